This is an optimization exercise on Yosys and OpenROAD, whose aim is small area, a short achievable clock period and few clock cycles per item, not a production implementation. Where RTL was checked, it was by simulation tests only, not by an equivalence proof against the original. Order is by start time. A run may have started before the one above it ended, and the first run may already hold edits. Not every run is shown, and edits may drop behaviour that the tests do not exercise. Only the layout flow was run in runs 4 to 13, 18, 20, 21 and 28 to 30; the RTL was not checked for function there. Power and IR drop assume default switching activity.

## flow/design.v

```verilog
package rrss_pkg;
  localparam int NUM_SLOTS  = 16;
  localparam int SLOT_W     = 4;
  localparam logic [7:0] TIME_SLICE_RST = 8'd16;
  localparam logic [1:0] ACT_TICK  = 2'd0;
  localparam logic [1:0] ACT_SLEEP = 2'd1;
  localparam logic [1:0] ACT_EXIT  = 2'd2;
  localparam logic [1:0] ACT_FORK  = 2'd3;
endpackage
module round_robin_sleep_scheduler_unit (
  input  logic                clk_i,
  input  logic                rst_ni,
  input  logic                start,
  input  logic [17:0]         item_i,
  output logic                busy,
  input  logic                cfg_we_i,
  input  logic [7:0]          cfg_wdata_i,
  output logic                done_o,
  output logic [8:0]          result_o
);
  localparam int N = rrss_pkg::NUM_SLOTS;
  logic [N-1:0]  alive_q, blk_q;
  logic [15:0]   wake_q [0:N-1];
  logic [15:0]   step_q;
  logic [3:0]    cur_q;
  logic [7:0]    slice_q;
  logic [7:0]    ts_q;
  logic          done_q;
  logic [3:0]    new_slot_q;
  logic          failed_q;
  logic [1:0]    act;
  logic [15:0]   ticks;
  logic          is_tick, is_sleep, is_exit, is_fork;
  logic          step, charge, sw;
  logic [N-1:0]  cur_oh, after_cur;
  logic [N-1:0]  eq, cand, cand_hi, first_hi, first_all, pick_oh;
  logic          any_hi, any_cand;
  logic [3:0]    found_idx, pick_idx;
  logic [N-1:0]  dead, first_dead;
  logic [3:0]    dead_idx;
  logic          any_dead;
  logic [15:0]   wake_new;
  assign act      = item_i[17:16];
  assign ticks    = item_i[15:0];
  assign is_tick  = (act == rrss_pkg::ACT_TICK);
  assign is_sleep = (act == rrss_pkg::ACT_SLEEP);
  assign is_exit  = (act == rrss_pkg::ACT_EXIT);
  assign is_fork  = (act == rrss_pkg::ACT_FORK);
  assign step   = start & (is_tick | is_exit | (is_sleep & (|ticks)));
  assign charge = is_tick & (slice_q != ts_q);
  assign sw     = step & ~charge;
  always_comb begin
    for (int i = 0; i < N; i++) begin
      cur_oh[i]    = (cur_q == 4'(i));
      after_cur[i] = (4'(i) > cur_q);
      eq[i]        = (wake_q[i] == step_q);
    end
  end
  assign cand    = alive_q & (~blk_q | eq) & ~cur_oh & ~16'b1;
  assign cand_hi = cand & after_cur;
  always_comb begin
    for (int i = 0; i < N; i++) begin
      first_hi[i]   = cand_hi[i] & ~|(cand_hi & ((16'b1 << i) - 16'b1));
      first_all[i]  = cand[i] & ~|(cand & ((16'b1 << i) - 16'b1));
      first_dead[i] = dead[i] & ~|(dead & ((16'b1 << i) - 16'b1));
    end
  end
  assign any_hi   = |cand_hi;
  assign any_cand = |cand;
  always_comb begin
    found_idx = '0;
    dead_idx  = '0;
    for (int i = 0; i < N; i++) begin
      if ((any_hi ? first_hi[i] : first_all[i])) found_idx = found_idx | 4'(i);
      if (first_dead[i]) dead_idx = dead_idx | 4'(i);
    end
  end
  assign pick_oh  = any_cand ? (any_hi ? first_hi : first_all)
                             : (is_tick ? cur_oh : 16'b1);
  assign pick_idx = any_cand ? found_idx : (is_tick ? cur_q : 4'd0);
  assign dead     = ~alive_q;
  assign any_dead = |dead;
  assign wake_new = step_q + ticks;
  always_ff @(posedge clk_i or negedge rst_ni) begin
    if (!rst_ni) begin
      alive_q <= 16'b1;
      blk_q   <= '0;
    end else begin
      for (int i = 0; i < N; i++) begin
        if (step) begin
          if (cur_oh[i]) begin
            if (is_sleep) blk_q[i] <= 1'b1;
            if (is_exit) alive_q[i] <= 1'b0;
          end else if (blk_q[i] & eq[i]) begin
            blk_q[i] <= 1'b0;
          end
          if (sw & pick_oh[i]) begin
            alive_q[i] <= 1'b1;
            blk_q[i]   <= 1'b0;
          end
        end
        if (start & is_fork & first_dead[i]) begin
          alive_q[i] <= 1'b1;
        end
      end
    end
  end
  always_ff @(posedge clk_i) begin
    for (int i = 0; i < N; i++) begin
      if (cur_oh[i]) wake_q[i] <= wake_new;
    end
  end
  always_ff @(posedge clk_i or negedge rst_ni) begin
    if (!rst_ni) begin
      step_q  <= '0;
      cur_q   <= '0;
      slice_q <= '0;
      ts_q    <= rrss_pkg::TIME_SLICE_RST;
      done_q  <= 1'b0;
    end else begin
      if (cfg_we_i) ts_q <= cfg_wdata_i;
      if (step) step_q <= step_q + 16'd1;
      if (sw) begin
        cur_q   <= pick_idx;
        slice_q <= 8'd1;
      end else if (step) begin
        slice_q <= slice_q + 8'd1;
      end
      done_q <= start;
    end
  end
  always_ff @(posedge clk_i) begin
    if (start) begin
      new_slot_q <= (is_fork & any_dead) ? dead_idx : 4'd0;
      failed_q   <= is_fork & ~any_dead;
    end
  end
  assign busy     = 1'b0;
  assign done_o   = done_q;
  assign result_o = {cur_q, new_slot_q, failed_q};
endmodule
```

## flow/run.sh

```bash
#!/bin/bash
# synth_recipe.tcl (not shown) runs the flow's synth.tcl, then flattens the netlist and writes it again
# the make line also repeats each setting of config.mk as NAME=value (left out here)
make -C /OpenROAD-flow-scripts/flow DESIGN_CONFIG=/design/flow/config.mk WORK_HOME=/design/flow/orfs CLKGATE_MAP_FILE= SYNTH_SCRIPT=/design/flow/synth_recipe.tcl finish
```

## flow/config.mk

```make
export PLATFORM = sky130hd
export DESIGN_NAME = round_robin_sleep_scheduler_unit
export DESIGN_NICKNAME = round_robin_sleep_scheduler_unit
export VERILOG_FILES = /design/flow/design.v
export SDC_FILE = /design/flow/constraint.sdc
export NUM_CORES = 4
export LEC_CHECK = 0
export CAP_MARGIN = 20
export CORE_MARGIN = 2
export CORE_UTILIZATION = 40
export SLEW_MARGIN = 20
```

## flow/constraint.sdc

```tcl
create_clock -name core_clock -period 8.0 [get_ports {clk_i}]
set_input_delay 1.6000 -clock core_clock [delete_from_list [all_inputs] [get_ports {clk_i}]]
set_output_delay 1.6000 -clock core_clock [all_outputs]
set_load 0.01 [all_outputs]
```

==> impl_metrics.ini, run 1 <==
[min_path]
hp-class = flip-flop to flip-flop

[synth]
synthCells = 1221
synth_area_leaders = edfxtp_1, xnor2_1, dfrtp_1, xor2_1, nand4_1
synth_top_area_share_pct = 46.88
synth_top_area_cell = edfxtp_1
syn_area_per_cell_um2 = 12.85
ys.flop_type = edfxtp_1
synth-edff-count = 245
synth_warnings = 2
yosysUniqueCellTypes = 91
netlist_area_um2 = 15700
yosysSeqAreaShare_pct = 57.73
synthArstFlopShare_pct = 21.73
yosys-top-cells-count = edfxtp_1, xnor2_1, xor2_1
synth-seq-cells = 313
yosys.cell_count.top_type = edfxtp_1

[floorplanning]
core_area_um2 = 38650
die_h_um = 202.1
pin_count = 41
dieArea_um2 = 40840
die_w_um = 202.1
row_count = 72
start_util_pct = 40.61

[cts]
cts_setup_buffers = 0
clockRootBuffer = clkbuf_16
clk_pin_slew_ns = 0.06
numCtsBuffers = 35
ctsHoldBuffers = 0
clock_path_buffers = 3
insertion_delay_ns = 0.54
post_cts_resized = 0
cts_tree = done
clock-sinks = 313
cts_max_level = 2

[routing]
wirelength_met1_um = 19300
wl_per_cell_um = 23.26
wl_met2_um = 18890
ant_nets = 0
wl_met3_um = 2435
drc = 0
via_per_inst = 5.622
totalWireLength_um = 42360
drt-initial-drc-count = 927
dr_total_vias = 10240
top_layer = met4
drtPass1Iterations = 6

[finish]
drive_gt1_share_pct = 10.90
num_antenna_cells = 0
register_area_um2 = 9061
area_growth_pct = 12.76
finish.utilization_pct = 45.79
nNetsFinal = 1325
nFillCells = 3472
multiInputGateArea_um2 = 6121

[flow_run]
max-cap-violations = 0

[global_route]
overflow = 0
grtUsageTotal_pct = 21.05
grt_pass1_wl_um = 63950
first_global_vias = 10190
grt_antenna_before_repair = 0
grt_max_degree = 69

[critical_path]
end_kind = flip-flop
arrival_ns = 5.41
cpPeakStageDelay_ns = 0.83
path_delay_family = simple AND/OR/NAND/NOR gates
worstPathCellList = clkdlybuf4s50_1 > or4b_2 > nor4_1 > nor2_1 > buf_4 > nand2_1 > nor4_4 > and2_1 > o21ai_0 > o21ba_1 > nor2_1
required_ns = 8.46
worstPathMaxFanout = 20
critPathLaunchType = primary input
cp_common_cell = nor2_1
critPathSlowestCell = clkdlybuf4s50_1
path_class = primary input to flip-flop
crit_buf_inv = 2

[sta]
skew_ns = 0.02655
fin_hold_ws_ns = 0.5213
rsz0062_at_grt = no
setup_tns_ns = 0
relSlewSlack_pct = 24.88
finalSetupViolations = 0
fin_crit_sh_pct = 61.85
max_freq_ghz = 0.2021
final-max-slew-violation-count = 0
final-hold-violation-count = 0
worst_pin_slew_ns = 1.116
period_minus_slack_ns = 4.948

[outcome]
status = no timing/DRC/antenna violations

[power]
power.density_nw_per_um2 = 323.4
p_leak_nw = 6.046
ir_drop_uv = 132.0

[placed_design]
dp_hpwl_um = 28340
place_congestion = 0.9381
port_buffers = 39
## area by class of cell
| type | instances | area share (%) |
|---|---|---|
| Clock buffer | 45 | 5.218 |
| Inverter | 33 | 0.6999 |
| Multi-Input combinational cell | 822 | 34.59 |
| Tap cell | 518 | 3.662 |
| Timing Repair Buffer | 72 | 3.592 |
| Sequential cell | 313 | 51.20 |
| Clock inverter | 18 | 1.039 |
## state kept, by name, indices dropped and copies added (netlist names)
name and count:
cur_q 4, alive_q 16, slice_q 8, step_q 16, new_slot_q 4, failed_q 1, done_q 1, blk_q 15
ts_q 8, wake_q 240
## cells in the final DEF (no fill, tap or decap), types with 36 or more instances in the layout
| cell type | Yosys | final |
|---|---|---|
| nor4_1 | 36 | 36 |
| nand2_1 | 56 | 56 |
| clkdlybuf4s50_1 | 0 | 38 |
| xor2_1 | 71 | 70 |
| dfrtp_1 | 66 | 66 |
| nor2_1 | 59 | 56 |
| nand4_1 | 63 | 63 |
| edfxtp_1 | 245 | 245 |
| xnor2_1 | 202 | 202 |
| o21ai_0 | 52 | 52 |
## where the power goes
| part | switching (mW) | total, mW | leakage, nW | internal (mW) |
|---|---|---|---|---|
| logic | 1.14 | 1.76 | 2.43 | 0.614 |
| registers | 0.218 | 2.39 | 3.07 | 2.17 |
| clock network | 0.657 | 1.58 | 0.540 | 0.920 |
| total | 2.02 | 5.72 | 6.05 | 3.71 |
## worst register-to-register path, delay by kind of cell (launching register included)
| family | cells | cell delay [ns] |
|---|---|---|
| AO/OA/AOI/OAI | 5 | 2.00 |
| XOR/XNOR | 1 | 0.15 |
| buffers and inverters | 1 | 0.36 |
| flip-flops | 1 | 0.80 |
| AND/OR/NAND/NOR | 4 | 0.77 |
## path summary, 6_finish.rpt
path                       startpoint         to  slack (ns)  cells after the start
max                        item_i[16]  blk_q[11]        3.05                     11
min                          blk_q[5]   blk_q[5]        0.52                      2
max reg2reg                 step_q[5]   cur_q[0]        3.78                     11
min reg2reg                  blk_q[5]   blk_q[5]        0.52                      2
max in group asynchronous      rst_ni  step_q[2]        6.16                      1
min in group asynchronous      rst_ni   cur_q[3]        1.20                      1
## kinds of logic (layout without fill, tap and decap cells)
| group | Yosys count | in the layout | share of synthesized area, % |
|---|---|---|---|
| AO/OA/AOI/OAI | 192 | 192 | 9.622 |
| AND/OR/NAND/NOR | 329 | 329 | 11.62 |
| XOR/XNOR | 274 | 274 | 15.34 |
| flip-flops | 313 | 313 | 57.73 |
| adder cells (fa/ha/maj) | 18 | 18 | 1.483 |
| buffers and inverters | 86 | 168 | 3.611 |
| other | 1 | 1 | 0.02389 |
| multiplexers | 8 | 8 | 0.5740 |
## through the flow
step	power, mW	cell area, um^2	setup slack, ns	std cells
finish	5.723	17700	3.052	1821
global route	6.005	17700	2.707	1821
CTS	5.740	17690	2.707	1821
detailed placement	4.165	16580	2.297	1758
global placement	4.138	16580	2.318	1758
floorplan	3.579	15700	3.541	1221
## per-layer routing
metal / vias up / global-route usage, %
met5: - / 0
met4: 0 / 8.850
met3: 79 / 3.080
met2: 328 / 32.39
met1: 5168 / 29.83
li1: 4663 / -
Testbench counts, summed over its fixed seeds: cycles 8,000, items 8,000.
==> run 2: changes to the inputs <==
--- a/flow/config.mk
+++ b/flow/config.mk
@@ -6,6 +6,8 @@
 export NUM_CORES = 4
 export LEC_CHECK = 0
+export ABC_CLOCK_PERIOD_IN_PS = 2500
 export CAP_MARGIN = 20
 export CORE_MARGIN = 2
-export CORE_UTILIZATION = 40
+export CORE_UTILIZATION = 60
+export SETUP_SLACK_MARGIN = 5
 export SLEW_MARGIN = 20
==> run 2 against run 1 <==
Power increased by 17%. Sequential power about the same. Combinational power increased by 58%. Flip-flop and latch count unchanged. Core utilization increased by 35 points. First-iteration DRC count increased by 35%. Worst setup slack improved by 1.3 ns. Clock power decreased by 5%. Critical path depth increased by 4. Clock skew decreased by 0.0079 ns. Sequential share of layout area decreased by 7.7 points. Non-clock buffer count increased by 191.
==> impl_metrics.ini, run 2 <==
[synth]
synth_xor_xnor_area_share_pct = 15.34
ys.flop_type = edfxtp_1
synth_comb_area_leader = XOR/XNOR gates
synth_top_area_share_pct = 46.88
yosys-top-cells-count = edfxtp_1, xnor2_1, xor2_1
synthCells = 1221
synth_warnings = 2
yosysSeqAreaShare_pct = 57.73
synth_fa_ha_area_share_pct = 1.483
synth-edff-count = 245
syn_area_per_cell_um2 = 12.85
synth_area_leaders = edfxtp_1, xnor2_1, dfrtp_1, xor2_1, nand4_1
synth-compound-area-share_pct = 9.622
yosys.cell_count.top_type = edfxtp_1
synthArstFlopShare_pct = 21.73
netlist_area_um2 = 15700
synth-seq-cells = 313
synth_top_area_cell = edfxtp_1
synthMuxAreaShare_pct = 0.5740
yosysUniqueCellTypes = 91
synth-simple-area-share_pct = 11.62

[critical_path]
path_class = primary input to flip-flop
cp_common_cell = o21ai_2
critPathLaunchType = primary input
worstPathMaxFanout = 8
r2r_start = step_q[6]
r2r_slack_ns = 4.68
required_ns = 8.35
worstPathCellList = buf_8 > ha_4 > inv_2 > fa_2 > nor2b_2 > o21ai_2 > a21boi_2 > o21ai_2 > a21boi_2 > o21ai_2 > a21boi_2 > o21ai_2 > a2111o_1 > o211ai_1 > buf_4
arrival_ns = 4.02
r2r.worst_path.cells = 13
end_kind = flip-flop
critPathSlowestCell = fa_2
cpPeakStageDelay_ns = 0.38
reg2reg_to = cur_q[0]

[sta]
rsz0062_at_grt = yes
max_freq_ghz = 0.2723
fin_hold_ws_ns = 0.5326
setup_tns_ns = 0
final-hold-violation-count = 0
final-max-slew-violation-count = 0
period_minus_slack_ns = 3.672
worst_pin_slew_ns = 1.074
fin_crit_sh_pct = 45.90
relSlewSlack_pct = 28.04
skew_ns = 0.01861
finalSetupViolations = 0

[routing]
drc = 0
dr_total_vias = 11590
drt-initial-drc-count = 1251
wl_per_cell_um = 26.25
via_per_inst = 6.336
totalWireLength_um = 48010
drtPass1Iterations = 6
ant_nets = 0

[global_route]
grt_antenna_before_repair = 0
grt_max_degree = 69
first_global_vias = 10930
grt_pass1_wl_um = 68260
overflow = 0
grtUsageTotal_pct = 33.38

[finish]
largest_reg_flops = 240
num_antenna_cells = 0
largestRegisters = wake_q (240), alive_q (16), step_q (16)
nNetsFinal = 1517
most-common-layout-cells = edfxtp_1, xnor2_1, buf_4
nFillCells = 1458
drive_gt1_share_pct = 35.21
regMostFlops = wake_q
area_growth_pct = 32.98
final_common_cell = edfxtp_1

[min_path]
holdPathStages = 1
min_to = ts_q[6]
hp-class = flip-flop to flip-flop
worstHoldStart = ts_q[6]

[floorplanning]
core_area_um2 = 25840
pin_count = 41
start_util_pct = 60.75
dieArea_um2 = 27470
die_w_um = 165.7
die_h_um = 165.7
row_count = 59

[placed_design]
place_congestion = 0.9150
port_buffers = 39
dp_hpwl_um = 28550

[cts]
clockRootBuffer = clkbuf_16
numCtsBuffers = 35
clk_pin_slew_ns = 0.06
clock-sinks = 313
clock_path_buffers = 3
cts_max_level = 2
insertion_delay_ns = 0.51
cts_tree = done

[power]
ir_drop_uv = 274.0
p_leak_nw = 7.638
power.density_nw_per_um2 = 319.5

[flow_run]
max-cap-violations = 0

[outcome]
status = no timing/DRC/antenna violations
run 2: changes by cell type in the layout (fill, tap and decap cells not counted), sizes merged, moves of 3 or more:
cell,before,now
clkdlybuf4s50,38,13
dlygate4sd2,0,4
clkdlybuf4s15,0,3
buf,34,235
clkbuf,45,48
clkinv,11,17
run 2: timing repair:
item                                    in CTS  in global routing
endpoints found under the hold margin        0                  0
endpoints found under the setup margin     288                229
cloned                                       5                  3
resized for setup                          244                149
pin swaps                                   70                 76
setup buffers                              101                 91
hold buffers                                 0                  0
run 2: layout make-up:
cell class,instances,area [um^2],share of cell area [%]
Inverter,33,127.6,0.6115
Multi-Input combinational cell,823,7500,35.93
Clock inverter,20,132.6,0.6355
Clock buffer,42,932.1,4.466
Sequential cell,313,9079,43.50
Timing Repair Buffer,263,2681,12.85
Tap cell,335,419.2,2.008
run 2: kinds of logic (layout without fill, tap and decap cells):
group                    after synthesis  count (layout)
other                                  1               1
adder cells (fa/ha/maj)               18              18
AO/OA/AOI/OAI                        192             192
XOR/XNOR                             274             274
multiplexers                           8               8
buffers and inverters                 86             358
AND/OR/NAND/NOR                      329             330
flip-flops                           313             313
run 2: worst max path at each step:
stage / startpoint / to / slack [ns] / cells past startpoint
floorplan: item_i[0] / wake_q[10][14] / 4.07 / 13
global placement: item_i[1] / wake_q[12][15] / 2.91 / 12
detailed placement: item_i[1] / wake_q[12][15] / 2.83 / 12
CTS: item_i[0] / wake_q[12][14] / 4.29 / 15
global route: item_i[0] / wake_q[12][14] / 4.21 / 15
finish: item_i[0] / wake_q[12][14] / 4.33 / 15
run 2: per-stage QoR:
step / utilization (%) / setup slack [ns] / cell area (um^2) / power (mW) / std cells
after floorplan: - / 4.069 / 16010 / 3.625 / 1221
after global placement: 64.00 / 2.909 / 16540 / 4.204 / 1567
after detailed placement: 64.01 / 2.835 / 16540 / 4.225 / 1567
after CTS: 75.16 / 4.288 / 19420 / 6.156 / 1735
after global routing: 80.78 / 4.214 / 20870 / 6.900 / 1829
final: 80.78 / 4.328 / 20870 / 6.669 / 1829
run 2: per-layer routing:
metal	vias up	track usage, %	share of wire [%]
li1	5057	-	-
met1	5720	46.85	39
met2	649	51.85	46
met3	162	7.078	10
met4	0	12.63	4.5
met5	-	0	0
run 2: worst max-delay path, delay by kind of cell:
kind	cells	cell delay, ns
compound gates	9	1.40
fa+ha+maj	2	0.52
simple gates	1	0.15
buf+inv	3	0.36
run 2: power breakdown:
group,switching [mW],internal (mW)
Combinational,1.60,1.18
Clock,0.634,0.864
Sequential,0.214,2.18
==> run 3: changes to the inputs <==
--- a/flow/config.mk
+++ b/flow/config.mk
@@ -6,8 +6,8 @@
 export NUM_CORES = 4
 export LEC_CHECK = 0
-export ABC_CLOCK_PERIOD_IN_PS = 2500
+export ABC_CLOCK_PERIOD_IN_PS = 3000
 export CAP_MARGIN = 20
 export CORE_MARGIN = 2
-export CORE_UTILIZATION = 60
-export SETUP_SLACK_MARGIN = 5
+export CORE_UTILIZATION = 40
+export SETUP_SLACK_MARGIN = 4.5
 export SLEW_MARGIN = 20
==> run 3 against run 2 <==
Critical endpoint is now wake_q[9][14]. Sequential share of layout area is 4.2 points higher. Core utilization decreased by 32 points. Critical path type unchanged. Combinational power shrank 25%. Sequential power about the same.
==> impl_metrics.ini, run 3 <==
[power]
p_clk_share_pct = 26.8
ir_drop_uv = 188.0
pwr-share-seq_pct = 39.2
p_int_mw = 3.924
power.density_nw_per_um2 = 322.0
p_comb_share_pct = 34.0
switching_share_pct = 35.88
p_leak_nw = 6.650
switchingPower_mw = 2.195

[floorplanning]
die_w_um = 202.1
row_count = 72
dieArea_um2 = 40840
die_h_um = 202.1
core_area_um2 = 38650
start_util_pct = 40.61
pin_count = 41

[outcome]
status = no timing/DRC/antenna violations

[sta]
relSlewSlack_pct = 25.60
rsz0062_at_grt = yes
skew_ns = 0.01780
fin_crit_sh_pct = 47.91
fin_hold_ws_ns = 0.5197
finalSetupViolations = 0
worst_pin_slew_ns = 1.115
final-max-slew-violation-count = 0
final-hold-violation-count = 0
max_freq_ghz = 0.2609
period_minus_slack_ns = 3.833
setup_tns_ns = 0

[cts]
clock_path_buffers = 3
cts_max_level = 2
clk_pin_slew_ns = 0.06
clockRootBuffer = clkbuf_16
numCtsBuffers = 36
ctsHoldBuffers = 0
insertion_delay_ns = 0.54
clock-sinks = 313
cts_tree = done

[placed_design]
port_buffers = 39
dp_hpwl_um = 29630
place_congestion = 0.8740

[critical_path]
worstPathMaxFanout = 7
critPathLaunchType = primary input
required_ns = 8.38
arrival_ns = 4.22
path_class = primary input to flip-flop
end_kind = flip-flop
r2r_slack_ns = 4.58

[synth]
syn_area_per_cell_um2 = 12.85
ys.flop_type = edfxtp_1
synth_warnings = 2
synth-edff-count = 245
yosysSeqAreaShare_pct = 57.73
synth-seq-cells = 313
synth_area_leaders = edfxtp_1, xnor2_1, dfrtp_1, xor2_1, nand4_1
synth_top_area_cell = edfxtp_1
synthCells = 1221
netlist_area_um2 = 15700
synth_top_area_share_pct = 46.88
yosysUniqueCellTypes = 91
yosys-top-cells-count = edfxtp_1, xnor2_1, xor2_1
synthArstFlopShare_pct = 21.73
yosys.cell_count.top_type = edfxtp_1

[finish]
nFillCells = 3378
register_area_um2 = 9069
nNetsFinal = 1379
multiInputGateArea_um2 = 6769
final_common_cell = edfxtp_1
area_growth_pct = 21.06
drive_gt1_share_pct = 20.69
largestRegisters = wake_q (240), alive_q (16), step_q (16)
largest_reg_flops = 240
most-common-layout-cells = edfxtp_1, xnor2_1, xor2_1
num_antenna_cells = 0
regMostFlops = wake_q

[global_route]
first_global_vias = 10380
grt_max_degree = 69
overflow = 0
grt_antenna_before_repair = 1
grt_pass1_wl_um = 68260
grtUsageTotal_pct = 22.58

[routing]
ant_nets = 0
drc = 0
via_per_inst = 5.722
totalWireLength_um = 46630
dr_total_vias = 10730
drtPass1Iterations = 5
wl_per_cell_um = 24.86
drt-initial-drc-count = 935

[min_path]
hp-class = flip-flop to flip-flop

[flow_run]
max-cap-violations = 0
## run 3: metrics by stage
stage	utilization, %	std cells	instance area (um^2)	worst slack [ns]	total power [mW]
global placement	43.14	1752	16670	2.875	4.189
CTS	47.98	1849	18540	4.089	5.987
floorplan	-	1221	15850	4.069	3.599
detailed placement	43.14	1752	16670	2.812	4.210
finish	49.16	1876	19000	4.167	6.119
global route	49.16	1876	19000	4.065	6.371
## run 3: cells by family after synthesis
kind of cell,share of synthesized area (%)
compound gates,9.622
fa+ha+maj,1.483
buf+inv,3.611
flops,57.73
mux,0.5740
other cells,0.02389
simple gates,11.62
xor+xnor,15.34
## run 3: power groups by stage
stage                     registers (mW)  logic, mW  clock network, mW
after floorplan                     2.33       1.27                  0
after global placement              2.40       1.79                  0
after detailed placement            2.41       1.80                  0
after CTS                           2.38       1.93               1.67
after global routing                2.42       2.21               1.74
final                               2.40       2.08               1.64
## run 3: path summary, 6_finish.rpt
check	from	to	cells past startpoint
hold / removal	blk_q[5]	blk_q[5]	2
setup / recovery	item_i[0]	wake_q[9][14]	15
min in group asynchronous	rst_ni	cur_q[1]	1
hold reg to reg	blk_q[5]	blk_q[5]	2
max in group asynchronous	rst_ni	cur_q[0]	1
setup reg to reg	step_q[6]	cur_q[3]	13
## run 3: repair_timing
action | 4_1_cts | 5_1_grt
gates cloned | 4 | 1
setup buffers | 28 | 26
setup endpoints to repair | 241 | 145
endpoints found under the hold margin | 0 | 0
pin swaps | 34 | 43
gates resized for setup | 96 | 60
## run 3: final cells by class
type                    instances  share of cell area [%]
inverters                      33                  0.6519
clock inverters                16                  0.8561
flip-flops and latches        313                   47.73
repair buffers                123                   6.460
multi-input cells             824                   35.62
clock buffers                  49                   5.268
well taps                     518                   3.411
## run 3: worst max-delay path, stage by stage
cell and delay, ns:
buf_8 0.09, ha_4 0.13, inv_2 0.03, fa_2 0.38, nor2b_2 0.16, o21ai_2 0.09, a21boi_2 0.18, o21ai_2 0.10
a21boi_2 0.17, o21ai_2 0.08, a21boi_2 0.18, o21ai_2 0.11, a2111o_1 0.38, o211ai_1 0.24, buf_4 0.27
## run 3: layer usage
| layer | GRT usage, % | part of all wire, % |
|---|---|---|
| met1 | 32.55 | 45 |
| met2 | 35.44 | 46 |
| met3 | 3.015 | 5.7 |
| met4 | 7.143 | 3.2 |
| met5 | 0 | 0.028 |
==> run 4: changes to the inputs <==
--- a/flow/design.v
+++ b/flow/design.v
@@ -23,4 +23,7 @@
   logic [15:0]   wake_q [0:N-1];
   logic [15:0]   step_q;
+  logic [15:0]   ticks_q;
+  logic [3:0]    last_q;
+  logic          tone_q;
   logic [3:0]    cur_q;
   logic [7:0]    slice_q;
@@ -33,5 +36,5 @@
   logic          is_tick, is_sleep, is_exit, is_fork;
   logic          step, charge, sw;
-  logic [N-1:0]  cur_oh, after_cur;
+  logic [N-1:0]  cur_oh, after_cur, last_oh;
   logic [N-1:0]  eq, cand, cand_hi, first_hi, first_all, pick_oh;
   logic          any_hi, any_cand;
@@ -54,5 +57,6 @@
       cur_oh[i]    = (cur_q == 4'(i));
       after_cur[i] = (4'(i) > cur_q);
-      eq[i]        = (wake_q[i] == step_q);
+      last_oh[i]   = (last_q == 4'(i));
+      eq[i]        = last_oh[i] ? tone_q : (wake_q[i] == step_q);
     end
   end
@@ -81,5 +85,5 @@
   assign dead     = ~alive_q;
   assign any_dead = |dead;
-  assign wake_new = step_q + ticks;
+  assign wake_new = step_q + ticks_q - 16'd1;
   always_ff @(posedge clk_i or negedge rst_ni) begin
     if (!rst_ni) begin
@@ -107,6 +111,15 @@
   end
   always_ff @(posedge clk_i) begin
+    ticks_q <= ticks;
+    tone_q  <= (ticks == 16'd1);
     for (int i = 0; i < N; i++) begin
-      if (cur_oh[i]) wake_q[i] <= wake_new;
+      if (last_oh[i]) wake_q[i] <= wake_new;
+    end
+  end
+  always_ff @(posedge clk_i or negedge rst_ni) begin
+    if (!rst_ni) begin
+      last_q <= '0;
+    end else begin
+      last_q <= cur_q;
     end
   end
--- a/flow/config.mk
+++ b/flow/config.mk
@@ -10,4 +10,4 @@
 export CORE_MARGIN = 2
 export CORE_UTILIZATION = 40
-export SETUP_SLACK_MARGIN = 4.5
+export SETUP_SLACK_MARGIN = 5
 export SLEW_MARGIN = 20
==> run 4 against run 3 <==
Global-route usage rose by 1.2 points. Design area increased by 18%. Die area is 5.8% higher. Clock skew up 0.0035 ns. Count of clock-buffer cells in the layout rose by 2. Critical path depth fell by 3. Sequential power increased by 5%. Cell count increased by 16%. Via count rose by 17%. Hold slack gained 0.0084 ns. Register-to-register slack improved by 0.12 ns. Combinational power increased by 38%. Critical endpoint is now blk_q[7]. Highest routed layer is now met4.
==> impl_metrics.ini, run 4 <==
[synth]
synth-seq-cells = 334
synth_top_area_cell = edfxtp_1
yosys.cell_count.top_type = xnor2_1
synth_top_area_share_pct = 44.27
synth_area_leaders = edfxtp_1, xnor2_1, dfrtp_1, nand4_1, ha_1
yosysSeqAreaShare_pct = 57.18
yosys-top-cells-count = xnor2_1, edfxtp_1, nand2_1
synth-edff-count = 245
syn_area_per_cell_um2 = 12.00
synth_warnings = 2
synthArstFlopShare_pct = 21.56
ys.flop_type = edfxtp_1
yosysUniqueCellTypes = 88
synthCells = 1385
netlist_area_um2 = 16620

[finish]
num_antenna_cells = 0
drive_gt1_share_pct = 32.61
area_growth_pct = 34.77
most-common-layout-cells = edfxtp_1, xnor2_1, buf_4
nNetsFinal = 1684
final_common_cell = edfxtp_1
regMostFlops = wake_q
largest_reg_flops = 240

[routing]
ant_nets = 0
drtPass1Iterations = 5
wl_per_cell_um = 24.33
drc = 0
dr_total_vias = 12510
via_per_inst = 5.734
totalWireLength_um = 53100
drt-initial-drc-count = 1199

[global_route]
overflow = 0
use_met1_pct = 31.92
grt_pass1_wl_um = 77680
grt_use_met2_pct = 39.74
top_usage_layer = met2
first_global_vias = 12260
grt_max_degree = 73
grtUsageTotal_pct = 23.82
globalRouteMet3Util_pct = 3.737
grt_antenna_before_repair = 0

[critical_path]
path_delay_family = compound AO/OA/AOI/OAI gates
arrival_ns = 3.72
end_kind = flip-flop
cpPeakStageDelay_ns = 0.48
path_class = flip-flop to flip-flop
required_ns = 8.42
worstPathMaxFanout = 17
critPathSlowestCell = dfrtp_2
crit_buf_inv = 2
worstPathCellList = nand2b_2 > or2_4 > inv_6 > a31oi_2 > o211ai_1 > a32oi_4 > a211oi_4 > a31oi_4 > buf_6 > nor2_4 > a22oi_2 > a22o_1
critPathLaunchType = flip-flop

[cts]
numCtsBuffers = 36
ctsHoldBuffers = 0
clockRootBuffer = clkbuf_16
cts_max_level = 2
clock_path_buffers = 3
cts_tree = done
clk_pin_slew_ns = 0.06
clock-sinks = 334
insertion_delay_ns = 0.54

[power]
p_leak_nw = 7.943
power_mw = 7.099
power.density_nw_per_um2 = 317.0
p_clk_share_pct = 24.1
p_int_mw = 4.540
pwr-share-seq_pct = 35.6
switching_share_pct = 36.06
ir_drop_uv = 418.7
p_comb_share_pct = 40.3
switchingPower_mw = 2.560

[floorplanning]
die_w_um = 207.8
row_count = 74
die_h_um = 207.8
core_area_um2 = 40920
pin_count = 41
dieArea_um2 = 43190
start_util_pct = 40.61

[sta]
max_freq_ghz = 0.3034
relSlewSlack_pct = 34.99
skew_ns = 0.02135
fin_crit_sh_pct = 41.20
rsz0062_at_grt = yes
finalSetupViolations = 0
final-max-slew-violation-count = 0
final-hold-violation-count = 0
setup_tns_ns = 0
worst_pin_slew_ns = 0.9741
period_minus_slack_ns = 3.296

[flow_run]
max-cap-violations = 0

[outcome]
status = no timing/DRC/antenna violations

[placed_design]
dp_hpwl_um = 30210
place_congestion = 0.9680
port_buffers = 39

[min_path]
hp-class = flip-flop to flip-flop
-- run 4: final cells by class --
| class | count | area, um^2 |
|---|---|---|
| inverter | 79 | 325.3 |
| multi-input combinational | 913 | 7998 |
| clock inverter | 15 | 182.7 |
| clock buffer | 51 | 1028 |
| tap | 532 | 665.6 |
| fill | 3346 | 18530 |
| sequential | 334 | 9525 |
| timing repair buffer | 258 | 2671 |
-- run 4: final timing paths --
path                            startpoint         to  slack [ns]  cells after the start
worst max-delay path             last_q[1]   blk_q[7]        4.70                     12
worst min-delay path               ts_q[5]    ts_q[5]        0.53                      1
worst max register to register   last_q[1]   blk_q[7]        4.70                     12
worst min register to register     ts_q[5]    ts_q[5]        0.53                      1
max in group asynchronous           rst_ni  step_q[7]        6.32                      1
min in group asynchronous           rst_ni   cur_q[3]        1.07                      1
-- run 4: cell families (layout without fill, tap and decap cells) --
| logic type | count (synthesis) | after routing | synth area share, % |
|---|---|---|---|
| other | 1 | 1 | 0.02257 |
| buffers and inverters | 140 | 403 | 3.975 |
| adder cells (fa/ha/maj) | 32 | 32 | 2.454 |
| AND/OR/NAND/NOR | 378 | 380 | 12.21 |
| multiplexers | 15 | 15 | 0.9713 |
| flip-flops | 334 | 334 | 57.18 |
| XOR/XNOR | 278 | 278 | 14.65 |
| AO/OA/AOI/OAI | 207 | 207 | 8.538 |
-- run 4: per-layer routing --
layer | wire (um) | share of wire (%) | vias up
met5 | 0 | 0 | -
met4 | 1788 | 3.4 | 0
met3 | 4224 | 8.0 | 127
met2 | 25490 | 48 | 618
met1 | 21600 | 41 | 6292
li1 | - | - | 5474
-- run 4: what timing repair did --
| action | 4_1_cts | 5_1_grt |
|---|---|---|
| pin swaps | 121 | 59 |
| gates cloned | 8 | 2 |
| gates resized for setup | 372 | 78 |
| setup endpoints to repair | 203 | 133 |
| setup buffers | 154 | 22 |
| hold endpoints to repair | 0 | 0 |
-- run 4: power groups by stage --
stage                     sequential, mW  combinational [mW]  clock, mW
after floorplan                     2.49                1.22          0
after global placement              2.55                1.88          0
after detailed placement            2.56                1.90          0
after CTS                           2.51                2.68       1.73
after global routing                2.55                2.99       1.79
final                               2.53                2.86       1.71
-- run 4: stage by stage --
step	setup WS [ns]	area, um^2	hold slack, ns	std cells	util, %
after detailed placement	3.139	17870	0.5092	1930	43.67
final	4.704	22400	0.5280	2182	54.73
after global placement	3.209	17860	0.5028	1929	43.64
after global routing	4.610	22400	0.5399	2182	54.73
after CTS	4.728	21810	0.5263	2158	53.31
after floorplan	4.722	16930	0.4300	1385	-
==> run 5: changes to the inputs <==
--- a/flow/config.mk
+++ b/flow/config.mk
@@ -10,4 +10,4 @@
 export CORE_MARGIN = 2
 export CORE_UTILIZATION = 40
-export SETUP_SLACK_MARGIN = 5
+export SETUP_SLACK_MARGIN = 4.5
 export SLEW_MARGIN = 20
==> run 5 against run 4 <==
Still clean. Global-route usage shrank 1.8 points. Clock power fell by 6%. Sequential share of layout area up 5.0 points. Critical endpoint is now alive_q[9]. Largest power group is now registers.
==> impl_metrics.ini, run 5 <==
[cts]
numCtsBuffers = 37
insertion_delay_ns = 0.53
clockRootBuffer = clkbuf_16
cts_tree = done
clock_path_buffers = 3
clk_pin_slew_ns = 0.06
ctsHoldBuffers = 0
cts_max_level = 2
clock-sinks = 334

[routing]
drt-initial-drc-count = 1150
totalWireLength_um = 48750
wl_per_cell_um = 23.65
via_per_inst = 5.636
drtPass1Iterations = 5
drc = 0
dr_total_vias = 11620
ant_nets = 0

[synth]
yosysSeqAreaShare_pct = 57.18
synthCells = 1385
synth-edff-count = 245
synth_top_area_cell = edfxtp_1
yosys.cell_count.top_type = xnor2_1
yosysUniqueCellTypes = 88
synth_top_area_share_pct = 44.27
synth_area_leaders = edfxtp_1, xnor2_1, dfrtp_1, nand4_1, ha_1
synth-seq-cells = 334
synthArstFlopShare_pct = 21.56
syn_area_per_cell_um2 = 12.00
yosys-top-cells-count = xnor2_1, edfxtp_1, nand2_1
ys.flop_type = edfxtp_1
synth_warnings = 2
netlist_area_um2 = 16620

[finish]
nFillCells = 3697
register_area_um2 = 9522
post-route-cell-area_um2 = 20050
nNetsFinal = 1563
area_growth_pct = 20.64
regMostFlops = wake_q
largest_reg_flops = 240
most-common-layout-cells = xnor2_1, edfxtp_1, nand2_1
num_antenna_cells = 0
drive_gt1_share_pct = 18.44
final_common_cell = xnor2_1
finish.utilization_pct = 48.99
multiInputGateArea_um2 = 7054

[sta]
finalWorstSetupSlack_ns = 4.500
max_freq_ghz = 0.2857
finalSetupViolations = 0
fin_crit_sh_pct = 43.75
relSlewSlack_pct = 34.24
setup_tns_ns = 0
period_minus_slack_ns = 3.500
rsz0062_at_grt = yes
worst_pin_slew_ns = 0.9864
final-max-slew-violation-count = 0
skew_ns = 0.01715
final-hold-violation-count = 0

[floorplanning]
dieArea_um2 = 43190
pin_count = 41
die_h_um = 207.8
core_area_um2 = 40920
row_count = 74
die_w_um = 207.8
start_util_pct = 40.61

[global_route]
first_global_vias = 11430
grt_pass1_wl_um = 71790
grt_antenna_before_repair = 1
overflow = 0
grtUsageTotal_pct = 22.02
grt_max_degree = 73

[placed_design]
place_congestion = 0.9699
dp_hpwl_um = 29870
port_buffers = 39
dp_slack_ns = 3.455
placed_area_um2 = 17700

[critical_path]
path_class = flip-flop to flip-flop
end_kind = flip-flop
required_ns = 8.40
worstPathMaxFanout = 26
critPathSlowestCell = or4b_4
cp_common_cell = buf_4
worstPathCellList = buf_4 > or4b_4 > nand2_1 > nor4b_2 > a21oi_4 > o2111ai_4 > nor3_4 > buf_4 > buf_4 > a21oi_2 > a32o_1 > a221o_1
critPathLaunchType = flip-flop
cpPeakStageDelay_ns = 0.59
arrival_ns = 3.90

[outcome]
status = no timing/DRC/antenna violations

[power]
power.density_nw_per_um2 = 315.1
ir_drop_uv = 334.3
p_leak_nw = 6.979

[min_path]
hp-class = flip-flop to flip-flop

[flow_run]
max-cap-violations = 0
-- run 5: cell types whose count changed in the layout (fill, tap and decap cells not counted), sizes merged, moves of 3 or more --
| cell | before | now |
|---|---|---|
| buf | 234 | 96 |
| clkdlybuf4s50 | 9 | 20 |
| clkbuf | 52 | 44 |
| clkinv | 11 | 17 |
| dlymetal6s2s | 1 | 6 |
| inv | 78 | 81 |
-- run 5: path summary, 6_finish.rpt --
kind / startpoint / to / slack (ns) / cells past startpoint
setup / recovery: cur_q[1] / alive_q[9] / 4.50 / 12
hold / removal: step_q[15] / step_q[15] / 0.49 / 1
setup reg to reg: cur_q[1] / alive_q[9] / 4.50 / 12
hold reg to reg: step_q[15] / step_q[15] / 0.49 / 1
max in group asynchronous: rst_ni / ts_q[4] / 6.37 / 2
min in group asynchronous: rst_ni / alive_q[14] / 0.99 / 1
-- run 5: area by class of cell --
cell class	instances	area share [%]
clock buffer	44	4.899
clock inverter	23	0.7489
inverter	79	1.548
multi-input combinational	913	35.19
sequential	334	47.49
tap	532	3.320
timing repair buffer	136	6.803
-- run 5: cells by family (layout without fill, tap and decap cells) --
family	after synthesis	count (layout)	share of synthesized area [%]
AND/OR/NAND/NOR	378	379	12.21
flip-flops	334	334	57.18
XOR/XNOR	278	278	14.65
AO/OA/AOI/OAI	207	208	8.538
buffers and inverters	140	282	3.975
adder cells (fa/ha/maj)	32	32	2.454
multiplexers	15	15	0.9713
other	1	1	0.02257
-- run 5: where the power goes --
part | switching [mW] | internal, mW
Sequential | 0.188 | 2.36
Clock | 0.699 | 0.913
Combinational | 1.40 | 0.758
Total | 2.29 | 4.03
-- run 5: worst max-delay path: cells and delay by family, from the launching register on --
family          cells  cell delay [ns]
compound gates      5             1.28
buf+inv             3             0.56
flops               1             0.37
simple gates        4             1.13
-- run 5: repair_timing --
| item | 4_1_cts | 5_1_grt |
|---|---|---|
| pin swaps | 20 | 31 |
| endpoints found under the setup margin | 126 | 92 |
| setup buffers | 24 | 26 |
| gates resized for setup | 94 | 72 |
| endpoints found under the hold margin | 0 | 0 |
| cloned | 3 | 1 |
-- run 5: per-layer routing --
layer	GRT usage, %	share of wire [%]
met2	34.32	46
met3	3.631	7.8
met4	7.801	3.1
met5	0	0.027
met1	31.10	44
-- run 5: through the flow --
| stage | hold WS (ns) | total power [mW] | cells |
|---|---|---|---|
| 2_1_floorplan | 0.4300 | 3.650 | 1385 |
| 3_3_place_gp | 0.4586 | 4.397 | 1939 |
| 3_5_place_dp | 0.4591 | 4.410 | 1939 |
| 4_1_cts | 0.4920 | 6.190 | 2033 |
| 5_1_grt | 0.5245 | 6.547 | 2061 |
| 6_report | 0.4912 | 6.318 | 2061 |
==> run 6: changes to the inputs <==
--- a/flow/design.v
+++ b/flow/design.v
@@ -20,11 +20,12 @@
 );
   localparam int N = rrss_pkg::NUM_SLOTS;
-  logic [N-1:0]  alive_q, blk_q;
+  logic [N-1:0]  alive_q, blk_q, eq_q;
   logic [15:0]   wake_q [0:N-1];
   logic [15:0]   step_q;
   logic [15:0]   ticks_q;
+  logic          k1_q, k2_q;
   logic [3:0]    last_q;
-  logic          tone_q;
   logic [3:0]    cur_q;
+  logic [N-1:0]  cur_oh_q, above_q;
   logic [7:0]    slice_q;
   logic [7:0]    ts_q;
@@ -36,12 +37,13 @@
   logic          is_tick, is_sleep, is_exit, is_fork;
   logic          step, charge, sw;
-  logic [N-1:0]  cur_oh, after_cur, last_oh;
-  logic [N-1:0]  eq, cand, cand_hi, first_hi, first_all, pick_oh;
+  logic [N-1:0]  last_oh, eq1;
+  logic [N-1:0]  cand, cand_hi, pre_hi, pre_all, first_hi, first_all;
+  logic [N-1:0]  found_oh, found_above, pick_oh, pick_above;
   logic          any_hi, any_cand;
   logic [3:0]    found_idx, pick_idx;
-  logic [N-1:0]  dead, first_dead;
+  logic [N-1:0]  dead, pre_dead, first_dead;
   logic [3:0]    dead_idx;
   logic          any_dead;
-  logic [15:0]   wake_new;
+  logic [15:0]   step_inc, wake_new;
   assign act      = item_i[17:16];
   assign ticks    = item_i[15:0];
@@ -53,34 +55,41 @@
   assign charge = is_tick & (slice_q != ts_q);
   assign sw     = step & ~charge;
+  assign step_inc = step_q + 16'd1;
   always_comb begin
     for (int i = 0; i < N; i++) begin
-      cur_oh[i]    = (cur_q == 4'(i));
-      after_cur[i] = (4'(i) > cur_q);
-      last_oh[i]   = (last_q == 4'(i));
-      eq[i]        = last_oh[i] ? tone_q : (wake_q[i] == step_q);
+      last_oh[i] = (last_q == 4'(i));
+      eq1[i]     = (wake_q[i] == step_inc);
     end
   end
-  assign cand    = alive_q & (~blk_q | eq) & ~cur_oh & ~16'b1;
-  assign cand_hi = cand & after_cur;
+  assign cand    = alive_q & (~blk_q | eq_q) & ~cur_oh_q & ~16'b1;
+  assign cand_hi = cand & above_q;
   always_comb begin
-    for (int i = 0; i < N; i++) begin
-      first_hi[i]   = cand_hi[i] & ~|(cand_hi & ((16'b1 << i) - 16'b1));
-      first_all[i]  = cand[i] & ~|(cand & ((16'b1 << i) - 16'b1));
-      first_dead[i] = dead[i] & ~|(dead & ((16'b1 << i) - 16'b1));
+    pre_hi[0]   = 1'b0;
+    pre_all[0]  = 1'b0;
+    pre_dead[0] = 1'b0;
+    for (int i = 1; i < N; i++) begin
+      pre_hi[i]   = pre_hi[i-1]   | cand_hi[i-1];
+      pre_all[i]  = pre_all[i-1]  | cand[i-1];
+      pre_dead[i] = pre_dead[i-1] | dead[i-1];
     end
   end
+  assign first_hi   = cand_hi & ~pre_hi;
+  assign first_all  = cand & ~pre_all;
+  assign first_dead = dead & ~pre_dead;
   assign any_hi   = |cand_hi;
   assign any_cand = |cand;
+  assign found_oh    = any_hi ? first_hi : first_all;
+  assign found_above = any_hi ? pre_hi : pre_all;
   always_comb begin
     found_idx = '0;
     dead_idx  = '0;
     for (int i = 0; i < N; i++) begin
-      if ((any_hi ? first_hi[i] : first_all[i])) found_idx = found_idx | 4'(i);
+      if (found_oh[i]) found_idx = found_idx | 4'(i);
       if (first_dead[i]) dead_idx = dead_idx | 4'(i);
     end
   end
-  assign pick_oh  = any_cand ? (any_hi ? first_hi : first_all)
-                             : (is_tick ? cur_oh : 16'b1);
-  assign pick_idx = any_cand ? found_idx : (is_tick ? cur_q : 4'd0);
+  assign pick_oh    = any_cand ? found_oh : (is_tick ? cur_oh_q : 16'b1);
+  assign pick_above = any_cand ? found_above : (is_tick ? above_q : ~16'b1);
+  assign pick_idx   = any_cand ? found_idx : (is_tick ? cur_q : 4'd0);
   assign dead     = ~alive_q;
   assign any_dead = |dead;
@@ -93,8 +102,8 @@
       for (int i = 0; i < N; i++) begin
         if (step) begin
-          if (cur_oh[i]) begin
+          if (cur_oh_q[i]) begin
             if (is_sleep) blk_q[i] <= 1'b1;
             if (is_exit) alive_q[i] <= 1'b0;
-          end else if (blk_q[i] & eq[i]) begin
+          end else if (blk_q[i] & eq_q[i]) begin
             blk_q[i] <= 1'b0;
           end
@@ -112,29 +121,36 @@
   always_ff @(posedge clk_i) begin
     ticks_q <= ticks;
-    tone_q  <= (ticks == 16'd1);
+    k1_q    <= (ticks == 16'd1);
+    k2_q    <= (ticks == 16'd2);
     for (int i = 0; i < N; i++) begin
       if (last_oh[i]) wake_q[i] <= wake_new;
+      if (cur_oh_q[i]) begin
+        eq_q[i] <= (ticks == 16'd1);
+      end else if (last_oh[i]) begin
+        eq_q[i] <= step ? k2_q : k1_q;
+      end else if (step) begin
+        eq_q[i] <= eq1[i];
+      end
     end
   end
   always_ff @(posedge clk_i or negedge rst_ni) begin
     if (!rst_ni) begin
-      last_q <= '0;
-    end else begin
-      last_q <= cur_q;
-    end
-  end
-  always_ff @(posedge clk_i or negedge rst_ni) begin
-    if (!rst_ni) begin
-      step_q  <= '0;
-      cur_q   <= '0;
-      slice_q <= '0;
-      ts_q    <= rrss_pkg::TIME_SLICE_RST;
-      done_q  <= 1'b0;
+      step_q   <= '0;
+      last_q   <= '0;
+      cur_q    <= '0;
+      cur_oh_q <= 16'b1;
+      above_q  <= ~16'b1;
+      slice_q  <= '0;
+      ts_q     <= rrss_pkg::TIME_SLICE_RST;
+      done_q   <= 1'b0;
     end else begin
       if (cfg_we_i) ts_q <= cfg_wdata_i;
-      if (step) step_q <= step_q + 16'd1;
+      if (step) step_q <= step_inc;
+      last_q <= cur_q;
       if (sw) begin
-        cur_q   <= pick_idx;
-        slice_q <= 8'd1;
+        cur_q    <= pick_idx;
+        cur_oh_q <= pick_oh;
+        above_q  <= pick_above;
+        slice_q  <= 8'd1;
       end else if (step) begin
         slice_q <= slice_q + 8'd1;
==> run 6 against run 5 <==
Cell count increased by 11%. Flip-flop and latch count increased by 47. Clock skew increased by 0.0040 ns. Synthesized cell count increased by 13%. Hold slack got worse by 0.054 ns. Clock power increased by about 20%. Design area increased by 8.5%. Non-clock buffer count decreased by 30. Register-to-register slack improved by 0.09 ns. Via count increased by 7.3%. Highest routed layer is now met4.
==> impl_metrics.ini, run 6 <==
[synth]
yosys-top-cells-count = edfxtp_1, xnor2_1, xor2_1
synth_top_area_share_pct = 42.42
netlist_area_um2 = 18410
ys.flop_type = edfxtp_1
synthCells = 1568
synth-seq-cells = 381
yosysUniqueCellTypes = 73
yosysSeqAreaShare_pct = 58.50
syn_area_per_cell_um2 = 11.74
synthArstFlopShare_pct = 27.03
synth_warnings = 2
synth-edff-count = 260
yosys.cell_count.top_type = edfxtp_1
synth_area_leaders = edfxtp_1, dfrtp_1, xnor2_1, xor2_1, dfstp_2
synth_top_area_cell = edfxtp_1

[floorplanning]
start_util_pct = 40.56
core_area_um2 = 45380
pin_count = 41
dieArea_um2 = 47740
die_h_um = 218.5
row_count = 78
die_w_um = 218.5

[critical_path]
r2r.worst_path.cells = 8
reg2reg_to = alive_q[8]
required_ns = 8.31
critPathLaunchType = primary input
path_class = primary input to flip-flop
end_kind = flip-flop
r2r_start = cur_oh_q[9]
arrival_ns = 3.76
r2r_slack_ns = 4.59
worstPathMaxFanout = 11

[placed_design]
place_congestion = 0.9210
placed_area_um2 = 19750
port_buffers = 39
dp_hpwl_um = 32010

[global_route]
first_global_vias = 12400
grtUsageTotal_pct = 20.82
overflow = 0
grt_max_degree = 56
grt_pass1_wl_um = 74680
grt_antenna_before_repair = 0

[finish]
regMostFlops = wake_q
multiInputGateArea_um2 = 7545
nNetsFinal = 1712
area_growth_pct = 18.18
nFillCells = 4057
num_antenna_cells = 0
drive_gt1_share_pct = 14.85
register_area_um2 = 10770
finish.utilization_pct = 47.93
largest_reg_flops = 240
final_common_cell = edfxtp_1
most-common-layout-cells = edfxtp_1, xor2_1, xnor2_1
post-route-cell-area_um2 = 21750

[routing]
totalWireLength_um = 48900
drt-initial-drc-count = 1124
ant_nets = 0
drtPass1Iterations = 5
wl_met3_um = 2410
via_per_inst = 5.458
wl_met2_um = 23920
top_layer = met4
wirelength_met1_um = 20880
dr_total_vias = 12470
wl_per_cell_um = 21.41
drc = 0

[sta]
fin_crit_sh_pct = 43.17
max_freq_ghz = 0.2895
setup_tns_ns = 0
period_minus_slack_ns = 3.454
rsz0062_at_grt = yes
worst_pin_slew_ns = 1.123
relSlewSlack_pct = 25.15
skew_ns = 0.02116
final-max-slew-violation-count = 0
final-hold-violation-count = 0
finalSetupViolations = 0

[cts]
insertion_delay_ns = 0.57
ctsHoldBuffers = 0
clk_pin_slew_ns = 0.06
cts_tree = done
clock_path_buffers = 3
cts_max_level = 2
clock-sinks = 381
numCtsBuffers = 43
clockRootBuffer = clkbuf_16

[min_path]
min_to = last_q[1]
worstHoldStart = cur_q[1]
hp-class = flip-flop to flip-flop
holdPathStages = 0

[power]
p_leak_nw = 7.989
power.density_nw_per_um2 = 372.4
ir_drop_uv = 253.6

[outcome]
status = no timing/DRC/antenna violations

[flow_run]
max-cap-violations = 0
==> run 6: cells by family (layout without fill, tap and decap cells) <==
family | count (synthesis) | in the layout | synth area share, %
AOI/OAI and AO/OA | 223 | 223 | 7.750
xor gates and xnor gates | 291 | 291 | 13.89
adders and majority gates | 32 | 32 | 2.216
buffers and inverters | 142 | 257 | 3.229
DFF | 381 | 381 | 58.50
muxes | 9 | 10 | 0.5507
other | 1 | 1 | 0.02037
and+or+nand+nor | 489 | 489 | 13.84
==> run 6: stage by stage <==
| step | cells | power [mW] | hold slack (ns) | setup slack (ns) |
|---|---|---|---|---|
| after floorplan | 1568 | 4.926 | 0.4344 | 4.631 |
| after detailed placement | 2177 | 6.003 | 0.4188 | 2.718 |
| after global placement | 2177 | 5.952 | 0.4357 | 2.789 |
| final | 2284 | 8.101 | 0.4369 | 4.546 |
| after global routing | 2284 | 8.534 | 0.4538 | 4.477 |
| after CTS | 2268 | 8.061 | 0.4403 | 4.507 |
==> run 6: worst max-delay path, stage by stage <==
cell and delay [ns]:
clkdlybuf4s50_1 0.43, nor4_2 0.25, nand4_1 0.15, buf_6 0.17, o21a_4 0.22, buf_12 0.15
mux2_4 0.38, and2_4 0.19, a31oi_4 0.13, o21ai_1 0.08
==> run 6: power breakdown <==
group | internal, mW | total (mW) | switching [mW]
registers | 2.90 | 3.15 | 0.251
logic | 1.09 | 3.01 | 1.92
clock network | 1.14 | 1.94 | 0.796
==> run 6: routing by layer <==
metal  global-route usage (%)  vias up
li1                         -     5758
met1                    27.32     6214
met2                    35.05      395
met3                    2.784       99
met4                    7.891        0
met5                        0        -
==> run 6: worst max-delay path by stage <==
stage                     slack (ns)        endpoint  depth (start not counted)  startpoint
final                           4.55         eq_q[3]                         10  item_i[11]
after global routing            4.48         eq_q[5]                         10  item_i[11]
after CTS                       4.51   wake_q[4][14]                         12   step_q[2]
after detailed placement        2.72        cur_q[3]                          9  item_i[16]
after global placement          2.79      alive_q[1]                         10  item_i[16]
after floorplan                 4.63  wake_q[10][11]                         15   step_q[0]
==> run 6: cell type report <==
type	count	share of cell area, %
Inverter	72	1.242
Clock buffer	67	5.913
Multi-Input combinational cell	1046	34.69
Tap cell	600	3.451
Sequential cell	381	49.50
Timing Repair Buffer	106	4.671
Clock inverter	12	0.5349
==> run 6: what timing repair did <==
item                                    CTS  global route
cloned                                    3             0
endpoints found under the setup margin  201           142
pin swaps                                 7             7
resized for setup                        47            30
setup buffers                             9            16
==> run 7: changes to the inputs <==
--- a/flow/config.mk
+++ b/flow/config.mk
@@ -6,8 +6,8 @@
 export NUM_CORES = 4
 export LEC_CHECK = 0
-export ABC_CLOCK_PERIOD_IN_PS = 3000
+export ABC_CLOCK_PERIOD_IN_PS = 2500
 export CAP_MARGIN = 20
 export CORE_MARGIN = 2
 export CORE_UTILIZATION = 40
-export SETUP_SLACK_MARGIN = 4.5
+export SETUP_SLACK_MARGIN = 5
 export SLEW_MARGIN = 20
==> run 7 against run 6 <==
Combinational power up 13%. Clock power down 5%. First-iteration DRC count up 3.7%. Sequential power about the same. Via count up 1.7%. Register-to-register slack better by 0.44 ns. Routed wire length up 4.3%. Critical path depth down 2. Worst setup slack better by 0.31 ns. Global-route usage up 0.33 points. Flip-flop and latch count unchanged. Largest cell class unchanged.
==> impl_metrics.ini, run 7 <==
[floorplanning]
dieArea_um2 = 47740
die_w_um = 218.5
row_count = 78
die_h_um = 218.5
start_util_pct = 40.56
core_area_um2 = 45380
pin_count = 41

[critical_path]
critPathLaunchType = primary input
r2r.worst_path.cells = 13
end_kind = flip-flop
arrival_ns = 3.45
worstPathMaxFanout = 22
path_class = primary input to flip-flop
r2r_start = step_q[3]
required_ns = 8.30
crit_path_start = item_i[16]

[synth]
yosysSeqAreaShare_pct = 58.50
synth_top_area_share_pct = 42.42
netlist_area_um2 = 18410
yosysUniqueCellTypes = 73
syn_area_per_cell_um2 = 11.74
synth_area_leaders = edfxtp_1, dfrtp_1, xnor2_1, xor2_1, dfstp_2
yosys.cell_count.top_type = edfxtp_1
synthCells = 1568
synth-seq-cells = 381
synthArstFlopShare_pct = 27.03
ys.flop_type = edfxtp_1
yosys-top-cells-count = edfxtp_1, xnor2_1, xor2_1
synth_warnings = 2
synth-edff-count = 260
synth_top_area_cell = edfxtp_1

[routing]
drt-initial-drc-count = 1166
totalWireLength_um = 50990
dr_total_vias = 12680
drtPass1Iterations = 7
ant_nets = 0
wl_per_cell_um = 22.00
drc = 0
via_per_inst = 5.468

[outcome]
status = no timing/DRC/antenna violations

[finish]
num_antenna_cells = 0
area_growth_pct = 21.82
largest_reg_flops = 240
fin_cells = 2318
drive_gt1_share_pct = 20.78
final_common_cell = edfxtp_1
regMostFlops = wake_q
nNetsFinal = 1747
finish.utilization_pct = 49.41
most-common-layout-cells = edfxtp_1, xor2_1, xnor2_1

[power]
p_leak_nw = 8.120
power_mw = 8.407
power.density_nw_per_um2 = 374.9
ir_drop_uv = 560.1

[flow_run]
max-cap-violations = 0

[global_route]
grt_pass1_wl_um = 75560
grt_max_degree = 62
grtUsageTotal_pct = 21.15
overflow = 0
grt_antenna_before_repair = 1
first_global_vias = 12420

[sta]
final-hold-violation-count = 0
fin_crit_sh_pct = 39.30
worst_pin_slew_ns = 0.9862
setup_tns_ns = 0
rsz0062_at_grt = yes
max_freq_ghz = 0.3180
skew_ns = 0.02023
relSlewSlack_pct = 34.20
period_minus_slack_ns = 3.144
final-max-slew-violation-count = 0
finalSetupViolations = 0

[placed_design]
place_congestion = 0.9033
dpl.cell_count = 2178
port_buffers = 39
dp_hpwl_um = 32070

[cts]
clock_path_buffers = 3
insertion_delay_ns = 0.57
cts_max_level = 2
numCtsBuffers = 43
clock-sinks = 381
clk_pin_slew_ns = 0.05
clockRootBuffer = clkbuf_16
cts_tree = done

[min_path]
holdPathStages = 0
hp-class = flip-flop to flip-flop
worstHoldStart = cur_q[1]
-- run 7: cell counts after synthesis --
Identical to the previous run, type by type.
-- run 7: power breakdown --
part | internal (mW) | switching [mW]
clock | 1.04 | 0.798
sequential | 2.90 | 0.252
combinational | 1.32 | 2.09
-- run 7: stage by stage --
step / worst slack (ns) / cell area (um^2) / hold WS (ns)
after CTS: 4.877 / 21980 / 0.4184
after detailed placement: 2.509 / 19790 / 0.4101
after floorplan: 4.732 / 18530 / 0.4344
final: 4.856 / 22420 / 0.4137
after global routing: 4.812 / 22420 / 0.4369
after global placement: 2.523 / 19790 / 0.4186
-- run 7: worst paths after layout --
kind                                      end  slack (ns)
worst min register to register      last_q[1]        0.41
max in group asynchronous         cur_oh_q[4]        5.60
worst max register to register  wake_q[6][15]        5.03
worst max-delay path                  eq_q[3]        4.86
worst min-delay path                last_q[1]        0.41
min in group asynchronous             ts_q[7]        1.08
-- run 7: final cells by class --
cell class,instances,area [um^2]
clock buffers,55,1142
inverters,72,290.3
flip-flops and latches,381,10780
fillers,4019,22960
well taps,600,750.7
clock inverters,23,147.6
repair buffers,138,1315
multi-input cells,1049,7996
-- run 7: kinds of logic (layout without fill, tap and decap cells) --
group | Yosys count | in the layout | share of synthesized area [%]
flops | 381 | 381 | 58.50
fa+ha+maj | 32 | 32 | 2.216
other cells | 1 | 1 | 0.02037
compound gates | 223 | 223 | 7.750
mux | 9 | 10 | 0.5507
simple gates | 489 | 491 | 13.84
buf+inv | 142 | 288 | 3.229
xor+xnor | 291 | 292 | 13.89
-- run 7: routing by layer --
| metal | vias up | GRT usage (%) | routed length (um) |
|---|---|---|---|
| met3 | 88 | 2.770 | 2889 |
| li1 | 5846 | - | - |
| met1 | 6307 | 27.63 | 21370 |
| met2 | 434 | 36.05 | 25130 |
| met5 | - | 0 | 0 |
| met4 | 0 | 7.483 | 1605 |
-- run 7: critical path, stage by stage --
cell and delay, ns:
buf_4 0.24, or3b_4 0.45, o21a_4 0.24, buf_12 0.14, mux2_4 0.38, and2_4 0.18, a31oi_1 0.14, o21ai_1 0.07
-- run 7: what timing repair did --
action	in CTS	in global routing
hold buffers	0	0
setup buffers	37	18
endpoints found under the setup margin	266	151
resized for setup	171	75
pin swaps	38	37
gates cloned	5	2
==> run 8: changes to the inputs <==
--- a/flow/config.mk
+++ b/flow/config.mk
@@ -6,8 +6,10 @@
 export NUM_CORES = 4
 export LEC_CHECK = 0
-export ABC_CLOCK_PERIOD_IN_PS = 2500
+export ABC_CLOCK_PERIOD_IN_PS = 3000
 export CAP_MARGIN = 20
 export CORE_MARGIN = 2
-export CORE_UTILIZATION = 40
+export CORE_UTILIZATION = 50
+export CTS_BUF_LIST = sky130_fd_sc_hd__clkbuf_8
+export CTS_CLUSTER_SIZE = 30
 export SETUP_SLACK_MARGIN = 5
 export SLEW_MARGIN = 20
==> run 8 against run 7 <==
Clock power down 5%. Clock skew up 0.0037 ns. Non-clock buffer count up 11. Critical path depth up 3. Core utilization up 12 points. Synthesized area unchanged. Flip-flop and latch count unchanged. Largest power group unchanged. Register-to-register slack worse by 0.09 ns. Critical endpoint is now eq_q[11].
==> impl_metrics.ini, run 8 <==
[outcome]
status = no timing/DRC/antenna violations

[routing]
ant_nets = 0
totalWireLength_um = 50550
drt-initial-drc-count = 1039
dr_total_vias = 12910
drc = 0
drtPass1Iterations = 5
via_per_inst = 5.763
wl_per_cell_um = 22.57

[global_route]
overflow = 0
grt_max_degree = 60
grt_antenna_before_repair = 0
grt_pass1_wl_um = 76440
grtUsageTotal_pct = 26.74
first_global_vias = 12800

[power]
p_int_mw = 5.198
switching_share_pct = 37.70
ir_drop_uv = 347.4
pwr-share-seq_pct = 37.7
p_comb_share_pct = 41.5
p_leak_nw = 8.304
switchingPower_mw = 3.145
p_clk_share_pct = 20.8
power.density_nw_per_um2 = 373.4

[synth]
yosys.cell_count.top_type = edfxtp_1
syn_area_per_cell_um2 = 11.74
synth_area_leaders = edfxtp_1, dfrtp_1, xnor2_1, xor2_1, dfstp_2
synth_top_area_cell = edfxtp_1
yosys-top-cells-count = edfxtp_1, xnor2_1, xor2_1
yosysUniqueCellTypes = 73
yosysSeqAreaShare_pct = 58.50
synthArstFlopShare_pct = 27.03
synth_warnings = 2
ys.flop_type = edfxtp_1
synth_top_area_share_pct = 42.42
synthCells = 1568
netlist_area_um2 = 18410
synth-edff-count = 260
synth-seq-cells = 381

[cts]
clock-sinks = 381
clockRootBuffer = clkbuf_8
clk_pin_slew_ns = 0.06
cts_max_level = 3
cts_tree = done
insertion_delay_ns = 0.62
clock_path_buffers = 3
numCtsBuffers = 67

[sta]
fin_crit_sh_pct = 38.27
max_freq_ghz = 0.3267
rsz0062_at_grt = yes
worst_pin_slew_ns = 0.9942
final-hold-violation-count = 0
finalSetupViolations = 0
relSlewSlack_pct = 33.39
skew_ns = 0.02388
period_minus_slack_ns = 3.061
final-max-slew-violation-count = 0
setup_tns_ns = 0

[floorplanning]
dieArea_um2 = 38360
start_util_pct = 50.52
core_area_um2 = 36430
pin_count = 41
die_w_um = 195.9
row_count = 70
die_h_um = 195.9

[finish]
area_growth_pct = 21.39
nFillCells = 2911
finish.utilization_pct = 61.32
most-common-layout-cells = edfxtp_1, xor2_1, xnor2_1
final_common_cell = edfxtp_1
largest_reg_flops = 240
regMostFlops = wake_q
nNetsFinal = 1780
drive_gt1_share_pct = 22.35
num_antenna_cells = 0

[min_path]
min_to = above_q[14]
hp-class = flip-flop to flip-flop
worstHoldStart = above_q[14]
holdPathStages = 2

[critical_path]
crit_buf_inv = 2
critPathSlowestCell = nor4_4
required_ns = 8.46
worstPathCellList = buf_12 > ha_4 > xor2_4 > buf_12 > xnor2_4 > nand4_1 > nor3_1 > nand3_1 > nor4_4 > nand4_1 > o21ai_1
r2r_slack_ns = 4.94
end_kind = flip-flop
path_depth = 11
arrival_ns = 3.53
cpPeakStageDelay_ns = 0.46
r2r.worst_path.cells = 11
critPathLaunchType = flip-flop
reg2reg_to = eq_q[11]
path_class = flip-flop to flip-flop
r2r_start = step_q[0]
path_delay_family = simple AND/OR/NAND/NOR gates
worstPathMaxFanout = 5
crit_path_start = step_q[0]

[placed_design]
place_congestion = 0.9304
port_buffers = 39
dp_hpwl_um = 31710

[flow_run]
max-cap-violations = 0
## run 8: cell counts after synthesis
No cell type changed its count.
## run 8: timing repair
action	CTS	global route
endpoints found under the hold margin	0	0
endpoints found under the setup margin	264	139
hold buffers	0	0
setup buffers	35	29
gates resized for setup	156	95
cloned	6	1
pin swaps	28	32
## run 8: worst reg2reg max path, stage by stage, from the launching register on
cell     delay, ns
dfrtp_1       0.39
buf_12        0.15
ha_4          0.19
xor2_4        0.21
buf_12        0.16
xnor2_4       0.11
nand4_1       0.28
nor3_1        0.26
nand3_1       0.16
nor4_4        0.46
nand4_1       0.36
o21ai_1       0.18
## run 8: cells by family (layout without fill, tap and decap cells)
group	after synthesis	count (layout)	share of synthesized area (%)
AND/OR/NAND/NOR	489	489	13.84
flip-flops	381	381	58.50
XOR/XNOR	291	292	13.89
AO/OA/AOI/OAI	223	223	7.750
buffers and inverters	142	344	3.229
adder cells (fa/ha/maj)	32	32	2.216
multiplexers	9	10	0.5507
other	1	1	0.02037
## run 8: per-layer routing
layer	wire length [um]	track usage, %	vias to the layer above
li1	-	-	5924
met1	20910	34.00	6388
met2	24390	44.29	474
met3	3107	5.260	123
met4	2138	12.65	0
met5	0	0	-
## run 8: power groups by stage
stage          sequential [mW]  clock (mW)  combinational, mW
6_report                  3.15        1.74               3.46
5_1_grt                   3.18        1.85               3.73
4_1_cts                   3.14        1.77               3.16
3_5_place_dp              3.18           0               2.82
3_3_place_gp              3.17           0               2.80
2_1_floorplan             3.07           0               1.87
## run 8: metrics by stage
stage / total power [mW] / area, um^2 / cells / setup WS, ns / hold WS (ns)
3_3_place_gp: 5.966 / 19650 / 2046 / 2.806 / 0.4487
6_report: 8.343 / 22340 / 2240 / 4.939 / 0.4643
2_1_floorplan: 4.948 / 18530 / 1568 / 4.732 / 0.4344
4_1_cts: 8.065 / 21780 / 2210 / 4.815 / 0.4610
3_5_place_dp: 5.998 / 19650 / 2046 / 2.675 / 0.4306
5_1_grt: 8.765 / 22340 / 2240 / 4.899 / 0.5011
## run 8: how the worst max path moves through the flow
stage and endpoint:
2_1_floorplan eq_q[12], 3_3_place_gp alive_q[1], 3_5_place_dp cur_q[3], 4_1_cts eq_q[11]
5_1_grt wake_q[12][15], 6_report eq_q[11]
## run 8: cell type report
| cell class | count | area, um^2 | area share [%] |
|---|---|---|---|
| clock buffer | 77 | 1060 | 4.743 |
| sequential | 381 | 10780 | 48.24 |
| tap | 468 | 585.6 | 2.621 |
| timing repair buffer | 149 | 1439 | 6.440 |
| inverter | 72 | 277.8 | 1.243 |
| multi-input combinational | 1047 | 7974 | 35.69 |
| clock inverter | 46 | 229.0 | 1.025 |
==> run 9: changes to the inputs <==
==> flow/design.v: back to that of run 4 <==
--- a/flow/config.mk
+++ b/flow/config.mk
@@ -12,4 +12,4 @@
 export CTS_BUF_LIST = sky130_fd_sc_hd__clkbuf_8
 export CTS_CLUSTER_SIZE = 30
-export SETUP_SLACK_MARGIN = 5
+export SETUP_SLACK_MARGIN = 4.8
 export SLEW_MARGIN = 20
==> run 9 against run 8 <==
Still clean. Hold slack improved by 0.060 ns. Count of clock-buffer cells in the layout fell by 17. Sequential share of layout area fell by 4.6 points. Routed wire length rose by 1.6%. Synthesized cell count fell by 12%. Sequential power fell by about 20%. Global-route usage rose by 1.9 points. Critical path type unchanged. Largest cell class unchanged.
==> impl_metrics.ini, run 9 <==
[floorplanning]
dieArea_um2 = 34710
core_area_um2 = 32620
start_util_pct = 50.95
pin_count = 41
die_h_um = 186.3
row_count = 66
die_w_um = 186.3

[synth]
yosysUniqueCellTypes = 88
synthCells = 1385
synthArstFlopShare_pct = 21.56
synth_top_area_share_pct = 44.27
synth_top_area_cell = edfxtp_1
syn_area_per_cell_um2 = 12.00
yosysSeqAreaShare_pct = 57.18
synth_warnings = 2
netlist_area_um2 = 16620
synth-seq-cells = 334
synth_area_leaders = edfxtp_1, xnor2_1, dfrtp_1, nand4_1, ha_1
ys.flop_type = edfxtp_1
yosys-top-cells-count = xnor2_1, edfxtp_1, nand2_1
synth-edff-count = 245
yosys.cell_count.top_type = xnor2_1

[global_route]
grt_pass1_wl_um = 74150
grt_max_degree = 73
first_global_vias = 11790
grtUsageTotal_pct = 28.61
grt_antenna_before_repair = 1
overflow = 0

[flow_run]
max-cap-violations = 0

[placed_design]
placed_area_um2 = 17620
dp_hpwl_um = 29720
place_congestion = 0.9774
port_buffers = 39

[routing]
drt-initial-drc-count = 1310
ant_nets = 0
dr_total_vias = 12470
drc = 0
drtPass1Iterations = 8
wl_per_cell_um = 24.09
totalWireLength_um = 51340
via_per_inst = 5.849

[sta]
final-hold-violation-count = 0
relSlewSlack_pct = 32.07
worst_pin_slew_ns = 1.019
period_minus_slack_ns = 3.243
max_freq_ghz = 0.3084
setup_tns_ns = 0
finalSetupViolations = 0
skew_ns = 0.02881
rsz0062_at_grt = yes
fin_crit_sh_pct = 40.53
final-max-slew-violation-count = 0

[critical_path]
required_ns = 8.48
worstPathMaxFanout = 16
r2r.worst_path.cells = 13
arrival_ns = 3.72
critPathLaunchType = flip-flop
path_class = flip-flop to flip-flop
end_kind = flip-flop

[finish]
register_area_um2 = 9544
area_growth_pct = 31.61
num_antenna_cells = 0
multiInputGateArea_um2 = 7810
most-common-layout-cells = edfxtp_1, xnor2_1, buf_4
drive_gt1_share_pct = 31.26
final_common_cell = edfxtp_1
finish.utilization_pct = 67.05
nFillCells = 2395
post-route-cell-area_um2 = 21870
nNetsFinal = 1704
regMostFlops = wake_q
largest_reg_flops = 240

[outcome]
status = no timing/DRC/antenna violations

[power]
p_leak_nw = 7.875
pwr-share-seq_pct = 37.7
power_mw = 6.705
ir_drop_uv = 481.5
p_comb_share_pct = 41.0
switchingPower_mw = 2.520
p_clk_share_pct = 21.3
p_int_mw = 4.185
power.density_nw_per_um2 = 306.5
switching_share_pct = 37.58

[cts]
insertion_delay_ns = 0.61
cts_tree = done
clockRootBuffer = clkbuf_8
cts_max_level = 2
ctsHoldBuffers = 0
numCtsBuffers = 56
clock_path_buffers = 3
clk_pin_slew_ns = 0.06
clock-sinks = 334

[min_path]
holdPathStages = 1
hp-class = flip-flop to flip-flop
run 9: cell types whose count changed after synthesis, sizes merged, moves of 15 or more:
| cell | delta |
|---|---|
| nand4 | +17 |
| dfrtp | -15 |
| edfxtp | -15 |
| nor2 | -17 |
| clkbuf | -27 |
| dfstp | -16 |
| buf | +18 |
| xor2 | -108 |
| xnor2 | +95 |
| a21oi | -15 |
| nand3 | -18 |
| nand2 | -21 |
| nor4 | -15 |
run 9: worst max-delay path, cell delays in order, from the launching register on:
cell and delay (ns):
dfrtp_2 0.42, buf_12 0.16, or4b_4 0.55, nand2_4 0.10
nor4b_2 0.06, a21oi_4 0.30, o221ai_4 0.20, buf_6 0.17
nor3_2 0.21, a31oi_1 0.13, buf_4 0.18, nor3b_4 0.30
a22oi_2 0.15, a22o_1 0.19
run 9: path summary, 6_finish.rpt:
kind	to	from	slack (ns)
max in group asynchronous	step_q[15]	rst_ni	6.04
min	ts_q[6]	ts_q[6]	0.52
max	blk_q[6]	cur_q[3]	4.76
min reg2reg	ts_q[6]	ts_q[6]	0.52
min in group asynchronous	alive_q[14]	rst_ni	1.15
max reg2reg	blk_q[6]	cur_q[3]	4.76
run 9: stage by stage:
step	setup slack, ns	hold WS, ns	cells
floorplan	4.722	0.4300	1385
CTS	4.590	0.5291	2059
global placement	3.280	0.5100	1839
finish	4.757	0.5243	2131
detailed placement	3.141	0.5075	1839
global route	4.611	0.5400	2131
run 9: cells by family after synthesis:
logic type                 count (synthesis)  synth area share (%)
other                                      1               0.02257
xor gates and xnor gates                 278                 14.65
muxes                                     15                0.9713
AOI/OAI and AO/OA                        207                 8.538
and+or+nand+nor                          378                 12.21
DFF                                      334                 57.18
adders and majority gates                 32                 2.454
buffers and inverters                    140                 3.975
run 9: power groups by stage:
stage,clock (mW),combinational [mW],sequential (mW)
final,1.43,2.75,2.53
after global routing,1.54,2.88,2.55
after CTS,1.45,2.39,2.52
after detailed placement,0,1.82,2.59
after global placement,0,1.80,2.58
after floorplan,0,1.19,2.49
run 9: layout make-up:
| class | instances | area share [%] |
|---|---|---|
| sequential | 334 | 43.64 |
| multi-input combinational | 914 | 35.71 |
| timing repair buffer | 257 | 11.84 |
| clock buffer | 60 | 3.776 |
| tap | 442 | 2.528 |
| inverter | 79 | 1.476 |
| clock inverter | 45 | 1.035 |
run 9: per-layer routing:
layer,up-vias,track usage (%),share of wire [%]
met1,6146,42.02,42
met2,673,42.98,45
met4,0,8.092,2.8
met5,-,0,0
li1,5536,-,-
met3,110,6.112,10
run 9: repair_timing:
| action | in CTS | in global routing |
|---|---|---|
| pin swaps | 58 | 85 |
| setup buffers | 108 | 70 |
| resized for setup | 228 | 163 |
| endpoints found under the hold margin | 0 | 0 |
| endpoints found under the setup margin | 193 | 124 |
| cloned | 7 | 1 |
==> run 10: changes to the inputs <==
==> flow/design.v (replaced) <==
package rrss_pkg;
  localparam int NUM_SLOTS  = 16;
  localparam int SLOT_W     = 4;
  localparam logic [7:0] TIME_SLICE_RST = 8'd16;
  localparam logic [1:0] ACT_TICK  = 2'd0;
  localparam logic [1:0] ACT_SLEEP = 2'd1;
  localparam logic [1:0] ACT_EXIT  = 2'd2;
  localparam logic [1:0] ACT_FORK  = 2'd3;
endpackage
module round_robin_sleep_scheduler_unit (
  input  logic                clk_i,
  input  logic                rst_ni,
  input  logic                start,
  input  logic [17:0]         item_i,
  output logic                busy,
  input  logic                cfg_we_i,
  input  logic [7:0]          cfg_wdata_i,
  output logic                done_o,
  output logic [8:0]          result_o
);
  localparam int N = rrss_pkg::NUM_SLOTS;
  logic [N-1:0]  blk_q, rdy_q;
  logic [15:0]   wake_q [0:N-1];
  logic [15:0]   step_q;
  logic [15:0]   ticks_q;
  logic          k2_q;
  logic [3:0]    last_q;
  logic [3:0]    cur_q;
  logic [N-1:0]  cur_oh_q, above_q;
  logic [7:0]    slice_q;
  logic [7:0]    ts_q;
  logic          done_q;
  logic [3:0]    new_slot_q;
  logic          failed_q;
  logic [1:0]    act;
  logic [15:0]   ticks;
  logic          is_tick, is_sleep, is_exit, is_fork;
  logic          step, charge, sw;
  logic [N-1:0]  last_oh, due;
  logic [N-1:0]  cand, cand_hi, pre_hi, pre_all, first_hi, first_all;
  logic [N-1:0]  found_oh, found_above, pick_oh, pick_above;
  logic          any_hi, any_cand;
  logic [3:0]    found_idx, pick_idx;
  logic [N-1:0]  dead, pre_dead, first_dead;
  logic [3:0]    dead_idx;
  logic          any_dead;
  logic [15:0]   step_inc, wake_new;
  assign act      = item_i[17:16];
  assign ticks    = item_i[15:0];
  assign is_tick  = (act == rrss_pkg::ACT_TICK);
  assign is_sleep = (act == rrss_pkg::ACT_SLEEP);
  assign is_exit  = (act == rrss_pkg::ACT_EXIT);
  assign is_fork  = (act == rrss_pkg::ACT_FORK);
  assign step   = start & (is_tick | is_exit | (is_sleep & (|ticks)));
  assign charge = is_tick & (slice_q != ts_q);
  assign sw     = step & ~charge;
  assign step_inc = step_q + 16'd1;
  always_comb begin
    for (int i = 0; i < N; i++) begin
      last_oh[i] = (last_q == 4'(i));
      due[i]     = last_oh[i] ? k2_q : (wake_q[i] == step_inc);
    end
  end
  assign cand    = rdy_q & ~cur_oh_q & ~16'b1;
  assign cand_hi = cand & above_q;
  always_comb begin
    pre_hi[0]   = 1'b0;
    pre_all[0]  = 1'b0;
    pre_dead[0] = 1'b0;
    for (int i = 1; i < N; i++) begin
      pre_hi[i]   = pre_hi[i-1]   | cand_hi[i-1];
      pre_all[i]  = pre_all[i-1]  | cand[i-1];
      pre_dead[i] = pre_dead[i-1] | dead[i-1];
    end
  end
  assign first_hi   = cand_hi & ~pre_hi;
  assign first_all  = cand & ~pre_all;
  assign first_dead = dead & ~pre_dead;
  assign any_hi   = |cand_hi;
  assign any_cand = |cand;
  assign found_oh    = any_hi ? first_hi : first_all;
  assign found_above = any_hi ? pre_hi : pre_all;
  always_comb begin
    found_idx = '0;
    dead_idx  = '0;
    for (int i = 0; i < N; i++) begin
      if (found_oh[i]) found_idx = found_idx | 4'(i);
      if (first_dead[i]) dead_idx = dead_idx | 4'(i);
    end
  end
  assign pick_oh    = any_cand ? found_oh : (is_tick ? cur_oh_q : 16'b1);
  assign pick_above = any_cand ? found_above : (is_tick ? above_q : ~16'b1);
  assign pick_idx   = any_cand ? found_idx : (is_tick ? cur_q : 4'd0);
  assign dead     = ~blk_q & ~rdy_q;
  assign any_dead = |dead;
  assign wake_new = step_q + ticks_q - 16'd1;
  always_ff @(posedge clk_i or negedge rst_ni) begin
    if (!rst_ni) begin
      blk_q <= '0;
      rdy_q <= 16'b1;
    end else begin
      for (int i = 0; i < N; i++) begin
        if (step) begin
          if (cur_oh_q[i]) begin
            if (is_sleep) begin
              blk_q[i] <= 1'b1;
              rdy_q[i] <= (i == 0) | (ticks == 16'd1);
            end
            if (is_exit) rdy_q[i] <= 1'b0;
          end else if (blk_q[i]) begin
            blk_q[i] <= ~rdy_q[i];
            rdy_q[i] <= rdy_q[i] | due[i];
          end
          if (sw & pick_oh[i]) begin
            blk_q[i] <= 1'b0;
            rdy_q[i] <= 1'b1;
          end
        end
        if (start & is_fork & first_dead[i]) begin
          rdy_q[i] <= 1'b1;
        end
      end
      blk_q[0] <= 1'b0;
    end
  end
  always_ff @(posedge clk_i) begin
    ticks_q <= ticks;
    k2_q    <= (ticks == 16'd2);
    for (int i = 0; i < N; i++) begin
      if (last_oh[i]) wake_q[i] <= wake_new;
    end
  end
  always_ff @(posedge clk_i or negedge rst_ni) begin
    if (!rst_ni) begin
      step_q   <= '0;
      last_q   <= '0;
      cur_q    <= '0;
      cur_oh_q <= 16'b1;
      above_q  <= ~16'b1;
      slice_q  <= '0;
      ts_q     <= rrss_pkg::TIME_SLICE_RST;
      done_q   <= 1'b0;
    end else begin
      if (cfg_we_i) ts_q <= cfg_wdata_i;
      if (step) step_q <= step_inc;
      last_q <= cur_q;
      if (sw) begin
        cur_q    <= pick_idx;
        cur_oh_q <= pick_oh;
        above_q  <= pick_above;
        slice_q  <= 8'd1;
      end else if (step) begin
        slice_q <= slice_q + 8'd1;
      end
      done_q <= start;
    end
  end
  always_ff @(posedge clk_i) begin
    if (start) begin
      new_slot_q <= (is_fork & any_dead) ? dead_idx : 4'd0;
      failed_q   <= is_fork & ~any_dead;
    end
  end
  assign busy     = 1'b0;
  assign done_o   = done_q;
  assign result_o = {cur_q, new_slot_q, failed_q};
endmodule
--- a/flow/config.mk
+++ b/flow/config.mk
@@ -10,6 +10,4 @@
 export CORE_MARGIN = 2
 export CORE_UTILIZATION = 50
-export CTS_BUF_LIST = sky130_fd_sc_hd__clkbuf_8
-export CTS_CLUSTER_SIZE = 30
-export SETUP_SLACK_MARGIN = 4.8
+export SETUP_SLACK_MARGIN = 5
 export SLEW_MARGIN = 20
==> run 10 against run 9 <==
Hold slack got worse by 0.11 ns. Critical path depth rose by 2. Synthesized area rose by 15%. Global-route usage barely moved. Critical endpoint is now wake_q[15][13]. Sequential share of layout area fell by 0.57 points. Register-to-register slack improved by 0.07 ns. Power rose by 32%. Clock skew fell by 0.010 ns. Non-clock buffer count fell by 43. Cell count rose by 14%. Still clean. Fmax rose by 2.1%.
==> impl_metrics.ini, run 10 <==
[cts]
numCtsBuffers = 42
cts_tree = done
clockRootBuffer = clkbuf_16
insertion_delay_ns = 0.58
ctsHoldBuffers = 0
clock-sinks = 365
clk_pin_slew_ns = 0.06
clock_path_buffers = 3
cts_max_level = 2

[finish]
largest_reg_flops = 240
regMostFlops = wake_q
final_common_cell = edfxtp_1
area_growth_pct = 25.66
finish.utilization_pct = 63.76
drive_gt1_share_pct = 25.52
nFillCells = 2998
post-route-cell-area_um2 = 23960
nNetsFinal = 1940
num_antenna_cells = 0
most-common-layout-cells = edfxtp_1, xnor2_1, buf_4

[placed_design]
dp_hpwl_um = 36610
place_congestion = 0.9451
placed_area_um2 = 20400
port_buffers = 39

[routing]
ant_nets = 0
totalWireLength_um = 57620
dr_total_vias = 14340
drtPass1Iterations = 6
wl_per_cell_um = 23.82
drt-initial-drc-count = 1420
drc = 0
via_per_inst = 5.928

[critical_path]
end_kind = flip-flop
path_delay_family = adder cells
arrival_ns = 3.49
critPathLaunchType = flip-flop
required_ns = 8.32
critPathSlowestCell = dfrtp_1
crit_buf_inv = 5
worstPathCellList = inv_2 > ha_4 > inv_4 > ha_4 > inv_2 > fa_2 > nor2b_2 > o31a_1 > o211ai_1 > a21oi_2 > nor3_2 > buf_4 > or3_4 > xnor2_4 > buf_12
path_class = flip-flop to flip-flop
cpPeakStageDelay_ns = 0.40
worstPathMaxFanout = 8

[global_route]
grt_antenna_before_repair = 0
first_global_vias = 13490
overflow = 0
grt_pass1_wl_um = 83880
grtUsageTotal_pct = 28.59
grt_max_degree = 63

[sta]
period_minus_slack_ns = 3.176
final-hold-violation-count = 0
skew_ns = 0.01881
rsz0062_at_grt = yes
relSlewSlack_pct = 36.24
final-max-slew-violation-count = 0
setup_tns_ns = 0
max_freq_ghz = 0.3149
finalSetupViolations = 0
worst_pin_slew_ns = 0.9564
fin_hold_ws_ns = 0.4177
fin_crit_sh_pct = 39.70

[outcome]
status = no timing/DRC/antenna violations

[synth]
synth_fa_ha_area_share_pct = 2.402
synth-simple-area-share_pct = 14.53
synth_top_area_cell = edfxtp_1
synth_area_leaders = edfxtp_1, dfrtp_1, xnor2_1, xor2_1, dfstp_2
yosys.cell_count.top_type = edfxtp_1
synth-edff-count = 245
ys.flop_type = edfxtp_1
synthArstFlopShare_pct = 28.22
synth_xor_xnor_area_share_pct = 13.08
synth_warnings = 2
netlist_area_um2 = 19070
yosysSeqAreaShare_pct = 54.01
synth_comb_area_leader = simple AND/OR/NAND/NOR gates
synthMuxAreaShare_pct = 1.011
synth_top_area_share_pct = 38.59
syn_area_per_cell_um2 = 11.30
yosysUniqueCellTypes = 99
synth-compound-area-share_pct = 11.18
synth-seq-cells = 365
yosys-top-cells-count = edfxtp_1, xnor2_1, nor2_1
synthCells = 1688

[floorplanning]
pin_count = 41
die_w_um = 199.3
dieArea_um2 = 39710
start_util_pct = 50.74
row_count = 71
core_area_um2 = 37580
die_h_um = 199.3

[power]
ir_drop_uv = 258.8
power.density_nw_per_um2 = 370.7
p_leak_nw = 8.747

[min_path]
hp-class = flip-flop to flip-flop

[flow_run]
max-cap-violations = 0
## run 10: repair_timing
action | in CTS | in global routing
gates resized for setup | 183 | 127
setup endpoints to repair | 250 | 121
hold endpoints to repair | 0 | 0
pin swaps | 53 | 62
gates cloned | 7 | 7
setup buffers | 62 | 64
## run 10: cell type report
type                       count  area [um^2]  area share (%)
timing repair buffer         214         2083           8.695
tap                          511        639.4           2.668
clock inverter                22        170.2          0.7102
inverter                      84        329.1           1.373
multi-input combinational   1167         9274           38.70
clock buffer                  56         1145           4.778
sequential                   365        10320           43.07
## run 10: stage by stage
stage | std cells | setup WS [ns] | total power, mW
floorplan | 1688 | 4.567 | 5.187
global placement | 2200 | 2.772 | 6.321
finish | 2419 | 4.824 | 8.882
global route | 2419 | 4.706 | 9.294
detailed placement | 2201 | 2.674 | 6.355
CTS | 2348 | 4.820 | 8.573
## run 10: report_power, final
group	internal [mW]	leakage [nW]	total [mW]	switching (mW)
sequential	2.84	3.62	3.21	0.373
clock	1.07	0.652	1.86	0.782
combinational	1.47	4.48	3.81	2.34
## run 10: worst register-to-register path: stages, from the launching register on
cell and delay, ns:
dfrtp_1 0.40, inv_2 0.09, ha_4 0.20, inv_4 0.05, ha_4 0.13, inv_2 0.03
fa_2 0.37, nor2b_2 0.14, o31a_1 0.20, o211ai_1 0.16, a21oi_2 0.23, nor3_2 0.08
buf_4 0.13, or3_4 0.35, xnor2_4 0.17, buf_12 0.17
## run 10: worst paths after layout
check / from / endpoint / slack (ns) / cells past startpoint
min in group asynchronous: rst_ni / ts_q[7] / 1.04 / 1
max: step_q[1] / wake_q[15][13] / 4.82 / 15
max reg2reg: step_q[1] / wake_q[15][13] / 4.82 / 15
min: cur_q[0] / last_q[0] / 0.42 / 0
max in group asynchronous: rst_ni / last_q[3] / 5.61 / 2
min reg2reg: cur_q[0] / last_q[0] / 0.42 / 0
## run 10: per-layer routing
layer	wire, um	up-vias	global-route usage (%)
met3	3743	139	5.114
met5	0	-	0
met1	24240	7070	38.74
met2	27370	572	45.77
li1	-	6558	-
met4	2264	0	11.25
## run 10: kinds of logic after synthesis
group                    Yosys count
AO/OA/AOI/OAI                    326
XOR/XNOR                         273
adder cells (fa/ha/maj)           36
buffers and inverters            162
flip-flops                       365
multiplexers                      18
other                              1
AND/OR/NAND/NOR                  507
==> run 11: changes to the inputs <==
--- a/flow/config.mk
+++ b/flow/config.mk
@@ -6,5 +6,5 @@
 export NUM_CORES = 4
 export LEC_CHECK = 0
-export ABC_CLOCK_PERIOD_IN_PS = 3000
+export ABC_AREA = 1
 export CAP_MARGIN = 20
 export CORE_MARGIN = 2
==> run 11 against run 10 <==
Design area is 4.6% lower. Highest routed layer unchanged. Non-clock buffer count is 109 lower. Combinational power is 4% lower. Count of clock-buffer cells in the layout is 2 lower. Via count is 5.6% higher. Worst setup slack better by 0.27 ns. Power hardly changed. Largest cell class unchanged. Synthesized area is 2.3% higher. Hold slack better by 0.028 ns. Sequential power is 1% lower. Still clean on timing, DRC and antenna. Register-to-register slack better by 0.27 ns. Critical path type is now flip-flop to primary output. Sequential share of layout area is 2.0 points higher.
==> impl_metrics.ini, run 11 <==
[power]
power_mw = 8.881
p_leak_nw = 9.719
power.density_nw_per_um2 = 388.3
ir_drop_uv = 185.0

[critical_path]
reg2reg_to = wake_q[4][13]
r2r_start = step_q[0]
path_class = flip-flop to primary output
critPathLaunchType = flip-flop
r2r_slack_ns = 5.10
path_delay_family = flip-flops
worstPathCellList = dlygate4sd2_1
required_ns = 6.40
worstPathMaxFanout = 3
critPathSlowestCell = dfrtp_2
crit_path_start = cur_q[0]
r2r.worst_path.cells = 16
end_kind = primary output
arrival_ns = 1.30
crit_buf_inv = 1
cpPeakStageDelay_ns = 0.44

[routing]
dr_total_vias = 15150
drc = 0
drtPass1Iterations = 8
via_per_inst = 5.441
drt-initial-drc-count = 1277
wl_per_cell_um = 20.78
totalWireLength_um = 57850
ant_nets = 0

[synth]
synth_top_area_cell = edfxtp_1
synth_warnings = 2
yosys-top-cells-count = nand2_1, inv_1, edfxtp_1
yosysSeqAreaShare_pct = 52.79
synth_area_leaders = edfxtp_1, dfrtp_1, nand2_1, inv_1, nor2_1
syn_area_per_cell_um2 = 9.193
synthCells = 2122
ys.flop_type = edfxtp_1
yosys.cell_count.top_type = nand2_1
synth_top_area_share_pct = 37.71
synthArstFlopShare_pct = 28.22
yosysUniqueCellTypes = 69
synth-edff-count = 245
synth-seq-cells = 365
netlist_area_um2 = 19510

[floorplanning]
start_util_pct = 50.59
die_h_um = 201.5
row_count = 72
pin_count = 41
die_w_um = 201.5
dieArea_um2 = 40610
core_area_um2 = 38560

[sta]
max_freq_ghz = 0.3443
finalSetupViolations = 0
relSlewSlack_pct = 26.14
final-max-slew-violation-count = 0
period_minus_slack_ns = 2.904
rsz0062_at_grt = no
finalWorstSetupSlack_ns = 5.096
skew_ns = 0.02343
fin_crit_sh_pct = 36.30
final-hold-violation-count = 0
fin_hold_ws_ns = 0.4458
setup_tns_ns = 0
worst_pin_slew_ns = 1.107

[global_route]
grt_pass1_wl_um = 87050
grt_antenna_before_repair = 0
first_global_vias = 14460
top_usage_layer = met2
grt_max_degree = 57
grtUsageTotal_pct = 28.61
use_met1_pct = 39.24
overflow = 0
grt_use_met2_pct = 45.96
globalRouteMet3Util_pct = 4.227

[placed_design]
dp_hpwl_um = 38030
dpl.cell_count = 2648
placed_area_um2 = 20410
place_congestion = 0.9244
dp_slack_ns = 2.999
port_buffers = 39

[cts]
cts_tree = done
clock_path_buffers = 3
clock-sinks = 365
insertion_delay_ns = 0.57
ctsHoldBuffers = 0
clk_pin_slew_ns = 0.06
clockRootBuffer = clkbuf_16
cts_max_level = 2
numCtsBuffers = 43

[finish]
nNetsFinal = 2298
most-common-layout-cells = nand2_1, inv_1, edfxtp_1
nFillCells = 3384
area_growth_pct = 17.23
fin_cells = 2784
final_common_cell = nand2_1
finish.utilization_pct = 59.31
multiInputGateArea_um2 = 8427
register_area_um2 = 10300
drive_gt1_share_pct = 15.36
largest_reg_flops = 240
num_antenna_cells = 0
post-route-cell-area_um2 = 22870
regMostFlops = wake_q

[min_path]
hp-class = flip-flop to flip-flop
min_to = last_q[1]
holdPathStages = 0
worstHoldStart = cur_q[1]

[outcome]
status = no timing/DRC/antenna violations

[flow_run]
max-cap-violations = 0
run 11: changes by cell type in the layout (fill, tap and decap cells not counted), sizes merged, moves of 17 or more:
cell,before,now
xnor2,171,63
nor4,48,1
inv,86,274
nand4,33,53
nor2b,17,0
buf,178,65
a21oi,74,48
nand3,52,98
o21ai,93,119
nand2,97,520
nor2,111,253
nand2b,24,0
run 11: repair_timing:
action                                  CTS  global route
pin swaps                                30            38
cloned                                    7             2
resized for setup                       104            82
endpoints found under the setup margin  235           134
setup buffers                            31            17
run 11: per-layer routing:
layer | wire length, um | part of all wire, %
met5 | 0 | 0
met2 | 26660 | 46
met4 | 2309 | 4.0
met3 | 4090 | 7.1
met1 | 24790 | 43
run 11: cell type report:
class,instances,share of cell area [%]
clock inverter,25,1.302
timing repair buffer,105,4.267
sequential,365,45.05
multi-input combinational,1440,36.85
inverter,277,4.623
clock buffer,54,5.072
tap,518,2.834
run 11: kinds of logic after synthesis:
logic type	Yosys count	share of synthesized area, %
simple gates	1000	22.87
flops	365	52.79
buf+inv	323	7.075
compound gates	233	7.075
xor+xnor	156	7.363
fa+ha+maj	36	2.348
mux	8	0.4618
other cells	1	0.01922
run 11: power breakdown:
group          total, mW  internal (mW)  leakage, nW  switching, mW
combinational       3.66           1.21         5.35           2.45
clock               2.05           1.25        0.717          0.802
sequential          3.17           2.90         3.65          0.261
run 11: how the worst max path moves through the flow:
stage / to / slack [ns] / cells after the start
finish: result_o[5] / 5.10 / 1
floorplan: blk_q[14] / 4.96 / 13
global placement: slice_q[6] / 2.98 / 15
detailed placement: slice_q[6] / 3.00 / 15
global route: wake_q[6][13] / 4.98 / 16
CTS: rdy_q[6] / 5.00 / 12
==> run 12: changes to the inputs <==
==> flow/design.v (replaced) <==
package rrss_pkg;
  localparam int NUM_SLOTS  = 16;
  localparam int SLOT_W     = 4;
  localparam logic [7:0] TIME_SLICE_RST = 8'd16;
  localparam logic [1:0] ACT_TICK  = 2'd0;
  localparam logic [1:0] ACT_SLEEP = 2'd1;
  localparam logic [1:0] ACT_EXIT  = 2'd2;
  localparam logic [1:0] ACT_FORK  = 2'd3;
endpackage
module rrss_ctrl (
  input  logic        start,
  input  logic [17:0] item_i,
  input  logic        ne_i,        
  output logic        step_o,      
  output logic        sw_o,        
  output logic        tick_o,
  output logic        sleep_o,
  output logic        fork_o,      
  output logic        t1_o         
);
  logic [1:0]  act;
  logic [15:0] ticks;
  assign act   = item_i[17:16];
  assign ticks = item_i[15:0];
  assign tick_o  = (act == rrss_pkg::ACT_TICK);
  assign sleep_o = (act == rrss_pkg::ACT_SLEEP);
  assign fork_o  = start & (act == rrss_pkg::ACT_FORK);
  assign step_o  = start & (act != rrss_pkg::ACT_FORK) & ((act != rrss_pkg::ACT_SLEEP) | (|ticks));
  assign sw_o    = step_o & ~(tick_o & ne_i);
  assign t1_o    = (ticks == 16'd1);
endmodule
module rrss_datapath (
  input  logic [15:0]     blk_i,
  input  logic [15:0]     rdy_i,
  input  logic [16*16-1:0] wake_i,
  input  logic [15:0]     step_i,
  input  logic [15:0]     ticks_i,
  input  logic            k2_i,
  input  logic [3:0]      last_i,
  input  logic [3:0]      cur_i,
  input  logic [15:0]     above_i,
  input  logic [7:0]      slice_i,
  input  logic [7:0]      ts_i,
  output logic [15:0]     cd_blk_o,      
  output logic [15:0]     cd_rdy_o,
  output logic [15:0]     last_oh_o,
  output logic [15:0]     cur_oh_o,
  output logic [15:0]     found_oh_o,    
  output logic [15:0]     found_above_o,
  output logic [3:0]      found_idx_o,
  output logic            any_cand_o,
  output logic [15:0]     first_dead_o,
  output logic [3:0]      dead_idx_o,
  output logic            any_dead_o,
  output logic            ne_o,
  output logic [15:0]     step_inc_o,
  output logic [15:0]     wake_new_o,
  output logic [7:0]      slice_inc_o
);
  localparam int N = rrss_pkg::NUM_SLOTS;
  logic [N-1:0] due, cand, cand_hi, pre_hi, pre_all, first_hi, first_all, dead, pre_dead;
  logic         any_hi;
  assign step_inc_o  = step_i + 16'd1;
  assign wake_new_o  = step_i + ticks_i - 16'd1;
  assign slice_inc_o = slice_i + 8'd1;
  assign ne_o        = (slice_i != ts_i);
  always_comb begin
    for (int i = 0; i < N; i++) begin
      last_oh_o[i] = (last_i == 4'(i));
      cur_oh_o[i]  = (cur_i == 4'(i));
      due[i]       = last_oh_o[i] ? k2_i : (wake_i[16*i +: 16] == step_inc_o);
    end
  end
  assign cd_blk_o = blk_i & ~rdy_i;
  assign cd_rdy_o = rdy_i | (blk_i & due);
  assign cand    = rdy_i & ~16'b1;
  assign cand_hi = cand & above_i;
  assign dead    = ~blk_i & ~rdy_i;
  always_comb begin
    pre_hi[0]   = 1'b0;
    pre_all[0]  = 1'b0;
    pre_dead[0] = 1'b0;
    for (int i = 1; i < N; i++) begin
      pre_hi[i]   = pre_hi[i-1]   | cand_hi[i-1];
      pre_all[i]  = pre_all[i-1]  | cand[i-1];
      pre_dead[i] = pre_dead[i-1] | dead[i-1];
    end
  end
  assign first_hi     = cand_hi & ~pre_hi;
  assign first_all    = cand & ~pre_all;
  assign first_dead_o = dead & ~pre_dead;
  assign any_hi     = |cand_hi;
  assign any_cand_o = |cand;
  assign any_dead_o = |dead;
  assign found_oh_o    = any_hi ? first_hi : first_all;
  assign found_above_o = any_hi ? pre_hi : pre_all;
  always_comb begin
    found_idx_o = '0;
    dead_idx_o  = '0;
    for (int i = 0; i < N; i++) begin
      if (found_oh_o[i]) found_idx_o = found_idx_o | 4'(i);
      if (first_dead_o[i]) dead_idx_o = dead_idx_o | 4'(i);
    end
  end
endmodule
module round_robin_sleep_scheduler_unit (
  input  logic                clk_i,
  input  logic                rst_ni,
  input  logic                start,
  input  logic [17:0]         item_i,
  output logic                busy,
  input  logic                cfg_we_i,
  input  logic [7:0]          cfg_wdata_i,
  output logic                done_o,
  output logic [8:0]          result_o
);
  localparam int N = rrss_pkg::NUM_SLOTS;
  logic [N-1:0]    blk_q, rdy_q;
  logic [16*N-1:0] wake_q;
  logic [15:0]     step_q;
  logic [15:0]     ticks_q;
  logic            k2_q;
  logic [3:0]      last_q;
  logic [3:0]      cur_q;
  logic [N-1:0]    above_q;
  logic [7:0]      slice_q;
  logic [7:0]      ts_q;
  logic            done_q;
  logic [3:0]      new_slot_q;
  logic            failed_q;
  logic            step, sw, tick, sleep, fork_acc, t1, ne;
  logic [N-1:0]    cd_blk, cd_rdy, last_oh, cur_oh, found_oh, found_above, first_dead;
  logic [3:0]      found_idx, dead_idx;
  logic            any_cand, any_dead;
  logic [15:0]     step_inc, wake_new;
  logic [7:0]      slice_inc;
  logic [N-1:0]    pick_oh, pick_above;
  logic [3:0]      pick_idx;
  rrss_ctrl u_ctrl (
    .start   (start),
    .item_i  (item_i),
    .ne_i    (ne),
    .step_o  (step),
    .sw_o    (sw),
    .tick_o  (tick),
    .sleep_o (sleep),
    .fork_o  (fork_acc),
    .t1_o    (t1)
  );
  rrss_datapath u_dp (
    .blk_i         (blk_q),
    .rdy_i         (rdy_q),
    .wake_i        (wake_q),
    .step_i        (step_q),
    .ticks_i       (ticks_q),
    .k2_i          (k2_q),
    .last_i        (last_q),
    .cur_i         (cur_q),
    .above_i       (above_q),
    .slice_i       (slice_q),
    .ts_i          (ts_q),
    .cd_blk_o      (cd_blk),
    .cd_rdy_o      (cd_rdy),
    .last_oh_o     (last_oh),
    .cur_oh_o      (cur_oh),
    .found_oh_o    (found_oh),
    .found_above_o (found_above),
    .found_idx_o   (found_idx),
    .any_cand_o    (any_cand),
    .first_dead_o  (first_dead),
    .dead_idx_o    (dead_idx),
    .any_dead_o    (any_dead),
    .ne_o          (ne),
    .step_inc_o    (step_inc),
    .wake_new_o    (wake_new),
    .slice_inc_o   (slice_inc)
  );
  assign pick_oh    = any_cand ? found_oh : (tick ? cur_oh : 16'b1);
  assign pick_above = any_cand ? found_above : (tick ? above_q : ~16'b1);
  assign pick_idx   = any_cand ? found_idx : (tick ? cur_q : 4'd0);
  always_ff @(posedge clk_i or negedge rst_ni) begin
    if (!rst_ni) begin
      blk_q <= '0;
      rdy_q <= 16'b1;
    end else begin
      for (int i = 0; i < N; i++) begin
        if (step) begin
          if (sw & pick_oh[i]) begin
            blk_q[i] <= 1'b1;
            rdy_q[i] <= 1'b0;
          end else if (cur_oh[i]) begin
            blk_q[i] <= sleep | ~sw;
            rdy_q[i] <= (tick & sw) | (sleep & t1);
          end else begin
            blk_q[i] <= cd_blk[i];
            rdy_q[i] <= cd_rdy[i];
          end
        end else if (fork_acc & first_dead[i]) begin
          rdy_q[i] <= 1'b1;
        end
      end
      blk_q[0] <= 1'b0;
      if (step) begin
        if (sw & pick_oh[0]) begin
          rdy_q[0] <= 1'b1;
        end else if (cur_oh[0]) begin
          rdy_q[0] <= ~(sleep | tick) ? 1'b0 : 1'b1;
        end
      end
    end
  end
  always_ff @(posedge clk_i) begin
    ticks_q <= item_i[15:0];
    k2_q    <= (item_i[15:0] == 16'd2);
    for (int i = 0; i < N; i++) begin
      if (last_oh[i]) wake_q[16*i +: 16] <= wake_new;
    end
  end
  always_ff @(posedge clk_i or negedge rst_ni) begin
    if (!rst_ni) begin
      step_q   <= '0;
      last_q   <= '0;
      cur_q    <= '0;
      above_q  <= ~16'b1;
      slice_q  <= '0;
      ts_q     <= rrss_pkg::TIME_SLICE_RST;
      done_q   <= 1'b0;
    end else begin
      if (cfg_we_i) ts_q <= cfg_wdata_i;
      if (step) step_q <= step_inc;
      last_q <= cur_q;
      if (sw) begin
        cur_q    <= pick_idx;
        above_q  <= pick_above;
        slice_q  <= 8'd1;
      end else if (step) begin
        slice_q <= slice_inc;
      end
      done_q <= start;
    end
  end
  always_ff @(posedge clk_i) begin
    if (start) begin
      new_slot_q <= (fork_acc & any_dead) ? dead_idx : 4'd0;
      failed_q   <= fork_acc & ~any_dead;
    end
  end
  assign busy     = 1'b0;
  assign done_o   = done_q;
  assign result_o = {cur_q, new_slot_q, failed_q};
endmodule
==> run 12 against run 11 <==
Still clean on timing, DRC and antenna. Core utilization grew 0.67 points. Critical path type is now flip-flop to flip-flop. Sequential share of layout area shrank 0.92 points. Sequential power shrank 2%. Combinational power shrank 6.8%. Hold slack gained 0.022 ns. Clock skew grew 0.0046 ns. Design area shrank 1.9%. Power shrank 4.9%. Synthesized area shrank 3.6%.
==> impl_metrics.ini, run 12 <==
[power]
power.density_nw_per_um2 = 376.6
switching_share_pct = 39.53
p_comb_share_pct = 40.4
p_int_mw = 5.110
ir_drop_uv = 321.0
switchingPower_mw = 3.340
p_clk_share_pct = 23.0
pwr-share-seq_pct = 36.7
p_leak_nw = 9.566

[placed_design]
port_buffers = 39
place_congestion = 0.9138
placed_area_um2 = 19830
dp_slack_ns = 2.506
dp_hpwl_um = 35960

[finish]
area_growth_pct = 19.25
nNetsFinal = 2303
drive_gt1_share_pct = 16.07
most-common-layout-cells = nand2_1, inv_1, edfxtp_1
final_common_cell = nand2_1
post-route-cell-area_um2 = 22440
regMostFlops = wake_q
largest_reg_flops = 240

[cts]
clock-sinks = 349
clk_pin_slew_ns = 0.06
cts_tree = done
cts_max_level = 2
numCtsBuffers = 39
clock_path_buffers = 3
insertion_delay_ns = 0.58
clockRootBuffer = clkbuf_16

[global_route]
grt_antenna_before_repair = 0
grt_pass1_wl_um = 80000
first_global_vias = 13760
overflow = 0
grt_max_degree = 64
grtUsageTotal_pct = 27.41

[min_path]
hp-class = flip-flop to flip-flop
min_to = above_q[7]
holdPathStages = 2
worstHoldStart = above_q[7]

[routing]
dr_total_vias = 14800
drc = 0
drt-initial-drc-count = 1228
wl_per_cell_um = 19.37
drtPass1Iterations = 5
totalWireLength_um = 53940
ant_nets = 0
via_per_inst = 5.317

[critical_path]
crit_buf_inv = 3
path_class = flip-flop to flip-flop
r2r_slack_ns = 5.06
end_kind = flip-flop
worstPathCellList = inv_2 > ha_1 > inv_1 > ha_2 > nand3_1 > nand3_1 > a21oi_1 > o21ai_2 > a21boi_4 > o21ai_2 > nand3_1 > nand2_2 > xor2_4 > buf_12
r2r_start = step_q[3]
required_ns = 8.31
path_delay_family = compound AO/OA/AOI/OAI gates
critPathLaunchType = flip-flop
r2r.worst_path.cells = 14
cp_common_cell = nand3_1
cpPeakStageDelay_ns = 0.41
reg2reg_to = wake_q[60]
worstPathMaxFanout = 15
arrival_ns = 3.25
critPathSlowestCell = dfrtp_1

[sta]
fin_crit_sh_pct = 36.78
finalWorstSetupSlack_ns = 5.058
worst_pin_slew_ns = 0.9740
final-max-slew-violation-count = 0
skew_ns = 0.02799
period_minus_slack_ns = 2.942
relSlewSlack_pct = 34.85
rsz0062_at_grt = yes
setup_tns_ns = 0
max_freq_ghz = 0.3399
final-hold-violation-count = 0
finalSetupViolations = 0

[floorplanning]
start_util_pct = 50.30
row_count = 71
core_area_um2 = 37400
pin_count = 41
die_h_um = 198.0
dieArea_um2 = 39190
die_w_um = 198.0

[synth]
yosysSeqAreaShare_pct = 52.60
yosys-top-cells-count = nand2_1, inv_1, edfxtp_1
synth-edff-count = 245
synth_top_area_cell = edfxtp_1
synth_top_area_share_pct = 39.11
synth_area_leaders = edfxtp_1, nand2_1, dfrtp_1, inv_1, nor2_1
yosysUniqueCellTypes = 64
syn_area_per_cell_um2 = 8.874
synthCells = 2120
netlist_area_um2 = 18810
yosys.cell_count.top_type = nand2_1
synthArstFlopShare_pct = 24.93
synth_warnings = 2
ys.flop_type = edfxtp_1
synth-seq-cells = 349

[flow_run]
max-cap-violations = 0

[outcome]
status = no timing/DRC/antenna violations
## run 12: cell types whose count changed after synthesis, moves of 9 or more
| cell | change |
|---|---|
| inv_1 | +20 |
| buf_2 | +11 |
| nor3_1 | -9 |
| buf_6 | -10 |
| nand4_1 | -15 |
| a21oi_1 | -15 |
| nand3_1 | +28 |
| nand3b_1 | -9 |
| nor2_1 | -13 |
| dfrtp_1 | -15 |
| or2_2 | +20 |
| nand2_1 | +63 |
| or2_0 | +9 |
## run 12: how the worst max path moves through the flow
stage	depth (start not counted)	start	to
final	14	step_q[3]	wake_q[60]
after global routing	14	step_q[2]	wake_q[76]
after CTS	14	step_q[3]	wake_q[44]
after detailed placement	12	item_i[5]	rdy_q[1]
after global placement	12	item_i[5]	rdy_q[1]
after floorplan	11	item_i[3]	blk_q[9]
## run 12: cell type report
type                       instances  area [um^2]
fill                            3220        14960
sequential                       349         9902
multi-input combinational       1436         8185
timing repair buffer             124         1171
inverter                         288         1124
clock buffer                      54         1074
tap                              511        639.4
clock inverter                    18        306.5
timing repair inverter             3        31.28
antenna                            1        2.502
## run 12: power by group through the flow
| stage | clock network (mW) | registers (mW) | logic, mW |
|---|---|---|---|
| after floorplan | 0 | 3.04 | 2.11 |
| after global placement | 0 | 3.13 | 3.00 |
| after detailed placement | 0 | 3.14 | 3.05 |
| after CTS | 1.97 | 3.09 | 3.21 |
| after global routing | 2.04 | 3.14 | 3.79 |
| final | 1.94 | 3.10 | 3.41 |
## run 12: repair_timing
| action | 4_1_cts | 5_1_grt |
|---|---|---|
| hold buffers | 0 | 0 |
| cloned | 7 | 4 |
| pin swaps | 22 | 28 |
| setup endpoints to repair | 204 | 152 |
| setup buffers | 32 | 24 |
| resized for setup | 108 | 90 |
## run 12: metrics by stage
step	util [%]	instances	hold WS (ns)	power, mW
detailed placement	53.03	2644	0.4626	6.193
global route	59.98	2783	0.4830	8.967
finish	59.99	2784	0.4682	8.450
global placement	52.99	2644	0.4590	6.134
floorplan	-	2120	0.4465	5.144
CTS	58.47	2755	0.4713	8.261
## run 12: routing by layer
metal | GRT usage [%] | wire length, um | share of wire [%] | vias up
li1 | - | - | - | 7116
met1 | 41.23 | 25060 | 46 | 7110
met2 | 39.74 | 23300 | 43 | 513
met3 | 6.387 | 4428 | 8.2 | 63
met4 | 7.185 | 1144 | 2.1 | 0
met5 | 0 | 0 | 0 | -
## run 12: worst register-to-register path, cell delays in order (launching register included)
cell and delay [ns]:
dfrtp_1 0.41, inv_2 0.09, ha_1 0.28, inv_1 0.04
ha_2 0.39, nand3_1 0.10, nand3_1 0.12, a21oi_1 0.09
o21ai_2 0.30, a21boi_4 0.13, o21ai_2 0.21, nand3_1 0.14
nand2_2 0.13, xor2_4 0.08, buf_12 0.16
## run 12: kinds of logic after synthesis
group	after synthesis	synth area share, %
muxes	3	0.1796
buffers and inverters	339	7.263
and+or+nand+nor	1067	24.93
DFF	349	52.60
other	1	0.01993
adders and majority gates	32	2.168
xor gates and xnor gates	149	7.409
AOI/OAI and AO/OA	180	5.427
==> run 13: changes to the inputs <==
--- a/flow/config.mk
+++ b/flow/config.mk
@@ -12,2 +12,3 @@
 export SETUP_SLACK_MARGIN = 5
 export SLEW_MARGIN = 20
+export SYNTH_HIERARCHICAL = 1
==> run 13 against run 12 <==
Cell count up 11%. Count of clock-buffer cells in the layout up 3. Sequential share of layout area down 0.44 points. Global-route usage down 0.55 points. Hold slack better by 0.021 ns. Clock power about the same. Die area up 9.8%. Via count up 8.4%. Critical endpoint is now wake_q[29].
==> impl_metrics.ini, run 13 <==
[routing]
totalWireLength_um = 57780
wl_per_cell_um = 18.76
drc = 0
drtPass1Iterations = 5
drt-initial-drc-count = 1318
dr_total_vias = 16050
ant_nets = 0
via_per_inst = 5.209

[floorplanning]
pin_count = 41
die_h_um = 207.5
start_util_pct = 50.70
row_count = 74
core_area_um2 = 40830
die_w_um = 207.5
dieArea_um2 = 43040

[critical_path]
end_kind = flip-flop
r2r.worst_path.cells = 13
arrival_ns = 3.29
worstPathCellList = inv_1 > ha_1 > inv_1 > ha_1 > inv_1 > fa_2 > nor3_2 > nor2_2 > o21ai_1 > a21boi_2 > o21ai_2 > xor2_2 > buf_12
path_class = flip-flop to flip-flop
critPathLaunchType = flip-flop
critPathSlowestCell = dfrtp_1
cp_common_cell = inv_1
reg2reg_to = wake_q[29]
r2r_slack_ns = 5.03
r2r_start = step_q[1]
cpPeakStageDelay_ns = 0.44
required_ns = 8.32
worstPathMaxFanout = 16

[global_route]
grt_pass1_wl_um = 88220
grt_max_degree = 73
grt_antenna_before_repair = 0
grtUsageTotal_pct = 26.86
overflow = 0
first_global_vias = 15150

[flow_run]
max-cap-violations = 0

[cts]
cts_tree = done
clockRootBuffer = clkbuf_16
insertion_delay_ns = 0.58
numCtsBuffers = 43
clock-sinks = 365
clk_pin_slew_ns = 0.06
cts_max_level = 2
clock_path_buffers = 3

[finish]
num_antenna_cells = 0
nNetsFinal = 2576
nFillCells = 3580
regMostFlops = wake_q
area_growth_pct = 14.85
largest_reg_flops = 256
drive_gt1_share_pct = 13.74
most-common-layout-cells = nand2_1, inv_1, nor2_1
final_common_cell = nand2_1

[placed_design]
port_buffers = 39
dp_hpwl_um = 38560
place_congestion = 0.9089

[synth]
netlist_area_um2 = 20700
syn_area_per_cell_um2 = 8.518
synthCells = 2430
synth_warnings = 8

[sta]
rsz0062_at_grt = yes
final-max-slew-violation-count = 0
finalSetupViolations = 0
skew_ns = 0.01736
setup_tns_ns = 0
fin_crit_sh_pct = 37.14
max_freq_ghz = 0.3365
worst_pin_slew_ns = 0.9876
final-hold-violation-count = 0
relSlewSlack_pct = 33.92
period_minus_slack_ns = 2.971

[min_path]
holdPathStages = 0
min_to = last_q[1]
worstHoldStart = cur_q[1]
hp-class = flip-flop to flip-flop

[power]
power.density_nw_per_um2 = 313.8
p_leak_nw = 10.88
ir_drop_uv = 221.5
power_mw = 7.459

[outcome]
status = no timing/DRC/antenna violations
[run 13: metal layers]
metal | up-vias | global-route usage (%) | wire, um
li1 | 7831 | - | -
met1 | 7612 | 36.33 | 24790
met2 | 512 | 43.54 | 26930
met3 | 90 | 5.930 | 4452
met4 | 0 | 7.833 | 1607
met5 | - | 0 | 0
[run 13: through the flow]
| stage | setup slack [ns] | hold WS (ns) | utilization, % | cell area (um^2) | cells |
|---|---|---|---|---|---|
| final | 5.029 | 0.4888 | 58.22 | 23770 | 3080 |
| after global routing | 4.889 | 0.4882 | 58.22 | 23770 | 3080 |
| after CTS | 4.844 | 0.4811 | 57.25 | 23380 | 3063 |
| after detailed placement | 3.433 | 0.4924 | 52.92 | 21610 | 2964 |
| after global placement | 3.492 | 0.4899 | 52.88 | 21590 | 2964 |
| after floorplan | 5.058 | 0.4366 | - | 20720 | 2433 |
[run 13: worst max-delay path: cells and delay by family, from the launching register on]
family	cells	cell delay, ns
flops	1	0.44
buf+inv	4	0.37
xor+xnor	1	0.11
compound gates	3	0.59
simple gates	2	0.32
fa+ha+maj	3	0.90
[run 13: layout make-up]
cell class | instances | area [um^2] | share of cell area (%)
clock buffers | 57 | 1160 | 4.879
clock inverters | 22 | 198.9 | 0.8368
inverters | 364 | 1376 | 5.789
multi-input cells | 1641 | 8995 | 37.83
flip-flops and latches | 365 | 10390 | 43.70
well taps | 532 | 665.6 | 2.800
repair buffers | 99 | 989.7 | 4.163
[run 13: how the worst max path moves through the flow]
stage                    from          end  slack (ns)  cells after the start
global route        step_q[1]   wake_q[29]        4.89                     13
floorplan           step_q[0]  wake_q[109]        5.06                     12
finish              step_q[1]   wake_q[29]        5.03                     13
CTS                 step_q[3]  wake_q[188]        4.84                     12
detailed placement  step_q[0]  wake_q[221]        3.43                     12
global placement    step_q[0]  wake_q[221]        3.49                     12
[run 13: what timing repair did]
action                                  4_1_cts  5_1_grt
hold buffers                                  0        0
endpoints found under the hold margin         0        0
resized for setup                            74       56
gates cloned                                  3        1
setup buffers                                17       16
endpoints found under the setup margin      302      162
pin swaps                                     9       14
[run 13: power breakdown]
part,internal (mW),total [mW],switching (mW)
logic,0.841,2.59,1.75
clock network,1.12,1.92,0.804
registers,2.68,2.95,0.265
==> run 14: changes to the inputs <==
--- a/flow/design.v
+++ b/flow/design.v
@@ -38,5 +38,4 @@
   input  logic            k2_i,
   input  logic [3:0]      last_i,
-  input  logic [3:0]      cur_i,
   input  logic [15:0]     above_i,
   input  logic [7:0]      slice_i,
@@ -62,5 +61,5 @@
   logic         any_hi;
   assign step_inc_o  = step_i + 16'd1;
-  assign wake_new_o  = step_i + ticks_i - 16'd1;
+  assign wake_new_o  = step_i + ticks_i - 16'd2;
   assign slice_inc_o = slice_i + 8'd1;
   assign ne_o        = (slice_i != ts_i);
@@ -68,6 +67,6 @@
     for (int i = 0; i < N; i++) begin
       last_oh_o[i] = (last_i == 4'(i));
-      cur_oh_o[i]  = (cur_i == 4'(i));
-      due[i]       = last_oh_o[i] ? k2_i : (wake_i[16*i +: 16] == step_inc_o);
+      cur_oh_o[i]  = ~above_i[i] & ((i == N-1) | above_i[(i+1) % N]);
+      due[i]       = last_oh_o[i] ? k2_i : (wake_i[16*i +: 16] == step_i);
     end
   end
@@ -156,5 +155,4 @@
     .k2_i          (k2_q),
     .last_i        (last_q),
-    .cur_i         (cur_q),
     .above_i       (above_q),
     .slice_i       (slice_q),
--- a/flow/config.mk
+++ b/flow/config.mk
@@ -7,4 +7,5 @@
 export LEC_CHECK = 0
 export ABC_AREA = 1
+export ABC_CLOCK_PERIOD_IN_PS = 8000
 export CAP_MARGIN = 20
 export CORE_MARGIN = 2
@@ -12,3 +13,2 @@
 export SETUP_SLACK_MARGIN = 5
 export SLEW_MARGIN = 20
-export SYNTH_HIERARCHICAL = 1
==> run 14 against run 13 <==
Largest cell class unchanged. Routed wire length down 3.3%. Die area down 11%. Still clean on timing, DRC and antenna. First-iteration DRC count is 13% higher. Highest routed layer unchanged. Count of clock-buffer cells in the layout shrank 8. Design area shrank 9.3%.
==> impl_metrics.ini, run 14 <==
[cts]
numCtsBuffers = 39
clockRootBuffer = clkbuf_16
clock_path_buffers = 3
insertion_delay_ns = 0.56
clk_pin_slew_ns = 0.06
clock-sinks = 349
cts_max_level = 2
cts_tree = done

[sta]
fin_hold_ws_ns = 0.4712
skew_ns = 0.01931
rsz0062_at_grt = yes
setup_tns_ns = 0
max_freq_ghz = 0.3430
finalWorstSetupSlack_ns = 5.085
final-max-slew-violation-count = 0
worst_pin_slew_ns = 1.016
relSlewSlack_pct = 32.24
finalSetupViolations = 0
fin_crit_sh_pct = 36.44
final-hold-violation-count = 0
period_minus_slack_ns = 2.915

[min_path]
hp-class = flip-flop to flip-flop

[floorplanning]
die_h_um = 195.8
start_util_pct = 50.46
die_w_um = 195.8
pin_count = 41
core_area_um2 = 36430
row_count = 70
dieArea_um2 = 38320

[critical_path]
critPathSlowestCell = clkdlybuf4s50_1
worstPathCellList = clkdlybuf4s50_1 > inv_1 > nand3_2 > nor2_2 > nand3_2 > nand2_2 > buf_12 > inv_16 > nand3b_1 > buf_6 > buf_8 > a21oi_1 > o21ai_1
critPathLaunchType = primary input
worstPathMaxFanout = 20
arrival_ns = 3.35
path_delay_family = buffers and inverters
end_kind = flip-flop
cpPeakStageDelay_ns = 0.49
crit_buf_inv = 6
path_class = primary input to flip-flop
cp_common_cell = nand3_2
required_ns = 8.44

[finish]
nFillCells = 3250
area_growth_pct = 17.27
drive_gt1_share_pct = 12.09
finish.utilization_pct = 59.18
nNetsFinal = 2233
final_common_cell = nand2_1
post-route-cell-area_um2 = 21560
most-common-layout-cells = nand2_1, nor2_1, edfxtp_1
fin_cells = 2669
regMostFlops = wake_q
num_antenna_cells = 0
largest_reg_flops = 240

[synth]
synth_area_leaders = edfxtp_1, nand2_1, dfrtp_1, xor2_1, nor2_1
yosys-top-cells-count = nand2_1, nor2_1, inv_1
synth_top_area_cell = edfxtp_1
yosys.cell_count.top_type = nand2_1
synth_warnings = 2
yosysSeqAreaShare_pct = 53.82
synth-seq-cells = 349
netlist_area_um2 = 18390
synth-edff-count = 245
synth_top_area_share_pct = 40.02
yosysUniqueCellTypes = 57
synthArstFlopShare_pct = 24.93
syn_area_per_cell_um2 = 8.886
ys.flop_type = edfxtp_1
synthCells = 2069

[global_route]
overflow = 0
grtUsageTotal_pct = 29.70
first_global_vias = 14080
grt_pass1_wl_um = 84240
grt_antenna_before_repair = 0
grt_max_degree = 56

[placed_design]
dp_hpwl_um = 36700
dp_slack_ns = 2.934
place_congestion = 0.9333
dpl.cell_count = 2561
port_buffers = 39
placed_area_um2 = 19440

[routing]
totalWireLength_um = 55900
ant_nets = 0
wl_per_cell_um = 20.94
via_per_inst = 5.461
drt-initial-drc-count = 1489
dr_total_vias = 14580
drc = 0
drtPass1Iterations = 6

[power]
p_leak_nw = 9.469
power.density_nw_per_um2 = 369.9
ir_drop_uv = 236.8
power_mw = 7.975

[flow_run]
max-cap-violations = 0

[outcome]
status = no timing/DRC/antenna violations
==> run 14: cell count changes in the layout (fill, tap and decap cells not counted), sizes merged, moves of 10 or more <==
cell,change
a21oi,+11
buf,+10
edfxtp,-16
inv,-110
nand2,-184
nand3,-62
nand3b,-13
nor2,-52
nor3,+13
o21ai,+32
xnor3,-15
xor2,+47
==> run 14: repair_timing <==
| action | CTS | global route |
|---|---|---|
| gates resized for setup | 94 | 59 |
| hold buffers | 0 | 0 |
| pin swaps | 11 | 14 |
| setup buffers | 15 | 15 |
| endpoints found under the setup margin | 276 | 171 |
| gates cloned | 5 | 2 |
==> run 14: final timing paths <==
check                           from          to  depth (start not counted)  slack (ns)
hold reg to reg             cur_q[2]   last_q[2]                          0        0.47
setup / recovery           item_i[1]    blk_q[7]                         13        5.08
max in group asynchronous     rst_ni    cur_q[3]                          2        5.82
setup reg to reg           step_q[1]  wake_q[47]                         14        5.15
hold / removal              cur_q[2]   last_q[2]                          0        0.47
min in group asynchronous     rst_ni      done_q                          1        1.00
==> run 14: cells by family after synthesis <==
group / count (synthesis) / synth area share (%)
AOI/OAI and AO/OA: 169 / 4.954
and+or+nand+nor: 1016 / 23.16
buffers and inverters: 317 / 6.955
DFF: 349 / 53.82
muxes: 4 / 0.2450
adders and majority gates: 32 / 2.219
other: 1 / 0.02040
xor gates and xnor gates: 181 / 8.623
==> run 14: final cells by class <==
cell class	count	area, um^2	area share [%]
clock inverters	22	198.9	0.9227
flip-flops and latches	349	9902	45.93
multi-input cells	1406	7630	35.39
repair buffers	111	1116	5.176
clock buffers	49	1054	4.886
repair inverters	1	8.758	0.04062
well taps	468	585.6	2.716
inverters	263	1066	4.944
==> run 14: metal layers <==
metal | vias up | global-route usage (%) | part of all wire [%] | routed length [um]
met3 | 89 | 5.673 | 8.6 | 4789
met4 | 0 | 7.997 | 2.1 | 1172
met5 | - | 0 | 0 | 0
met1 | 7042 | 42.86 | 45 | 25000
met2 | 582 | 46.24 | 45 | 24940
li1 | 6863 | - | - | -
==> run 14: report_power, final <==
group	switching, mW	total (mW)	internal [mW]
combinational	2.22	3.19	0.969
sequential	0.287	3.02	2.73
clock	0.739	1.77	1.03
total	3.25	7.97	4.73
Testbench counts for the RTL of run 14, summed over its fixed seeds: cycles 8,000, items 8,000.
==> run 15: changes to the inputs <==
--- a/flow/config.mk
+++ b/flow/config.mk
@@ -7,5 +7,4 @@
 export LEC_CHECK = 0
 export ABC_AREA = 1
-export ABC_CLOCK_PERIOD_IN_PS = 8000
 export CAP_MARGIN = 20
 export CORE_MARGIN = 2
==> run 15 against run 14 <==
Global-route usage did not move. Core utilization did not move. Flip-flop and latch count did not move. Critical path type unchanged. Largest power group unchanged.
==> impl_metrics.ini, run 15 <==
[cts]
clk_pin_slew_ns = 0.06
insertion_delay_ns = 0.56
numCtsBuffers = 39
cts_max_level = 2
cts_tree = done
clockRootBuffer = clkbuf_16
clock_path_buffers = 3
clock-sinks = 349

[global_route]
grt_max_degree = 56
overflow = 0
first_global_vias = 14080
grt_antenna_before_repair = 0
grtUsageTotal_pct = 29.70
grt_pass1_wl_um = 84240

[routing]
wl_per_cell_um = 20.94
totalWireLength_um = 55900
ant_nets = 0
drtPass1Iterations = 6
drt-initial-drc-count = 1489
dr_total_vias = 14580
drc = 0
via_per_inst = 5.461

[critical_path]
worstPathMaxFanout = 20
critPathSlowestCell = clkdlybuf4s50_1
crit_buf_inv = 6
path_delay_family = buffers and inverters
path_class = primary input to flip-flop
cpPeakStageDelay_ns = 0.49
critPathLaunchType = primary input
arrival_ns = 3.35
worstPathCellList = clkdlybuf4s50_1 > inv_1 > nand3_2 > nor2_2 > nand3_2 > nand2_2 > buf_12 > inv_16 > nand3b_1 > buf_6 > buf_8 > a21oi_1 > o21ai_1
cp_common_cell = nand3_2
end_kind = flip-flop
required_ns = 8.44

[finish]
largest_reg_flops = 240
num_antenna_cells = 0
multiInputGateArea_um2 = 7630
area_growth_pct = 17.27
post-route-cell-area_um2 = 21560
register_area_um2 = 9902
regMostFlops = wake_q
fin_cells = 2669
most-common-layout-cells = nand2_1, nor2_1, edfxtp_1
final_common_cell = nand2_1
nFillCells = 3250
nNetsFinal = 2233
drive_gt1_share_pct = 12.09

[power]
p_leak_nw = 9.469
power_mw = 7.975
power.density_nw_per_um2 = 369.9
ir_drop_uv = 236.8

[placed_design]
port_buffers = 39
dp_hpwl_um = 36700
dpl.cell_count = 2561
place_congestion = 0.9333
placed_area_um2 = 19440

[floorplanning]
pin_count = 41
start_util_pct = 50.46
die_h_um = 195.8
die_w_um = 195.8
row_count = 70
core_area_um2 = 36430
dieArea_um2 = 38320

[synth]
synthMuxAreaShare_pct = 0.2450
synth_top_area_share_pct = 40.02
synth-compound-area-share_pct = 4.954
yosysUniqueCellTypes = 57
synth_comb_area_leader = simple AND/OR/NAND/NOR gates
syn_area_per_cell_um2 = 8.886
synth-edff-count = 245
synth-seq-cells = 349
synthCells = 2069
synth_xor_xnor_area_share_pct = 8.623
synth_area_leaders = edfxtp_1, nand2_1, dfrtp_1, xor2_1, nor2_1
yosysSeqAreaShare_pct = 53.82
yosys.cell_count.top_type = nand2_1
ys.flop_type = edfxtp_1
yosys-top-cells-count = nand2_1, nor2_1, inv_1
synthArstFlopShare_pct = 24.93
synth-simple-area-share_pct = 23.16
netlist_area_um2 = 18390
synth_warnings = 2
synth_fa_ha_area_share_pct = 2.219
synth_top_area_cell = edfxtp_1

[outcome]
status = no timing/DRC/antenna violations

[flow_run]
max-cap-violations = 0

[sta]
skew_ns = 0.01931
rsz0062_at_grt = yes
relSlewSlack_pct = 32.24
finalSetupViolations = 0
period_minus_slack_ns = 2.915
max_freq_ghz = 0.3430
worst_pin_slew_ns = 1.016
final-hold-violation-count = 0
setup_tns_ns = 0
fin_crit_sh_pct = 36.44
final-max-slew-violation-count = 0
fin_hold_ws_ns = 0.4712

[min_path]
hp-class = flip-flop to flip-flop
## run 15: per-layer routing
metal / vias to the layer above / track usage, % / part of all wire (%) / wire (um)
met5: - / 0 / 0 / 0
met1: 7042 / 42.86 / 45 / 25000
met2: 582 / 46.24 / 45 / 24940
met3: 89 / 5.673 / 8.6 / 4789
met4: 0 / 7.997 / 2.1 / 1172
li1: 6863 / - / - / -
## run 15: metrics by stage
step / setup slack, ns / util [%]
after floorplan: 5.010 / -
after global placement: 3.052 / 53.33
after detailed placement: 2.934 / 53.36
after CTS: 4.962 / 58.27
after global routing: 4.961 / 59.18
final: 5.085 / 59.18
## run 15: worst paths after layout
kind | startpoint | end | slack [ns] | cells past startpoint
setup / recovery | item_i[1] | blk_q[7] | 5.08 | 13
max in group asynchronous | rst_ni | cur_q[3] | 5.82 | 2
hold / removal | cur_q[2] | last_q[2] | 0.47 | 0
min in group asynchronous | rst_ni | done_q | 1.00 | 1
setup reg to reg | step_q[1] | wake_q[47] | 5.15 | 14
hold reg to reg | cur_q[2] | last_q[2] | 0.47 | 0
## run 15: power by group
part           switching, mW  leakage, nW  internal (mW)  total [mW]
registers              0.287         3.39           2.73        3.02
logic                   2.22         5.47          0.969        3.19
clock network          0.739        0.616           1.03        1.77
## run 15: layout make-up
cell class,instances,share of cell area (%)
tap,468,2.716
timing repair inverter,1,0.04062
clock buffer,49,4.886
sequential,349,45.93
multi-input combinational,1406,35.39
timing repair buffer,111,5.176
clock inverter,22,0.9227
inverter,263,4.944
## run 15: repair_timing
action	4_1_cts	5_1_grt
setup endpoints to repair	276	171
hold buffers	0	0
gates resized for setup	94	59
setup buffers	15	15
pin swaps	11	14
cloned	5	2
## run 15: cells by family after synthesis
kind of cell	after synthesis
AND/OR/NAND/NOR	1016
other	1
buffers and inverters	317
multiplexers	4
flip-flops	349
AO/OA/AOI/OAI	169
adder cells (fa/ha/maj)	32
XOR/XNOR	181
==> run 16: changes to the inputs <==
==> flow/flow/run.sh (new file) <==
#!/bin/bash
set -euo pipefail
export SETUP_SLACK_MARGIN=5.5
bash standard.sh > standard_flow.log 2>&1
==> flow/standard.sh (new file) <==
#!/bin/bash
# synth_recipe.tcl (not shown) runs the flow's synth.tcl, then flattens the netlist and writes it again
# the make line also repeats each setting of config.mk as NAME=value (left out here)
make -C /OpenROAD-flow-scripts/flow DESIGN_CONFIG=/design/flow/config.mk WORK_HOME=/design/flow/orfs CLKGATE_MAP_FILE= SYNTH_SCRIPT=/design/flow/synth_recipe.tcl "${@:-finish}"
--- a/flow/config.mk
+++ b/flow/config.mk
@@ -10,4 +10,3 @@
 export CORE_MARGIN = 2
 export CORE_UTILIZATION = 50
-export SETUP_SLACK_MARGIN = 5
 export SLEW_MARGIN = 20
removed: flow/run.sh
==> run 16 against run 15 <==
Sequential share of layout area fell by 3.6 points. Synthesized area is the same. Clock power increased by 3%. Critical path type is now flip-flop to flip-flop. Critical endpoint is now wake_q[79]. Largest cell class unchanged. Highest routed layer unchanged.
==> impl_metrics.ini, run 16 <==
[critical_path]
end_kind = flip-flop
r2r_slack_ns = 5.28
worstPathMaxFanout = 7
worstPathCellList = buf_12 > clkinvlp_4 > ha_4 > inv_2 > ha_4 > nand2_1 > o21ai_4 > a21oi_2 > o21ai_4 > nand4_1 > nand2_2 > xnor2_4 > buf_12
required_ns = 8.31
path_class = flip-flop to flip-flop
critPathSlowestCell = dfrtp_1
cpPeakStageDelay_ns = 0.37
critPathLaunchType = flip-flop
arrival_ns = 3.03
r2r.worst_path.cells = 13

[synth]
synth_area_leaders = edfxtp_1, nand2_1, dfrtp_1, xor2_1, nor2_1
yosysSeqAreaShare_pct = 53.82
synth-seq-cells = 349
yosys.cell_count.top_type = nand2_1
synth_top_area_cell = edfxtp_1
netlist_area_um2 = 18390
yosys-top-cells-count = nand2_1, nor2_1, inv_1
synth-edff-count = 245
synth_top_area_share_pct = 40.02
synthCells = 2069
ys.flop_type = edfxtp_1
synth_warnings = 2
synthArstFlopShare_pct = 24.93
syn_area_per_cell_um2 = 8.886
yosysUniqueCellTypes = 57

[power]
ir_drop_uv = 414.3
power.density_nw_per_um2 = 368.9
p_leak_nw = 10.17
p_clk_share_pct = 21.2
p_int_mw = 5.161
pwr-share-seq_pct = 34.6
switchingPower_mw = 3.476
power_mw = 8.638
switching_share_pct = 40.24
p_comb_share_pct = 44.2

[floorplanning]
pin_count = 41
start_util_pct = 50.46
die_h_um = 195.8
die_w_um = 195.8
dieArea_um2 = 38320
row_count = 70
core_area_um2 = 36430

[outcome]
status = no timing/DRC/antenna violations

[finish]
regMostFlops = wake_q
finish.utilization_pct = 64.25
nFillCells = 2932
most-common-layout-cells = nand2_1, nor2_1, edfxtp_1
post-route-cell-area_um2 = 23410
final_common_cell = nand2_1
drive_gt1_share_pct = 21.84
area_growth_pct = 27.34
largest_reg_flops = 240
num_antenna_cells = 0
nNetsFinal = 2318

[cts]
clock_path_buffers = 3
cts_tree = done
clk_pin_slew_ns = 0.06
clockRootBuffer = clkbuf_16
cts_max_level = 2
numCtsBuffers = 41
clock-sinks = 349
insertion_delay_ns = 0.57

[placed_design]
dp_hpwl_um = 34470
dp_slack_ns = 2.933
placed_area_um2 = 19540
place_congestion = 0.9142
port_buffers = 39

[min_path]
holdPathStages = 2
hp-class = flip-flop to flip-flop

[global_route]
overflow = 0
grt_antenna_before_repair = 1
grt_max_degree = 59
first_global_vias = 14310
grtUsageTotal_pct = 29.87
grt_pass1_wl_um = 84830

[sta]
max_freq_ghz = 0.3676
worst_pin_slew_ns = 0.9338
relSlewSlack_pct = 37.74
final-max-slew-violation-count = 0
final-hold-violation-count = 0
fin_crit_sh_pct = 34.01
period_minus_slack_ns = 2.720
skew_ns = 0.01573
rsz0062_at_grt = yes
finalWorstSetupSlack_ns = 5.280
setup_tns_ns = 0
finalSetupViolations = 0

[routing]
wl_per_cell_um = 20.93
ant_nets = 0
totalWireLength_um = 57710
via_per_inst = 5.466
drc = 0
dr_total_vias = 15070
drtPass1Iterations = 6
drt-initial-drc-count = 1410

[flow_run]
max-cap-violations = 0
run 16: changes by cell type in the layout (fill, tap and decap cells not counted), moves of 13 or more:
cell           delta
nand2_1          -29
nand2_4          +13
nand3_2          +15
buf_4            +38
nand2_2          +13
nand3_1          -16
dlygate4sd2_1    -13
o21ai_0          -13
buf_12           +13
buf_6            +41
run 16: critical path, delay by kind of cell, from the launching register on:
family          cells  cell delay, ns
compound gates      3            0.43
xor+xnor            1            0.13
fa+ha+maj           2            0.62
buf+inv             4            0.54
flops               1            0.37
simple gates        3            0.37
run 16: final cells by class:
cell class / instances / area (um^2) / area share (%)
Timing Repair Buffer: 190 / 2044 / 8.733
Clock buffer: 57 / 1157 / 4.944
Multi-Input combinational cell: 1406 / 8403 / 35.89
Inverter: 263 / 1112 / 4.751
Clock inverter: 19 / 150.1 / 0.6413
Timing Repair inverter: 5 / 52.55 / 0.2245
Sequential cell: 349 / 9906 / 42.31
Tap cell: 468 / 585.6 / 2.501
run 16: per-layer routing:
layer / global-route usage, % / vias up / wire, um
li1: - / 7043 / -
met1: 41.20 / 7251 / 24340
met2: 46.89 / 666 / 26180
met3: 6.687 / 110 / 5429
met4: 10.30 / 0 / 1765
met5: 0 / - / 0
run 16: stage by stage:
step / cells / hold slack (ns)
after floorplan: 2069 / 0.4348
after global placement: 2556 / 0.4754
after detailed placement: 2556 / 0.4701
after CTS: 2714 / 0.5053
after global routing: 2757 / 0.5268
final: 2757 / 0.5078
run 16: power groups by stage:
stage | logic [mW] | clock network [mW] | registers, mW
floorplan | 1.81 | 0 | 2.93
global placement | 2.76 | 0 | 3.03
detailed placement | 2.79 | 0 | 3.04
CTS | 3.51 | 1.85 | 2.98
global route | 4.11 | 1.92 | 3.03
finish | 3.82 | 1.83 | 2.99
run 16: logic make-up after synthesis:
kind of cell    count (synthesis)  share of synthesized area (%)
mux                             4                         0.2450
buf+inv                       317                          6.955
flops                         349                          53.82
simple gates                 1016                          23.16
other cells                     1                        0.02040
fa+ha+maj                      32                          2.219
compound gates                169                          4.954
xor+xnor                      181                          8.623
run 16: final timing paths:
check | end | from
max | wake_q[79] | step_q[4]
min | above_q[6] | above_q[6]
max reg2reg | wake_q[79] | step_q[4]
min reg2reg | above_q[6] | above_q[6]
max in group asynchronous | cur_q[2] | rst_ni
min in group asynchronous | rdy_q[15] | rst_ni
run 16: timing repair:
action / 4_1_cts / 5_1_grt
cloned: 11 / 5
setup buffers: 71 / 38
gates resized for setup: 289 / 166
endpoints found under the setup margin: 284 / 190
pin swaps: 57 / 49
hold buffers: 0 / 0
==> run 17: changes to the inputs <==
==> flow/run.sh (new file) <==
#!/bin/bash
# synth_recipe.tcl (not shown) runs the flow's synth.tcl, then flattens the netlist and writes it again
# the make line also repeats each setting of config.mk as NAME=value (left out here)
make -C /OpenROAD-flow-scripts/flow DESIGN_CONFIG=/design/flow/config.mk WORK_HOME=/design/flow/orfs CLKGATE_MAP_FILE= SYNTH_SCRIPT=/design/flow/synth_recipe.tcl finish
--- a/flow/config.mk
+++ b/flow/config.mk
@@ -9,4 +9,5 @@
 export CAP_MARGIN = 20
 export CORE_MARGIN = 2
-export CORE_UTILIZATION = 50
+export CORE_UTILIZATION = 65
+export SETUP_SLACK_MARGIN = 5
 export SLEW_MARGIN = 20
removed: flow/flow/run.sh
removed: flow/standard.sh
==> run 17 against run 16 <==
Sequential share of layout area rose by 3.8 points. Worst setup slack got worse by 0.36 ns. Critical path type unchanged. Non-clock buffer count fell by 67. Flip-flop and latch count did not move. Critical path depth fell by 2. Sequential power barely moved. Clock power fell by 7%. Via count rose by 0.87%. Critical endpoint is now wake_q[157]. Combinational power fell by 16%. Die area fell by 23%.
==> impl_metrics.ini, run 17 <==
[floorplanning]
row_count = 61
die_h_um = 172.2
dieArea_um2 = 29650
pin_count = 41
core_area_um2 = 27780
die_w_um = 172.2
start_util_pct = 66.18

[cts]
clock_path_buffers = 3
numCtsBuffers = 38
cts_max_level = 2
clock-sinks = 349
clk_pin_slew_ns = 0.06
clockRootBuffer = clkbuf_16
cts_tree = done
insertion_delay_ns = 0.54

[routing]
wl_per_cell_um = 21.14
totalWireLength_um = 54720
wl_met2_um = 24960
drc = 0
drtPass1Iterations = 6
via_per_inst = 5.871
drt-initial-drc-count = 1810
wl_met3_um = 6352
ant_nets = 0
top_layer = met4
dr_total_vias = 15200
wirelength_met1_um = 21210

[synth]
synth_top_area_cell = edfxtp_1
yosys-top-cells-count = nand2_1, nor2_1, inv_1
synthArstFlopShare_pct = 24.93
yosysSeqAreaShare_pct = 53.82
synth_fa_ha_area_share_pct = 2.219
syn_area_per_cell_um2 = 8.886
yosysUniqueCellTypes = 57
yosys.cell_count.top_type = nand2_1
synth-seq-cells = 349
synth_warnings = 2
synth_area_leaders = edfxtp_1, nand2_1, dfrtp_1, xor2_1, nor2_1
synth-compound-area-share_pct = 4.954
synth_top_area_share_pct = 40.02
ys.flop_type = edfxtp_1
synthCells = 2069
synth_comb_area_leader = simple AND/OR/NAND/NOR gates
netlist_area_um2 = 18390
synth-simple-area-share_pct = 23.16
synth-edff-count = 245
synth_xor_xnor_area_share_pct = 8.623
synthMuxAreaShare_pct = 0.2450

[sta]
rsz0062_at_grt = yes
skew_ns = 0.02413
max_freq_ghz = 0.3249
final-max-slew-violation-count = 0
finalSetupViolations = 0
relSlewSlack_pct = 42.22
final-hold-violation-count = 0
worst_pin_slew_ns = 0.8667
setup_tns_ns = 0
fin_crit_sh_pct = 38.48
period_minus_slack_ns = 3.078

[placed_design]
placed_area_um2 = 19290
port_buffers = 39
dp_hpwl_um = 33370
place_congestion = 0.9047

[global_route]
grt_antenna_before_repair = 0
grt_max_degree = 48
grtUsageTotal_pct = 36.69
first_global_vias = 14360
overflow = 0
grt_pass1_wl_um = 80240

[finish]
regMostFlops = wake_q
nNetsFinal = 2245
drive_gt1_share_pct = 11.76
most-common-layout-cells = nand2_1, nor2_1, edfxtp_1
largest_reg_flops = 240
final_common_cell = nand2_1
post-route-cell-area_um2 = 21480
area_growth_pct = 16.85
num_antenna_cells = 0

[power]
switching_share_pct = 40.23
ir_drop_uv = 625.7
p_clk_share_pct = 21.7
p_int_mw = 4.720
switchingPower_mw = 3.177
p_leak_nw = 9.593
p_comb_share_pct = 40.4
pwr-share-seq_pct = 37.9
power.density_nw_per_um2 = 367.6

[outcome]
status = no timing/DRC/antenna violations

[critical_path]
required_ns = 8.29
arrival_ns = 3.37
worstPathMaxFanout = 8
end_kind = flip-flop
critPathLaunchType = flip-flop
path_class = flip-flop to flip-flop

[min_path]
hp-class = flip-flop to flip-flop

[flow_run]
max-cap-violations = 0
-- run 17: cell count changes in the layout (fill, tap and decap cells not counted), sizes merged, moves of 2 or more --
cell | before | now
buf | 179 | 83
dlymetal6s2s | 0 | 19
clkinv | 25 | 13
dlygate4sd2 | 0 | 6
clkdlybuf4s50 | 9 | 12
inv | 255 | 258
clkinvlp | 6 | 4
-- run 17: layout make-up --
class	count	area (um^2)
Inverter	263	1035
Fill cell	1899	6299
Clock inverter	12	121.4
Timing Repair Buffer	123	1246
Tap cell	378	473.0
Sequential cell	349	9905
Timing Repair inverter	2	17.52
Multi-Input combinational cell	1406	7616
Clock buffer	56	1070
-- run 17: repair_timing --
item	CTS	global route
setup buffers	23	21
cloned	7	1
hold buffers	0	0
endpoints found under the hold margin	0	0
endpoints found under the setup margin	241	182
resized for setup	66	66
pin swaps	16	24
-- run 17: final timing paths --
| check | start | to | slack (ns) | depth (start not counted) |
|---|---|---|---|---|
| min in group asynchronous | rst_ni | step_q[12] | 1.08 | 1 |
| min | cur_q[2] | last_q[2] | 0.39 | 0 |
| max in group asynchronous | rst_ni | ts_q[3] | 5.79 | 2 |
| min reg2reg | cur_q[2] | last_q[2] | 0.39 | 0 |
| max reg2reg | step_q[8] | wake_q[157] | 4.92 | 11 |
| max | step_q[8] | wake_q[157] | 4.92 | 11 |
-- run 17: through the flow --
step           worst slack (ns)  hold WS (ns)  power (mW)  util, %  instances
6_report                  4.922        0.3930       7.897    77.33       2589
5_1_grt                   4.864        0.4185       8.225    77.33       2589
4_1_cts                   4.976        0.3975       7.591    75.75       2567
3_5_place_dp              3.040        0.3876       5.734    69.45       2469
3_3_place_gp              3.103        0.3853       5.659    69.45       2469
2_1_floorplan             5.010        0.4348       4.680        -       2069
-- run 17: cells by family after synthesis --
logic type / after synthesis
other cells: 1
xor+xnor: 181
fa+ha+maj: 32
compound gates: 169
buf+inv: 317
flops: 349
mux: 4
simple gates: 1016
-- run 17: critical path: stages (launching register included) --
cell and delay (ns):
dfrtp_1 0.38, clkinv_2 0.19, ha_1 0.34, inv_1 0.04, ha_1 0.40, a21oi_2 0.24, a21boi_0 0.25, nand2_1 0.16
a21oi_4 0.28, o21ai_2 0.16, xor2_4 0.22, buf_4 0.18
-- run 17: metal layers --
layer	vias up	GRT usage (%)
met4	0	14.14
li1	6895	-
met2	970	58.04
met1	7179	50.15
met5	-	0
met3	157	7.805
-- run 17: power by group through the flow --
stage,combinational (mW),sequential (mW),clock (mW)
floorplan,1.75,2.93,0
global placement,2.66,3.00,0
global route,3.41,3.03,1.79
finish,3.19,2.99,1.71
detailed placement,2.72,3.02,0
CTS,2.89,2.98,1.71
==> run 18: changes to the inputs <==
--- a/flow/design.v
+++ b/flow/design.v
@@ -35,5 +35,5 @@
   input  logic [16*16-1:0] wake_i,
   input  logic [15:0]     step_i,
-  input  logic [15:0]     ticks_i,
+  input  logic [15:0]     ticks_i,       
   input  logic            k2_i,
   input  logic [3:0]      last_i,
@@ -61,5 +61,5 @@
   logic         any_hi;
   assign step_inc_o  = step_i + 16'd1;
-  assign wake_new_o  = step_i + ticks_i - 16'd2;
+  assign wake_new_o  = step_i + ticks_i;
   assign slice_inc_o = slice_i + 8'd1;
   assign ne_o        = (slice_i != ts_i);
@@ -209,5 +209,5 @@
   end
   always_ff @(posedge clk_i) begin
-    ticks_q <= item_i[15:0];
+    ticks_q <= item_i[15:0] - 16'd2;
     k2_q    <= (item_i[15:0] == 16'd2);
     for (int i = 0; i < N; i++) begin
--- a/flow/config.mk
+++ b/flow/config.mk
@@ -6,8 +6,7 @@
 export NUM_CORES = 4
 export LEC_CHECK = 0
-export ABC_AREA = 1
 export CAP_MARGIN = 20
 export CORE_MARGIN = 2
-export CORE_UTILIZATION = 65
+export CORE_UTILIZATION = 50
 export SETUP_SLACK_MARGIN = 5
 export SLEW_MARGIN = 20
==> run 18 against run 17 <==
Hold slack better by 0.070 ns. Clock skew down 0.0025 ns. Combinational power down about 40%. Still clean. Die area up 19%. Worst setup slack worse by 0.15 ns. Count of clock-buffer cells in the layout up 6. Flip-flop and latch count unchanged.
==> impl_metrics.ini, run 18 <==
[floorplanning]
dieArea_um2 = 35160
die_w_um = 187.5
row_count = 67
start_util_pct = 50.47
die_h_um = 187.5
pin_count = 41
core_area_um2 = 33360

[critical_path]
worstPathMaxFanout = 4
r2r.worst_path.cells = 7
reg2reg_to = cur_q[2]
end_kind = flip-flop
critPathSlowestCell = or4_4
worstPathCellList = buf_8 > or4_4 > nor3_4 > nand4_4 > a221oi_4 > buf_4 > buf_6 > nor2b_2 > a211o_1 > o21ai_1
r2r_start = rdy_q[13]
r2r_slack_ns = 4.96
required_ns = 8.47
critPathLaunchType = primary input
arrival_ns = 3.69
cpPeakStageDelay_ns = 0.56
path_class = primary input to flip-flop

[global_route]
grt_antenna_before_repair = 1
first_global_vias = 11480
grtUsageTotal_pct = 27.45
grt_pass1_wl_um = 72470
overflow = 0
grt_max_degree = 80

[synth]
synth_top_area_share_pct = 43.69
synth_top_area_cell = edfxtp_1
ys.flop_type = edfxtp_1
netlist_area_um2 = 16840
yosysUniqueCellTypes = 75
yosys-top-cells-count = edfxtp_1, xor2_1, xnor2_1
synth_warnings = 2
synthCells = 1413
synth_area_leaders = edfxtp_1, dfrtp_1, xor2_1, xnor2_1, o21ai_0
yosys.cell_count.top_type = edfxtp_1
synthArstFlopShare_pct = 24.93
synth-seq-cells = 349
yosysSeqAreaShare_pct = 58.77
synth-edff-count = 245
syn_area_per_cell_um2 = 11.92

[cts]
cts_tree = done
insertion_delay_ns = 0.54
clock-sinks = 349
cts_max_level = 2
numCtsBuffers = 40
ctsHoldBuffers = 0
clock_path_buffers = 3
clockRootBuffer = clkbuf_16
clk_pin_slew_ns = 0.06

[power]
power.density_nw_per_um2 = 321.0
power_mw = 6.498
ir_drop_uv = 191.0
p_leak_nw = 7.555

[finish]
final_common_cell = edfxtp_1
nFillCells = 2703
most-common-layout-cells = edfxtp_1, xor2_1, xnor2_1
post-route-cell-area_um2 = 20240
drive_gt1_share_pct = 17.92
num_antenna_cells = 0
area_growth_pct = 20.23
nNetsFinal = 1577
register_area_um2 = 9901
regMostFlops = wake_q
largest_reg_flops = 240
multiInputGateArea_um2 = 7062

[min_path]
hp-class = flip-flop to flip-flop
worstHoldStart = cur_q[1]
min_to = last_q[1]
holdPathStages = 0

[sta]
final-hold-violation-count = 0
worst_pin_slew_ns = 1.026
fin_crit_sh_pct = 40.29
rsz0062_at_grt = yes
max_freq_ghz = 0.3102
final-max-slew-violation-count = 0
skew_ns = 0.02162
finalSetupViolations = 0
period_minus_slack_ns = 3.223
relSlewSlack_pct = 31.54
setup_tns_ns = 0

[routing]
drt-initial-drc-count = 1508
drtPass1Iterations = 6
totalWireLength_um = 49300
ant_nets = 0
dr_total_vias = 12020
drc = 0
via_per_inst = 5.994
wl_per_cell_um = 24.59

[flow_run]
max-cap-violations = 0

[outcome]
status = no timing/DRC/antenna violations

[placed_design]
port_buffers = 39
dp_hpwl_um = 27920
placed_area_um2 = 17990
place_congestion = 0.9166
-- run 18: cell types whose count changed in the layout (fill, tap and decap cells not counted), moves of 14 or more --
cell	previous run	this run
nand2_1	546	82
inv_1	241	22
nor2_1	265	84
xnor2_1	44	124
nand3_1	79	21
nor4_1	8	51
xor2_1	128	152
nand2b_1	0	19
nand4_1	29	47
nor2b_1	0	18
dlymetal6s2s_1	19	3
and3_1	3	17
-- run 18: area by class of cell --
class,count,share of cell area (%)
Tap cell,448,2.769
Sequential cell,349,48.91
Inverter,22,0.4079
Timing Repair Buffer,134,6.576
Multi-Input combinational cell,981,34.88
Clock buffer,62,5.853
Clock inverter,9,0.5995
-- run 18: worst max-delay path: cells and delay by family --
kind | cells | cell delay (ns)
buf+inv | 3 | 0.38
simple gates | 4 | 0.94
compound gates | 3 | 0.77
-- run 18: report_power, final --
group	internal [mW]	leakage [nW]	switching, mW
clock network	1.09	0.636	0.727
logic	0.685	3.49	1.24
registers	2.45	3.43	0.318
total	4.22	7.56	2.28
-- run 18: through the flow --
stage	utilization [%]	setup slack [ns]	std cells	hold slack (ns)
3_5_place_dp	53.92	3.268	1883	0.4876
2_1_floorplan	-	4.459	1413	0.4344
4_1_cts	59.12	4.792	1973	0.4531
6_report	60.67	4.777	2005	0.4625
5_1_grt	60.67	4.701	2005	0.4593
3_3_place_gp	53.88	3.335	1883	0.4789
-- run 18: logic make-up after synthesis --
| group | count (synthesis) | synth area share [%] |
|---|---|---|
| buffers and inverters | 86 | 2.155 |
| adder cells (fa/ha/maj) | 19 | 1.457 |
| XOR/XNOR | 286 | 14.88 |
| other | 1 | 0.02227 |
| multiplexers | 12 | 0.7803 |
| flip-flops | 349 | 58.77 |
| AO/OA/AOI/OAI | 230 | 8.538 |
| AND/OR/NAND/NOR | 430 | 13.40 |
-- run 18: worst max path at each step --
stage	to	from	slack (ns)
floorplan	rdy_q[11]	item_i[2]	4.46
global placement	blk_q[10]	item_i[2]	3.33
detailed placement	blk_q[8]	item_i[2]	3.27
CTS	rdy_q[11]	item_i[6]	4.79
global route	rdy_q[11]	item_i[7]	4.70
finish	rdy_q[5]	item_i[7]	4.78
-- run 18: what timing repair did --
item                                    4_1_cts  5_1_grt
gates resized for setup                     110       80
endpoints found under the hold margin         0        0
setup buffers                                16       23
pin swaps                                    24       27
endpoints found under the setup margin      178      133
gates cloned                                  3        9
-- run 18: metal layers --
metal  up-vias  GRT usage (%)  share of wire [%]
met1      5959          40.53                 43
met4         0          7.026                1.9
met2       586          43.07                 46
met5         -              0                  0
met3        76          3.837                9.1
li1       5397              -                  -
==> run 19: changes to the inputs <==
--- a/flow/design.v
+++ b/flow/design.v
@@ -35,5 +35,5 @@
   input  logic [16*16-1:0] wake_i,
   input  logic [15:0]     step_i,
-  input  logic [15:0]     ticks_i,       
+  input  logic [15:0]     ticks_i,
   input  logic            k2_i,
   input  logic [3:0]      last_i,
@@ -61,5 +61,5 @@
   logic         any_hi;
   assign step_inc_o  = step_i + 16'd1;
-  assign wake_new_o  = step_i + ticks_i;
+  assign wake_new_o  = step_i + ticks_i - 16'd2;
   assign slice_inc_o = slice_i + 8'd1;
   assign ne_o        = (slice_i != ts_i);
@@ -209,5 +209,5 @@
   end
   always_ff @(posedge clk_i) begin
-    ticks_q <= item_i[15:0] - 16'd2;
+    ticks_q <= item_i[15:0];
     k2_q    <= (item_i[15:0] == 16'd2);
     for (int i = 0; i < N; i++) begin
==> run 19 against run 18 <==
Synthesized cell count grew 0.71%. Sequential share of layout area grew 0.33 points. Worst setup slack gained 0.28 ns. Global-route usage grew 0.74 points. Sequential power grew 8.0%. Cell count shrank 0.30%.
==> impl_metrics.ini, run 19 <==
[outcome]
status = no timing/DRC/antenna violations

[power]
switching_share_pct = 37.80
pwr-share-seq_pct = 40.6
p_int_mw = 4.565
p_comb_share_pct = 35.6
power.density_nw_per_um2 = 365.0
ir_drop_uv = 490.6
switchingPower_mw = 2.774
p_leak_nw = 7.300
p_clk_share_pct = 23.9

[routing]
drt-initial-drc-count = 1210
ant_nets = 0
totalWireLength_um = 49730
dr_total_vias = 11990
drc = 0
via_per_inst = 5.998
drtPass1Iterations = 5
wl_per_cell_um = 24.88

[global_route]
first_global_vias = 11620
overflow = 0
grtUsageTotal_pct = 28.20
grt_antenna_before_repair = 0
grt_pass1_wl_um = 74020
grt_max_degree = 59

[finish]
nFillCells = 2691
drive_gt1_share_pct = 18.57
final_common_cell = edfxtp_1
most-common-layout-cells = edfxtp_1, xnor2_1, xor2_1
regMostFlops = wake_q
nNetsFinal = 1584
num_antenna_cells = 0
finish.utilization_pct = 59.81
area_growth_pct = 17.79
largest_reg_flops = 240

[synth]
netlist_area_um2 = 17070
yosys.cell_count.top_type = edfxtp_1
synthCells = 1423
synth-seq-cells = 349
synth_warnings = 2
ys.flop_type = edfxtp_1
synthArstFlopShare_pct = 24.93
syn_area_per_cell_um2 = 12.00
yosysSeqAreaShare_pct = 57.97
yosys-top-cells-count = edfxtp_1, xnor2_1, xor2_1
synth_top_area_cell = edfxtp_1
synth-edff-count = 245
synth_top_area_share_pct = 43.10
yosysUniqueCellTypes = 86
synth_area_leaders = edfxtp_1, dfrtp_1, xnor2_1, xor2_1, dfstp_2

[flow_run]
max-cap-violations = 0

[cts]
clockRootBuffer = clkbuf_16
numCtsBuffers = 39
cts_tree = done
clock_path_buffers = 3
clk_pin_slew_ns = 0.06
insertion_delay_ns = 0.54
cts_max_level = 2
clock-sinks = 349

[min_path]
min_to = above_q[3]
holdPathStages = 2
hp-class = flip-flop to flip-flop
worstHoldStart = above_q[3]

[critical_path]
r2r.worst_path.cells = 11
arrival_ns = 3.35
reg2reg_to = wake_q[47]
r2r_start = step_q[10]
worstPathMaxFanout = 7
r2r_slack_ns = 5.08
end_kind = flip-flop
required_ns = 8.40
critPathLaunchType = primary input
path_class = primary input to flip-flop

[sta]
final-max-slew-violation-count = 0
worst_pin_slew_ns = 1.006
max_freq_ghz = 0.3398
period_minus_slack_ns = 2.943
setup_tns_ns = 0
final-hold-violation-count = 0
relSlewSlack_pct = 32.92
skew_ns = 0.02452
finalWorstSetupSlack_ns = 5.057
fin_crit_sh_pct = 36.79
finalSetupViolations = 0
rsz0062_at_grt = yes

[placed_design]
dp_hpwl_um = 30360
port_buffers = 39
dp_slack_ns = 3.403
place_congestion = 0.9524

[floorplanning]
die_w_um = 188.8
row_count = 67
pin_count = 41
start_util_pct = 50.78
dieArea_um2 = 35630
core_area_um2 = 33620
die_h_um = 188.8
==> run 19: changes by cell type after synthesis, sizes merged, moves of 8 or more <==
cell / change
a21oi: +8
ha: +13
nand2: -18
inv: +47
xnor2: +22
xor2: -28
nor2: -8
o21ai: -33
==> run 19: worst max path at each step <==
stage,start,to,cells past startpoint
finish,item_i[1],blk_q[2],8
detailed placement,start,cur_q[1],7
global route,item_i[3],blk_q[2],9
global placement,start,blk_q[5],7
floorplan,item_i[6],blk_q[2],7
CTS,start,cur_q[1],7
==> run 19: final cells by class <==
type | count | area, um^2 | area share [%]
inverter | 69 | 265.3 | 1.319
timing repair buffer | 125 | 1084 | 5.389
clock buffer | 47 | 1026 | 5.103
multi-input combinational | 938 | 7051 | 35.07
tap | 448 | 560.5 | 2.788
clock inverter | 23 | 220.2 | 1.095
sequential | 349 | 9901 | 49.24
==> run 19: layer usage <==
metal | GRT usage (%) | wire length, um | vias to the layer above
met5 | 0 | 0 | -
met1 | 40.69 | 21380 | 5970
met2 | 43.75 | 22560 | 580
met3 | 4.973 | 4357 | 80
li1 | - | - | 5361
met4 | 8.504 | 1441 | 0
==> run 19: cells by family after synthesis <==
logic type      share of synthesized area, %
compound gates                         8.539
buf+inv                                3.760
other cells                          0.02197
simple gates                           12.18
mux                                   0.7696
flops                                  57.97
xor+xnor                               14.37
fa+ha+maj                              2.389
==> run 19: critical path, cell delays in order <==
cell           delay, ns
dlygate4sd2_1       0.28
nor3b_4             0.22
inv_2               0.09
o31a_4              0.39
and3_4              0.24
o2111ai_4           0.11
o21ai_2             0.10
o32a_1              0.30
==> run 19: what timing repair did <==
action                                 in CTS  in global routing
endpoints found under the hold margin       0                  0
setup buffers                              31                  8
hold buffers                                0                  0
gates resized for setup                   101                 38
pin swaps                                  15                 18
setup endpoints to repair                 200                125
gates cloned                                2                  0
==> run 19: metrics by stage <==
step	area [um^2]	std cells	hold WS [ns]	total power, mW
final	20110	1999	0.5168	7.339
after global routing	20110	1999	0.5337	7.651
after CTS	19950	1991	0.5152	7.247
after detailed placement	18310	1888	0.5062	5.404
after global placement	18300	1888	0.5031	5.358
after floorplan	17400	1423	0.4344	4.396
==> run 19: power groups by stage <==
| stage | Combinational [mW] | Sequential (mW) | Clock (mW) |
|---|---|---|---|
| 2_1_floorplan | 1.57 | 2.83 | 0 |
| 3_3_place_gp | 2.37 | 2.99 | 0 |
| 3_5_place_dp | 2.41 | 3.00 | 0 |
| 4_1_cts | 2.51 | 2.96 | 1.77 |
| 5_1_grt | 2.79 | 3.01 | 1.85 |
| 6_report | 2.61 | 2.98 | 1.75 |
Testbench counts for the RTL of run 19, summed over its fixed seeds: cycles 8,000, items 8,000.
==> run 20: changes to the inputs <==
--- a/flow/design.v
+++ b/flow/design.v
@@ -35,5 +35,5 @@
   input  logic [16*16-1:0] wake_i,
   input  logic [15:0]     step_i,
-  input  logic [15:0]     ticks_i,
+  input  logic [15:0]     ticks_i,       
   input  logic            k2_i,
   input  logic [3:0]      last_i,
@@ -60,6 +60,32 @@
   logic [N-1:0] due, cand, cand_hi, pre_hi, pre_all, first_hi, first_all, dead, pre_dead;
   logic         any_hi;
-  assign step_inc_o  = step_i + 16'd1;
-  assign wake_new_o  = step_i + ticks_i - 16'd2;
+  logic [15:0] inc_c, add_g, add_p, add_c;
+  always_comb begin
+    logic [15:0] g, p, g_n, p_n;
+    p = step_i;
+    for (int d = 1; d < 16; d = d * 2) begin
+      p_n = p;
+      for (int i = d; i < 16; i++) p_n[i] = p[i] & p[i-d];
+      p = p_n;
+    end
+    inc_c = {p[14:0], 1'b1};
+    g = step_i & ticks_i;
+    p = step_i ^ ticks_i;
+    add_p = p;
+    for (int d = 1; d < 16; d = d * 2) begin
+      g_n = g;
+      p_n = p;
+      for (int i = d; i < 16; i++) begin
+        g_n[i] = g[i] | (p[i] & g[i-d]);
+        p_n[i] = p[i] & p[i-d];
+      end
+      g = g_n;
+      p = p_n;
+    end
+    add_g = g;
+    add_c = {add_g[14:0], 1'b0};
+  end
+  assign step_inc_o  = step_i ^ inc_c;
+  assign wake_new_o  = add_p ^ add_c;
   assign slice_inc_o = slice_i + 8'd1;
   assign ne_o        = (slice_i != ts_i);
@@ -209,5 +235,5 @@
   end
   always_ff @(posedge clk_i) begin
-    ticks_q <= item_i[15:0];
+    ticks_q <= item_i[15:0] - 16'd2;
     k2_q    <= (item_i[15:0] == 16'd2);
     for (int i = 0; i < N; i++) begin
==> run 20 against run 19 <==
Non-clock buffer count grew 4. Combinational power down 24%. Synthesized cell count decreased by 3.4%. Flip-flop and latch count unchanged. Global-route usage grew 0.35 points. Core utilization is 1.3 points higher. Largest cell class unchanged. Worst setup slack worse by 0.32 ns. Clock power is 3% higher. Still clean. Sequential share of layout area fell by 0.56 points. Design area rose by 1.2%. Routed wire length barely moved. Critical path type unchanged.
==> impl_metrics.ini, run 20 <==
[global_route]
grt_pass1_wl_um = 74460
grt_antenna_before_repair = 3
first_global_vias = 11750
grtUsageTotal_pct = 28.55
grt_max_degree = 62
overflow = 0

[synth]
yosys.cell_count.top_type = edfxtp_1
synthCells = 1374
synth_warnings = 2
yosys-top-cells-count = edfxtp_1, xor2_1, xnor2_1
yosysSeqAreaShare_pct = 59.00
synth_area_leaders = edfxtp_1, dfrtp_1, xor2_1, xnor2_1, dfstp_2
netlist_area_um2 = 16770
yosysUniqueCellTypes = 78
syn_area_per_cell_um2 = 12.21
synth_top_area_cell = edfxtp_1
synth-edff-count = 245
synth-seq-cells = 349
synthArstFlopShare_pct = 24.93
ys.flop_type = edfxtp_1
synth_top_area_share_pct = 43.87

[power]
p_leak_nw = 7.659
ir_drop_uv = 221.0
power_mw = 6.572
power.density_nw_per_um2 = 323.1

[placed_design]
dpl.cell_count = 1841
place_congestion = 0.9338
dp_slack_ns = 3.397
port_buffers = 39
dp_hpwl_um = 29460
placed_area_um2 = 18080

[routing]
wl_per_cell_um = 25.32
drt-initial-drc-count = 1618
drtPass1Iterations = 9
via_per_inst = 6.058
ant_nets = 0
dr_total_vias = 11890
totalWireLength_um = 49710
drc = 0

[finish]
largest_reg_flops = 240
nNetsFinal = 1531
drive_gt1_share_pct = 19.76
final_common_cell = edfxtp_1
area_growth_pct = 21.27
finish.utilization_pct = 61.11
fin_cells = 1963
most-common-layout-cells = edfxtp_1, xor2_1, xnor2_1
post-route-cell-area_um2 = 20340
regMostFlops = wake_q

[cts]
clock_path_buffers = 3
numCtsBuffers = 40
ctsHoldBuffers = 0
clockRootBuffer = clkbuf_16
clk_pin_slew_ns = 0.06
clock-sinks = 349
cts_max_level = 2
insertion_delay_ns = 0.54
cts_tree = done

[floorplanning]
die_w_um = 187.1
row_count = 67
start_util_pct = 50.39
pin_count = 41
core_area_um2 = 33280
dieArea_um2 = 35020
die_h_um = 187.1

[critical_path]
r2r_start = rdy_q[14]
end_kind = flip-flop
r2r.worst_path.cells = 8
required_ns = 8.42
arrival_ns = 3.68
path_class = primary input to flip-flop
critPathLaunchType = primary input
worstPathMaxFanout = 6
reg2reg_to = cur_q[0]
crit_path_start = item_i[14]
r2r_slack_ns = 5.00

[outcome]
status = no timing/DRC/antenna violations

[min_path]
worstHoldStart = cur_q[3]
min_to = last_q[3]
hp-class = flip-flop to flip-flop
holdPathStages = 0

[sta]
rsz0062_at_grt = yes
final-max-slew-violation-count = 0
final-hold-violation-count = 0
max_freq_ghz = 0.3065
worst_pin_slew_ns = 0.9653
relSlewSlack_pct = 35.58
finalSetupViolations = 0
fin_hold_ws_ns = 0.4562
fin_crit_sh_pct = 40.78
finalWorstSetupSlack_ns = 4.737
setup_tns_ns = 0
period_minus_slack_ns = 3.263
skew_ns = 0.01828

[flow_run]
max-cap-violations = 0
[run 20: cell count changes after synthesis, moves of 9 or more]
| cell | change |
|---|---|
| xnor2_1 | -58 |
| xor2_1 | +72 |
| clkbuf_1 | +16 |
| inv_1 | -51 |
| o21ai_0 | +9 |
| nor4_1 | +9 |
| nand4_1 | -10 |
| ha_1 | -13 |
| buf_2 | -17 |
| a21oi_1 | -12 |
[run 20: final cells by class]
class                           count  area [um^2]
Fill cell                        2648        12940
Antenna cell                        2        5.005
Clock inverter                     13        128.9
Timing Repair Buffer              129         1286
Tap cell                          448        560.5
Multi-Input combinational cell    944         7232
Clock buffer                       60         1157
Sequential cell                   349         9901
Inverter                           18        67.56
[run 20: worst max-delay path by stage]
stage | end | slack (ns) | cells past startpoint
floorplan | blk_q[14] | 4.54 | 6
global placement | blk_q[12] | 3.47 | 6
detailed placement | cur_q[0] | 3.40 | 7
CTS | cur_q[0] | 4.80 | 9
global route | cur_q[0] | 4.69 | 9
finish | cur_q[0] | 4.74 | 9
[run 20: where the power goes]
group / switching (mW) / leakage [nW] / internal (mW)
combinational: 1.29 / 3.60 / 0.702
clock: 0.739 / 0.624 / 1.07
sequential: 0.316 / 3.43 / 2.46
total: 2.34 / 7.66 / 4.23
[run 20: logic make-up (layout without fill, tap and decap cells)]
group                    count (synthesis)  after routing  share of synthesized area [%]
adder cells (fa/ha/maj)                 19             19                          1.462
AND/OR/NAND/NOR                        396            397                          12.44
XOR/XNOR                               294            294                          15.35
AO/OA/AOI/OAI                          222            223                          9.005
flip-flops                             349            349                          59.00
other                                    1              3                        0.02236
multiplexers                            10             10                         0.6640
buffers and inverters                   83            220                          2.052
[run 20: critical path: stages]
cell	delay, ns
buf_8	0.09
or4b_4	0.56
nor4_4	0.38
buf_4	0.20
buf_6	0.10
a31o_4	0.27
a21oi_4	0.05
nor4b_4	0.15
a221o_1	0.28
[run 20: per-layer routing]
| layer | share of wire, % | vias to the layer above | GRT usage (%) | wire (um) |
|---|---|---|---|---|
| li1 | - | 5297 | - | - |
| met1 | 43 | 5925 | 41.42 | 21300 |
| met2 | 45 | 570 | 44.01 | 22510 |
| met3 | 9.3 | 99 | 5.310 | 4643 |
| met4 | 2.5 | 0 | 8.364 | 1263 |
| met5 | 0 | - | 0 | 0 |
[run 20: timing repair]
action                     in CTS  in global routing
setup buffers                  30                 11
cloned                          4                  2
pin swaps                      32                 22
setup endpoints to repair     159                131
gates resized for setup       129                 47
==> run 21: changes to the inputs <==
--- a/flow/design.v
+++ b/flow/design.v
@@ -38,4 +38,6 @@
   input  logic            k2_i,
   input  logic [3:0]      last_i,
+  input  logic [3:0]      last2_i,
+  input  logic [15:0]     wsum_i,        
   input  logic [15:0]     above_i,
   input  logic [7:0]      slice_i,
@@ -44,4 +46,5 @@
   output logic [15:0]     cd_rdy_o,
   output logic [15:0]     last_oh_o,
+  output logic [15:0]     last2_oh_o,
   output logic [15:0]     cur_oh_o,
   output logic [15:0]     found_oh_o,    
@@ -60,39 +63,17 @@
   logic [N-1:0] due, cand, cand_hi, pre_hi, pre_all, first_hi, first_all, dead, pre_dead;
   logic         any_hi;
-  logic [15:0] inc_c, add_g, add_p, add_c;
-  always_comb begin
-    logic [15:0] g, p, g_n, p_n;
-    p = step_i;
-    for (int d = 1; d < 16; d = d * 2) begin
-      p_n = p;
-      for (int i = d; i < 16; i++) p_n[i] = p[i] & p[i-d];
-      p = p_n;
-    end
-    inc_c = {p[14:0], 1'b1};
-    g = step_i & ticks_i;
-    p = step_i ^ ticks_i;
-    add_p = p;
-    for (int d = 1; d < 16; d = d * 2) begin
-      g_n = g;
-      p_n = p;
-      for (int i = d; i < 16; i++) begin
-        g_n[i] = g[i] | (p[i] & g[i-d]);
-        p_n[i] = p[i] & p[i-d];
-      end
-      g = g_n;
-      p = p_n;
-    end
-    add_g = g;
-    add_c = {add_g[14:0], 1'b0};
-  end
-  assign step_inc_o  = step_i ^ inc_c;
-  assign wake_new_o  = add_p ^ add_c;
+  logic         wsum_due;
+  assign wsum_due = (wsum_i == step_i);
+  assign step_inc_o  = step_i + 16'd1;
+  assign wake_new_o  = step_i + ticks_i;
   assign slice_inc_o = slice_i + 8'd1;
   assign ne_o        = (slice_i != ts_i);
   always_comb begin
     for (int i = 0; i < N; i++) begin
-      last_oh_o[i] = (last_i == 4'(i));
+      last_oh_o[i]  = (last_i == 4'(i));
+      last2_oh_o[i] = (last2_i == 4'(i));
       cur_oh_o[i]  = ~above_i[i] & ((i == N-1) | above_i[(i+1) % N]);
-      due[i]       = last_oh_o[i] ? k2_i : (wake_i[16*i +: 16] == step_i);
+      due[i]       = last_oh_o[i] ? k2_i
+                   : (last2_oh_o[i] ? wsum_due : (wake_i[16*i +: 16] == step_i));
     end
   end
@@ -146,5 +127,6 @@
   logic [15:0]     ticks_q;
   logic            k2_q;
-  logic [3:0]      last_q;
+  logic [3:0]      last_q, last2_q;
+  logic [15:0]     wsum_q;
   logic [3:0]      cur_q;
   logic [N-1:0]    above_q;
@@ -155,5 +137,5 @@
   logic            failed_q;
   logic            step, sw, tick, sleep, fork_acc, t1, ne;
-  logic [N-1:0]    cd_blk, cd_rdy, last_oh, cur_oh, found_oh, found_above, first_dead;
+  logic [N-1:0]    cd_blk, cd_rdy, last_oh, last2_oh, cur_oh, found_oh, found_above, first_dead;
   logic [3:0]      found_idx, dead_idx;
   logic            any_cand, any_dead;
@@ -181,4 +163,6 @@
     .k2_i          (k2_q),
     .last_i        (last_q),
+    .last2_i       (last2_q),
+    .wsum_i        (wsum_q),
     .above_i       (above_q),
     .slice_i       (slice_q),
@@ -187,4 +171,5 @@
     .cd_rdy_o      (cd_rdy),
     .last_oh_o     (last_oh),
+    .last2_oh_o    (last2_oh),
     .cur_oh_o      (cur_oh),
     .found_oh_o    (found_oh),
@@ -237,6 +222,7 @@
     ticks_q <= item_i[15:0] - 16'd2;
     k2_q    <= (item_i[15:0] == 16'd2);
+    wsum_q  <= wake_new;
     for (int i = 0; i < N; i++) begin
-      if (last_oh[i]) wake_q[16*i +: 16] <= wake_new;
+      if (last2_oh[i]) wake_q[16*i +: 16] <= wsum_q;
     end
   end
@@ -245,4 +231,5 @@
       step_q   <= '0;
       last_q   <= '0;
+      last2_q  <= '0;
       cur_q    <= '0;
       above_q  <= ~16'b1;
@@ -253,5 +240,6 @@
       if (cfg_we_i) ts_q <= cfg_wdata_i;
       if (step) step_q <= step_inc;
-      last_q <= cur_q;
+      last_q  <= cur_q;
+      last2_q <= last_q;
       if (sw) begin
         cur_q    <= pick_idx;
==> flow/flow/run.sh (new file) <==
#!/bin/bash
set -euo pipefail
export SETUP_SLACK_MARGIN=5.5
bash standard.sh > standard_flow.log 2>&1
==> flow/standard.sh (new file) <==
#!/bin/bash
# synth_recipe.tcl (not shown) runs the flow's synth.tcl, then flattens the netlist and writes it again
# the make line also repeats each setting of config.mk as NAME=value (left out here)
make -C /OpenROAD-flow-scripts/flow DESIGN_CONFIG=/design/flow/config.mk WORK_HOME=/design/flow/orfs CLKGATE_MAP_FILE= SYNTH_SCRIPT=/design/flow/synth_recipe.tcl "${@:-finish}"
--- a/flow/config.mk
+++ b/flow/config.mk
@@ -9,4 +9,3 @@
 export CORE_MARGIN = 2
 export CORE_UTILIZATION = 50
-export SETUP_SLACK_MARGIN = 5
 export SLEW_MARGIN = 20
removed: flow/run.sh
==> run 21 against run 20 <==
Register-to-register slack improved by 0.05 ns. Hold slack improved by 0.033 ns. Cell count increased by 5.3%. Critical path type unchanged. Largest power group unchanged. Highest routed layer unchanged.
==> impl_metrics.ini, run 21 <==
[synth]
yosysUniqueCellTypes = 75
synth_top_area_cell = edfxtp_1
synth-edff-count = 245
yosys.cell_count.top_type = xor2_1
synth_area_leaders = edfxtp_1, xor2_1, dfrtp_1, dfxtp_1, dfstp_2
netlist_area_um2 = 17650
synth_warnings = 2
synthCells = 1467
synth-seq-cells = 369
ys.flop_type = edfxtp_1
yosys-top-cells-count = xor2_1, edfxtp_1, nor2_1
synth_top_area_share_pct = 41.69
synthArstFlopShare_pct = 24.66
syn_area_per_cell_um2 = 12.03
yosysSeqAreaShare_pct = 58.46

[finish]
nFillCells = 2740
register_area_um2 = 10340
drive_gt1_share_pct = 21.15
regMostFlops = wake_q
area_growth_pct = 19.62
num_antenna_cells = 0
nNetsFinal = 1630
largest_reg_flops = 240
final_common_cell = xor2_1
multiInputGateArea_um2 = 7584
most-common-layout-cells = xor2_1, edfxtp_1, buf_4

[global_route]
first_global_vias = 11890
grt_pass1_wl_um = 74110
grt_max_degree = 76
grt_antenna_before_repair = 0
grtUsageTotal_pct = 27.33
overflow = 0

[power]
ir_drop_uv = 201.0
p_leak_nw = 8.230
power.density_nw_per_um2 = 319.3

[routing]
totalWireLength_um = 49750
wl_per_cell_um = 24.07
drtPass1Iterations = 5
dr_total_vias = 12260
via_per_inst = 5.930
drt-initial-drc-count = 1242
drc = 0
ant_nets = 0

[placed_design]
place_congestion = 0.9314
dp_slack_ns = 2.976
dp_hpwl_um = 29600
port_buffers = 39

[sta]
finalWorstSetupSlack_ns = 4.781
max_freq_ghz = 0.3107
rsz0062_at_grt = yes
fin_hold_ws_ns = 0.4890
worst_pin_slew_ns = 1.128
relSlewSlack_pct = 24.19
finalSetupViolations = 0
skew_ns = 0.01185
fin_crit_sh_pct = 40.23
final-max-slew-violation-count = 0
setup_tns_ns = 0
period_minus_slack_ns = 3.219
final-hold-violation-count = 0

[floorplanning]
die_h_um = 191.9
die_w_um = 191.9
pin_count = 41
start_util_pct = 50.96
dieArea_um2 = 36810
core_area_um2 = 34630
row_count = 68

[critical_path]
reg2reg_to = cur_q[0]
r2r_start = rdy_q[7]
end_kind = flip-flop
arrival_ns = 3.63
worstPathCellList = buf_8 > or4_4 > nor4_4 > a41oi_2 > and2_4 > buf_12 > and2_4 > a221o_1
cp_common_cell = and2_4
worstPathMaxFanout = 7
path_delay_family = simple AND/OR/NAND/NOR gates
r2r_slack_ns = 5.05
r2r.worst_path.cells = 8
required_ns = 8.41
cpPeakStageDelay_ns = 0.55
critPathLaunchType = primary input
crit_buf_inv = 2
path_class = primary input to flip-flop
critPathSlowestCell = or4_4

[flow_run]
max-cap-violations = 0

[cts]
clock-sinks = 369
cts_max_level = 2
clock_path_buffers = 3
insertion_delay_ns = 0.53
cts_tree = done
clockRootBuffer = clkbuf_16
clk_pin_slew_ns = 0.06
numCtsBuffers = 41

[min_path]
worstHoldStart = last_q[0]
min_to = last2_q[0]
holdPathStages = 0
hp-class = flip-flop to flip-flop

[outcome]
status = no timing/DRC/antenna violations
## run 21: cell types whose count changed in the layout (fill, tap and decap cells not counted), moves of 13 or more
cell | previous run | this run
buf_4 | 61 | 81
xor2_1 | 195 | 266
nand4_1 | 43 | 25
or3_1 | 6 | 20
dlygate4sd2_1 | 19 | 6
nor4_1 | 49 | 66
xnor2_1 | 86 | 42
## run 21: worst max path at each step
| stage | startpoint | endpoint | slack, ns | cells past startpoint |
|---|---|---|---|---|
| after global placement | item_i[9] | above_q[4] | 3.05 | 10 |
| after CTS | item_i[9] | blk_q[7] | 4.68 | 8 |
| after floorplan | item_i[9] | blk_q[7] | 4.50 | 8 |
| after global routing | item_i[10] | rdy_q[8] | 4.75 | 9 |
| after detailed placement | item_i[9] | above_q[4] | 2.98 | 10 |
| final | item_i[10] | blk_q[8] | 4.78 | 8 |
## run 21: worst register-to-register path, stage by stage, from the launching register on
cell,delay (ns)
dfrtp_1,0.56
a222oi_1,0.54
and3_2,0.38
and2_2,0.35
o21ai_1,0.21
o2111ai_1,0.25
nand2_1,0.12
nor4_1,0.31
o21ai_1,0.10
## run 21: where the power goes
part	switching, mW	total (mW)	internal, mW
Sequential	0.542	3.09	2.55
Clock	0.749	1.85	1.10
Combinational	1.06	1.80	0.744
Total	2.35	6.74	4.39
## run 21: cell families (layout without fill, tap and decap cells)
group	count (synthesis)	count (layout)	synth area share (%)
XOR/XNOR	309	309	15.34
adder cells (fa/ha/maj)	19	19	1.390
flip-flops	369	369	58.46
AO/OA/AOI/OAI	222	222	8.275
other	1	1	0.02125
multiplexers	19	19	1.177
buffers and inverters	92	232	2.283
AND/OR/NAND/NOR	436	441	13.06
## run 21: routing by layer
metal  up-vias  routed length (um)  GRT usage, %
met4         0                1653         8.935
met5         -                   0             0
met1      6095               21470         37.65
li1       5601                   -             -
met3       115                2806         3.124
met2       447               23820         45.29
## run 21: what timing repair did
item                       4_1_cts  5_1_grt
setup endpoints to repair      104       98
hold buffers                     0        0
pin swaps                       28       46
setup buffers                   39       22
gates cloned                     4        3
resized for setup              171       88
## run 21: through the flow
step	util (%)	total power [mW]	cells	area (um^2)
6_report	60.96	6.741	2067	21110
5_1_grt	60.96	7.043	2067	21110
4_1_cts	59.49	6.623	2042	20600
3_5_place_dp	53.95	4.657	1925	18680
3_3_place_gp	53.95	4.630	1925	18680
2_1_floorplan	-	4.033	1467	17840
## run 21: final cells by class
class	count	area share, %
sequential	369	48.98
multi-input combinational	1011	35.93
timing repair buffer	138	5.874
clock buffer	47	4.967
tap	455	2.697
clock inverter	27	1.197
inverter	20	0.3556
==> run 22: changes to the inputs <==
==> flow/design.v: back to that of run 14 <==
==> flow/run.sh (new file) <==
#!/bin/bash
# synth_recipe.tcl (not shown) runs the flow's synth.tcl, then flattens the netlist and writes it again
# the make line also repeats each setting of config.mk as NAME=value (left out here)
make -C /OpenROAD-flow-scripts/flow DESIGN_CONFIG=/design/flow/config.mk WORK_HOME=/design/flow/orfs CLKGATE_MAP_FILE= SYNTH_SCRIPT=/design/flow/synth_recipe.tcl finish
--- a/flow/config.mk
+++ b/flow/config.mk
@@ -9,3 +9,6 @@
 export CORE_MARGIN = 2
 export CORE_UTILIZATION = 50
+export CTS_CLUSTER_DIAMETER = 100
+export CTS_CLUSTER_SIZE = 30
+export SETUP_SLACK_MARGIN = 5
 export SLEW_MARGIN = 20
removed: flow/flow/run.sh
removed: flow/standard.sh
==> run 22 against run 21 <==
Via count fell by 4.4%. Largest cell class unchanged. Design area shrank 8.2%. Still clean. Combinational power grew 44%.
==> impl_metrics.ini, run 22 <==
[global_route]
grt_max_degree = 59
grt_antenna_before_repair = 0
first_global_vias = 11380
grtUsageTotal_pct = 27.61
grt_pass1_wl_um = 72720
overflow = 0

[finish]
post-route-cell-area_um2 = 19370
regMostFlops = wake_q
num_antenna_cells = 0
area_growth_pct = 13.50
final_common_cell = edfxtp_1
drive_gt1_share_pct = 16.84
largest_reg_flops = 240
fin_cells = 1956
nNetsFinal = 1560
most-common-layout-cells = edfxtp_1, xnor2_1, xor2_1
finish.utilization_pct = 57.64

[critical_path]
path_delay_family = compound AO/OA/AOI/OAI gates
r2r.worst_path.cells = 14
arrival_ns = 3.36
required_ns = 8.42
critPathSlowestCell = o31a_4
worstPathMaxFanout = 8
r2r_slack_ns = 5.08
critPathLaunchType = primary input
crit_buf_inv = 2
cpPeakStageDelay_ns = 0.33
r2r_start = step_q[2]
reg2reg_to = wake_q[30]
path_class = primary input to flip-flop
worstPathCellList = buf_6 > nor4_4 > nand4_1 > buf_6 > o31a_4 > and3_4 > o2111ai_4 > o21ai_2 > o32a_1
cp_common_cell = buf_6
end_kind = flip-flop

[power]
p_clk_share_pct = 15.1
power_mw = 6.562
ir_drop_uv = 446.4
p_int_mw = 3.951
p_comb_share_pct = 39.7
power.density_nw_per_um2 = 338.7
pwr-share-seq_pct = 45.3
p_leak_nw = 6.910
switching_share_pct = 39.79
switchingPower_mw = 2.611

[synth]
synth_area_leaders = edfxtp_1, dfrtp_1, xnor2_1, xor2_1, dfstp_2
ys.flop_type = edfxtp_1
synth-edff-count = 245
netlist_area_um2 = 17070
synthCells = 1423
synth_warnings = 2
synth_top_area_share_pct = 43.10
syn_area_per_cell_um2 = 12.00
synth_top_area_cell = edfxtp_1
yosys-top-cells-count = edfxtp_1, xnor2_1, xor2_1
yosysSeqAreaShare_pct = 57.97
synthArstFlopShare_pct = 24.93
synth-seq-cells = 349
yosys.cell_count.top_type = edfxtp_1
yosysUniqueCellTypes = 86

[cts]
cts_max_level = 1
clock_path_buffers = 3
clockRootBuffer = clkbuf_16
clock-sinks = 349
cts_tree = done
clk_pin_slew_ns = 0.11
insertion_delay_ns = 0.53
numCtsBuffers = 16

[floorplanning]
row_count = 67
dieArea_um2 = 35630
start_util_pct = 50.78
die_h_um = 188.8
core_area_um2 = 33620
pin_count = 41
die_w_um = 188.8

[sta]
rsz0062_at_grt = no
skew_ns = 0.01515
worst_pin_slew_ns = 1.023
fin_hold_ws_ns = 0.5221
final-max-slew-violation-count = 0
fin_crit_sh_pct = 36.67
finalSetupViolations = 0
finalWorstSetupSlack_ns = 5.066
setup_tns_ns = 0
final-hold-violation-count = 0
max_freq_ghz = 0.3408
relSlewSlack_pct = 31.82
period_minus_slack_ns = 2.934

[routing]
dr_total_vias = 11710
via_per_inst = 5.988
drtPass1Iterations = 6
wl_per_cell_um = 24.86
drc = 0
totalWireLength_um = 48630
ant_nets = 0
drt-initial-drc-count = 1288

[placed_design]
placed_area_um2 = 18310
place_congestion = 0.9524
dp_hpwl_um = 30360
dp_slack_ns = 3.403
port_buffers = 39
dpl.cell_count = 1888

[min_path]
worstHoldStart = above_q[3]
hp-class = flip-flop to flip-flop
holdPathStages = 2
min_to = above_q[3]

[flow_run]
max-cap-violations = 0

[outcome]
status = no timing/DRC/antenna violations
## run 22: worst min-delay path, delay by kind of cell, from the launching register on
kind / cells / cell delay, ns
flops: 1 / 0.41
compound gates: 1 / 0.07
simple gates: 1 / 0.05
## run 22: worst max-delay path by stage
stage                     cells past startpoint       from  slack [ns]     endpoint
after global routing                         14  step_q[2]        4.99  wake_q[174]
after global placement                        7      start        3.49     blk_q[5]
final                                         9  item_i[3]        5.07     blk_q[2]
after detailed placement                      7      start        3.40     cur_q[1]
after floorplan                               7  item_i[6]        4.86     blk_q[2]
after CTS                                     7      start        4.99     cur_q[1]
## run 22: kinds of logic after synthesis
group                    count (synthesis)  synth area share, %
AND/OR/NAND/NOR                        388                12.18
buffers and inverters                  138                3.760
flip-flops                             349                57.97
adder cells (fa/ha/maj)                 32                2.389
XOR/XNOR                               280                14.37
multiplexers                            12               0.7696
other                                    1              0.02197
AO/OA/AOI/OAI                          223                8.539
## run 22: area by class of cell
type                            instances  area (um^2)
Clock buffer                           22        444.2
Clock inverter                          6        53.80
Fill cell                            2752        14240
Inverter                               69        265.3
Multi-Input combinational cell        938         7057
Sequential cell                       349         9901
Tap cell                              448        560.5
Timing Repair Buffer                  124         1094
## run 22: timing repair
| item | CTS | global route |
|---|---|---|
| gates cloned | 2 | 0 |
| setup buffers | 30 | 8 |
| setup endpoints to repair | 214 | 118 |
| hold buffers | 0 | 0 |
| pin swaps | 16 | 16 |
| resized for setup | 104 | 40 |
## run 22: power groups by stage
stage	sequential [mW]	combinational [mW]	clock [mW]
2_1_floorplan	2.83	1.57	0
3_3_place_gp	2.99	2.37	0
3_5_place_dp	3.00	2.41	0
4_1_cts	2.95	2.52	1.01
5_1_grt	3.01	2.78	1.06
6_report	2.97	2.60	0.988
## run 22: routing by layer
metal,share of wire (%),wire (um),vias to the layer above,track usage (%)
met5,0,0,-,0
met4,2.8,1363,0,7.452
met2,45,21990,466,43.31
li1,-,-,5289,-
met3,7.7,3755,62,4.209
met1,44,21520,5896,40.22
Testbench counts for the RTL of run 22, summed over its fixed seeds: cycles 8,000, items 8,000.
==> run 23: changes to the inputs <==
--- a/flow/config.mk
+++ b/flow/config.mk
@@ -13,2 +13,3 @@
 export SETUP_SLACK_MARGIN = 5
 export SLEW_MARGIN = 20
+export SYNTH_HIERARCHICAL = 1
==> run 23 against run 22 <==
Still clean on timing, DRC and antenna. Combinational power grew 7%. Clock skew grew 0.013 ns. Die area grew 6.3%. Power grew 4.6%. Fmax shrank 0.57%. Core utilization shrank 0.25 points. Clock power is essentially flat. Sequential share of layout area shrank 0.19 points. Synthesized area grew 6.4%. Cell count grew 4.1%. Critical path depth shrank 1.
==> impl_metrics.ini, run 23 <==
[cts]
clk_pin_slew_ns = 0.12
numCtsBuffers = 16
clock-sinks = 366
clockRootBuffer = clkbuf_16
clock_path_buffers = 3
ctsHoldBuffers = 0
cts_max_level = 1
cts_tree = done
insertion_delay_ns = 0.53

[routing]
dr_total_vias = 12230
wl_met2_um = 24210
wl_met3_um = 2800
drtPass1Iterations = 5
drc = 0
top_layer = met4
drt-initial-drc-count = 1244
totalWireLength_um = 49290
wl_per_cell_um = 24.21
ant_nets = 0
wirelength_met1_um = 21330
via_per_inst = 6.008

[placed_design]
dp_hpwl_um = 29200
port_buffers = 39
dpl.cell_count = 1962
place_congestion = 0.8823

[finish]
fin_cells = 2036
nFillCells = 3033
regMostFlops = wake_q
num_antenna_cells = 0
drive_gt1_share_pct = 15.81
most-common-layout-cells = xor2_1, edfxtp_1, nor4_1
final_common_cell = xor2_1
largest_reg_flops = 256
area_growth_pct = 12.64
nNetsFinal = 1627

[global_route]
grt_pass1_wl_um = 73390
grt_antenna_before_repair = 0
grt_max_degree = 88
grtUsageTotal_pct = 25.61
first_global_vias = 11780
overflow = 0

[critical_path]
reg2reg_to = cur_q[3]
r2r.worst_path.cells = 8
required_ns = 8.40
arrival_ns = 3.35
end_kind = flip-flop
critPathLaunchType = primary input
r2r_slack_ns = 5.06
path_class = primary input to flip-flop
worstPathMaxFanout = 7
r2r_start = rdy_q[12]

[sta]
setup_tns_ns = 0
finalSetupViolations = 0
worst_pin_slew_ns = 1.133
final-hold-violation-count = 0
max_freq_ghz = 0.3389
final-max-slew-violation-count = 0
relSlewSlack_pct = 24.49
skew_ns = 0.02789
period_minus_slack_ns = 2.951
rsz0062_at_grt = yes
fin_crit_sh_pct = 36.88

[power]
pwr-share-seq_pct = 45.0
p_int_mw = 4.150
switching_share_pct = 39.57
p_clk_share_pct = 14.4
p_comb_share_pct = 40.6
power.density_nw_per_um2 = 335.6
ir_drop_uv = 233.2
switchingPower_mw = 2.718
p_leak_nw = 8.242

[outcome]
status = no timing/DRC/antenna violations

[min_path]
hp-class = flip-flop to flip-flop
worstHoldStart = above_q[0]
holdPathStages = 1
min_to = above_q[0]

[floorplanning]
core_area_um2 = 35660
die_h_um = 194.6
pin_count = 41
dieArea_um2 = 37870
die_w_um = 194.6
start_util_pct = 50.95
row_count = 69

[synth]
synth_warnings = 8
syn_area_per_cell_um2 = 12.20
synthCells = 1489
netlist_area_um2 = 18160

[flow_run]
max-cap-violations = 0
-- run 23: critical path, stage by stage --
cell and delay [ns]:
clkdlybuf4s15_1 0.23, nor4_2 0.28, and4_4 0.32, o32ai_4 0.12, buf_4 0.19, and2b_4 0.23
a32oi_2 0.27, a31oi_1 0.12
-- run 23: layout make-up --
class / instances / area (um^2) / area share (%)
Clock buffer: 24 / 451.7 / 2.208
Clock inverter: 4 / 32.53 / 0.1590
Inverter: 76 / 285.3 / 1.394
Multi-Input combinational cell: 975 / 7565 / 36.97
Sequential cell: 366 / 10420 / 50.91
Tap cell: 461 / 576.8 / 2.819
Timing Repair Buffer: 130 / 1134 / 5.540
-- run 23: power by group through the flow --
stage / Sequential, mW / Combinational (mW) / Clock (mW)
floorplan: 2.99 / 1.63 / 0
global placement: 3.12 / 2.50 / 0
detailed placement: 3.13 / 2.53 / 0
CTS: 3.09 / 2.63 / 1.01
global route: 3.13 / 3.00 / 1.08
finish: 3.09 / 2.79 / 0.990
-- run 23: per-stage QoR --
step | utilization (%) | hold slack (ns) | area (um^2) | power [mW] | worst slack (ns)
final | 57.39 | 0.5203 | 20460 | 6.867 | 5.049
after global routing | 57.39 | 0.5408 | 20460 | 7.213 | 4.966
after CTS | 56.61 | 0.5253 | 20190 | 6.726 | 5.001
after detailed placement | 54.05 | 0.4512 | 19270 | 5.664 | 3.223
after global placement | 54.05 | 0.4704 | 19270 | 5.626 | 3.298
after floorplan | - | 0.4353 | 18270 | 4.623 | 4.993
-- run 23: per-layer routing --
layer  global-route usage (%)  vias up
li1                         -     5564
met1                    35.75     6160
met2                    43.77      441
met3                    2.620       68
met4                    5.128        0
met5                        0        -
-- run 23: worst max-delay path by stage --
stage / start / endpoint / slack [ns] / cells after the start
floorplan: item_i[1] / blk_q[12] / 4.99 / 7
global placement: start / rdy_q[1] / 3.30 / 6
CTS: item_i[15] / rdy_q[8] / 5.00 / 9
finish: item_i[13] / blk_q[15] / 5.05 / 8
detailed placement: start / blk_q[1] / 3.22 / 6
global route: item_i[13] / rdy_q[8] / 4.97 / 9
-- run 23: timing repair --
action / in CTS / in global routing
gates resized for setup: 100 / 32
pin swaps: 27 / 22
setup buffers: 22 / 19
cloned: 3 / 2
setup endpoints to repair: 144 / 97
==> run 24: changes to the inputs <==
--- a/flow/config.mk
+++ b/flow/config.mk
@@ -9,7 +9,6 @@
 export CORE_MARGIN = 2
 export CORE_UTILIZATION = 50
-export CTS_CLUSTER_DIAMETER = 100
-export CTS_CLUSTER_SIZE = 30
+export CTS_CLUSTER_DIAMETER = 80
+export CTS_CLUSTER_SIZE = 25
 export SETUP_SLACK_MARGIN = 5
 export SLEW_MARGIN = 20
-export SYNTH_HIERARCHICAL = 1
==> run 24 against run 23 <==
Combinational power decreased by 7%. Flip-flop and latch count down 17. Die area fell by 5.9%. Still clean on timing, DRC and antenna. Register-to-register slack gained 0.02 ns. Critical path depth rose by 1. Count of clock-buffer cells in the layout did not move.
==> impl_metrics.ini, run 24 <==
[finish]
drive_gt1_share_pct = 17.42
multiInputGateArea_um2 = 7072
regMostFlops = wake_q
register_area_um2 = 9901
nNetsFinal = 1571
nFillCells = 2748
largest_reg_flops = 240
num_antenna_cells = 0
most-common-layout-cells = edfxtp_1, xnor2_1, xor2_1
area_growth_pct = 14.08
final_common_cell = edfxtp_1

[cts]
clock-sinks = 349
clock_path_buffers = 3
cts_tree = done
clockRootBuffer = clkbuf_16
numCtsBuffers = 19
insertion_delay_ns = 0.55
cts_max_level = 1
clk_pin_slew_ns = 0.09
ctsHoldBuffers = 0

[synth]
synth_top_area_share_pct = 43.10
syn_area_per_cell_um2 = 12.00
ys.flop_type = edfxtp_1
synth_top_area_cell = edfxtp_1
synthArstFlopShare_pct = 24.93
yosys-top-cells-count = edfxtp_1, xnor2_1, xor2_1
synthCells = 1423
netlist_area_um2 = 17070
yosysUniqueCellTypes = 86
synth_area_leaders = edfxtp_1, dfrtp_1, xnor2_1, xor2_1, dfstp_2
yosysSeqAreaShare_pct = 57.97
synth-seq-cells = 349
synth_warnings = 2
synth-edff-count = 245
yosys.cell_count.top_type = edfxtp_1

[floorplanning]
core_area_um2 = 33620
die_w_um = 188.8
die_h_um = 188.8
start_util_pct = 50.78
row_count = 67
pin_count = 41
dieArea_um2 = 35630

[critical_path]
required_ns = 8.42
arrival_ns = 3.39
cp_common_cell = nand4_1
path_class = primary input to flip-flop
end_kind = flip-flop
critPathLaunchType = primary input
cpPeakStageDelay_ns = 0.32
worstPathMaxFanout = 7
worstPathCellList = buf_2 > nor4_4 > nand4_1 > buf_6 > o31a_4 > nand4_1 > buf_4 > o21ai_2 > o32a_1
critPathSlowestCell = o31a_4

[sta]
max_freq_ghz = 0.3364
final-hold-violation-count = 0
skew_ns = 0.02329
period_minus_slack_ns = 2.972
fin_hold_ws_ns = 0.5219
relSlewSlack_pct = 30.52
final-max-slew-violation-count = 0
finalSetupViolations = 0
fin_crit_sh_pct = 37.15
rsz0062_at_grt = yes
setup_tns_ns = 0
worst_pin_slew_ns = 1.042

[routing]
via_per_inst = 6.009
dr_total_vias = 11830
wl_met2_um = 22310
drtPass1Iterations = 6
top_layer = met4
drt-initial-drc-count = 1226
wl_per_cell_um = 25.01
wirelength_met1_um = 21380
ant_nets = 0
totalWireLength_um = 49240
wl_met3_um = 4203
drc = 0

[global_route]
overflow = 0
grt_max_degree = 59
grt_antenna_before_repair = 0
grt_pass1_wl_um = 73230
first_global_vias = 11420
grtUsageTotal_pct = 27.79

[placed_design]
dp_hpwl_um = 30360
port_buffers = 39
place_congestion = 0.9524

[outcome]
status = no timing/DRC/antenna violations

[power]
p_leak_nw = 6.948
power.density_nw_per_um2 = 341.4
ir_drop_uv = 472.0
power_mw = 6.649

[flow_run]
max-cap-violations = 0

[min_path]
hp-class = flip-flop to flip-flop
run 24: final cells by class:
| type | instances | area share [%] |
|---|---|---|
| multi-input cells | 938 | 36.31 |
| well taps | 448 | 2.878 |
| repair buffers | 132 | 5.699 |
| clock inverters | 9 | 0.3855 |
| inverters | 69 | 1.343 |
| flip-flops and latches | 349 | 50.84 |
| clock buffers | 24 | 2.538 |
run 24: final timing paths:
check,cells past startpoint,to,slack (ns),startpoint
worst max-delay path,9,blk_q[2],5.03,item_i[5]
worst min-delay path,2,above_q[3],0.52,above_q[3]
worst max register to register,8,rdy_q[6],5.08,step_q[14]
worst min register to register,2,above_q[3],0.52,above_q[3]
max in group asynchronous,2,cur_q[1],5.84,rst_ni
min in group asynchronous,1,rdy_q[9],0.99,rst_ni
run 24: metal layers:
metal,GRT usage [%],vias to the layer above
met1,40.48,5938
li1,-,5306
met2,43.55,520
met3,4.526,68
met5,0,-
met4,7.212,0
run 24: logic make-up (layout without fill, tap and decap cells):
family	count (synthesis)	after routing	synth area share (%)
other cells	1	1	0.02197
xor+xnor	280	280	14.37
fa+ha+maj	32	32	2.389
buf+inv	138	234	3.760
compound gates	223	224	8.539
flops	349	349	57.97
simple gates	388	389	12.18
mux	12	12	0.7696
run 24: critical path: cells and delay by family:
kind,cells,cell delay (ns)
AO/OA/AOI/OAI,3,0.66
buffers and inverters,3,0.46
AND/OR/NAND/NOR,3,0.67
run 24: metrics by stage:
step                cell area (um^2)  std cells  setup WS (ns)  util (%)
floorplan                      17400       1423          4.864         -
CTS                            19300       1957          5.003     57.43
global placement               18300       1888          3.485     54.43
detailed placement             18310       1888          3.403     54.47
finish                         19470       1969          5.028     57.93
global route                   19470       1969          4.992     57.93
run 24: repair_timing:
item                       4_1_cts  5_1_grt
resized for setup              110       25
cloned                           2        0
setup buffers                   34       12
setup endpoints to repair      217      102
pin swaps                       22       16
run 24: where the power goes:
group	leakage, nW	internal, mW	switching [mW]
logic	3.27	0.930	1.67
clock network	0.273	0.457	0.619
registers	3.41	2.61	0.356
total	6.95	4.00	2.65
==> run 25: changes to the inputs <==
--- a/flow/config.mk
+++ b/flow/config.mk
@@ -8,5 +8,5 @@
 export CAP_MARGIN = 20
 export CORE_MARGIN = 2
-export CORE_UTILIZATION = 50
+export CORE_UTILIZATION = 45
 export CTS_CLUSTER_DIAMETER = 80
 export CTS_CLUSTER_SIZE = 25
==> run 25 against run 24 <==
Still clean on timing, DRC and antenna. Non-clock buffer count grew 4. Fmax up 0.74%. Count of clock-buffer cells in the layout is 2 higher. Cell count rose by 3.8%. Via count shrank 1.0%. Clock skew increased by 0.028 ns. Global-route usage fell by 2.8 points. Power is 2.3% higher. Combinational power barely moved. First-iteration DRC count down 17%. Critical endpoint is now rdy_q[10]. Highest routed layer unchanged.
==> impl_metrics.ini, run 25 <==
[outcome]
status = no timing/DRC/antenna violations

[finish]
regMostFlops = wake_q
nFillCells = 3301
multiInputGateArea_um2 = 7111
largest_reg_flops = 240
drive_gt1_share_pct = 18.54
register_area_um2 = 9897
final_common_cell = edfxtp_1
num_antenna_cells = 0
most-common-layout-cells = edfxtp_1, xnor2_1, xor2_1
post-route-cell-area_um2 = 19890
nNetsFinal = 1578
area_growth_pct = 16.50

[synth]
synth_top_area_cell = edfxtp_1
netlist_area_um2 = 17070
synth_area_leaders = edfxtp_1, dfrtp_1, xnor2_1, xor2_1, dfstp_2
synth-seq-cells = 349
synth-edff-count = 245
synthCells = 1423
ys.flop_type = edfxtp_1
synth_top_area_share_pct = 43.10
yosysUniqueCellTypes = 86
syn_area_per_cell_um2 = 12.00
yosys-top-cells-count = edfxtp_1, xnor2_1, xor2_1
synthArstFlopShare_pct = 24.93
synth_warnings = 2
yosysSeqAreaShare_pct = 57.97
yosys.cell_count.top_type = edfxtp_1

[critical_path]
r2r_slack_ns = 5.05
end_kind = flip-flop
required_ns = 8.45
r2r.worst_path.cells = 13
reg2reg_to = wake_q[143]
worstPathMaxFanout = 21
critPathLaunchType = primary input
arrival_ns = 3.40
path_class = primary input to flip-flop
r2r_start = step_q[0]

[routing]
drc = 0
wl_met2_um = 23430
drt-initial-drc-count = 1019
drtPass1Iterations = 7
totalWireLength_um = 48580
wl_met3_um = 3046
dr_total_vias = 11710
via_per_inst = 5.733
wirelength_met1_um = 20860
top_layer = met4
ant_nets = 0
wl_per_cell_um = 23.78

[global_route]
grtUsageTotal_pct = 24.99
grt_max_degree = 66
first_global_vias = 11310
overflow = 0
grt_antenna_before_repair = 0
grt_pass1_wl_um = 72440

[cts]
clock_path_buffers = 3
insertion_delay_ns = 0.58
clk_pin_slew_ns = 0.10
cts_max_level = 1
cts_tree = done
numCtsBuffers = 22
clock-sinks = 349
clockRootBuffer = clkbuf_16
ctsHoldBuffers = 0

[sta]
rsz0062_at_grt = yes
final-max-slew-violation-count = 0
fin_crit_sh_pct = 36.88
period_minus_slack_ns = 2.950
worst_pin_slew_ns = 0.8951
skew_ns = 0.05112
max_freq_ghz = 0.3389
relSlewSlack_pct = 40.33
final-hold-violation-count = 0
setup_tns_ns = 0
finalSetupViolations = 0

[power]
p_int_mw = 4.118
p_comb_share_pct = 38.1
pwr-share-seq_pct = 43.7
switching_share_pct = 39.46
ir_drop_uv = 323.8
power.density_nw_per_um2 = 342.0
p_clk_share_pct = 18.2
switchingPower_mw = 2.683
p_leak_nw = 7.081

[placed_design]
place_congestion = 0.9242
port_buffers = 39
dp_hpwl_um = 29710
placed_area_um2 = 18380

[floorplanning]
die_h_um = 198.8
start_util_pct = 45.53
pin_count = 41
dieArea_um2 = 39510
core_area_um2 = 37490
row_count = 71
die_w_um = 198.8

[min_path]
holdPathStages = 0
worstHoldStart = cur_q[2]
hp-class = flip-flop to flip-flop
min_to = last_q[2]

[flow_run]
max-cap-violations = 0
## run 25: per-layer routing
metal  vias to the layer above  global-route usage, %
met5                         -                      0
met4                         0                  5.998
met3                        85                  2.560
met2                       435                  42.41
met1                      5852                  34.62
li1                       5341                      -
## run 25: power groups by stage
| stage | registers (mW) | logic, mW | clock network, mW |
|---|---|---|---|
| after floorplan | 2.83 | 1.57 | 0 |
| after global placement | 2.98 | 2.33 | 0 |
| after detailed placement | 2.99 | 2.36 | 0 |
| after CTS | 2.95 | 2.52 | 1.26 |
| after global routing | 3.01 | 2.78 | 1.33 |
| final | 2.97 | 2.59 | 1.24 |
## run 25: cell type report
cell class	count	area share, %
Clock buffer	26	2.844
Clock inverter	14	0.8745
Inverter	69	1.334
Multi-Input combinational cell	938	35.76
Sequential cell	349	49.77
Tap cell	511	3.215
Timing Repair Buffer	136	6.210
## run 25: kinds of logic after synthesis
kind of cell               after synthesis  synth area share [%]
AOI/OAI and AO/OA                      223                 8.539
xor gates and xnor gates               280                 14.37
adders and majority gates               32                 2.389
buffers and inverters                  138                 3.760
DFF                                    349                 57.97
muxes                                   12                0.7696
other                                    1               0.02197
and+or+nand+nor                        388                 12.18
## run 25: what timing repair did
| action | 4_1_cts | 5_1_grt |
|---|---|---|
| setup endpoints to repair | 217 | 81 |
| setup buffers | 39 | 9 |
| gates cloned | 3 | 0 |
| gates resized for setup | 125 | 34 |
| pin swaps | 24 | 21 |
## run 25: through the flow
step                      hold slack [ns]  instances  util [%]  power, mW  setup slack [ns]
final                              0.4609       2043     53.05      6.801             5.050
after global routing               0.4666       2043     53.05      7.116             4.931
after CTS                          0.4597       2034     52.69      6.736             4.995
after detailed placement           0.4186       1952     49.02      5.351             3.481
after global placement             0.4222       1952     49.02      5.311             3.527
after floorplan                    0.4344       1423         -      4.396             4.864
## run 25: worst max-delay path by stage
stage | from | endpoint | slack, ns | cells past startpoint
final | item_i[4] | rdy_q[10] | 5.05 | 9
after global routing | step_q[0] | wake_q[143] | 4.93 | 13
after CTS | item_i[0] | step_q[13] | 5.00 | 7
after detailed placement | start | cur_q[1] | 3.48 | 7
after global placement | item_i[3] | step_q[14] | 3.53 | 8
after floorplan | item_i[6] | blk_q[2] | 4.86 | 7
## run 25: critical path: stages
cell	delay (ns)
buf_6	0.10
nor4_4	0.29
nand4_1	0.16
buf_6	0.17
buf_4	0.13
or3_4	0.36
nand2_8	0.19
a21oi_1	0.07
o311a_1	0.33
==> run 26: changes to the inputs <==
--- a/flow/config.mk
+++ b/flow/config.mk
@@ -8,5 +8,5 @@
 export CAP_MARGIN = 20
 export CORE_MARGIN = 2
-export CORE_UTILIZATION = 45
+export CORE_UTILIZATION = 55
 export CTS_CLUSTER_DIAMETER = 80
 export CTS_CLUSTER_SIZE = 25
==> run 26 against run 25 <==
Still clean. Count of clock-buffer cells in the layout up 3. Core utilization is 11 points higher. Worst setup slack worse by 0.050 ns. Clock skew fell by 0.030 ns. Flip-flop and latch count unchanged. First-iteration DRC count is 27% higher. Non-clock buffer count increased by 1. Routed wire length grew 1.1%. Die area decreased by 18%. Synthesized area did not move. Combinational power increased by 3%. Synthesized cell count unchanged.
==> impl_metrics.ini, run 26 <==
[synth]
synth_top_area_share_pct = 43.10
synthArstFlopShare_pct = 24.93
yosys.cell_count.top_type = edfxtp_1
yosysSeqAreaShare_pct = 57.97
syn_area_per_cell_um2 = 12.00
synth_area_leaders = edfxtp_1, dfrtp_1, xnor2_1, xor2_1, dfstp_2
synth-seq-cells = 349
synth_warnings = 2
synthCells = 1423
netlist_area_um2 = 17070
yosys-top-cells-count = edfxtp_1, xnor2_1, xor2_1
synth-edff-count = 245
ys.flop_type = edfxtp_1
synth_top_area_cell = edfxtp_1
yosysUniqueCellTypes = 86

[critical_path]
critPathLaunchType = flip-flop
end_kind = flip-flop
path_depth = 16
r2r.worst_path.cells = 16
critPathSlowestCell = dfrtp_1
worstPathCellList = buf_12 > clkinv_8 > ha_4 > inv_4 > ha_4 > inv_2 > fa_2 > nor2b_4 > o31ai_4 > a211oi_2 > o31a_1 > a21o_1 > a21oi_2 > xnor2_2 > buf_6 > buf_12
path_delay_family = compound AO/OA/AOI/OAI gates
crit_buf_inv = 6
required_ns = 8.27
arrival_ns = 3.27
path_class = flip-flop to flip-flop
worstPathMaxFanout = 8
cpPeakStageDelay_ns = 0.41

[placed_design]
port_buffers = 39
dp_hpwl_um = 30150
dp_slack_ns = 3.360
place_congestion = 0.9147

[sta]
finalSetupViolations = 0
final-hold-violation-count = 0
max_freq_ghz = 0.3333
skew_ns = 0.02150
period_minus_slack_ns = 3.000
worst_pin_slew_ns = 0.9981
setup_tns_ns = 0
rsz0062_at_grt = yes
fin_crit_sh_pct = 37.51
relSlewSlack_pct = 32.95
final-max-slew-violation-count = 0
finalWorstSetupSlack_ns = 5.000
fin_hold_ws_ns = 0.5212

[finish]
regMostFlops = wake_q
drive_gt1_share_pct = 17.72
register_area_um2 = 9901
final_common_cell = edfxtp_1
most-common-layout-cells = edfxtp_1, xnor2_1, xor2_1
finish.utilization_pct = 64.16
num_antenna_cells = 0
multiInputGateArea_um2 = 7108
area_growth_pct = 14.97
nFillCells = 2410
largest_reg_flops = 240
nNetsFinal = 1579

[floorplanning]
core_area_um2 = 30590
die_w_um = 180.2
row_count = 64
die_h_um = 180.2
pin_count = 41
dieArea_um2 = 32460
start_util_pct = 55.80

[global_route]
grt_antenna_before_repair = 2
grt_pass1_wl_um = 73100
grtUsageTotal_pct = 29.95
overflow = 0
grt_max_degree = 61
first_global_vias = 11300

[cts]
clockRootBuffer = clkbuf_16
cts_tree = done
clock-sinks = 349
cts_max_level = 1
insertion_delay_ns = 0.53
clock_path_buffers = 3
clk_pin_slew_ns = 0.10
ctsHoldBuffers = 0
numCtsBuffers = 19

[power]
p_comb_share_pct = 39.7
power.density_nw_per_um2 = 340.9
pwr-share-seq_pct = 44.0
p_leak_nw = 7.050
switchingPower_mw = 2.615
p_clk_share_pct = 16.3
switching_share_pct = 39.09
p_int_mw = 4.075
ir_drop_uv = 328.2
power_mw = 6.690

[routing]
ant_nets = 0
wl_per_cell_um = 25.51
via_per_inst = 6.139
drc = 0
drtPass1Iterations = 6
totalWireLength_um = 49100
dr_total_vias = 11820
drt-initial-drc-count = 1290

[outcome]
status = no timing/DRC/antenna violations

[min_path]
hp-class = flip-flop to flip-flop
holdPathStages = 2

[flow_run]
max-cap-violations = 0
==> run 26: metrics by stage <==
stage / area, um^2 / instances
2_1_floorplan: 17400 / 1423
3_3_place_gp: 18220 / 1833
6_report: 19630 / 1925
5_1_grt: 19630 / 1925
3_5_place_dp: 18240 / 1834
4_1_cts: 19470 / 1912
==> run 26: final timing paths <==
| kind | startpoint | slack (ns) | end |
|---|---|---|---|
| setup / recovery | step_q[1] | 5.00 | wake_q[239] |
| hold / removal | above_q[3] | 0.52 | above_q[3] |
| setup reg to reg | step_q[1] | 5.00 | wake_q[239] |
| hold reg to reg | above_q[3] | 0.52 | above_q[3] |
| max in group asynchronous | rst_ni | 5.77 | cur_q[2] |
| min in group asynchronous | rst_ni | 1.01 | rdy_q[11] |
==> run 26: kinds of logic after synthesis <==
kind of cell    after synthesis  share of synthesized area, %
buf+inv                     138                         3.760
flops                       349                         57.97
compound gates              223                         8.539
xor+xnor                    280                         14.37
other cells                   1                       0.02197
fa+ha+maj                    32                         2.389
simple gates                388                         12.18
mux                          12                        0.7696
==> run 26: area by class of cell <==
type,instances,area share [%]
flip-flops and latches,349,50.45
multi-input cells,941,36.22
repair buffers,137,6.375
clock buffers,29,2.773
well taps,396,2.525
inverters,69,1.396
clock inverters,4,0.2678
==> run 26: power groups by stage <==
stage | registers [mW] | clock network (mW) | logic [mW]
CTS | 2.93 | 1.10 | 2.57
floorplan | 2.83 | 0 | 1.57
global route | 2.98 | 1.16 | 2.84
global placement | 2.97 | 0 | 2.35
detailed placement | 2.97 | 0 | 2.39
finish | 2.95 | 1.09 | 2.66
==> run 26: worst reg2reg max path: cells and delay by family (launching register included) <==
kind                     cells  cell delay [ns]
adder cells (fa/ha/maj)      3             0.70
AND/OR/NAND/NOR              1             0.15
flip-flops                   1             0.41
XOR/XNOR                     1             0.13
buffers and inverters        6             0.56
AO/OA/AOI/OAI                5             0.79
==> run 26: routing by layer <==
layer | vias up | part of all wire [%] | track usage, %
met5 | - | 0.047 | 0
met4 | 4 | 1.7 | 4.968
met3 | 58 | 7.9 | 3.800
met2 | 536 | 47 | 48.55
met1 | 5885 | 43 | 44.27
li1 | 5334 | - | -
==> run 26: what timing repair did <==
action                                  CTS  global route
setup buffers                            41            11
resized for setup                       118            24
cloned                                    4             2
endpoints found under the setup margin  213            98
pin swaps                                25            15
==> run 27: changes to the inputs <==
--- a/flow/config.mk
+++ b/flow/config.mk
@@ -8,7 +8,8 @@
 export CAP_MARGIN = 20
 export CORE_MARGIN = 2
-export CORE_UTILIZATION = 55
+export CORE_UTILIZATION = 50
 export CTS_CLUSTER_DIAMETER = 80
 export CTS_CLUSTER_SIZE = 25
+export GPL_ROUTABILITY_DRIVEN = 0
 export SETUP_SLACK_MARGIN = 5
 export SLEW_MARGIN = 20
==> run 27 against run 26 <==
Fmax increased by 2.3%. Non-clock buffer count decreased by 17. Sequential share of layout area increased by 0.53 points. Critical path type is now primary input to flip-flop. Critical endpoint is now step_q[15]. Largest cell class unchanged.
==> impl_metrics.ini, run 27 <==
[outcome]
status = no timing/DRC/antenna violations

[routing]
totalWireLength_um = 48110
dr_total_vias = 11770
ant_nets = 0
wl_per_cell_um = 24.55
drtPass1Iterations = 5
drc = 0
drt-initial-drc-count = 1170
via_per_inst = 6.004

[sta]
final-max-slew-violation-count = 0
rsz0062_at_grt = yes
relSlewSlack_pct = 38.86
finalSetupViolations = 0
setup_tns_ns = 0
max_freq_ghz = 0.3410
period_minus_slack_ns = 2.933
fin_crit_sh_pct = 36.66
finalWorstSetupSlack_ns = 5.067
final-hold-violation-count = 0
worst_pin_slew_ns = 0.9171
skew_ns = 0.03673

[synth]
yosys.cell_count.top_type = edfxtp_1
synth_top_area_cell = edfxtp_1
syn_area_per_cell_um2 = 12.00
ys.flop_type = edfxtp_1
netlist_area_um2 = 17070
synth_top_area_share_pct = 43.10
synth_warnings = 2
synth-edff-count = 245
synthCells = 1423
synthArstFlopShare_pct = 24.93
yosys-top-cells-count = edfxtp_1, xnor2_1, xor2_1
yosysUniqueCellTypes = 86
synth-seq-cells = 349
synth_area_leaders = edfxtp_1, dfrtp_1, xnor2_1, xor2_1, dfstp_2
yosysSeqAreaShare_pct = 57.97

[finish]
area_growth_pct = 13.77
nNetsFinal = 1560
drive_gt1_share_pct = 17.00
most-common-layout-cells = edfxtp_1, xnor2_1, xor2_1
final_common_cell = edfxtp_1
largest_reg_flops = 240
nFillCells = 2775
regMostFlops = wake_q
num_antenna_cells = 0
fin_cells = 1960

[cts]
clk_pin_slew_ns = 0.10
insertion_delay_ns = 0.56
cts_tree = done
numCtsBuffers = 20
clock-sinks = 349
clock_path_buffers = 3
clockRootBuffer = clkbuf_16
cts_max_level = 1

[critical_path]
critPathSlowestCell = o31a_4
r2r.worst_path.cells = 7
endpoint = step_q[15]
reg2reg_to = rdy_q[13]
r2r_slack_ns = 5.07
required_ns = 8.43
cp_common_cell = buf_4
end_kind = flip-flop
worstPathCellList = dlygate4sd2_1 > nor3b_2 > inv_2 > o31a_4 > buf_4 > buf_4 > nand4_1 > buf_4 > nor4_2 > xor2_1
arrival_ns = 3.36
crit_path_start = item_i[1]
cpPeakStageDelay_ns = 0.37
critPathLaunchType = primary input
r2r_start = rdy_q[7]
worstPathMaxFanout = 5
path_class = primary input to flip-flop

[floorplanning]
dieArea_um2 = 35630
core_area_um2 = 33620
row_count = 67
pin_count = 41
die_h_um = 188.8
start_util_pct = 50.78
die_w_um = 188.8

[power]
ir_drop_uv = 419.4
p_leak_nw = 6.919
power.density_nw_per_um2 = 341.9

[flow_run]
max-cap-violations = 0

[placed_design]
dpl.cell_count = 1888
dp_hpwl_um = 30040
port_buffers = 39
dp_slack_ns = 3.398

[global_route]
grt_max_degree = 54
grt_pass1_wl_um = 71920
first_global_vias = 11210
grt_antenna_before_repair = 1
grtUsageTotal_pct = 27.13
overflow = 0

[min_path]
hp-class = flip-flop to flip-flop
run 27: cell counts after synthesis:
No cell type changed its count.
run 27: cells by family (layout without fill, tap and decap cells):
family	after synthesis	count (layout)	share of synthesized area, %
adder cells (fa/ha/maj)	32	32	2.389
AND/OR/NAND/NOR	388	389	12.18
AO/OA/AOI/OAI	223	224	8.539
XOR/XNOR	280	280	14.37
buffers and inverters	138	225	3.760
flip-flops	349	349	57.97
multiplexers	12	12	0.7696
other	1	1	0.02197
run 27: how the worst min path moves through the flow:
| stage | startpoint | end | slack (ns) | depth (start not counted) |
|---|---|---|---|---|
| 6_report | cur_q[0] | last_q[0] | 0.47 | 0 |
| 3_5_place_dp | cur_q[3] | last_q[3] | 0.51 | 0 |
| 4_1_cts | cur_q[0] | last_q[0] | 0.47 | 0 |
| 3_3_place_gp | above_q[3] | above_q[3] | 0.50 | 2 |
| 2_1_floorplan | cur_q[0] | last_q[0] | 0.43 | 0 |
| 5_1_grt | cur_q[0] | last_q[0] | 0.47 | 0 |
run 27: layout make-up:
cell class                 instances  area [um^2]  share of cell area, %
clock buffer                      26        533.0                  2.744
clock inverter                    10        106.4                 0.5476
timing repair buffer             120        991.0                  5.102
tap                              448        560.5                  2.886
inverter                          69        265.3                  1.366
sequential                       349         9901                  50.98
multi-input combinational        938         7064                  36.37
run 27: routing by layer:
metal / up-vias / global-route usage [%] / wire length [um]
li1: 5297 / - / -
met1: 5843 / 39.85 / 20870
met2: 558 / 42.75 / 21870
met3: 69 / 4.042 / 4264
met4: 0 / 6.280 / 1108
met5: - / 0 / 0
run 27: report_power, final:
group          internal, mW  switching (mW)  total [mW]  leakage [nW]
logic                 0.894            1.64        2.54          3.20
registers              2.61           0.351        2.96          3.41
clock network         0.498           0.639        1.14         0.308
total                  4.00            2.63        6.64          6.92
run 27: timing repair:
action,4_1_cts,5_1_grt
gates resized for setup,100,24
gates cloned,2,0
setup buffers,27,7
hold buffers,0,0
pin swaps,17,12
endpoints found under the hold margin,0,0
setup endpoints to repair,215,83
run 27: metrics by stage:
stage / hold slack (ns) / utilization [%] / power, mW / instance area (um^2)
after floorplan: 0.4344 / - / 4.396 / 17400
after global placement: 0.4978 / 54.43 / 5.350 / 18300
after detailed placement: 0.5082 / 54.43 / 5.385 / 18300
after CTS: 0.4716 / 57.42 / 6.572 / 19300
after global routing: 0.4677 / 57.77 / 6.936 / 19420
final: 0.4746 / 57.77 / 6.639 / 19420
run 27: critical path: cells and delay by family:
| family | cells | cell delay [ns] |
|---|---|---|
| AO/OA/AOI/OAI | 1 | 0.37 |
| XOR/XNOR | 1 | 0.14 |
| buffers and inverters | 5 | 0.81 |
| AND/OR/NAND/NOR | 3 | 0.43 |
==> run 28: changes to the inputs <==
--- a/flow/design.v
+++ b/flow/design.v
@@ -35,8 +35,10 @@
   input  logic [16*16-1:0] wake_i,
   input  logic [15:0]     step_i,
-  input  logic [15:0]     ticks_i,
+  input  logic [15:0]     ticks_i,       
   input  logic            k2_i,
   input  logic [3:0]      last_i,
-  input  logic [15:0]     above_i,
+  input  logic [3:0]      last2_i,
+  input  logic [15:0]     wsum_i,        
+  input  logic [3:0]      cur_i,
   input  logic [7:0]      slice_i,
   input  logic [7:0]      ts_i,
@@ -44,7 +46,7 @@
   output logic [15:0]     cd_rdy_o,
   output logic [15:0]     last_oh_o,
+  output logic [15:0]     last2_oh_o,
   output logic [15:0]     cur_oh_o,
   output logic [15:0]     found_oh_o,    
-  output logic [15:0]     found_above_o,
   output logic [3:0]      found_idx_o,
   output logic            any_cand_o,
@@ -60,13 +62,19 @@
   logic [N-1:0] due, cand, cand_hi, pre_hi, pre_all, first_hi, first_all, dead, pre_dead;
   logic         any_hi;
+  logic [N-1:0] above;
+  logic         wsum_due;
+  assign wsum_due = (wsum_i == step_i);
   assign step_inc_o  = step_i + 16'd1;
-  assign wake_new_o  = step_i + ticks_i - 16'd2;
+  assign wake_new_o  = step_i + ticks_i;
   assign slice_inc_o = slice_i + 8'd1;
   assign ne_o        = (slice_i != ts_i);
   always_comb begin
     for (int i = 0; i < N; i++) begin
-      last_oh_o[i] = (last_i == 4'(i));
-      cur_oh_o[i]  = ~above_i[i] & ((i == N-1) | above_i[(i+1) % N]);
-      due[i]       = last_oh_o[i] ? k2_i : (wake_i[16*i +: 16] == step_i);
+      last_oh_o[i]  = (last_i == 4'(i));
+      last2_oh_o[i] = (last2_i == 4'(i));
+      cur_oh_o[i]  = (cur_i == 4'(i));
+      above[i]     = (cur_i < 4'(i));
+      due[i]       = last_oh_o[i] ? k2_i
+                   : (last2_oh_o[i] ? wsum_due : (wake_i[16*i +: 16] == step_i));
     end
   end
@@ -74,5 +82,5 @@
   assign cd_rdy_o = rdy_i | (blk_i & due);
   assign cand    = rdy_i & ~16'b1;
-  assign cand_hi = cand & above_i;
+  assign cand_hi = cand & above;
   assign dead    = ~blk_i & ~rdy_i;
   always_comb begin
@@ -93,5 +101,4 @@
   assign any_dead_o = |dead;
   assign found_oh_o    = any_hi ? first_hi : first_all;
-  assign found_above_o = any_hi ? pre_hi : pre_all;
   always_comb begin
     found_idx_o = '0;
@@ -120,7 +127,7 @@
   logic [15:0]     ticks_q;
   logic            k2_q;
-  logic [3:0]      last_q;
+  logic [3:0]      last_q, last2_q;
+  logic [15:0]     wsum_q;
   logic [3:0]      cur_q;
-  logic [N-1:0]    above_q;
   logic [7:0]      slice_q;
   logic [7:0]      ts_q;
@@ -129,10 +136,10 @@
   logic            failed_q;
   logic            step, sw, tick, sleep, fork_acc, t1, ne;
-  logic [N-1:0]    cd_blk, cd_rdy, last_oh, cur_oh, found_oh, found_above, first_dead;
+  logic [N-1:0]    cd_blk, cd_rdy, last_oh, last2_oh, cur_oh, found_oh, first_dead;
   logic [3:0]      found_idx, dead_idx;
   logic            any_cand, any_dead;
   logic [15:0]     step_inc, wake_new;
   logic [7:0]      slice_inc;
-  logic [N-1:0]    pick_oh, pick_above;
+  logic [N-1:0]    pick_oh;
   logic [3:0]      pick_idx;
   rrss_ctrl u_ctrl (
@@ -155,5 +162,7 @@
     .k2_i          (k2_q),
     .last_i        (last_q),
-    .above_i       (above_q),
+    .last2_i       (last2_q),
+    .wsum_i        (wsum_q),
+    .cur_i         (cur_q),
     .slice_i       (slice_q),
     .ts_i          (ts_q),
@@ -161,7 +170,7 @@
     .cd_rdy_o      (cd_rdy),
     .last_oh_o     (last_oh),
+    .last2_oh_o    (last2_oh),
     .cur_oh_o      (cur_oh),
     .found_oh_o    (found_oh),
-    .found_above_o (found_above),
     .found_idx_o   (found_idx),
     .any_cand_o    (any_cand),
@@ -175,5 +184,4 @@
   );
   assign pick_oh    = any_cand ? found_oh : (tick ? cur_oh : 16'b1);
-  assign pick_above = any_cand ? found_above : (tick ? above_q : ~16'b1);
   assign pick_idx   = any_cand ? found_idx : (tick ? cur_q : 4'd0);
   always_ff @(posedge clk_i or negedge rst_ni) begin
@@ -209,8 +217,9 @@
   end
   always_ff @(posedge clk_i) begin
-    ticks_q <= item_i[15:0];
+    ticks_q <= item_i[15:0] - 16'd2;
     k2_q    <= (item_i[15:0] == 16'd2);
+    wsum_q  <= wake_new;
     for (int i = 0; i < N; i++) begin
-      if (last_oh[i]) wake_q[16*i +: 16] <= wake_new;
+      if (last2_oh[i]) wake_q[16*i +: 16] <= wsum_q;
     end
   end
@@ -219,6 +228,6 @@
       step_q   <= '0;
       last_q   <= '0;
+      last2_q  <= '0;
       cur_q    <= '0;
-      above_q  <= ~16'b1;
       slice_q  <= '0;
       ts_q     <= rrss_pkg::TIME_SLICE_RST;
@@ -227,8 +236,8 @@
       if (cfg_we_i) ts_q <= cfg_wdata_i;
       if (step) step_q <= step_inc;
-      last_q <= cur_q;
+      last_q  <= cur_q;
+      last2_q <= last_q;
       if (sw) begin
         cur_q    <= pick_idx;
-        above_q  <= pick_above;
         slice_q  <= 8'd1;
       end else if (step) begin
--- a/flow/config.mk
+++ b/flow/config.mk
@@ -11,5 +11,4 @@
 export CTS_CLUSTER_DIAMETER = 80
 export CTS_CLUSTER_SIZE = 25
-export GPL_ROUTABILITY_DRIVEN = 0
 export SETUP_SLACK_MARGIN = 5
 export SLEW_MARGIN = 20
==> run 28 against run 27 <==
Highest routed layer is now met5. Core utilization decreased by 0.57 points. Design area grew 1.2%. Sequential share of layout area decreased by 0.42 points. Critical endpoint is now cur_q[1]. Fmax is 4.7% lower. Still clean on timing, DRC and antenna. First-iteration DRC count up 52%. Clock power about the same. Combinational power shrank 24%.
==> impl_metrics.ini, run 28 <==
[critical_path]
arrival_ns = 3.51
required_ns = 8.43
end_kind = flip-flop
critPathSlowestCell = nor4_4
worstPathCellList = buf_2 > nor4_4 > nand4b_1 > buf_6 > o211a_4 > and2_4 > o211a_1 > or2_4 > a2111o_1
critPathLaunchType = primary input
cpPeakStageDelay_ns = 0.30
path_class = primary input to flip-flop
worstPathMaxFanout = 5

[routing]
totalWireLength_um = 50520
wl_per_cell_um = 25.16
ant_nets = 0
drtPass1Iterations = 5
drt-initial-drc-count = 1776
dr_total_vias = 12410
via_per_inst = 6.179
drc = 0

[finish]
largest_reg_flops = 240
regMostFlops = wake_q
post-route-cell-area_um2 = 19660
finish.utilization_pct = 57.20
area_growth_pct = 13.33
nNetsFinal = 1588
most-common-layout-cells = edfxtp_1, xnor2_1, xor2_1, buf_4, nor2_1
drive_gt1_share_pct = 15.26
final_common_cell = edfxtp_1
num_antenna_cells = 0

[global_route]
overflow = 0
grt_antenna_before_repair = 0
globalRouteMet3Util_pct = 4.527
use_met1_pct = 41.17
grt_use_met2_pct = 42.77
first_global_vias = 11440
grt_pass1_wl_um = 73570
grt_max_degree = 77
top_usage_layer = met2
grtUsageTotal_pct = 27.61

[synth]
synth_top_area_share_pct = 42.40
synth_warnings = 2
yosysUniqueCellTypes = 85
yosys.cell_count.top_type = edfxtp_1
synth_top_area_cell = edfxtp_1
yosysSeqAreaShare_pct = 57.19
synthArstFlopShare_pct = 21.47
synthCells = 1452
syn_area_per_cell_um2 = 11.95
synth-seq-cells = 354
ys.flop_type = edfxtp_1
netlist_area_um2 = 17350
synth-edff-count = 245
yosys-top-cells-count = edfxtp_1, xnor2_1, nor2_1, xor2_1, nand2_1
synth_area_leaders = edfxtp_1, xnor2_1, dfrtp_1, xor2_1, dfxtp_1

[cts]
cts_tree = done
insertion_delay_ns = 0.54
ctsHoldBuffers = 0
clock_path_buffers = 3
clk_pin_slew_ns = 0.10
clock-sinks = 354
clockRootBuffer = clkbuf_16
cts_max_level = 1
numCtsBuffers = 20

[placed_design]
port_buffers = 39
dp_hpwl_um = 30410
placed_area_um2 = 18350
place_congestion = 0.9303

[power]
ir_drop_uv = 150.1
power.density_nw_per_um2 = 295.7
p_clk_share_pct = 19.9
p_int_mw = 3.616
switchingPower_mw = 2.198
p_comb_share_pct = 33.4
p_leak_nw = 6.887
pwr-share-seq_pct = 46.7
switching_share_pct = 37.81

[floorplanning]
die_h_um = 190.3
start_util_pct = 50.48
dieArea_um2 = 36210
die_w_um = 190.3
core_area_um2 = 34370
row_count = 68
pin_count = 41

[sta]
worst_pin_slew_ns = 1.063
max_freq_ghz = 0.3251
period_minus_slack_ns = 3.076
fin_crit_sh_pct = 38.45
finalSetupViolations = 0
relSlewSlack_pct = 29.05
skew_ns = 0.01834
setup_tns_ns = 0
final-max-slew-violation-count = 0
final-hold-violation-count = 0
fin_hold_ws_ns = 0.4515
rsz0062_at_grt = yes

[outcome]
status = no timing/DRC/antenna violations

[flow_run]
max-cap-violations = 0

[min_path]
hp-class = flip-flop to flip-flop
-- run 28: critical path: cells and delay by family --
kind,cells,cell delay [ns]
compound gates,3,0.70
simple gates,4,0.90
buf+inv,2,0.30
-- run 28: cell families after synthesis --
logic type                 after synthesis  share of synthesized area (%)
AOI/OAI and AO/OA                      223                          8.863
xor gates and xnor gates               308                          15.55
adders and majority gates               19                          1.413
buffers and inverters                   96                          2.596
DFF                                    354                          57.19
muxes                                   19                          1.175
other                                    1                        0.02161
and+or+nand+nor                        432                          13.20
-- run 28: stage by stage --
step	setup slack (ns)	std cells	power, mW
floorplan	4.485	1452	3.888
global placement	3.408	1914	4.545
detailed placement	3.296	1914	4.566
CTS	4.975	1989	5.743
global route	4.867	2008	6.065
finish	4.924	2008	5.814
-- run 28: path summary, 6_finish.rpt --
check,slack [ns],end,depth (start not counted),startpoint
min in group asynchronous,1.07,blk_q[13],1,rst_ni
max in group asynchronous,6.29,cur_q[2],1,rst_ni
hold reg to reg,0.45,wsum_q[0],1,ticks_q[0]
hold / removal,0.45,wsum_q[0],1,ticks_q[0]
setup reg to reg,5.03,rdy_q[7],6,rdy_q[4]
setup / recovery,4.92,cur_q[1],9,item_i[5]
-- run 28: power by group through the flow --
stage	Clock (mW)	Sequential, mW	Combinational [mW]
after floorplan	0	2.63	1.26
after global routing	1.24	2.75	2.08
final	1.16	2.72	1.94
after CTS	1.17	2.70	1.87
after global placement	0	2.79	1.75
after detailed placement	0	2.80	1.77
-- run 28: per-layer routing --
metal | wire, um | part of all wire, % | vias up
li1 | - | - | 5525
met1 | 22200 | 44 | 6160
met2 | 22550 | 45 | 629
met3 | 4540 | 9.0 | 91
met4 | 1181 | 2.3 | 2
met5 | 40 | 0.079 | -
-- run 28: area by class of cell --
cell class	count	area (um^2)
fillers	2880	14710
flip-flops and latches	354	9941
multi-input cells	1008	7350
repair buffers	136	1090
well taps	455	569.3
clock buffers	29	555.5
clock inverters	7	86.33
inverters	19	71.32
-- run 28: timing repair --
action | in CTS | in global routing
setup buffers | 37 | 15
gates cloned | 2 | 4
resized for setup | 114 | 44
setup endpoints to repair | 72 | 51
hold endpoints to repair | 0 | 0
pin swaps | 9 | 22
==> run 29: changes to the inputs <==
==> flow/design.v: back to that of run 18 <==
--- a/flow/config.mk
+++ b/flow/config.mk
@@ -9,6 +9,6 @@
 export CORE_MARGIN = 2
 export CORE_UTILIZATION = 50
-export CTS_CLUSTER_DIAMETER = 80
-export CTS_CLUSTER_SIZE = 25
+export CTS_CLUSTER_DIAMETER = 100
+export CTS_CLUSTER_SIZE = 30
 export SETUP_SLACK_MARGIN = 5
 export SLEW_MARGIN = 20
==> run 29 against run 28 <==
Hold slack better by 0.051 ns. Fmax is 5.3% lower. Clock power is about 10% lower. Count of clock-buffer cells in the layout is 12 lower. Routed wire length is 2.7% lower. Via count is 3.5% lower. Die area is 2.9% lower. Worst setup slack worse by 0.17 ns. Design area is 0.55% lower. Largest power group unchanged. Highest routed layer is now met4.
==> impl_metrics.ini, run 29 <==
[routing]
drt-initial-drc-count = 1278
totalWireLength_um = 49130
wl_per_cell_um = 25.02
via_per_inst = 6.097
dr_total_vias = 11980
drc = 0
ant_nets = 0
drtPass1Iterations = 6

[cts]
clockRootBuffer = clkbuf_16
insertion_delay_ns = 0.53
clk_pin_slew_ns = 0.11
numCtsBuffers = 16
clock_path_buffers = 3
cts_tree = done
cts_max_level = 1
clock-sinks = 349

[placed_design]
dp_hpwl_um = 27920
port_buffers = 39
dpl.cell_count = 1883
place_congestion = 0.9166
dp_slack_ns = 3.268

[floorplanning]
pin_count = 41
die_w_um = 187.5
core_area_um2 = 33360
row_count = 67
die_h_um = 187.5
start_util_pct = 50.47
dieArea_um2 = 35160

[synth]
synthArstFlopShare_pct = 24.93
netlist_area_um2 = 16840
synth_top_area_share_pct = 43.69
synth_top_area_cell = edfxtp_1
ys.flop_type = edfxtp_1
synth_area_leaders = edfxtp_1, dfrtp_1, xor2_1, xnor2_1, o21ai_0
synth_warnings = 2
yosysSeqAreaShare_pct = 58.77
yosys-top-cells-count = edfxtp_1, xor2_1, xnor2_1
synth-seq-cells = 349
yosys.cell_count.top_type = edfxtp_1
yosysUniqueCellTypes = 75
synthCells = 1413
syn_area_per_cell_um2 = 11.92
synth-edff-count = 245

[sta]
skew_ns = 0.01873
max_freq_ghz = 0.3079
finalWorstSetupSlack_ns = 4.752
worst_pin_slew_ns = 1.031
relSlewSlack_pct = 31.15
fin_crit_sh_pct = 40.60
final-hold-violation-count = 0
rsz0062_at_grt = yes
setup_tns_ns = 0
final-max-slew-violation-count = 0
finalSetupViolations = 0
period_minus_slack_ns = 3.248

[critical_path]
required_ns = 8.46
cpPeakStageDelay_ns = 0.57
critPathLaunchType = primary input
critPathSlowestCell = or4_4
path_class = primary input to flip-flop
worstPathMaxFanout = 7
end_kind = flip-flop
arrival_ns = 3.71
worstPathCellList = buf_8 > or4_4 > buf_4 > nor4_4 > a21oi_4 > buf_12 > nand3_4 > nor2_1 > or4_1 > o21ai_1

[finish]
num_antenna_cells = 0
drive_gt1_share_pct = 17.28
most-common-layout-cells = edfxtp_1, xor2_1, xnor2_1
nFillCells = 2784
area_growth_pct = 16.14
fin_cells = 1964
regMostFlops = wake_q
final_common_cell = edfxtp_1
nNetsFinal = 1559
finish.utilization_pct = 58.61
largest_reg_flops = 240

[power]
ir_drop_uv = 223.5
power.density_nw_per_um2 = 293.4
power_mw = 5.737
p_leak_nw = 7.207

[flow_run]
max-cap-violations = 0

[outcome]
status = no timing/DRC/antenna violations

[global_route]
grt_max_degree = 80
grt_antenna_before_repair = 0
first_global_vias = 11140
grt_pass1_wl_um = 71120
grtUsageTotal_pct = 26.92
overflow = 0

[min_path]
hp-class = flip-flop to flip-flop
==> run 29: cell count changes after synthesis, moves of 9 or more <==
cell and delta:
o21ai_0 +34, nand2_1 +9, dfstp_2 +15, clkbuf_1 +9, dfxtp_1 -16, nand4_1 -11
xnor2_1 -84, xor2_1 +62, nand3_1 -14, nor4_1 +10, buf_2 -13
==> run 29: cell type report <==
class	instances	area [um^2]	area share, %
clock buffers	17	425.4	2.175
multi-input cells	981	7087	36.24
clock inverters	7	107.6	0.5503
well taps	448	560.5	2.866
flip-flops and latches	349	9901	50.63
repair buffers	140	1391	7.115
inverters	22	82.58	0.4223
==> run 29: layer usage <==
metal,part of all wire [%],global-route usage (%),vias up
met1,44,39.99,6011
met4,2.4,6.451,0
li1,-,-,5330
met2,45,42.19,561
met5,0,0,-
met3,8.4,3.706,73
==> run 29: critical path: cells and delay by family <==
family | cells | cell delay, ns
AOI/OAI and AO/OA | 2 | 0.22
buffers and inverters | 3 | 0.43
and+or+nand+nor | 5 | 1.46
==> run 29: power breakdown <==
| part | total, mW | switching (mW) | leakage (nW) | internal [mW] |
|---|---|---|---|---|
| registers | 2.75 | 0.312 | 3.43 | 2.44 |
| clock network | 1.04 | 0.577 | 0.257 | 0.462 |
| logic | 1.95 | 1.25 | 3.52 | 0.699 |
| total | 5.74 | 2.14 | 7.21 | 3.60 |
==> run 29: through the flow <==
step	instance area, um^2	hold slack [ns]
after global placement	17980	0.4789
after CTS	18970	0.5034
after floorplan	16860	0.4344
final	19560	0.5030
after detailed placement	17990	0.4876
after global routing	19560	0.5407
==> run 29: logic make-up after synthesis <==
family	Yosys count	synth area share, %
AOI/OAI and AO/OA	230	8.538
xor gates and xnor gates	286	14.88
adders and majority gates	19	1.457
buffers and inverters	86	2.155
DFF	349	58.77
muxes	12	0.7803
other	1	0.02227
and+or+nand+nor	430	13.40
==> run 29: worst paths after layout <==
check                            from         end  slack (ns)  cells past startpoint
max                         item_i[7]   rdy_q[11]        4.75                     10
min                        above_q[5]  above_q[5]        0.50                      2
max reg2reg                  rdy_q[1]   rdy_q[11]        5.03                      7
min reg2reg                above_q[5]  above_q[5]        0.50                      2
max in group asynchronous      rst_ni    cur_q[3]        6.13                      2
min in group asynchronous      rst_ni     ts_q[2]        0.87                      1
==> run 29: timing repair <==
item | CTS | global route
endpoints found under the hold margin | 0 | 0
endpoints found under the setup margin | 180 | 145
setup buffers | 18 | 26
cloned | 3 | 10
gates resized for setup | 115 | 82
hold buffers | 0 | 0
pin swaps | 24 | 29
==> run 30: changes to the inputs <==
--- a/flow/design.v
+++ b/flow/design.v
@@ -35,8 +35,8 @@
   input  logic [16*16-1:0] wake_i,
   input  logic [15:0]     step_i,
-  input  logic [15:0]     ticks_i,       
+  input  logic [15:0]     ticks_i,
   input  logic            k2_i,
   input  logic [3:0]      last_i,
-  input  logic [15:0]     above_i,
+  input  logic [3:0]      cur_i,
   input  logic [7:0]      slice_i,
   input  logic [7:0]      ts_i,
@@ -46,5 +46,4 @@
   output logic [15:0]     cur_oh_o,
   output logic [15:0]     found_oh_o,    
-  output logic [15:0]     found_above_o,
   output logic [3:0]      found_idx_o,
   output logic            any_cand_o,
@@ -60,6 +59,7 @@
   logic [N-1:0] due, cand, cand_hi, pre_hi, pre_all, first_hi, first_all, dead, pre_dead;
   logic         any_hi;
+  logic [N-1:0] above;
   assign step_inc_o  = step_i + 16'd1;
-  assign wake_new_o  = step_i + ticks_i;
+  assign wake_new_o  = step_i + ticks_i - 16'd2;
   assign slice_inc_o = slice_i + 8'd1;
   assign ne_o        = (slice_i != ts_i);
@@ -67,5 +67,6 @@
     for (int i = 0; i < N; i++) begin
       last_oh_o[i] = (last_i == 4'(i));
-      cur_oh_o[i]  = ~above_i[i] & ((i == N-1) | above_i[(i+1) % N]);
+      cur_oh_o[i]  = (cur_i == 4'(i));
+      above[i]     = (cur_i < 4'(i));
       due[i]       = last_oh_o[i] ? k2_i : (wake_i[16*i +: 16] == step_i);
     end
@@ -74,5 +75,5 @@
   assign cd_rdy_o = rdy_i | (blk_i & due);
   assign cand    = rdy_i & ~16'b1;
-  assign cand_hi = cand & above_i;
+  assign cand_hi = cand & above;
   assign dead    = ~blk_i & ~rdy_i;
   always_comb begin
@@ -93,5 +94,4 @@
   assign any_dead_o = |dead;
   assign found_oh_o    = any_hi ? first_hi : first_all;
-  assign found_above_o = any_hi ? pre_hi : pre_all;
   always_comb begin
     found_idx_o = '0;
@@ -122,5 +122,4 @@
   logic [3:0]      last_q;
   logic [3:0]      cur_q;
-  logic [N-1:0]    above_q;
   logic [7:0]      slice_q;
   logic [7:0]      ts_q;
@@ -129,10 +128,10 @@
   logic            failed_q;
   logic            step, sw, tick, sleep, fork_acc, t1, ne;
-  logic [N-1:0]    cd_blk, cd_rdy, last_oh, cur_oh, found_oh, found_above, first_dead;
+  logic [N-1:0]    cd_blk, cd_rdy, last_oh, cur_oh, found_oh, first_dead;
   logic [3:0]      found_idx, dead_idx;
   logic            any_cand, any_dead;
   logic [15:0]     step_inc, wake_new;
   logic [7:0]      slice_inc;
-  logic [N-1:0]    pick_oh, pick_above;
+  logic [N-1:0]    pick_oh;
   logic [3:0]      pick_idx;
   rrss_ctrl u_ctrl (
@@ -155,5 +154,5 @@
     .k2_i          (k2_q),
     .last_i        (last_q),
-    .above_i       (above_q),
+    .cur_i         (cur_q),
     .slice_i       (slice_q),
     .ts_i          (ts_q),
@@ -163,5 +162,4 @@
     .cur_oh_o      (cur_oh),
     .found_oh_o    (found_oh),
-    .found_above_o (found_above),
     .found_idx_o   (found_idx),
     .any_cand_o    (any_cand),
@@ -175,5 +173,4 @@
   );
   assign pick_oh    = any_cand ? found_oh : (tick ? cur_oh : 16'b1);
-  assign pick_above = any_cand ? found_above : (tick ? above_q : ~16'b1);
   assign pick_idx   = any_cand ? found_idx : (tick ? cur_q : 4'd0);
   always_ff @(posedge clk_i or negedge rst_ni) begin
@@ -209,5 +206,5 @@
   end
   always_ff @(posedge clk_i) begin
-    ticks_q <= item_i[15:0] - 16'd2;
+    ticks_q <= item_i[15:0];
     k2_q    <= (item_i[15:0] == 16'd2);
     for (int i = 0; i < N; i++) begin
@@ -220,5 +217,4 @@
       last_q   <= '0;
       cur_q    <= '0;
-      above_q  <= ~16'b1;
       slice_q  <= '0;
       ts_q     <= rrss_pkg::TIME_SLICE_RST;
@@ -230,5 +226,4 @@
       if (sw) begin
         cur_q    <= pick_idx;
-        above_q  <= pick_above;
         slice_q  <= 8'd1;
       end else if (step) begin
--- a/flow/config.mk
+++ b/flow/config.mk
@@ -9,6 +9,6 @@
 export CORE_MARGIN = 2
 export CORE_UTILIZATION = 50
-export CTS_CLUSTER_DIAMETER = 100
-export CTS_CLUSTER_SIZE = 30
+export CTS_CLUSTER_DIAMETER = 80
+export CTS_CLUSTER_SIZE = 25
 export SETUP_SLACK_MARGIN = 5
 export SLEW_MARGIN = 20
==> run 30 against run 29 <==
Largest power group unchanged. Highest routed layer unchanged. Power grew 7.1%. Count of clock-buffer cells in the layout up 9. Largest cell class unchanged. Die area down 3.3%. Design area shrank 1.4%.
==> impl_metrics.ini, run 30 <==
[outcome]
status = no timing/DRC/antenna violations

[synth]
synthArstFlopShare_pct = 21.56
synth_area_leaders = edfxtp_1, xor2_1, dfrtp_1, xnor2_1, ha_1
synth-edff-count = 245
yosys.cell_count.top_type = edfxtp_1
synth_warnings = 2
syn_area_per_cell_um2 = 11.83
yosysUniqueCellTypes = 77
synth-seq-cells = 334
synthCells = 1375
ys.flop_type = edfxtp_1
yosys-top-cells-count = edfxtp_1, xor2_1, nor2_1
yosysSeqAreaShare_pct = 58.40
netlist_area_um2 = 16270
synth_top_area_cell = edfxtp_1
synth_top_area_share_pct = 45.22

[placed_design]
port_buffers = 39
dp_slack_ns = 3.344
dpl.cell_count = 1838
place_congestion = 0.9696
dp_hpwl_um = 27240

[finish]
drive_gt1_share_pct = 16.86
most-common-layout-cells = edfxtp_1, xor2_1, nor2_1
area_growth_pct = 18.56
largest_reg_flops = 240
regMostFlops = wake_q
fin_cells = 1932
nNetsFinal = 1537
final_common_cell = edfxtp_1
nFillCells = 2622

[cts]
ctsHoldBuffers = 0
clk_pin_slew_ns = 0.09
clockRootBuffer = clkbuf_16
insertion_delay_ns = 0.55
numCtsBuffers = 20
clock_path_buffers = 3
cts_tree = done
clock-sinks = 334
cts_max_level = 1

[floorplanning]
die_h_um = 184.4
pin_count = 41
row_count = 66
start_util_pct = 50.39
dieArea_um2 = 34000
core_area_um2 = 32290
die_w_um = 184.4

[routing]
via_per_inst = 5.905
drt-initial-drc-count = 1195
drtPass1Iterations = 5
dr_total_vias = 11410
totalWireLength_um = 46760
ant_nets = 0
drc = 0
wl_per_cell_um = 24.20

[sta]
worst_pin_slew_ns = 1.039
finalSetupViolations = 0
period_minus_slack_ns = 3.176
relSlewSlack_pct = 30.09
setup_tns_ns = 0
final-max-slew-violation-count = 0
finalWorstSetupSlack_ns = 4.824
final-hold-violation-count = 0
rsz0062_at_grt = yes
skew_ns = 0.02493
max_freq_ghz = 0.3148
fin_crit_sh_pct = 39.71

[critical_path]
critPathSlowestCell = dfrtp_1
critPathLaunchType = flip-flop
cpPeakStageDelay_ns = 0.40
worstPathCellList = buf_12 > clkinv_8 > ha_4 > inv_2 > ha_4 > inv_2 > fa_2 > nor2b_2 > o31a_1 > o211ai_1 > a21oi_2 > nor3_2 > o41ai_2 > a21oi_2 > xnor2_4 > buf_12
arrival_ns = 3.47
worstPathMaxFanout = 15
end_kind = flip-flop
path_class = flip-flop to flip-flop
required_ns = 8.30

[min_path]
hp-class = flip-flop to flip-flop

[power]
p_leak_nw = 7.234
power_mw = 6.147
power.density_nw_per_um2 = 318.7
ir_drop_uv = 203.5

[global_route]
grtUsageTotal_pct = 27.67
overflow = 0
grt_antenna_before_repair = 2
grt_max_degree = 73
first_global_vias = 10930
grt_pass1_wl_um = 68910

[flow_run]
max-cap-violations = 0
run 30: cell types whose count changed after synthesis, sizes merged, moves of 9 or more:
cell	before	now
dfstp	17	2
ha	18	31
inv	22	70
nand2	84	73
nand4	49	33
nor2b	19	8
nor4	53	62
o21ai	94	77
xnor2	134	66
xor2	152	211
run 30: logic make-up (layout without fill, tap and decap cells):
logic type / Yosys count / after routing / share of synthesized area [%]
adder cells (fa/ha/maj): 32 / 32 / 2.507
XOR/XNOR: 277 / 277 / 14.91
AO/OA/AOI/OAI: 204 / 204 / 7.929
other: 1 / 2 / 0.02305
AND/OR/NAND/NOR: 386 / 394 / 12.35
buffers and inverters: 133 / 239 / 3.322
multiplexers: 8 / 8 / 0.5537
flip-flops: 334 / 334 / 58.40
run 30: repair_timing:
action | in CTS | in global routing
cloned | 11 | 2
pin swaps | 31 | 20
resized for setup | 136 | 52
setup buffers | 31 | 13
setup endpoints to repair | 174 | 133
run 30: metal layers:
metal | global-route usage [%] | routed length (um) | vias up
met1 | 39.95 | 20060 | 5620
met4 | 7.776 | 1295 | 0
met2 | 43.35 | 21440 | 518
li1 | - | - | 5167
met3 | 4.604 | 3966 | 103
met5 | 0 | 0 | -
run 30: worst paths after layout:
kind | from | to | slack (ns) | cells past startpoint
min in group asynchronous | rst_ni | rdy_q[1] | 1.08 | 1
min | ts_q[7] | ts_q[7] | 0.54 | 1
max reg2reg | step_q[1] | wake_q[31] | 4.82 | 16
min reg2reg | ts_q[7] | ts_q[7] | 0.54 | 1
max | step_q[1] | wake_q[31] | 4.82 | 16
max in group asynchronous | rst_ni | cur_q[1] | 6.38 | 1
run 30: final cells by class:
cell class              count  area, um^2  share of cell area, %
flip-flops and latches    334        9505                  49.28
clock buffers              26       544.3                  2.822
inverters                  70       275.3                  1.427
well taps                 442       553.0                  2.867
clock inverters            10       116.4                 0.6033
multi-input cells         916        6950                  36.03
diodes                      1       2.502                0.01297
repair buffers            133        1341                  6.954
run 30: power breakdown:
part	leakage, nW	internal (mW)	switching [mW]
sequential	3.27	2.40	0.255
clock	0.321	0.512	0.624
combinational	3.64	0.848	1.51
total	7.23	3.76	2.39
run 30: worst max-delay path, delay by kind of cell, from the launching register on:
kind                     cells  cell delay (ns)
XOR/XNOR                     1             0.16
AO/OA/AOI/OAI                5             1.04
buffers and inverters        5             0.45
AND/OR/NAND/NOR              2             0.21
flip-flops                   1             0.40
adder cells (fa/ha/maj)      3             0.67
run 30: stage by stage:
stage	utilization [%]	hold WS, ns	instance area (um^2)
CTS	58.90	0.5427	19020
finish	59.74	0.5352	19290
global placement	54.35	0.5166	17550
floorplan	-	0.4300	16560
detailed placement	54.39	0.5207	17560
global route	59.73	0.5686	19290
==> run 31: changes to the inputs <==
==> flow/design.v: back to that of run 14 <==
--- a/flow/config.mk
+++ b/flow/config.mk
@@ -9,6 +9,7 @@
 export CORE_MARGIN = 2
 export CORE_UTILIZATION = 50
-export CTS_CLUSTER_DIAMETER = 80
-export CTS_CLUSTER_SIZE = 25
+export CTS_CLUSTER_DIAMETER = 90
+export CTS_CLUSTER_SIZE = 28
+export PLACE_DENSITY_LB_ADDON = 0.1
 export SETUP_SLACK_MARGIN = 5
 export SLEW_MARGIN = 20
==> run 31 against run 30 <==
Global-route usage fell by 0.28 points. Flip-flop and latch count rose by 15. Critical endpoint is now wake_q[254]. Core utilization fell by 1.6 points. Routed wire length rose by 4.8%. First-iteration DRC count rose by 12%. Critical path depth fell by 3. Hold slack got worse by 0.033 ns. Clock power fell by 11%. Register-to-register slack improved by 0.20 ns. Count of clock-buffer cells in the layout fell by 1.
==> impl_metrics.ini, run 31 <==
[global_route]
overflow = 0
grt_pass1_wl_um = 72660
grt_antenna_before_repair = 1
grtUsageTotal_pct = 27.40
first_global_vias = 11410
grt_max_degree = 56

[sta]
period_minus_slack_ns = 2.981
fin_crit_sh_pct = 37.27
skew_ns = 0.03967
worst_pin_slew_ns = 0.9995
max_freq_ghz = 0.3354
final-hold-violation-count = 0
relSlewSlack_pct = 33.29
final-max-slew-violation-count = 0
finalSetupViolations = 0
rsz0062_at_grt = yes
fin_hold_ws_ns = 0.5023
setup_tns_ns = 0

[synth]
synth-simple-area-share_pct = 12.18
synth-seq-cells = 349
synthCells = 1423
ys.flop_type = edfxtp_1
yosysSeqAreaShare_pct = 57.97
synth_xor_xnor_area_share_pct = 14.37
synth-compound-area-share_pct = 8.539
synth_fa_ha_area_share_pct = 2.390
synth_top_area_share_pct = 43.10
syn_area_per_cell_um2 = 12.00
yosys.cell_count.top_type = edfxtp_1
yosys-top-cells-count = edfxtp_1, xnor2_1, xor2_1
synth_area_leaders = edfxtp_1, dfrtp_1, xnor2_1, xor2_1, dfstp_2
yosysUniqueCellTypes = 86
synthMuxAreaShare_pct = 0.7696
synth_warnings = 2
netlist_area_um2 = 17070
synth-edff-count = 245
synthArstFlopShare_pct = 24.93
synth_top_area_cell = edfxtp_1
synth_comb_area_leader = XOR/XNOR gates

[finish]
nNetsFinal = 1570
most-common-layout-cells = edfxtp_1, xnor2_1, xor2_1
drive_gt1_share_pct = 17.12
post-route-cell-area_um2 = 19550
num_antenna_cells = 0
largest_reg_flops = 240
area_growth_pct = 14.53
final_common_cell = edfxtp_1
regMostFlops = wake_q
fin_cells = 1967

[placed_design]
port_buffers = 39
dp_hpwl_um = 29720
dpl.cell_count = 1884
placed_area_um2 = 18270
place_congestion = 0.9036

[critical_path]
cpPeakStageDelay_ns = 0.39
critPathLaunchType = flip-flop
end_kind = flip-flop
critPathSlowestCell = dfrtp_1
required_ns = 8.28
worstPathCellList = buf_12 > clkinvlp_4 > ha_4 > inv_1 > ha_1 > a211oi_2 > o21ai_2 > a31oi_4 > a211oi_2 > a21o_1 > a21oi_4 > xnor2_4 > buf_12
path_class = flip-flop to flip-flop
worstPathMaxFanout = 15
arrival_ns = 3.26

[cts]
clockRootBuffer = clkbuf_16
cts_max_level = 1
numCtsBuffers = 17
clock_path_buffers = 3
cts_tree = done
clock-sinks = 349
ctsHoldBuffers = 0
clk_pin_slew_ns = 0.12
insertion_delay_ns = 0.54

[floorplanning]
core_area_um2 = 33620
pin_count = 41
dieArea_um2 = 35630
die_w_um = 188.8
die_h_um = 188.8
start_util_pct = 50.78
row_count = 67

[routing]
via_per_inst = 6.052
wl_per_cell_um = 24.90
totalWireLength_um = 48990
drtPass1Iterations = 5
dr_total_vias = 11910
drt-initial-drc-count = 1339
ant_nets = 0
drc = 0

[power]
power.density_nw_per_um2 = 340.5
p_leak_nw = 6.964
ir_drop_uv = 266.7

[outcome]
status = no timing/DRC/antenna violations

[min_path]
hp-class = flip-flop to flip-flop

[flow_run]
max-cap-violations = 0
[run 31: changes by cell type after synthesis, moves of 7 or more]
cell / before / now
clkbuf_1: 41 / 28
dfstp_2: 2 / 17
nand4_1: 32 / 53
nor4_1: 61 / 42
nor3_1: 38 / 47
a21oi_1: 37 / 51
buf_2: 12 / 22
o21ai_0: 67 / 51
clkbuf_8: 0 / 7
xnor2_1: 66 / 156
xor2_1: 211 / 124
[run 31: layout make-up]
type	count	area, um^2
clock inverter	5	56.30
multi-input combinational	938	7127
timing repair buffer	133	1180
fill	2777	14070
tap	448	560.5
clock buffer	25	455.4
sequential	349	9903
inverter	69	267.8
[run 31: final timing paths]
kind | startpoint | to | slack (ns) | depth (start not counted)
hold / removal | cur_q[3] | last_q[3] | 0.50 | 1
hold reg to reg | cur_q[3] | last_q[3] | 0.50 | 1
min in group asynchronous | rst_ni | rdy_q[12] | 1.01 | 1
setup / recovery | step_q[2] | wake_q[254] | 5.02 | 13
setup reg to reg | step_q[2] | wake_q[254] | 5.02 | 13
max in group asynchronous | rst_ni | step_q[1] | 5.79 | 2
[run 31: logic make-up after synthesis]
kind of cell,Yosys count
and+or+nand+nor,388
DFF,349
xor gates and xnor gates,280
AOI/OAI and AO/OA,223
buffers and inverters,138
adders and majority gates,32
muxes,12
other,1
[run 31: report_power, final]
group          leakage [nW]  internal, mW  total (mW)  switching (mW)
Sequential             3.41          2.61        2.96           0.351
Clock                 0.244         0.418        1.02           0.600
Combinational          3.31         0.968        2.68            1.71
Total                  6.96          4.00        6.66            2.66
[run 31: per-layer routing]
metal / vias to the layer above / wire length, um / part of all wire [%] / global-route usage [%]
met3: 72 / 4266 / 8.7 / 4.563
met1: 6016 / 20920 / 43 / 39.43
li1: 5302 / - / - / -
met4: 0 / 1042 / 2.1 / 5.859
met5: - / 0 / 0 / 0
met2: 515 / 22760 / 46 / 43.93
[run 31: metrics by stage]
| stage | power (mW) | setup WS, ns | util, % |
|---|---|---|---|
| final | 6.657 | 5.019 | 58.16 |
| after global routing | 6.951 | 4.969 | 58.16 |
| after CTS | 6.547 | 4.984 | 57.47 |
| after detailed placement | 5.386 | 3.388 | 54.35 |
| after global placement | 5.365 | 3.474 | 54.35 |
| after floorplan | 4.396 | 4.864 | - |
[run 31: timing repair]
action,CTS,global route
gates cloned,2,1
gates resized for setup,114,25
pin swaps,28,16
setup buffers,36,13
endpoints found under the setup margin,232,99
[run 31: worst max-delay path, delay by kind of cell (launching register included)]
family,cells,cell delay (ns)
flip-flops,1,0.39
buffers and inverters,4,0.43
AO/OA/AOI/OAI,6,1.21
adder cells (fa/ha/maj),2,0.59
XOR/XNOR,1,0.10
Testbench counts for the RTL of run 31, summed over its fixed seeds: cycles 8,000, items 8,000.
==> run 32: changes to the inputs <==
--- a/flow/config.mk
+++ b/flow/config.mk
@@ -9,7 +9,7 @@
 export CORE_MARGIN = 2
 export CORE_UTILIZATION = 50
-export CTS_CLUSTER_DIAMETER = 90
-export CTS_CLUSTER_SIZE = 28
-export PLACE_DENSITY_LB_ADDON = 0.1
+export CTS_CLUSTER_DIAMETER = 100
+export CTS_CLUSTER_SIZE = 30
 export SETUP_SLACK_MARGIN = 5
 export SLEW_MARGIN = 20
+export TNS_END_PERCENT = 50
==> run 32 against run 31 <==
Via count down 1.4%. Design area decreased by 0.69%. Die area stayed put. Power shrank 0.59%. Critical path depth shrank 12. Clock skew shrank 0.013 ns. Global-route usage increased by 0.21 points. Flip-flop and latch count unchanged. Largest cell class unchanged. Largest power group unchanged. Highest routed layer unchanged.
==> impl_metrics.ini, run 32 <==
[floorplanning]
core_area_um2 = 33620
start_util_pct = 50.78
die_w_um = 188.8
pin_count = 41
dieArea_um2 = 35630
row_count = 67
die_h_um = 188.8

[cts]
clock-sinks = 349
clockRootBuffer = clkbuf_16
cts_max_level = 1
ctsHoldBuffers = 0
clock_path_buffers = 3
clk_pin_slew_ns = 0.12
numCtsBuffers = 16
cts_tree = done
insertion_delay_ns = 0.52

[synth]
synth_area_leaders = edfxtp_1, dfrtp_1, xnor2_1, xor2_1, dfstp_2
synth-edff-count = 245
synth_top_area_cell = edfxtp_1
yosysSeqAreaShare_pct = 57.97
yosysUniqueCellTypes = 86
yosys-top-cells-count = edfxtp_1, xnor2_1, xor2_1
synth_warnings = 2
synth_top_area_share_pct = 43.10
synth-seq-cells = 349
ys.flop_type = edfxtp_1
synthCells = 1423
netlist_area_um2 = 17070
yosys.cell_count.top_type = edfxtp_1
syn_area_per_cell_um2 = 12.00
synthArstFlopShare_pct = 24.93

[routing]
top_layer = met4
wl_per_cell_um = 24.92
wl_met2_um = 22800
dr_total_vias = 11740
via_per_inst = 5.982
drc = 0
drt-initial-drc-count = 1300
drtPass1Iterations = 5
ant_nets = 0
wirelength_met1_um = 21300
wl_met3_um = 3625
totalWireLength_um = 48900

[critical_path]
path_delay_family = buffers and inverters
r2r.worst_path.cells = 15
worstPathMaxFanout = 2
critPathSlowestCell = clkdlybuf4s50_1
worstPathCellList = clkdlybuf4s50_1
crit_buf_inv = 1
r2r_slack_ns = 5.00
end_kind = primary output
r2r_start = step_q[1]
path_class = flip-flop to primary output
arrival_ns = 1.46
critPathLaunchType = flip-flop
required_ns = 6.40
reg2reg_to = wake_q[127]
cpPeakStageDelay_ns = 0.53

[sta]
max_freq_ghz = 0.3266
finalSetupViolations = 0
setup_tns_ns = 0
fin_crit_sh_pct = 38.27
period_minus_slack_ns = 3.062
worst_pin_slew_ns = 1.064
skew_ns = 0.02705
finalWorstSetupSlack_ns = 4.938
rsz0062_at_grt = yes
final-max-slew-violation-count = 0
relSlewSlack_pct = 28.55
final-hold-violation-count = 0

[placed_design]
place_congestion = 0.9096
port_buffers = 39
dp_slack_ns = 3.003
dp_hpwl_um = 30680

[finish]
largest_reg_flops = 240
num_antenna_cells = 0
finish.utilization_pct = 57.75
regMostFlops = wake_q
nNetsFinal = 1566
most-common-layout-cells = edfxtp_1, xnor2_1, xor2_1
final_common_cell = edfxtp_1
drive_gt1_share_pct = 16.38
area_growth_pct = 13.74

[min_path]
min_to = above_q[3]
holdPathStages = 2
worstHoldStart = above_q[3]
hp-class = flip-flop to flip-flop

[global_route]
grtUsageTotal_pct = 27.61
grt_max_degree = 54
first_global_vias = 11360
grt_antenna_before_repair = 1
grt_pass1_wl_um = 72860
overflow = 0

[power]
p_leak_nw = 6.915
ir_drop_uv = 443.8
power.density_nw_per_um2 = 340.9

[outcome]
status = no timing/DRC/antenna violations

[flow_run]
max-cap-violations = 0
==> run 32: layout make-up <==
type	instances	area (um^2)
Inverter	69	265.3
Clock buffer	24	451.7
Tap cell	448	560.5
Fill cell	2746	14200
Multi-Input combinational cell	938	7020
Clock inverter	4	55.05
Sequential cell	349	9901
Timing Repair Buffer	130	1161
==> run 32: how the worst max path moves through the flow <==
stage	from	to	slack, ns	depth (start not counted)
2_1_floorplan	item_i[6]	blk_q[2]	4.86	7
3_3_place_gp	start	above_q[7]	3.12	6
3_5_place_dp	start	above_q[7]	3.00	6
4_1_cts	cur_q[2]	result_o[7]	4.90	1
5_1_grt	step_q[1]	wake_q[239]	4.91	15
6_report	cur_q[0]	result_o[5]	4.94	1
==> run 32: worst min-delay path, cell delays in order (launching register included) <==
cell	delay [ns]
dfstp_2	0.41
nand2_1	0.05
o21ai_0	0.07
==> run 32: per-stage QoR <==
step                cell area, um^2  instances  hold WS [ns]  power (mW)
global route                  19410       1962        0.5560       6.909
floorplan                     17280       1423        0.4344       4.380
CTS                           19270       1950        0.5361       6.525
finish                        19410       1962        0.5310       6.618
detailed placement            18270       1889        0.4952       5.383
global placement              18250       1888        0.4965       5.352
==> run 32: what timing repair did <==
item                       CTS  global route
gates resized for setup    122            18
pin swaps                   20            12
setup endpoints to repair  200            97
cloned                       3             0
setup buffers               30            12
==> run 32: where the power goes <==
part / total [mW] / internal (mW) / switching (mW)
logic: 2.65 / 0.979 / 1.67
clock network: 0.997 / 0.412 / 0.585
registers: 2.97 / 2.61 / 0.363
total: 6.62 / 4.00 / 2.62
==> run 32: cell families after synthesis <==
logic type / count (synthesis) / synth area share, %
adder cells (fa/ha/maj): 32 / 2.389
buffers and inverters: 138 / 3.760
multiplexers: 12 / 0.7696
AND/OR/NAND/NOR: 388 / 12.18
AO/OA/AOI/OAI: 223 / 8.539
XOR/XNOR: 280 / 14.37
other: 1 / 0.02197
flip-flops: 349 / 57.97
==> run 32: routing by layer <==
layer | vias up | track usage, %
met5 | - | 0
met4 | 0 | 6.550
met3 | 54 | 3.706
met2 | 470 | 44.30
met1 | 5924 | 40.08
li1 | 5289 | -

-- afterwards: timing with drivers on the ports --
The results above use ideal ports. As a check the final layouts listed here were re-extracted and re-timed, cells and wires unchanged.
Step 1 sets driving cells, clkbuf_16 on the clock port and buf_2 on the other inputs (assumed; they add their load-dependent delay and slew).
Step 2 adds t to the input delays and takes it off the output delays; t is the mean of the earliest and latest rising clock arrival at the registers after step 1. Input paths then give back, and output paths get back, about the clock's delay inside the block.
a / b / c = no drivers / after step 1 / after step 2; a / b = the first two.
run | t, ns | setup WS [ns] | hold WS [ns]
run 1 | 0.576 | 3.052 / 3.084 / 2.508 | 0.521 / 0.521 / 0.521
run 2 | 0.553 | 4.328 / 4.329 / 3.776 | 0.533 / 0.533 / 0.533
run 3 | 0.583 | 4.167 / 4.162 / 3.579 | 0.520 / 0.520 / 0.520
run 4 | 0.585 | 4.704 / 4.704 / 4.236 | 0.528 / 0.528 / 0.528
run 5 | 0.581 | 4.500 / 4.500 / 4.035 | 0.491 / 0.491 / 0.491
run 6 | 0.616 | 4.546 / 4.582 / 3.966 | 0.437 / 0.437 / 0.437
run 7 | 0.613 | 4.856 / 4.878 / 4.265 | 0.414 / 0.414 / 0.414
run 8 | 0.659 | 4.939 / 4.939 / 4.303 | 0.464 / 0.464 / 0.464
run 9 | 0.647 | 4.757 / 4.757 / 4.184 | 0.524 / 0.524 / 0.524
run 10 | 0.626 | 4.824 / 4.824 / 4.226 | 0.418 / 0.418 / 0.418
run 11 | 0.613 | 5.096 / 5.041 / 4.534 | 0.446 / 0.446 / 0.446
run 12 | 0.623 | 5.058 / 5.030 / 4.471 | 0.468 / 0.468 / 0.468
run 13 | 0.624 | 5.029 / 5.007 / 4.460 | 0.489 / 0.489 / 0.489
run 14 | 0.609 | 5.085 / 5.032 / 4.508 | 0.471 / 0.471 / 0.471
run 15 | 0.609 | 5.085 / 5.032 / 4.508 | 0.471 / 0.471 / 0.471
run 16 | 0.614 | 5.280 / 5.252 / 4.800 | 0.508 / 0.508 / 0.508
run 17 | 0.579 | 4.922 / 4.922 / 4.460 | 0.393 / 0.393 / 0.393
run 18 | 0.585 | 4.777 / 4.783 / 4.198 | 0.463 / 0.463 / 0.463
run 19 | 0.579 | 5.057 / 5.075 / 4.496 | 0.517 / 0.517 / 0.517
run 20 | 0.586 | 4.737 / 4.751 / 4.165 | 0.456 / 0.456 / 0.456
run 21 | 0.577 | 4.781 / 4.794 / 4.217 | 0.489 / 0.489 / 0.489
run 22 | 0.577 | 5.066 / 5.079 / 4.510 | 0.522 / 0.522 / 0.522
run 23 | 0.570 | 5.049 / 5.063 / 4.507 | 0.520 / 0.520 / 0.520
run 24 | 0.587 | 5.028 / 5.062 / 4.475 | 0.522 / 0.522 / 0.522
run 25 | 0.611 | 5.050 / 5.045 / 4.461 | 0.461 / 0.461 / 0.461
run 26 | 0.567 | 5.000 / 4.983 / 4.505 | 0.521 / 0.521 / 0.521
run 27 | 0.598 | 5.067 / 5.042 / 4.502 | 0.475 / 0.475 / 0.475
run 28 | 0.588 | 4.924 / 4.948 / 4.360 | 0.452 / 0.452 / 0.452
run 29 | 0.574 | 4.752 / 4.760 / 4.186 | 0.503 / 0.503 / 0.503
run 30 | 0.589 | 4.824 / 4.824 / 4.465 | 0.535 / 0.535 / 0.535
run 31 | 0.571 | 5.019 / 5.019 / 4.506 | 0.502 / 0.502 / 0.502
run 32 | 0.566 | 4.938 / 4.885 / 4.430 | 0.531 / 0.531 / 0.531
After both steps every run listed still meets setup and hold. The setup slack of run 8, which loses most, moves by 0.000 ns with the drivers and by -0.636 ns with both steps.
